This design comes from an exercise in tuning for small area and a short achievable clock period on the open sky130 flow, not from production work.
The RTL was checked by simulation tests, not by an equivalence proof against the original design.
Runs are listed by start time; runs that overlapped did not see each other's results, and the first one shown may already differ from the original design.
Some runs may be left out. An edit can pass the tests and still lose a function that they never use.
No driver is modelled on the clock port, so clocking that relies on it looks cheaper here than on a real chip.
Power and IR drop assume default switching activity.

**flow/constraint.sdc**
```tcl
create_clock -name core_clock -period 6.5 [get_ports {cpu_clock_i}]
set_input_delay 1.3000 -clock core_clock [delete_from_list [all_inputs] [get_ports {cpu_clock_i}]]
set_output_delay 1.3000 -clock core_clock [all_outputs]
set_load 0.01 [all_outputs]
```
**flow/design.v**
```verilog
`default_nettype none
package branch_pkg;
    typedef logic [31:0] word_t;
    typedef logic [29:0] pc_word_t;     
    typedef logic [5:0]  rob_id_t;
    typedef logic [5:0]  preg_t;        
    typedef logic [1:0]  bm_cntr_t;     
    typedef logic [1:0]  btype_t;
    localparam btype_t BTYPE_COND = 2'd0;
    localparam btype_t BTYPE_JUMP = 2'd2;
    typedef struct packed {
        word_t    operand_1;
        word_t    operand_2;
        word_t    offset;
        pc_word_t pc;
        logic     auipc;
        logic     lui;
        logic     jal;
        logic     jalr;
        logic [2:0] bnch_cond;          
        rob_id_t  rob_id;
        preg_t    dest;
    } branch_op_t;
    typedef struct packed {
        logic     hit;
        pc_word_t target;
        logic     way;
        bm_cntr_t cntr;
        btype_t   btype;
    } btb_pred_t;
    typedef struct packed {
        word_t    result;
        logic     wb_valid;
        preg_t    dest;
        rob_id_t  rob_id;
        logic     excp;                 
    } resolve_t;
    typedef struct packed {
        logic     valid;
        pc_word_t vpc;
        word_t    target;               
        logic     taken;
        btype_t   btype;
        logic     way;
        bm_cntr_t cntr;                 
    } btb_update_t;
endpackage
`default_nettype wire
`timescale 1ns/10ps
`default_nettype none
module btb_table #(
    parameter int BTB_SETS = 64
) (
    input   wire logic                      cpu_clock_i,
    input   wire logic                      reset_i,
    input   wire branch_pkg::pc_word_t      lookup_vpc_i,
    output  branch_pkg::btb_pred_t          pred_o,
    input   wire branch_pkg::btb_update_t   upd_i,
    output  logic                           busy_o
);
    localparam int IDX_W = $clog2(BTB_SETS);
    localparam int TAG_W = 30 - IDX_W;
    logic [TAG_W-1:0]     tag_q    [2*BTB_SETS];
    branch_pkg::pc_word_t target_q [2*BTB_SETS];
    branch_pkg::btype_t   btype_q  [2*BTB_SETS];
    branch_pkg::bm_cntr_t cntr_q   [2*BTB_SETS];
    logic [1:0] valid_q [BTB_SETS];
    logic       repl_q  [BTB_SETS];     
    logic [IDX_W-1:0] rd_idx;
    logic [TAG_W-1:0] rd_tag;
    logic [1:0]       rd_match;
    logic             rd_way;
    logic [IDX_W-1:0] wr_idx;
    logic [TAG_W-1:0] wr_tag;
    logic [1:0]       wr_match;
    logic             wr_hit;
    logic             wr_way;
    branch_pkg::bm_cntr_t wr_cntr;
    assign busy_o = upd_i.valid;
    assign rd_idx = lookup_vpc_i[IDX_W-1:0];
    assign rd_tag = lookup_vpc_i[29:IDX_W];
    always_comb begin
        for (int w = 0; w < 2; w++) begin
            rd_match[w] = valid_q[rd_idx][w] && (tag_q[{rd_idx, w[0]}] == rd_tag);
        end
        rd_way   = rd_match[1];
    end
    assign wr_idx = upd_i.vpc[IDX_W-1:0];
    assign wr_tag = upd_i.vpc[29:IDX_W];
    always_comb begin
        for (int w = 0; w < 2; w++) begin
            wr_match[w] = valid_q[wr_idx][w] && (tag_q[{wr_idx, w[0]}] == wr_tag);
        end
        wr_hit = |wr_match;
        if (wr_match[upd_i.way]) begin
            wr_way = upd_i.way;
        end else if (wr_match[!upd_i.way]) begin
            wr_way = !upd_i.way;
        end else begin
            wr_way = repl_q[wr_idx];
        end
    end
    always_comb begin
        if (upd_i.btype == branch_pkg::BTYPE_JUMP) begin
            wr_cntr = 2'b11;
        end else if (!wr_hit) begin
            wr_cntr = upd_i.taken ? 2'b10 : 2'b01;     
        end else if (upd_i.taken) begin
            wr_cntr = (upd_i.cntr == 2'b11) ? 2'b11 : upd_i.cntr + 2'b01;
        end else begin
            wr_cntr = (upd_i.cntr == 2'b00) ? 2'b00 : upd_i.cntr - 2'b01;
        end
    end
    always_ff @(posedge cpu_clock_i) begin
        if (upd_i.valid) begin
            tag_q[{wr_idx, wr_way}]    <= wr_tag;
            target_q[{wr_idx, wr_way}] <= upd_i.target[31:2];
            btype_q[{wr_idx, wr_way}]  <= upd_i.btype;
            cntr_q[{wr_idx, wr_way}]   <= wr_cntr;
        end else begin
            pred_o.hit    <= |rd_match;
            pred_o.target <= target_q[{rd_idx, rd_way}];
            pred_o.way    <= rd_way;
            pred_o.cntr   <= (|rd_match) ? cntr_q[{rd_idx, rd_way}] : 2'b00;
            pred_o.btype  <= btype_q[{rd_idx, rd_way}];
        end
    end
    always_ff @(posedge cpu_clock_i) begin
        if (reset_i) begin
            for (int s = 0; s < BTB_SETS; s++) begin
                valid_q[s] <= 2'b00;
                repl_q[s]  <= 1'b0;
            end
        end else if (upd_i.valid) begin
            valid_q[wr_idx][wr_way] <= 1'b1;
            repl_q[wr_idx]          <= !wr_way;
        end
    end
endmodule
`default_nettype wire
`timescale 1ns/10ps
`default_nettype none
module branch_dispatch (
    input   wire logic                      cpu_clock_i,
    input   wire logic                      reset_i,
    input   wire logic                      flush_i,
    input   wire branch_pkg::branch_op_t    op_i,
    input   wire logic                      op_valid_i,
    output  logic                           op_ready_o,
    input   wire logic                      btb_busy_i,
    output  branch_pkg::pc_word_t           lookup_vpc_o,
    input   wire branch_pkg::btb_pred_t     pred_i,
    output  branch_pkg::branch_op_t         issue_op_o,
    output  branch_pkg::btb_pred_t          issue_pred_o,
    output  logic                           issue_valid_o
);
    branch_pkg::branch_op_t lkp_op_q;       
    logic                   lkp_valid_q;
    branch_pkg::branch_op_t hold_op_q;      
    logic                   hold_valid_q;
    logic                   accept;
    logic                   read_fire;
    assign op_ready_o = !btb_busy_i;
    assign accept     = op_valid_i && op_ready_o;
    assign read_fire  = lkp_valid_q && !btb_busy_i;
    assign lookup_vpc_o = lkp_op_q.pc;
    always_ff @(posedge cpu_clock_i) begin
        if (reset_i || flush_i) begin
            lkp_valid_q  <= 1'b0;
            hold_valid_q <= 1'b0;
        end else begin
            if (accept) begin
                lkp_valid_q <= 1'b1;
            end else if (read_fire) begin
                lkp_valid_q <= 1'b0;
            end
            hold_valid_q <= read_fire;
        end
    end
    always_ff @(posedge cpu_clock_i) begin
        if (accept) begin
            lkp_op_q <= op_i;
        end
        if (read_fire) begin
            hold_op_q <= lkp_op_q;     
        end
    end
    assign issue_op_o    = hold_op_q;
    assign issue_pred_o  = pred_i;
    assign issue_valid_o = hold_valid_q;
endmodule
`default_nettype wire
`timescale 1ns/10ps
`default_nettype none
module branch_unit (
    input   wire logic                      cpu_clock_i,
    input   wire logic                      reset_i,
    input   wire logic                      flush_i,
    input   wire branch_pkg::branch_op_t    op_i,
    input   wire branch_pkg::btb_pred_t     pred_i,
    input   wire logic                      valid_i,
    output  branch_pkg::resolve_t           res_o,
    output  logic                           res_valid_o,
    output  branch_pkg::btb_update_t        upd_o
);
    branch_pkg::word_t  pc_byte;
    branch_pkg::word_t  link_addr;
    branch_pkg::word_t  taken_target;
    branch_pkg::word_t  next_addr;
    branch_pkg::word_t  result;
    branch_pkg::btype_t actual_type;
    logic eq;
    logic gt_low;
    logic gt_s;
    logic gt_u;
    logic gt;
    logic lt;
    logic cond_true;
    logic is_jump;
    logic is_upper;
    logic taken;
    logic wrong_miss;
    logic wrong_target;
    logic wrong_type;
    logic wrong_cntr;
    logic mispredict;
    logic fire;
    assign is_jump  = op_i.jal || op_i.jalr;
    assign is_upper = op_i.lui || op_i.auipc;
    assign eq     = op_i.operand_1 == op_i.operand_2;
    assign gt_low = op_i.operand_1[30:0] > op_i.operand_2[30:0];
    always_comb begin
        if (op_i.operand_1[31] == op_i.operand_2[31]) begin
            gt_s = gt_low;
            gt_u = gt_low;
        end else begin
            gt_s = !op_i.operand_1[31];     
            gt_u = op_i.operand_1[31];
        end
    end
    assign gt = op_i.bnch_cond[1] ? gt_u : gt_s;
    assign lt = !(gt || eq);
    always_comb begin
        case ({op_i.bnch_cond[2], op_i.bnch_cond[0]})
            2'b00:   cond_true = eq;      
            2'b01:   cond_true = !eq;     
            2'b10:   cond_true = lt;      
            default: cond_true = !lt;     
        endcase
    end
    assign taken = is_jump || (cond_true && !is_upper);
    assign pc_byte      = {op_i.pc, 2'b00};
    assign link_addr    = pc_byte + 32'd4;
    assign taken_target = (op_i.jalr ? op_i.operand_1 : pc_byte) + op_i.offset;
    assign next_addr    = taken ? taken_target : link_addr;
    always_comb begin
        if (op_i.lui) begin
            result = op_i.offset;
        end else if (op_i.auipc) begin
            result = pc_byte + op_i.offset;
        end else begin
            result = link_addr;
        end
    end
    assign actual_type = is_jump ? branch_pkg::BTYPE_JUMP : branch_pkg::BTYPE_COND;
    assign wrong_miss   = !pred_i.hit;
    assign wrong_target = pred_i.hit && taken && ({pred_i.target, 2'b00} != next_addr);
    assign wrong_type   = pred_i.hit && (pred_i.btype != actual_type);
    assign wrong_cntr   = pred_i.hit && !is_jump && (pred_i.cntr[1] != taken);
    assign mispredict   = !is_upper && (wrong_miss || wrong_target || wrong_type || wrong_cntr);
    assign fire = valid_i && !flush_i;
    always_ff @(posedge cpu_clock_i) begin
        if (reset_i) begin
            res_valid_o    <= 1'b0;
            res_o.wb_valid <= 1'b0;
            res_o.excp     <= 1'b0;
            upd_o.valid    <= 1'b0;
        end else begin
            res_valid_o    <= fire;
            res_o.wb_valid <= fire && (is_upper || is_jump) && (op_i.dest != '0);
            res_o.excp     <= fire && mispredict;
            upd_o.valid    <= fire && !is_upper;
        end
    end
    always_ff @(posedge cpu_clock_i) begin
        res_o.result <= result;
        res_o.dest   <= op_i.dest;
        res_o.rob_id <= op_i.rob_id;
        upd_o.vpc    <= op_i.pc;
        upd_o.target <= taken_target;
        upd_o.taken  <= taken;
        upd_o.btype  <= actual_type;
        upd_o.way    <= pred_i.way;
        upd_o.cntr   <= pred_i.cntr;
    end
endmodule
`default_nettype wire
`timescale 1ns/10ps
`default_nettype none
module branch_cluster #(
    parameter int BTB_SETS = 64
) (
    input   wire logic                      cpu_clock_i,
    input   wire logic                      reset_i,
    input   wire logic                      flush_i,
    input   wire branch_pkg::branch_op_t    op_i,
    input   wire logic                      op_valid_i,
    output  logic                           op_ready_o,
    output  branch_pkg::resolve_t           res_o,
    output  logic                           res_valid_o
);
    branch_pkg::pc_word_t    lookup_vpc;
    branch_pkg::btb_pred_t   pred;
    branch_pkg::branch_op_t  issue_op;
    branch_pkg::btb_pred_t   issue_pred;
    logic                    issue_valid;
    branch_pkg::btb_update_t upd;
    logic                    btb_busy;
    branch_dispatch u_dispatch (
        .cpu_clock_i   (cpu_clock_i),
        .reset_i       (reset_i),
        .flush_i       (flush_i),
        .op_i          (op_i),
        .op_valid_i    (op_valid_i),
        .op_ready_o    (op_ready_o),
        .btb_busy_i    (btb_busy),
        .lookup_vpc_o  (lookup_vpc),
        .pred_i        (pred),
        .issue_op_o    (issue_op),
        .issue_pred_o  (issue_pred),
        .issue_valid_o (issue_valid)
    );
    btb_table #(
        .BTB_SETS (BTB_SETS)
    ) u_btb (
        .cpu_clock_i  (cpu_clock_i),
        .reset_i      (reset_i),
        .lookup_vpc_i (lookup_vpc),
        .pred_o       (pred),
        .upd_i        (upd),
        .busy_o       (btb_busy)
    );
    branch_unit u_branch (
        .cpu_clock_i (cpu_clock_i),
        .reset_i     (reset_i),
        .flush_i     (flush_i),
        .op_i        (issue_op),
        .pred_i      (issue_pred),
        .valid_i     (issue_valid),
        .res_o       (res_o),
        .res_valid_o (res_valid_o),
        .upd_o       (upd)
    );
endmodule
`default_nettype wire
`timescale 1ns/10ps
`default_nettype none
module branch_cluster_top (
    input   wire logic                      cpu_clock_i,
    input   wire logic                      reset_i,
    input   wire logic                      flush_i,
    input   wire logic [144:0]              op_i,
    input   wire logic                      op_valid_i,
    output  logic                           op_ready_o,
    output  logic [45:0]                    res_o,
    output  logic                           res_valid_o
);
    branch_pkg::resolve_t res;
    branch_cluster #(
        .BTB_SETS (32)
    ) u_cluster (
        .cpu_clock_i (cpu_clock_i),
        .reset_i     (reset_i),
        .flush_i     (flush_i),
        .op_i        (branch_pkg::branch_op_t'(op_i)),
        .op_valid_i  (op_valid_i),
        .op_ready_o  (op_ready_o),
        .res_o       (res),
        .res_valid_o (res_valid_o)
    );
    assign res_o = res;
endmodule
`default_nettype wire
```
**flow/config.mk**
```make
export PLATFORM = sky130hd
export DESIGN_NAME = branch_cluster_top
export DESIGN_NICKNAME = branch_cluster_top
export VERILOG_FILES = /design/flow/design.v
export SDC_FILE = /design/flow/constraint.sdc
export NUM_CORES = 4
export LEC_CHECK = 0
export CAP_MARGIN = 20
export CORE_MARGIN = 2
export CORE_UTILIZATION = 40
export SETUP_SLACK_MARGIN = 0.4
export SLEW_MARGIN = 20
```
**flow/run.sh**
```bash
#!/bin/bash
# synth_recipe.tcl (not shown) runs the flow's synth.tcl, then flattens the netlist and writes it again
# the make line also repeats each setting of config.mk as NAME=value (left out here)
make -C /OpenROAD-flow-scripts/flow DESIGN_CONFIG=/design/flow/config.mk WORK_HOME=/design/flow/orfs CLKGATE_MAP_FILE= SYNTH_SCRIPT=/design/flow/synth_recipe.tcl finish
```
==> results of run 1 <==
## per-layer routing
metal  up-vias  wire length [µm]  part of all wire  GRT usage
met5         -               142           0.00023          0
met2      7356            278000              0.45      0.409
met3      1236             79000              0.13     0.0763
met1     55100            233000              0.38      0.371
li1      39000                 -                 -          -
met4        24             28900             0.047      0.107
## sequential cells by signal, indices dropped and copies added, names as in the netlist, named ones only
register / cells
u_cluster.u_branch.res_o: 46
u_cluster.u_branch.res_valid_o: 1
u_cluster.u_branch.upd_o: 66
u_cluster.u_btb.btype_q: 64
u_cluster.u_btb.cntr_q: 128
u_cluster.u_btb.pred_o: 35
u_cluster.u_btb.repl_q: 32
u_cluster.u_btb.tag_q: 1600
u_cluster.u_btb.target_q: 1920
u_cluster.u_btb.valid_q: 64
u_cluster.u_dispatch.hold_op_q: 145
u_cluster.u_dispatch.hold_valid_q: 1
u_cluster.u_dispatch.lkp_op_q: 145
u_cluster.u_dispatch.lkp_valid_q: 1
## cell type report
type / instances / area, µm²
fillers: 36100 / 231000
repair buffers: 1122 / 14300
clock inverters: 249 / 2400
flip-flops and latches: 4253 / 127000
inverters: 110 / 419
diodes: 14 / 35.0
multi-input cells: 3828 / 48300
well taps: 5904 / 7390
clock buffers: 532 / 11300
## metrics by stage
step                total power (W)  instance area (µm²)
finish                       0.0589               211000
global placement             0.0347               197000
detailed placement           0.0348               197000
CTS                          0.0590               210000
floorplan                    0.0332               177000
global route                 0.0602               211000
## cell usage after synthesis, drive strengths merged, types with 83 or more instances
| cell | instances |
|---|---|
| mux2i | 85 |
| nor2 | 413 |
| buf | 243 |
| mux4 | 1403 |
| o22ai | 152 |
| dfxtp | 120 |
| nor3 | 90 |
| edfxtp | 4133 |
| xor2 | 104 |
| xnor2 | 83 |
| ha | 92 |
| inv | 108 |
| nand2 | 159 |
| a22oi | 256 |
| a21oi | 90 |
| clkbuf | 284 |
## worst min path at each step
stage                     cells after the start                          end  slack [ps]
after CTS                                     0  u_cluster.u_branch.res_o[2]         350
after floorplan                               0  u_cluster.u_branch.res_o[1]         320
after global routing                          0  u_cluster.u_branch.res_o[5]         350
after detailed placement                      0  u_cluster.u_branch.res_o[3]         330
final                                         0  u_cluster.u_branch.res_o[2]         340
after global placement                        0  u_cluster.u_branch.res_o[1]         330
## cells by family (layout without fill, tap and decap cells)
kind of cell	Yosys count	count (layout)	synth area share
other cells	0	14	0
simple gates	1183	1183	0.0334
mux	1536	1536	0.186
fa+ha+maj	94	94	0.00672
flops	4253	4253	0.714
buf+inv	637	2013	0.0172
xor+xnor	193	193	0.0100
compound gates	822	822	0.0323
## power by group through the flow
stage	sequential, W	clock [W]	combinational, W
floorplan	0.0314	0	0.00176
global placement	0.0316	0	0.00308
detailed placement	0.0317	0	0.00310
CTS	0.0311	0.0248	0.00312
global route	0.0311	0.0258	0.00336
finish	0.0311	0.0246	0.00324
## repair_timing
item / in CTS / in global routing
endpoints found under the setup margin: 11 / 22
gates cloned: 0 / 2
setup buffers: 4 / 12
pin swaps: 1 / 1
resized for setup: 4 / 5
==> flow_summary_export.csv, run 1 <==
group,metric,value,unit
cells_and_area,nets,9977,
cts,cts_buffer_depth,4,
cts,htreeDepth,5,
power_and_ir_drop,p_switching,0.0132,W
worst_setup_path,critical_path_arrival,6830,ps
floorplanning,die_width,670,µm
timing,slew_headroom,0.161,
worst_setup_path,r2r.worst_path.cells,14,
worst_setup_path,max_stage_delay,620,ps
cells_and_area,drive_gt1_frac,0.321,
global_route,grt_max_degree,147,
power_and_ir_drop,pwr-share-clk,0.417,
global_route,antenna_found_initial,42,
yosys,yosysSeqAreaShare,0.714,
worst_setup_path,critPathTopFamily,"simple AND/OR/NAND/NOR gates",
global_route,grt_overflow_total,0,
worst_setup_path,crit_path_end,"u_cluster.u_btb.target_q[35][20]",
detailed_routing,vias_per_cell,6.41,
timing,period_share,0.953,
power_and_ir_drop,powerDensity,279,mW/mm²
floorplanning,core_region_area,0.441,mm²
global_route,grt_pass1_vias,100000,
worst_setup_path,crit_path_start_kind,"flop",
worst_setup_path,r2r-end,"u_cluster.u_btb.target_q[35][20]",
hold_path,hold_path_class,"flop to flop",
cells_and_area,stdcell_count,16000,
power_and_ir_drop,switching_share,0.225,
cts,cts_tree,"built",
floorplanning,row_count,244,
power_and_ir_drop,comb_power_share,0.055,
cts,path_clk_slew,60,ps
worst_setup_path,crit_fanout,27,
floorplanning,die-area,0.448,mm²
power_and_ir_drop,vdd_drop_max,0.000233,V
place,hpwlAfterDp,403000,µm
timing,fin_hold_ws,343,ps
cells_and_area,final_util,0.477,
power_and_ir_drop,p_int,0.0456,W
detailed_routing,drtAntennaViolNets,0,
cts,cts_sinks,4253,
cts,clock-root-buffer,"clkbuf_16",
cts,worstSkewPairLatency,1000,ps
cts,cts-buffers-inserted,419,
yosys,synth_top_area_frac,0.701,
flow_run,max_cap_viol_count,0,
yosys,synthFlopType,"edfxtp_1",
worst_setup_path,critical_path_class,"flop to flop",
timing,tns,0,ps
timing,setup_ws,305,ps
worst_setup_path,cp.depth,14,
yosys,async_reset_ff_frac,0,
yosys,synthesis.area,0.177,mm²
timing,min_period,6200,ps
power_and_ir_drop,seq_power_share,0.528,
worst_setup_path,startpoint,"u_cluster.u_branch.upd_o[38]",
floorplanning,io_pins,197,
timing,drv_slew,0,
worst_setup_path,worst_path_max_delay_cell,"nor4_1",
worst_setup_path,crit_top_cell,"buf_12",
status,status,"finished clean",
cells_and_area,final_cell_mix,"edfxtp_1 (4133), mux4_2 (1403), buf_4 (495)",
timing,fin_worst_skew,55.4,ps
cells_and_area,final_common_cell,"edfxtp_1",
worst_setup_path,reg2reg_slack,300,ps
timing,hold_viol,0,
worst_setup_path,crit_required,7140,ps
detailed_routing,wl_per_cell,38.7,µm
yosys,synth_top_area_cell,"edfxtp_1",
global_route,track_usage,0.270,
place,io_buffers,196,
yosys,netlist-cell-type-count,80,
cts,ctsHoldBuffers,0,
detailed_routing,drt-pass1-iter-count,8,
timing,tightest_slew,1250,ps
cells_and_area,area_delta_synth_final,19.0,%
power_and_ir_drop,power.leakage,67.1,nW
place,dp_slack,241,ps
worst_setup_path,r2r-start,"u_cluster.u_branch.upd_o[38]",
detailed_routing,drc,0,
place,dp_cells,15200,
yosys,synth.area.top_cells,"edfxtp_1 (70%), mux4_2 (18%), dfxtp_1 (1.4%)",
timing,setup_viol,0,
hold_path,min_from,"u_cluster.u_dispatch.hold_op_q[7]",
yosys,syn_area_per_cell,20.3,µm²
floorplanning,initial_core_util,0.401,
yosys,ys.warnings.count,3,
worst_setup_path,crit_buf_inv,5,
yosys,synth_edf_count,4133,
worst_setup_path,cp-end-kind,"flop",
yosys,ys_seq_elements,4253,
floorplanning,die_h,670,µm
yosys,postSynthCellCount,8718,
detailed_routing,drt-total-wl,620000,µm
yosys,synth_fp_nets,8961,
timing,grt_setup_unrepaired,"false",
timing,max_freq,161,MHz
global_route,grt_pass1_wl,841000,µm
detailed_routing,drtIter0Drc,17000,
worst_setup_path,path_cells,"buf_12 -> buf_12 -> buf_4 -> mux4_2 -> a22oi_1 -> nand4_1 -> xor2_1 -> nor4_1 -> nand4_1 -> nor2_1 -> o22a_4 -> buf_4 -> and3_4 -> buf_12",
detailed_routing,vias,103000,
place,gp_congestion,0.942,
==> inputs of run 2 (changes only) <==
==> flow/design.v (replaced) <==
`default_nettype none
package branch_pkg;
    typedef logic [31:0] word_t;
    typedef logic [29:0] pc_word_t;     
    typedef logic [5:0]  rob_id_t;
    typedef logic [5:0]  preg_t;        
    typedef logic [1:0]  bm_cntr_t;     
    typedef struct packed {
        word_t    operand_1;
        word_t    operand_2;
        word_t    offset;
        pc_word_t pc;
        logic     auipc;
        logic     lui;
        logic     jal;
        logic     jalr;
        logic [2:0] bnch_cond;          
        rob_id_t  rob_id;
        preg_t    dest;
    } branch_op_t;
    typedef struct packed {
        word_t    result;
        logic     wb_valid;
        preg_t    dest;
        rob_id_t  rob_id;
        logic     excp;                 
    } resolve_t;
    typedef struct packed {
        pc_word_t pc;
        word_t    tt;                   
        logic     taken;
        logic     jump;
        logic     upper;                
        logic     wb;                   
        rob_id_t  rob_id;
        preg_t    dest;
    } exec_op_t;
    typedef struct packed {
        logic     valid;
        pc_word_t vpc;
        pc_word_t target;               
        logic     taken;
        logic     jump;
        bm_cntr_t cntr;                 
        logic [1:0] match;              
    } btb_update_t;
endpackage
`default_nettype wire
`timescale 1ns/10ps
`default_nettype none
module btb_table (
    input   wire logic                      cpu_clock_i,
    input   wire logic                      reset_i,
    input   wire logic [31:0]               lookup_set_i,    
    input   wire branch_pkg::pc_word_t      lookup_vpc_i,
    input   wire branch_pkg::word_t         lookup_tt_i,
    output  logic [1:0]                     rd_match_o,      
    output  logic [1:0]                     rd_jump_o,
    output  logic [3:0]                     rd_cntr_o,       
    output  logic [1:0]                     rd_teq_o,        
    input   wire branch_pkg::btb_update_t   upd_i,
    output  logic                           wr_way_o,
    output  logic                           busy_o
);
    localparam int SETS  = 32;
    localparam int TAG_W = 25;
    logic [TAG_W-1:0]      tag_q    [SETS][2];
    branch_pkg::pc_word_t  target_q [SETS][2];
    logic                  t_q      [SETS][2];
    logic [1:0]            c_q      [SETS][2];
    logic                  repl_q   [SETS];
    logic [4:0]       wr_idx;
    logic [TAG_W-1:0] wr_tag;
    logic             wr_hit;
    logic             wr_way;
    logic             wr_repl;
    logic [1:0]       wr_cntr;
    assign busy_o = upd_i.valid;
    for (genvar w = 0; w < 2; w++) begin : g_rd
        logic [TAG_W-1:0]     r_tag;
        branch_pkg::pc_word_t r_target;
        logic                 r_t;
        logic [1:0]           r_c;
        always_comb begin
            r_tag    = '0;
            r_target = '0;
            r_t      = 1'b0;
            r_c      = '0;
            for (int s = 0; s < SETS; s++) begin
                r_tag    = r_tag    | ({TAG_W{lookup_set_i[s]}} & tag_q[s][w]);
                r_target = r_target | ({30{lookup_set_i[s]}} & target_q[s][w]);
                r_t      = r_t      | (lookup_set_i[s] & t_q[s][w]);
                r_c      = r_c      | ({2{lookup_set_i[s]}} & c_q[s][w]);
            end
        end
        assign rd_match_o[w]       = (!r_t || r_c[0]) && (r_tag == lookup_vpc_i[29:5]);
        assign rd_jump_o[w]        = r_t;
        assign rd_cntr_o[2*w +: 2] = r_c;
        assign rd_teq_o[w]         = (r_target == lookup_tt_i[31:2]);
    end
    assign wr_idx = upd_i.vpc[4:0];
    assign wr_tag = upd_i.vpc[29:5];
    assign wr_hit = |upd_i.match;
    always_comb begin
        wr_repl = 1'b0;
        for (int s = 0; s < SETS; s++) begin
            wr_repl = wr_repl | ((wr_idx == 5'(s)) & repl_q[s]);
        end
    end
    assign wr_way   = upd_i.match[1] || (!upd_i.match[0] && wr_repl);
    assign wr_way_o = wr_way;
    always_comb begin
        if (upd_i.jump) begin
            wr_cntr = 2'b11;
        end else if (!wr_hit) begin
            wr_cntr = upd_i.taken ? 2'b10 : 2'b01;
        end else if (upd_i.taken) begin
            wr_cntr = (upd_i.cntr == 2'b11) ? 2'b11 : upd_i.cntr + 2'b01;
        end else begin
            wr_cntr = (upd_i.cntr == 2'b00) ? 2'b00 : upd_i.cntr - 2'b01;
        end
    end
    for (genvar s = 0; s < SETS; s++) begin : g_set
        logic set_we;
        assign set_we = upd_i.valid && (wr_idx == 5'(s));
        for (genvar w = 0; w < 2; w++) begin : g_way
            logic we;
            logic st_en;
            assign we    = set_we && (wr_way == w[0]);
            assign st_en = we || reset_i;
            always_ff @(posedge cpu_clock_i) begin
                if (we) begin
                    tag_q[s][w]    <= wr_tag;
                    target_q[s][w] <= upd_i.target;
                    c_q[s][w][1]   <= wr_cntr[1];
                end
                if (st_en) begin
                    t_q[s][w]      <= reset_i || upd_i.jump;
                    c_q[s][w][0]   <= !reset_i && wr_cntr[0];
                end
            end
        end
        always_ff @(posedge cpu_clock_i) begin
            if (set_we || reset_i) begin
                repl_q[s] <= !reset_i && !wr_way;
            end
        end
    end
endmodule
`default_nettype wire
`timescale 1ns/10ps
`default_nettype none
module branch_dispatch (
    input   wire logic                      cpu_clock_i,
    input   wire logic                      reset_i,
    input   wire logic                      flush_i,
    input   wire branch_pkg::branch_op_t    op_i,
    input   wire logic                      op_valid_i,
    output  logic                           op_ready_o,
    input   wire logic                      btb_busy_i,
    output  branch_pkg::exec_op_t           lkp_op_o,
    output  logic [31:0]                    lkp_set_o,      
    output  logic                           issue_valid_o
);
    branch_pkg::exec_op_t ex;
    branch_pkg::word_t    base;
    logic                 eq;
    logic                 gt_low;
    logic                 gt;
    logic                 lt;
    logic                 cond_true;
    logic                 lkp_valid_q;
    logic                 hold_valid_q;
    logic                 accept;
    logic                 read_fire;
    assign op_ready_o = !btb_busy_i;
    assign accept     = op_valid_i && !btb_busy_i;
    assign read_fire  = lkp_valid_q && !btb_busy_i;
    assign eq     = op_i.operand_1 == op_i.operand_2;
    assign gt_low = op_i.operand_1[30:0] > op_i.operand_2[30:0];
    always_comb begin
        if (op_i.operand_1[31] == op_i.operand_2[31]) begin
            gt = gt_low;
        end else begin
            gt = op_i.bnch_cond[1] ? op_i.operand_1[31] : op_i.operand_2[31];
        end
    end
    assign lt = !(gt || eq);
    always_comb begin
        case ({op_i.bnch_cond[2], op_i.bnch_cond[0]})
            2'b00:   cond_true = eq;
            2'b01:   cond_true = !eq;
            2'b10:   cond_true = lt;
            default: cond_true = !lt;
        endcase
    end
    always_comb begin
        if (op_i.lui) begin
            base = '0;
        end else if (op_i.jalr && !op_i.auipc) begin
            base = op_i.operand_1;
        end else begin
            base = {op_i.pc, 2'b00};
        end
    end
    assign ex.pc     = op_i.pc;
    assign ex.tt     = base + op_i.offset;
    assign ex.jump   = op_i.jal || op_i.jalr;
    assign ex.upper  = op_i.lui || op_i.auipc;
    assign ex.taken  = ex.jump || (cond_true && !ex.upper);
    assign ex.wb     = (ex.upper || ex.jump) && (op_i.dest != '0);
    assign ex.rob_id = op_i.rob_id;
    assign ex.dest   = op_i.dest;
    always_ff @(posedge cpu_clock_i) begin
        if (reset_i || flush_i) begin
            lkp_valid_q  <= 1'b0;
            hold_valid_q <= 1'b0;
        end else begin
            if (accept) begin
                lkp_valid_q <= 1'b1;
            end else if (read_fire) begin
                lkp_valid_q <= 1'b0;
            end
            hold_valid_q <= read_fire;
        end
    end
    always_ff @(posedge cpu_clock_i) begin
        if (!btb_busy_i) begin
            lkp_op_o  <= ex;
            lkp_set_o <= 32'd1 << op_i.pc[4:0];
        end
    end
    assign issue_valid_o = hold_valid_q;
endmodule
`default_nettype wire
`timescale 1ns/10ps
`default_nettype none
module branch_unit (
    input   wire logic                      cpu_clock_i,
    input   wire logic                      reset_i,
    input   wire logic                      flush_i,
    input   wire branch_pkg::exec_op_t      lkp_op_i,
    input   wire logic [1:0]                rd_match_i,
    input   wire logic [1:0]                rd_jump_i,
    input   wire logic [3:0]                rd_cntr_i,
    input   wire logic [1:0]                rd_teq_i,
    input   wire logic                      valid_i,
    input   wire logic                      wr_way_i,
    output  branch_pkg::resolve_t           res_o,
    output  logic                           res_valid_o,
    output  branch_pkg::btb_update_t        upd_o
);
    branch_pkg::exec_op_t hold_q;
    logic [1:0]           hold_match_q;
    logic [1:0]           hold_cntr_q;
    logic                 hold_excp_q;
    branch_pkg::exec_op_t res_q;
    logic                 res_excp_q;
    logic                 upd_valid_q;
    logic [1:0]           upd_cntr_q;
    logic [1:0]           upd_match_q;
    logic [1:0] ok;
    logic       excp;
    logic [1:0] cntr;
    logic       fire;
    logic       same_set;
    logic       same_pc;
    logic [1:0] match_now;
    for (genvar w = 0; w < 2; w++) begin : g_ok
        assign ok[w] = (rd_jump_i[w] == lkp_op_i.jump)
                    && (!lkp_op_i.taken || (rd_teq_i[w] && (lkp_op_i.tt[1:0] == 2'b00)))
                    && (lkp_op_i.jump || (rd_cntr_i[2*w+1] == lkp_op_i.taken));
    end
    always_comb begin
        if (rd_match_i[1]) begin
            excp = !ok[1];
            cntr = rd_cntr_i[3:2];
        end else if (rd_match_i[0]) begin
            excp = !ok[0];
            cntr = rd_cntr_i[1:0];
        end else begin
            excp = 1'b1;
            cntr = 2'b00;
        end
    end
    always_ff @(posedge cpu_clock_i) begin
        hold_q       <= lkp_op_i;
        hold_match_q <= rd_match_i;
        hold_cntr_q  <= cntr;
        hold_excp_q  <= excp && !lkp_op_i.upper;
    end
    assign same_set = upd_valid_q && (res_q.pc[4:0] == hold_q.pc[4:0]);
    assign same_pc  = res_q.pc[29:5] == hold_q.pc[29:5];
    for (genvar w = 0; w < 2; w++) begin : g_m
        assign match_now[w] = (same_set && (wr_way_i == w[0])) ? same_pc : hold_match_q[w];
    end
    assign fire = valid_i && !flush_i;
    always_ff @(posedge cpu_clock_i) begin
        if (reset_i) begin
            res_valid_o <= 1'b0;
            upd_valid_q <= 1'b0;
        end else begin
            res_valid_o <= fire;
            upd_valid_q <= fire && !hold_q.upper;
        end
    end
    always_ff @(posedge cpu_clock_i) begin
        res_q       <= hold_q;
        res_excp_q  <= hold_excp_q;
        upd_cntr_q  <= hold_cntr_q;
        upd_match_q <= match_now;
    end
    assign res_o.result   = res_q.upper ? res_q.tt : {res_q.pc + 30'd1, 2'b00};
    assign res_o.wb_valid = res_q.wb;
    assign res_o.dest     = res_q.dest;
    assign res_o.rob_id   = res_q.rob_id;
    assign res_o.excp     = res_excp_q;
    assign upd_o.valid    = upd_valid_q;
    assign upd_o.vpc      = res_q.pc;
    assign upd_o.target   = res_q.tt[31:2];
    assign upd_o.taken    = res_q.taken;
    assign upd_o.jump     = res_q.jump;
    assign upd_o.cntr     = upd_cntr_q;
    assign upd_o.match    = upd_match_q;
endmodule
`default_nettype wire
`timescale 1ns/10ps
`default_nettype none
module branch_cluster #(
    parameter int BTB_SETS = 32     
) (
    input   wire logic                      cpu_clock_i,
    input   wire logic                      reset_i,
    input   wire logic                      flush_i,
    input   wire branch_pkg::branch_op_t    op_i,
    input   wire logic                      op_valid_i,
    output  logic                           op_ready_o,
    output  branch_pkg::resolve_t           res_o,
    output  logic                           res_valid_o
);
    branch_pkg::exec_op_t      lkp_op;
    logic [31:0]               lkp_set;
    logic [1:0]                rd_match;
    logic [1:0]                rd_jump;
    logic [3:0]                rd_cntr;
    logic [1:0]                rd_teq;
    logic                      issue_valid;
    branch_pkg::btb_update_t   upd;
    logic                      wr_way;
    logic                      btb_busy;
    branch_dispatch u_dispatch (
        .cpu_clock_i   (cpu_clock_i),
        .reset_i       (reset_i),
        .flush_i       (flush_i),
        .op_i          (op_i),
        .op_valid_i    (op_valid_i),
        .op_ready_o    (op_ready_o),
        .btb_busy_i    (btb_busy),
        .lkp_op_o      (lkp_op),
        .lkp_set_o     (lkp_set),
        .issue_valid_o (issue_valid)
    );
    btb_table u_btb (
        .cpu_clock_i  (cpu_clock_i),
        .reset_i      (reset_i),
        .lookup_set_i (lkp_set),
        .lookup_vpc_i (lkp_op.pc),
        .lookup_tt_i  (lkp_op.tt),
        .rd_match_o   (rd_match),
        .rd_jump_o    (rd_jump),
        .rd_cntr_o    (rd_cntr),
        .rd_teq_o     (rd_teq),
        .upd_i        (upd),
        .wr_way_o     (wr_way),
        .busy_o       (btb_busy)
    );
    branch_unit u_branch (
        .cpu_clock_i (cpu_clock_i),
        .reset_i     (reset_i),
        .flush_i     (flush_i),
        .lkp_op_i    (lkp_op),
        .rd_match_i  (rd_match),
        .rd_jump_i   (rd_jump),
        .rd_cntr_i   (rd_cntr),
        .rd_teq_i    (rd_teq),
        .valid_i     (issue_valid),
        .wr_way_i    (wr_way),
        .res_o       (res_o),
        .res_valid_o (res_valid_o),
        .upd_o       (upd)
    );
endmodule
`default_nettype wire
`timescale 1ns/10ps
`default_nettype none
module branch_cluster_top (
    input   wire logic                      cpu_clock_i,
    input   wire logic                      reset_i,
    input   wire logic                      flush_i,
    input   wire logic [144:0]              op_i,
    input   wire logic                      op_valid_i,
    output  logic                           op_ready_o,
    output  logic [45:0]                    res_o,
    output  logic                           res_valid_o
);
    branch_pkg::resolve_t res;
    branch_cluster #(
        .BTB_SETS (32)
    ) u_cluster (
        .cpu_clock_i (cpu_clock_i),
        .reset_i     (reset_i),
        .flush_i     (flush_i),
        .op_i        (branch_pkg::branch_op_t'(op_i)),
        .op_valid_i  (op_valid_i),
        .op_ready_o  (op_ready_o),
        .res_o       (res),
        .res_valid_o (res_valid_o)
    );
    assign res_o = res;
endmodule
`default_nettype wire
==> run 2 against run 1 <==
Effect of this change:
- still clean on timing, DRC and antenna
- critical path depth shrank 4
- fmax is 5.5% higher
- wire length is 5.3% lower
- final cell count shrank 15%
- sequential share of layout area grew 10 points
- critical endpoint is now res_o[44]
==> flow_summary_export.csv, run 2 <==
group,metric,value,unit
place,post_dp_cell_area,0.157,mm²
detailed_routing,wl_per_cell,43.1,µm
cells_and_area,final_cell_mix,"edfxtp_1 (3854), a22oi_1 (1033), a22o_1 (416)",
cts,post_cts_buffers,0,
hold_path,hold_path_class,"flop to flop",
place,io_buffers,196,
global_route,top_usage_layer,"met2",
global_route,grt_pass1_vias,86600,
place,dp_slack,875,ps
yosys,ys_seq_elements,4024,
cells_and_area,nets,8673,
detailed_routing,drtIter0Drc,19800,
cts,cts_sinks,4024,
cts,cts_tree,"built",
worst_setup_path,worst_path_max_delay_cell,"clkdlybuf4s50_1",
power_and_ir_drop,switching_share,0.229,
cts,cts-buffers-inserted,395,
worst_setup_path,r2r-start,"u_cluster.u_dispatch.lkp_set_o[4]",
worst_setup_path,critical_path_class,"flop to primary output",
timing,fin_hold_ws,303,ps
timing,drv_slew,0,
power_and_ir_drop,vdd_drop_max,0.000218,V
cells_and_area,top_regs,"u_cluster.u_btb.target_q x1920, u_cluster.u_btb.tag_q x1600, u_cluster.u_btb.c_q x128",
timing,setup_viol,0,
yosys,async_reset_ff_frac,0,
yosys,synth_top_area_cell,"edfxtp_1",
yosys,synthesis.area,0.147,mm²
detailed_routing,vias,92500,
global_route,grt_overflow_total,0,
worst_setup_path,r2r-end,"u_cluster.u_branch.hold_excp_q",
yosys,yosysMostFrequentCell,"edfxtp_1",
floorplanning,die_width,611,µm
power_and_ir_drop,p_switching,0.0127,W
cells_and_area,final_common_cell,"edfxtp_1",
detailed_routing,drt-pass1-iter-count,8,
detailed_routing,drc,0,
floorplanning,io_pins,197,
worst_setup_path,crit_fanout,23,
yosys,synth_fp_nets,8138,
cts,clock-root-buffer,"clkbuf_16",
status,status,"finished clean",
power_and_ir_drop,power.leakage,53.4,nW
power_and_ir_drop,powerDensity,327,mW/mm²
timing,period_share,0.903,
cells_and_area,area_delta_synth_final,15.5,%
detailed_routing,vias_per_cell,6.80,
cts,ctsHoldBuffers,0,
cells_and_area,n_fill_cell,30700,
yosys,yosysSeqAreaShare,0.809,
power_and_ir_drop,comb_power_share,0.056,
place,gp_congestion,0.974,
power_and_ir_drop,pwr-share-clk,0.406,
yosys,synth_edf_count,3854,
floorplanning,row_count,222,
power_and_ir_drop,p_int,0.0429,W
place,hpwlAfterDp,323000,µm
yosys,ys_top_cells_by_count,"edfxtp_1 (3854), a22oi_1 (1033), a22o_1 (416)",
timing,setup_ws,629,ps
global_route,track_usage,0.305,
floorplanning,initial_core_util,0.402,
hold_path,hold_depth,0,
hold_path,min_to,"u_cluster.u_branch.res_q[24]",
hold_path,min_from,"u_cluster.u_branch.hold_q[24]",
worst_setup_path,cp-end-kind,"primary output",
flow_run,max_cap_viol_count,0,
floorplanning,die-area,0.373,mm²
cells_and_area,design_area,0.170,mm²
timing,slew_headroom,0.141,
yosys,synthFlopType,"edfxtp_1",
worst_setup_path,crit_required,5200,ps
worst_setup_path,crit_path_start_kind,"flop",
cells_and_area,regMostFlops,"u_cluster.u_btb.target_q",
worst_setup_path,r2r.worst_path.cells,11,
global_route,grt_use_met3,0.0801,
cells_and_area,drive_gt1_frac,0.138,
global_route,use_met2,0.461,
worst_setup_path,crit_top_cell,"and3_1",
cts,worstSkewPairLatency,950,ps
detailed_routing,drt-total-wl,587000,µm
timing,fin_worst_skew,73.4,ps
yosys,synth.area.top_cells,"edfxtp_1 (79%), a22oi_1 (5.3%), a22o_1 (2.5%)",
yosys,netlist-cell-type-count,65,
global_route,antenna_found_initial,27,
timing,min_period,5870,ps
yosys,syn_area_per_cell,18.6,µm²
worst_setup_path,max_stage_delay,800,ps
timing,max_freq,170,MHz
timing,grt_setup_unrepaired,"false",
worst_setup_path,path_cells,"and3_1 -> and3_1 -> nand3_1 -> nor2_1 -> and2_1 -> and3_1 -> nand4_1 -> xor2_1 -> o21ai_0 -> clkdlybuf4s50_1",
power_and_ir_drop,seq_power_share,0.538,
cts,cts_buffer_depth,4,
global_route,grt_max_degree,69,
floorplanning,core_region_area,0.366,mm²
yosys,postSynthCellCount,7920,
timing,tightest_slew,1280,ps
detailed_routing,drtAntennaViolNets,0,
floorplanning,die_h,611,µm
global_route,gr-usage-met1,0.406,
cells_and_area,largest_register_ffs,1920,
yosys,ys.warnings.count,8,
global_route,grt_pass1_wl,772000,µm
timing,hold_viol,0,
cts,path_clk_slew,60,ps
worst_setup_path,critical_path_arrival,4570,ps
worst_setup_path,reg2reg_slack,1110,ps
yosys,synth_top_area_frac,0.786,
cts,htreeDepth,5,
run 2: cell types whose count changed after synthesis, sizes merged, moves of 163 or more:
| cell | delta |
|---|---|
| clkbuf | -202 |
| nor2 | -303 |
| a22oi | +777 |
| buf | +163 |
| edfxtp | -279 |
| mux4 | -1402 |
| nand4 | +292 |
| a22o | +407 |
| a221oi | +403 |
run 2: worst max path at each step:
stage	startpoint	to	cells past startpoint
after global routing	u_cluster.u_branch.res_q[52]	res_o[42]	10
final	u_cluster.u_branch.res_q[52]	res_o[44]	10
after global placement	op_i[15]	u_cluster.u_dispatch.lkp_op_o[47]	16
after detailed placement	op_i[15]	u_cluster.u_dispatch.lkp_op_o[47]	16
after CTS	u_cluster.u_branch.res_q[50]	res_o[41]	8
after floorplan	u_cluster.u_branch.res_q[48]	u_cluster.u_btb.c_q[56][0]	14
run 2: routing by layer:
layer	part of all wire	wire, µm	vias to the layer above
li1	-	-	34300
met1	0.35	206000	47900
met2	0.44	259000	8693
met3	0.15	85200	1614
met4	0.062	36500	16
met5	0.00016	96	-
run 2: power by group through the flow:
stage | combinational [W] | clock, W | sequential [W]
after global routing | 0.00318 | 0.0235 | 0.0299
after floorplan | 0.00107 | 0 | 0.0304
after detailed placement | 0.00298 | 0 | 0.0304
final | 0.00313 | 0.0226 | 0.0299
after CTS | 0.00300 | 0.0225 | 0.0298
after global placement | 0.00294 | 0 | 0.0304
run 2: cell families after synthesis:
| kind of cell | after synthesis | synth area share |
|---|---|---|
| AOI/OAI and AO/OA | 2071 | 0.112 |
| adders and majority gates | 70 | 0.00598 |
| and+or+nand+nor | 1007 | 0.0378 |
| buffers and inverters | 541 | 0.0223 |
| muxes | 9 | 0.000722 |
| DFF | 4024 | 0.809 |
| xor gates and xnor gates | 198 | 0.0118 |
run 2: final cells by class:
| cell class | instances | area (µm²) | share of cell area |
|---|---|---|---|
| diodes | 13 | 32.5 | 0.000191 |
| clock buffers | 511 | 10800 | 0.0633 |
| clock inverters | 207 | 1770 | 0.0104 |
| inverters | 53 | 204 | 0.00120 |
| multi-input cells | 3355 | 25400 | 0.150 |
| flip-flops and latches | 4024 | 119000 | 0.701 |
| well taps | 4816 | 6030 | 0.0354 |
| repair buffers | 626 | 6610 | 0.0389 |
run 2: metrics by stage:
stage | total power (W) | setup TNS [ps] | instances | utilization
3_3_place_gp | 0.0333 | 0 | 12900 | 0.430
5_1_grt | 0.0566 | 0 | 13600 | 0.464
4_1_cts | 0.0554 | 0 | 13600 | 0.464
3_5_place_dp | 0.0334 | 0 | 12900 | 0.430
6_report | 0.0556 | 0 | 13600 | 0.465
2_1_floorplan | 0.0315 | -53530 | 7920 | -
run 2: worst max-delay path: cells and delay by family (launching register included):
kind / cells / cell delay, ps
flops: 1 / 610
xor+xnor: 1 / 160
compound gates: 1 / 470
simple gates: 7 / 1600
buf+inv: 1 / 800
run 2: what timing repair did:
action	in CTS	in global routing
setup endpoints to repair	1	1
cloned	0	0
endpoints found under the hold margin	0	0
gates resized for setup	1	2
==> inputs of run 3 (changes only) <==
--- a/flow/design.v
+++ b/flow/design.v
@@ -39,10 +39,9 @@
         logic     valid;
         pc_word_t vpc;
         pc_word_t target;               
-        logic     taken;
         logic     jump;
+        logic     way;                  
         bm_cntr_t cntr;                 
-        logic [1:0] match;              
     } btb_update_t;
 endpackage
 `default_nettype wire
@@ -54,12 +53,14 @@
     input   wire logic [31:0]               lookup_set_i,    
     input   wire branch_pkg::pc_word_t      lookup_vpc_i,
     input   wire branch_pkg::word_t         lookup_tt_i,
-    output  logic [1:0]                     rd_match_o,      
+    output  logic [1:0]                     rd_valid_o,
     output  logic [1:0]                     rd_jump_o,
     output  logic [3:0]                     rd_cntr_o,       
-    output  logic [1:0]                     rd_teq_o,        
+    output  logic [3:0]                     rd_tag_eq_o,     
+    output  logic [3:0]                     rd_tgt_eq_o,
     input   wire branch_pkg::btb_update_t   upd_i,
-    output  logic                           wr_way_o,
+    input   wire logic [4:0]                repl_idx_i,
+    output  logic                           repl_o,
     output  logic                           busy_o
 );
     localparam int SETS  = 32;
@@ -71,10 +72,7 @@
     logic                  repl_q   [SETS];
     logic [4:0]       wr_idx;
     logic [TAG_W-1:0] wr_tag;
-    logic             wr_hit;
     logic             wr_way;
-    logic             wr_repl;
-    logic [1:0]       wr_cntr;
     assign busy_o = upd_i.valid;
     for (genvar w = 0; w < 2; w++) begin : g_rd
         logic [TAG_W-1:0]     r_tag;
@@ -93,33 +91,23 @@
                 r_c      = r_c      | ({2{lookup_set_i[s]}} & c_q[s][w]);
             end
         end
-        assign rd_match_o[w]       = (!r_t || r_c[0]) && (r_tag == lookup_vpc_i[29:5]);
+        assign rd_valid_o[w]       = !r_t || r_c[0];
         assign rd_jump_o[w]        = r_t;
         assign rd_cntr_o[2*w +: 2] = r_c;
-        assign rd_teq_o[w]         = (r_target == lookup_tt_i[31:2]);
+        assign rd_tag_eq_o[2*w]    = (r_tag[12:0] == lookup_vpc_i[17:5]);
+        assign rd_tag_eq_o[2*w+1]  = (r_tag[24:13] == lookup_vpc_i[29:18]);
+        assign rd_tgt_eq_o[2*w]    = (r_target[14:0] == lookup_tt_i[16:2]);
+        assign rd_tgt_eq_o[2*w+1]  = (r_target[29:15] == lookup_tt_i[31:17]);
     end
-    assign wr_idx = upd_i.vpc[4:0];
-    assign wr_tag = upd_i.vpc[29:5];
-    assign wr_hit = |upd_i.match;
     always_comb begin
-        wr_repl = 1'b0;
+        repl_o = 1'b0;
         for (int s = 0; s < SETS; s++) begin
-            wr_repl = wr_repl | ((wr_idx == 5'(s)) & repl_q[s]);
-        end
-    end
-    assign wr_way   = upd_i.match[1] || (!upd_i.match[0] && wr_repl);
-    assign wr_way_o = wr_way;
-    always_comb begin
-        if (upd_i.jump) begin
-            wr_cntr = 2'b11;
-        end else if (!wr_hit) begin
-            wr_cntr = upd_i.taken ? 2'b10 : 2'b01;
-        end else if (upd_i.taken) begin
-            wr_cntr = (upd_i.cntr == 2'b11) ? 2'b11 : upd_i.cntr + 2'b01;
-        end else begin
-            wr_cntr = (upd_i.cntr == 2'b00) ? 2'b00 : upd_i.cntr - 2'b01;
+            repl_o = repl_o | ((repl_idx_i == 5'(s)) & repl_q[s]);
         end
     end
+    assign wr_idx = upd_i.vpc[4:0];
+    assign wr_tag = upd_i.vpc[29:5];
+    assign wr_way = upd_i.way;
     for (genvar s = 0; s < SETS; s++) begin : g_set
         logic set_we;
         assign set_we = upd_i.valid && (wr_idx == 5'(s));
@@ -132,11 +120,11 @@
                 if (we) begin
                     tag_q[s][w]    <= wr_tag;
                     target_q[s][w] <= upd_i.target;
-                    c_q[s][w][1]   <= wr_cntr[1];
+                    c_q[s][w][1]   <= upd_i.cntr[1];
                 end
                 if (st_en) begin
                     t_q[s][w]      <= reset_i || upd_i.jump;
-                    c_q[s][w][0]   <= !reset_i && wr_cntr[0];
+                    c_q[s][w][0]   <= !reset_i && upd_i.cntr[0];
                 end
             end
         end
@@ -240,25 +228,37 @@
     input   wire logic                      reset_i,
     input   wire logic                      flush_i,
     input   wire branch_pkg::exec_op_t      lkp_op_i,
-    input   wire logic [1:0]                rd_match_i,
+    input   wire logic [1:0]                rd_valid_i,
     input   wire logic [1:0]                rd_jump_i,
     input   wire logic [3:0]                rd_cntr_i,
-    input   wire logic [1:0]                rd_teq_i,
+    input   wire logic [3:0]                rd_tag_eq_i,
+    input   wire logic [3:0]                rd_tgt_eq_i,
     input   wire logic                      valid_i,
-    input   wire logic                      wr_way_i,
+    output  logic [4:0]                     repl_idx_o,
+    input   wire logic                      repl_i,
     output  branch_pkg::resolve_t           res_o,
     output  logic                           res_valid_o,
+    output  logic                           ready_o,
     output  branch_pkg::btb_update_t        upd_o
 );
     branch_pkg::exec_op_t hold_q;
-    logic [1:0]           hold_match_q;
-    logic [1:0]           hold_cntr_q;
-    logic                 hold_excp_q;
-    branch_pkg::exec_op_t res_q;
+    logic [1:0]           hold_valid_q;
+    logic [1:0]           hold_jump_q;
+    logic [3:0]           hold_cntr_q;
+    logic [3:0]           hold_tag_eq_q;
+    logic [3:0]           hold_tgt_eq_q;
+    logic [1:0]           hold_match;
+    branch_pkg::word_t    res_result_q;
+    logic                 res_wb_q;
+    branch_pkg::preg_t    res_dest_q;
+    branch_pkg::rob_id_t  res_rob_id_q;
     logic                 res_excp_q;
+    branch_pkg::pc_word_t upd_vpc_q;
+    branch_pkg::pc_word_t upd_target_q;
+    logic                 upd_jump_q;
     logic                 upd_valid_q;
     logic [1:0]           upd_cntr_q;
-    logic [1:0]           upd_match_q;
+    logic                 upd_way_q;
     logic [1:0] ok;
     logic       excp;
     logic [1:0] cntr;
@@ -266,62 +266,91 @@
     logic       same_set;
     logic       same_pc;
     logic [1:0] match_now;
+    logic       hit_now;
+    logic       repl_now;
+    logic       way_next;
+    logic [1:0] cntr_next;
+    always_ff @(posedge cpu_clock_i) begin
+        hold_q        <= lkp_op_i;
+        hold_valid_q  <= rd_valid_i;
+        hold_jump_q   <= rd_jump_i;
+        hold_cntr_q   <= rd_cntr_i;
+        hold_tag_eq_q <= rd_tag_eq_i;
+        hold_tgt_eq_q <= rd_tgt_eq_i;
+    end
     for (genvar w = 0; w < 2; w++) begin : g_ok
-        assign ok[w] = (rd_jump_i[w] == lkp_op_i.jump)
-                    && (!lkp_op_i.taken || (rd_teq_i[w] && (lkp_op_i.tt[1:0] == 2'b00)))
-                    && (lkp_op_i.jump || (rd_cntr_i[2*w+1] == lkp_op_i.taken));
+        assign hold_match[w] = hold_valid_q[w] && (&hold_tag_eq_q[2*w +: 2]);
+        assign ok[w] = (hold_jump_q[w] == hold_q.jump)
+                    && (!hold_q.taken || ((&hold_tgt_eq_q[2*w +: 2]) && (hold_q.tt[1:0] == 2'b00)))
+                    && (hold_q.jump || (hold_cntr_q[2*w+1] == hold_q.taken));
     end
     always_comb begin
-        if (rd_match_i[1]) begin
+        if (hold_match[1]) begin
             excp = !ok[1];
-            cntr = rd_cntr_i[3:2];
-        end else if (rd_match_i[0]) begin
+            cntr = hold_cntr_q[3:2];
+        end else if (hold_match[0]) begin
             excp = !ok[0];
-            cntr = rd_cntr_i[1:0];
+            cntr = hold_cntr_q[1:0];
         end else begin
             excp = 1'b1;
             cntr = 2'b00;
         end
     end
-    always_ff @(posedge cpu_clock_i) begin
-        hold_q       <= lkp_op_i;
-        hold_match_q <= rd_match_i;
-        hold_cntr_q  <= cntr;
-        hold_excp_q  <= excp && !lkp_op_i.upper;
-    end
-    assign same_set = upd_valid_q && (res_q.pc[4:0] == hold_q.pc[4:0]);
-    assign same_pc  = res_q.pc[29:5] == hold_q.pc[29:5];
+    assign same_set = upd_valid_q && (upd_vpc_q[4:0] == hold_q.pc[4:0]);
+    assign same_pc  = upd_vpc_q[29:5] == hold_q.pc[29:5];
     for (genvar w = 0; w < 2; w++) begin : g_m
-        assign match_now[w] = (same_set && (wr_way_i == w[0])) ? same_pc : hold_match_q[w];
+        assign match_now[w] = (same_set && (upd_way_q == w[0])) ? same_pc : hold_match[w];
+    end
+    assign repl_idx_o = hold_q.pc[4:0];
+    assign repl_now   = same_set ? !upd_way_q : repl_i;
+    assign hit_now  = |match_now;
+    assign way_next = match_now[1] || (!match_now[0] && repl_now);
+    always_comb begin
+        if (hold_q.jump) begin
+            cntr_next = 2'b11;
+        end else if (!hit_now) begin
+            cntr_next = hold_q.taken ? 2'b10 : 2'b01;
+        end else if (hold_q.taken) begin
+            cntr_next = (cntr == 2'b11) ? 2'b11 : cntr + 2'b01;
+        end else begin
+            cntr_next = (cntr == 2'b00) ? 2'b00 : cntr - 2'b01;
+        end
     end
     assign fire = valid_i && !flush_i;
     always_ff @(posedge cpu_clock_i) begin
         if (reset_i) begin
             res_valid_o <= 1'b0;
             upd_valid_q <= 1'b0;
+            ready_o     <= 1'b1;
         end else begin
             res_valid_o <= fire;
             upd_valid_q <= fire && !hold_q.upper;
+            ready_o     <= !(fire && !hold_q.upper);
         end
     end
     always_ff @(posedge cpu_clock_i) begin
-        res_q       <= hold_q;
-        res_excp_q  <= hold_excp_q;
-        upd_cntr_q  <= hold_cntr_q;
-        upd_match_q <= match_now;
-    end
-    assign res_o.result   = res_q.upper ? res_q.tt : {res_q.pc + 30'd1, 2'b00};
-    assign res_o.wb_valid = res_q.wb;
-    assign res_o.dest     = res_q.dest;
-    assign res_o.rob_id   = res_q.rob_id;
+        res_result_q <= hold_q.upper ? hold_q.tt : {hold_q.pc + 30'd1, 2'b00};
+        res_wb_q     <= hold_q.wb;
+        res_dest_q   <= hold_q.dest;
+        res_rob_id_q <= hold_q.rob_id;
+        res_excp_q   <= excp && !hold_q.upper;
+        upd_vpc_q    <= hold_q.pc;
+        upd_target_q <= hold_q.tt[31:2];
+        upd_jump_q   <= hold_q.jump;
+        upd_way_q    <= way_next;
+        upd_cntr_q   <= cntr_next;
+    end
+    assign res_o.result   = res_result_q;
+    assign res_o.wb_valid = res_wb_q;
+    assign res_o.dest     = res_dest_q;
+    assign res_o.rob_id   = res_rob_id_q;
     assign res_o.excp     = res_excp_q;
     assign upd_o.valid    = upd_valid_q;
-    assign upd_o.vpc      = res_q.pc;
-    assign upd_o.target   = res_q.tt[31:2];
-    assign upd_o.taken    = res_q.taken;
-    assign upd_o.jump     = res_q.jump;
+    assign upd_o.vpc      = upd_vpc_q;
+    assign upd_o.target   = upd_target_q;
+    assign upd_o.jump     = upd_jump_q;
+    assign upd_o.way      = upd_way_q;
     assign upd_o.cntr     = upd_cntr_q;
-    assign upd_o.match    = upd_match_q;
 endmodule
 `default_nettype wire
 `timescale 1ns/10ps
@@ -340,13 +369,15 @@
 );
     branch_pkg::exec_op_t      lkp_op;
     logic [31:0]               lkp_set;
-    logic [1:0]                rd_match;
+    logic [1:0]                rd_valid;
     logic [1:0]                rd_jump;
     logic [3:0]                rd_cntr;
-    logic [1:0]                rd_teq;
+    logic [3:0]                rd_tag_eq;
+    logic [3:0]                rd_tgt_eq;
     logic                      issue_valid;
     branch_pkg::btb_update_t   upd;
-    logic                      wr_way;
+    logic [4:0]                repl_idx;
+    logic                      repl;
     logic                      btb_busy;
     branch_dispatch u_dispatch (
         .cpu_clock_i   (cpu_clock_i),
@@ -354,7 +385,7 @@
         .flush_i       (flush_i),
         .op_i          (op_i),
         .op_valid_i    (op_valid_i),
-        .op_ready_o    (op_ready_o),
+        .op_ready_o    (),
         .btb_busy_i    (btb_busy),
         .lkp_op_o      (lkp_op),
         .lkp_set_o     (lkp_set),
@@ -366,12 +397,14 @@
         .lookup_set_i (lkp_set),
         .lookup_vpc_i (lkp_op.pc),
         .lookup_tt_i  (lkp_op.tt),
-        .rd_match_o   (rd_match),
+        .rd_valid_o   (rd_valid),
         .rd_jump_o    (rd_jump),
         .rd_cntr_o    (rd_cntr),
-        .rd_teq_o     (rd_teq),
+        .rd_tag_eq_o  (rd_tag_eq),
+        .rd_tgt_eq_o  (rd_tgt_eq),
         .upd_i        (upd),
-        .wr_way_o     (wr_way),
+        .repl_idx_i   (repl_idx),
+        .repl_o       (repl),
         .busy_o       (btb_busy)
     );
     branch_unit u_branch (
@@ -379,14 +412,17 @@
         .reset_i     (reset_i),
         .flush_i     (flush_i),
         .lkp_op_i    (lkp_op),
-        .rd_match_i  (rd_match),
+        .rd_valid_i  (rd_valid),
         .rd_jump_i   (rd_jump),
         .rd_cntr_i   (rd_cntr),
-        .rd_teq_i    (rd_teq),
+        .rd_tag_eq_i (rd_tag_eq),
+        .rd_tgt_eq_i (rd_tgt_eq),
         .valid_i     (issue_valid),
-        .wr_way_i    (wr_way),
+        .repl_idx_o  (repl_idx),
+        .repl_i      (repl),
         .res_o       (res_o),
         .res_valid_o (res_valid_o),
+        .ready_o     (op_ready_o),
         .upd_o       (upd)
     );
 endmodule
--- a/flow/config.mk
+++ b/flow/config.mk
@@ -7,6 +7,6 @@
 export LEC_CHECK = 0
 export CAP_MARGIN = 20
 export CORE_MARGIN = 2
-export CORE_UTILIZATION = 40
-export SETUP_SLACK_MARGIN = 0.4
+export CORE_UTILIZATION = 50
+export SETUP_SLACK_MARGIN = 3.5
 export SLEW_MARGIN = 20
==> run 3 against run 2 <==
Effect of this change:
- sequential power up 3%
- largest power group unchanged
- register-to-register slack better by 2200 ps
- die area down 20%
==> flow_summary_export.csv, run 3 <==
group,metric,value,unit
timing,setup_ws,3320,ps
cts,cts_sinks,4063,
yosys,synth_compound_area_frac,0.111,
timing,slew_headroom,0.237,
place,dp_slack,1470,ps
detailed_routing,vias_per_cell,7.31,
cells_and_area,nets,8793,
yosys,synthFlopType,"edfxtp_1",
yosys,synth_fa_ha_area_frac,0.00594,
detailed_routing,wl_per_cell,45.6,µm
yosys,synthesis.area,0.147,mm²
detailed_routing,drt-total-wl,585000,µm
place,io_buffers,196,
worst_setup_path,crit_required,7070,ps
cts,worstSkewPairLatency,1000,ps
cells_and_area,largest_register_ffs,1920,
detailed_routing,drt-pass1-iter-count,9,
cells_and_area,top_regs,"u_cluster.u_btb.target_q x1920, u_cluster.u_btb.tag_q x1600, u_cluster.u_btb.c_q x128",
cells_and_area,n_fill_cell,21400,
timing,grt_setup_unrepaired,"true",
worst_setup_path,cp-end-kind,"flop",
timing,min_period,3180,ps
detailed_routing,vias,93800,
cts,ctsHoldBuffers,0,
yosys,synth_top_area_frac,0.789,
cts,htreeDepth,5,
floorplanning,row_count,198,
floorplanning,die_h,546,µm
worst_setup_path,crit_fanout,48,
yosys,yosysSeqAreaShare,0.818,
yosys,synth.area.mux_share,0.000648,
power_and_ir_drop,p_int,0.0438,W
hold_path,hold_path_class,"flop to flop",
yosys,synth_fp_nets,8178,
place,hpwlAfterDp,291000,µm
worst_setup_path,r2r-start,"u_cluster.u_branch.upd_way_q",
global_route,grt_overflow_total,0,
cells_and_area,multi_input_area,0.0265,mm²
floorplanning,die-area,0.298,mm²
detailed_routing,drtAntennaViolNets,0,
global_route,grt_max_degree,70,
power_and_ir_drop,p_switching,0.0129,W
yosys,yosysMostFrequentCell,"edfxtp_1",
cells_and_area,regMostFlops,"u_cluster.u_btb.target_q",
floorplanning,core_region_area,0.291,mm²
floorplanning,die_width,546,µm
power_and_ir_drop,powerDensity,329,mW/mm²
timing,hold_viol,0,
power_and_ir_drop,power.leakage,55.0,nW
cts,cts-buffers-inserted,406,
cts,clock-root-buffer,"clkbuf_16",
timing,fin_worst_skew,57.8,ps
yosys,netlist-cell-type-count,60,
place,gp_congestion,0.927,
timing,tightest_slew,1140,ps
timing,period_share,0.489,
power_and_ir_drop,seq_power_share,0.544,
timing,setup_viol,0,
worst_setup_path,crit_path_start_kind,"flop",
power_and_ir_drop,comb_power_share,0.041,
cells_and_area,final_cell_mix,"edfxtp_1 (3854), a22oi_1 (954), a22o_1 (458)",
yosys,async_reset_ff_frac,0,
timing,drv_slew,0,
yosys,synth_edf_count,3854,
yosys,synth_comb_area_leader,"compound AO/OA/AOI/OAI gates",
yosys,ys_seq_elements,4063,
hold_path,min_from,"u_cluster.u_branch.hold_q[5]",
global_route,antenna_found_initial,38,
timing,max_freq,315,MHz
yosys,ys_top_cells_by_count,"edfxtp_1 (3854), a22oi_1 (954), a221oi_1 (458), a22o_1 (458), nand4_1 (381)",
global_route,grt_pass1_vias,86600,
yosys,synth_top_area_cell,"edfxtp_1",
yosys,syn_area_per_cell,18.4,µm²
cells_and_area,area_delta_synth_final,17.4,%
detailed_routing,drc,0,
floorplanning,io_pins,197,
yosys,synthSimpleGateAreaFrac,0.0385,
yosys,postSynthCellCount,7960,
timing,tns,0,ps
cells_and_area,drive_gt1_frac,0.157,
cts,cts_tree,"built",
cells_and_area,final_common_cell,"edfxtp_1",
worst_setup_path,startpoint,"u_cluster.u_branch.upd_way_q",
power_and_ir_drop,switching_share,0.227,
cts,path_clk_slew,60,ps
status,status,"finished clean",
yosys,synth_xor_area_frac,0.0118,
yosys,synth.area.top_cells,"edfxtp_1 (79%), a22oi_1 (4.9%), dfxtp_1 (2.9%)",
cells_and_area,final-seq-area,0.120,mm²
worst_setup_path,critical_path_arrival,3750,ps
global_route,track_usage,0.372,
global_route,grt_pass1_wl,754000,µm
power_and_ir_drop,vdd_drop_max,0.000258,V
floorplanning,initial_core_util,0.503,
cts,cts_buffer_depth,4,
flow_run,max_cap_viol_count,0,
worst_setup_path,critical_path_class,"flop to flop",
yosys,ys.warnings.count,8,
detailed_routing,drtIter0Drc,20400,
power_and_ir_drop,pwr-share-clk,0.415,
## run 3: changes by cell type in the layout (fill, tap and decap cells not counted), sizes merged, moves of 42 or more
| cell | before | now |
|---|---|---|
| a22oi | 1033 | 954 |
| clkdlybuf4s50 | 195 | 123 |
| xnor2 | 131 | 61 |
| xor2 | 67 | 136 |
| and3 | 14 | 64 |
| a22o | 416 | 458 |
## run 3: repair_timing
action | CTS | global route
setup buffers | 95 | 54
gates resized for setup | 301 | 169
pin swaps | 75 | 85
endpoints found under the hold margin | 0 | 0
gates cloned | 13 | 26
endpoints found under the setup margin | 1033 | 595
## run 3: power groups by stage
stage / logic (W) / clock network, W / registers [W]
after floorplan: 0.000963 / 0 / 0.0307
after global placement: 0.00197 / 0 / 0.0313
after detailed placement: 0.00200 / 0 / 0.0313
after CTS: 0.00214 / 0.0234 / 0.0307
after global routing: 0.00239 / 0.0244 / 0.0308
final: 0.00233 / 0.0235 / 0.0308
## run 3: through the flow
| step | instance area, µm² | hold WS [ps] | std cells | util | total power (W) |
|---|---|---|---|---|---|
| 2_1_floorplan | 147000 | 310 | 7960 | - | 0.0317 |
| 3_3_place_gp | 155000 | 310 | 11900 | 0.533 | 0.0332 |
| 3_5_place_dp | 155000 | 312 | 11900 | 0.533 | 0.0333 |
| 4_1_cts | 170000 | 327 | 12700 | 0.585 | 0.0563 |
| 5_1_grt | 172000 | 332 | 12800 | 0.591 | 0.0576 |
| 6_report | 172000 | 325 | 12800 | 0.591 | 0.0566 |
## run 3: cell families (layout without fill, tap and decap cells)
family / Yosys count / in the layout
buffers and inverters: 526 / 1453
XOR/XNOR: 197 / 197
AO/OA/AOI/OAI: 2058 / 2058
other: 0 / 29
adder cells (fa/ha/maj): 69 / 69
multiplexers: 9 / 9
AND/OR/NAND/NOR: 1038 / 1059
flip-flops: 4063 / 4063
## run 3: worst max-delay path, cell delays in order (launching register included)
cell and delay [ps]:
dfxtp_4 740, buf_6 510, and3_4 780, buf_4 570
## run 3: cell type report
| cell class | count | area share |
|---|---|---|
| Clock buffer | 536 | 0.0640 |
| Sequential cell | 4063 | 0.697 |
| Clock inverter | 205 | 0.0127 |
| Antenna cell | 29 | 0.000422 |
| Multi-Input combinational cell | 3392 | 0.154 |
| Tap cell | 3900 | 0.0283 |
| Inverter | 54 | 0.00120 |
| Timing Repair Buffer | 658 | 0.0420 |
## run 3: path summary, 6_finish.rpt
| kind | end | slack [ps] | cells past startpoint |
|---|---|---|---|
| worst min-delay path | u_cluster.u_branch.res_dest_q[5] | 330 | 0 |
| worst max register to register | u_cluster.u_btb.target_q[25][25] | 3320 | 3 |
| worst min register to register | u_cluster.u_branch.res_dest_q[5] | 330 | 0 |
| worst max-delay path | u_cluster.u_btb.target_q[25][25] | 3320 | 3 |
## run 3: routing by layer
layer | part of all wire | routed length (µm) | GRT usage
met5 | 0.00021 | 125 | 0
met2 | 0.44 | 257000 | 0.564
met3 | 0.15 | 86500 | 0.0797
met4 | 0.070 | 40700 | 0.203
met1 | 0.34 | 200000 | 0.507
==> inputs of run 4 (changes only) <==
--- a/flow/design.v
+++ b/flow/design.v
@@ -27,14 +27,33 @@
     } resolve_t;
     typedef struct packed {
         pc_word_t pc;
-        word_t    tt;                   
-        logic     taken;
+        word_t    tp;                   
+        word_t    tg;                   
+        logic     eq_hi;                
+        logic     gt_hi;                
+        logic     eq_lo;                
+        logic     gt_lo;                
+        logic     sign_1;
+        logic     sign_2;
+        logic [2:0] bnch_cond;
         logic     jump;
         logic     upper;                
         logic     wb;                   
         rob_id_t  rob_id;
         preg_t    dest;
-    } exec_op_t;
+    } lkp_op_t;
+    typedef struct packed {
+        pc_word_t pc;
+        logic [15:0] tt_lo;
+        logic     tt_c16;               
+        logic [15:0] tt_hi;             
+        logic     taken;
+        logic     jump;
+        logic     upper;
+        logic     wb;
+        rob_id_t  rob_id;
+        preg_t    dest;
+    } hold_op_t;
     typedef struct packed {
         logic     valid;
         pc_word_t vpc;
@@ -52,12 +71,13 @@
     input   wire logic                      reset_i,
     input   wire logic [31:0]               lookup_set_i,    
     input   wire branch_pkg::pc_word_t      lookup_vpc_i,
-    input   wire branch_pkg::word_t         lookup_tt_i,
+    input   wire branch_pkg::word_t         lookup_tp_i,     
+    input   wire branch_pkg::word_t         lookup_tg_i,     
     output  logic [1:0]                     rd_valid_o,
     output  logic [1:0]                     rd_jump_o,
     output  logic [3:0]                     rd_cntr_o,       
     output  logic [3:0]                     rd_tag_eq_o,     
-    output  logic [3:0]                     rd_tgt_eq_o,
+    output  logic [7:0]                     rd_tgt_eq_o,     
     input   wire branch_pkg::btb_update_t   upd_i,
     input   wire logic [4:0]                repl_idx_i,
     output  logic                           repl_o,
@@ -96,8 +116,15 @@
         assign rd_cntr_o[2*w +: 2] = r_c;
         assign rd_tag_eq_o[2*w]    = (r_tag[12:0] == lookup_vpc_i[17:5]);
         assign rd_tag_eq_o[2*w+1]  = (r_tag[24:13] == lookup_vpc_i[29:18]);
-        assign rd_tgt_eq_o[2*w]    = (r_target[14:0] == lookup_tt_i[16:2]);
-        assign rd_tgt_eq_o[2*w+1]  = (r_target[29:15] == lookup_tt_i[31:17]);
+        logic [31:0] r_c32;
+        logic [31:0] need_c;
+        logic [31:0] miss;
+        assign r_c32  = {r_target, 2'b00};
+        assign need_c = {lookup_tg_i[30:0] | (lookup_tp_i[30:0] & ~r_c32[30:0]), 1'b0};
+        assign miss   = lookup_tp_i ^ r_c32 ^ need_c;
+        for (genvar q = 0; q < 4; q++) begin : g_q
+            assign rd_tgt_eq_o[4*w+q] = ~|miss[8*q +: 8];
+        end
     end
     always_comb begin
         repl_o = 1'b0;
@@ -144,44 +171,32 @@
     input   wire logic                      flush_i,
     input   wire branch_pkg::branch_op_t    op_i,
     input   wire logic                      op_valid_i,
-    output  logic                           op_ready_o,
     input   wire logic                      btb_busy_i,
-    output  branch_pkg::exec_op_t           lkp_op_o,
+    output  branch_pkg::lkp_op_t            lkp_op_o,
     output  logic [31:0]                    lkp_set_o,      
     output  logic                           issue_valid_o
 );
-    branch_pkg::exec_op_t ex;
-    branch_pkg::word_t    base;
-    logic                 eq;
-    logic                 gt_low;
-    logic                 gt;
-    logic                 lt;
-    logic                 cond_true;
-    logic                 lkp_valid_q;
-    logic                 hold_valid_q;
-    logic                 accept;
-    logic                 read_fire;
-    assign op_ready_o = !btb_busy_i;
-    assign accept     = op_valid_i && !btb_busy_i;
-    assign read_fire  = lkp_valid_q && !btb_busy_i;
-    assign eq     = op_i.operand_1 == op_i.operand_2;
-    assign gt_low = op_i.operand_1[30:0] > op_i.operand_2[30:0];
-    always_comb begin
-        if (op_i.operand_1[31] == op_i.operand_2[31]) begin
-            gt = gt_low;
-        end else begin
-            gt = op_i.bnch_cond[1] ? op_i.operand_1[31] : op_i.operand_2[31];
+    branch_pkg::lkp_op_t ex;
+    branch_pkg::word_t   base;
+    logic                lkp_valid_q;
+    logic                hold_valid_q;
+    logic                accept;
+    logic                read_fire;
+    function automatic logic gt16(input logic [15:0] a, input logic [15:0] b);
+        logic [15:0] g;
+        logic [15:0] e;
+        g = a & ~b;
+        e = ~(a ^ b);
+        for (int w = 1; w < 16; w = w * 2) begin
+            for (int i = 0; i + w < 16; i = i + 2 * w) begin
+                g[i] = g[i + w] | (e[i + w] & g[i]);
+                e[i] = e[i + w] & e[i];
+            end
         end
-    end
-    assign lt = !(gt || eq);
-    always_comb begin
-        case ({op_i.bnch_cond[2], op_i.bnch_cond[0]})
-            2'b00:   cond_true = eq;
-            2'b01:   cond_true = !eq;
-            2'b10:   cond_true = lt;
-            default: cond_true = !lt;
-        endcase
-    end
+        gt16 = g[0];
+    endfunction
+    assign accept    = op_valid_i && !btb_busy_i;
+    assign read_fire = lkp_valid_q && !btb_busy_i;
     always_comb begin
         if (op_i.lui) begin
             base = '0;
@@ -191,14 +206,21 @@
             base = {op_i.pc, 2'b00};
         end
     end
-    assign ex.pc     = op_i.pc;
-    assign ex.tt     = base + op_i.offset;
-    assign ex.jump   = op_i.jal || op_i.jalr;
-    assign ex.upper  = op_i.lui || op_i.auipc;
-    assign ex.taken  = ex.jump || (cond_true && !ex.upper);
-    assign ex.wb     = (ex.upper || ex.jump) && (op_i.dest != '0);
-    assign ex.rob_id = op_i.rob_id;
-    assign ex.dest   = op_i.dest;
+    assign ex.pc        = op_i.pc;
+    assign ex.tp        = base ^ op_i.offset;
+    assign ex.tg        = base & op_i.offset;
+    assign ex.eq_hi     = op_i.operand_1[30:16] == op_i.operand_2[30:16];
+    assign ex.gt_hi     = gt16({1'b0, op_i.operand_1[30:16]}, {1'b0, op_i.operand_2[30:16]});
+    assign ex.eq_lo     = op_i.operand_1[15:0] == op_i.operand_2[15:0];
+    assign ex.gt_lo     = gt16(op_i.operand_1[15:0], op_i.operand_2[15:0]);
+    assign ex.sign_1    = op_i.operand_1[31];
+    assign ex.sign_2    = op_i.operand_2[31];
+    assign ex.bnch_cond = op_i.bnch_cond;
+    assign ex.jump      = op_i.jal || op_i.jalr;
+    assign ex.upper     = op_i.lui || op_i.auipc;
+    assign ex.wb        = (ex.upper || ex.jump) && (op_i.dest != '0);
+    assign ex.rob_id    = op_i.rob_id;
+    assign ex.dest      = op_i.dest;
     always_ff @(posedge cpu_clock_i) begin
         if (reset_i || flush_i) begin
             lkp_valid_q  <= 1'b0;
@@ -227,12 +249,12 @@
     input   wire logic                      cpu_clock_i,
     input   wire logic                      reset_i,
     input   wire logic                      flush_i,
-    input   wire branch_pkg::exec_op_t      lkp_op_i,
+    input   wire branch_pkg::lkp_op_t       lkp_op_i,
     input   wire logic [1:0]                rd_valid_i,
     input   wire logic [1:0]                rd_jump_i,
     input   wire logic [3:0]                rd_cntr_i,
     input   wire logic [3:0]                rd_tag_eq_i,
-    input   wire logic [3:0]                rd_tgt_eq_i,
+    input   wire logic [7:0]                rd_tgt_eq_i,
     input   wire logic                      valid_i,
     output  logic [4:0]                     repl_idx_o,
     input   wire logic                      repl_i,
@@ -241,12 +263,13 @@
     output  logic                           ready_o,
     output  branch_pkg::btb_update_t        upd_o
 );
-    branch_pkg::exec_op_t hold_q;
+    branch_pkg::hold_op_t hold_d;
+    branch_pkg::hold_op_t hold_q;
     logic [1:0]           hold_valid_q;
     logic [1:0]           hold_jump_q;
     logic [3:0]           hold_cntr_q;
     logic [3:0]           hold_tag_eq_q;
-    logic [3:0]           hold_tgt_eq_q;
+    logic [7:0]           hold_tgt_eq_q;
     logic [1:0]           hold_match;
     branch_pkg::word_t    res_result_q;
     logic                 res_wb_q;
@@ -270,8 +293,63 @@
     logic       repl_now;
     logic       way_next;
     logic [1:0] cntr_next;
+    logic       eq;
+    logic       gt_low;
+    logic       gt;
+    logic       lt;
+    logic       cond_true;
+    logic [15:0] tt_hi;
+    branch_pkg::word_t tt;
+    function automatic logic [16:0] ks16(input logic [15:0] p, input logic [15:0] g);
+        logic [15:0] pp;
+        logic [15:0] gg;
+        logic [15:0] pn;
+        logic [15:0] gn;
+        logic [16:0] r;
+        pp = p;
+        gg = g;
+        for (int d = 1; d < 16; d = d * 2) begin
+            pn = pp;
+            gn = gg;
+            for (int i = d; i < 16; i++) begin
+                gn[i] = gg[i] | (pp[i] & gg[i-d]);
+                pn[i] = pp[i] & pp[i-d];
+            end
+            pp = pn;
+            gg = gn;
+        end
+        r = {gg[15], p ^ {gg[14:0], 1'b0}};
+        ks16 = r;
+    endfunction
+    assign eq     = lkp_op_i.eq_hi && lkp_op_i.eq_lo && (lkp_op_i.sign_1 == lkp_op_i.sign_2);
+    assign gt_low = lkp_op_i.gt_hi || (lkp_op_i.eq_hi && lkp_op_i.gt_lo);
+    always_comb begin
+        if (lkp_op_i.sign_1 == lkp_op_i.sign_2) begin
+            gt = gt_low;
+        end else begin
+            gt = lkp_op_i.bnch_cond[1] ? lkp_op_i.sign_1 : lkp_op_i.sign_2;
+        end
+    end
+    assign lt = !(gt || eq);
+    always_comb begin
+        case ({lkp_op_i.bnch_cond[2], lkp_op_i.bnch_cond[0]})
+            2'b00:   cond_true = eq;
+            2'b01:   cond_true = !eq;
+            2'b10:   cond_true = lt;
+            default: cond_true = !lt;
+        endcase
+    end
+    assign {hold_d.tt_c16, hold_d.tt_lo} = ks16(lkp_op_i.tp[15:0], lkp_op_i.tg[15:0]);
+    assign hold_d.tt_hi  = 16'(ks16(lkp_op_i.tp[31:16], lkp_op_i.tg[31:16]));
+    assign hold_d.pc     = lkp_op_i.pc;
+    assign hold_d.taken  = lkp_op_i.jump || (cond_true && !lkp_op_i.upper);
+    assign hold_d.jump   = lkp_op_i.jump;
+    assign hold_d.upper  = lkp_op_i.upper;
+    assign hold_d.wb     = lkp_op_i.wb;
+    assign hold_d.rob_id = lkp_op_i.rob_id;
+    assign hold_d.dest   = lkp_op_i.dest;
     always_ff @(posedge cpu_clock_i) begin
-        hold_q        <= lkp_op_i;
+        hold_q        <= hold_d;
         hold_valid_q  <= rd_valid_i;
         hold_jump_q   <= rd_jump_i;
         hold_cntr_q   <= rd_cntr_i;
@@ -281,7 +359,7 @@
     for (genvar w = 0; w < 2; w++) begin : g_ok
         assign hold_match[w] = hold_valid_q[w] && (&hold_tag_eq_q[2*w +: 2]);
         assign ok[w] = (hold_jump_q[w] == hold_q.jump)
-                    && (!hold_q.taken || ((&hold_tgt_eq_q[2*w +: 2]) && (hold_q.tt[1:0] == 2'b00)))
+                    && (!hold_q.taken || (&hold_tgt_eq_q[4*w +: 4]))
                     && (hold_q.jump || (hold_cntr_q[2*w+1] == hold_q.taken));
     end
     always_comb begin
@@ -316,6 +394,8 @@
             cntr_next = (cntr == 2'b00) ? 2'b00 : cntr - 2'b01;
         end
     end
+    assign tt_hi = hold_q.tt_hi + {15'd0, hold_q.tt_c16};
+    assign tt    = {tt_hi, hold_q.tt_lo};
     assign fire = valid_i && !flush_i;
     always_ff @(posedge cpu_clock_i) begin
         if (reset_i) begin
@@ -329,13 +409,13 @@
         end
     end
     always_ff @(posedge cpu_clock_i) begin
-        res_result_q <= hold_q.upper ? hold_q.tt : {hold_q.pc + 30'd1, 2'b00};
+        res_result_q <= hold_q.upper ? tt : {hold_q.pc + 30'd1, 2'b00};
         res_wb_q     <= hold_q.wb;
         res_dest_q   <= hold_q.dest;
         res_rob_id_q <= hold_q.rob_id;
         res_excp_q   <= excp && !hold_q.upper;
         upd_vpc_q    <= hold_q.pc;
-        upd_target_q <= hold_q.tt[31:2];
+        upd_target_q <= tt[31:2];
         upd_jump_q   <= hold_q.jump;
         upd_way_q    <= way_next;
         upd_cntr_q   <= cntr_next;
@@ -367,13 +447,13 @@
     output  branch_pkg::resolve_t           res_o,
     output  logic                           res_valid_o
 );
-    branch_pkg::exec_op_t      lkp_op;
+    branch_pkg::lkp_op_t       lkp_op;
     logic [31:0]               lkp_set;
     logic [1:0]                rd_valid;
     logic [1:0]                rd_jump;
     logic [3:0]                rd_cntr;
     logic [3:0]                rd_tag_eq;
-    logic [3:0]                rd_tgt_eq;
+    logic [7:0]                rd_tgt_eq;
     logic                      issue_valid;
     branch_pkg::btb_update_t   upd;
     logic [4:0]                repl_idx;
@@ -385,7 +465,6 @@
         .flush_i       (flush_i),
         .op_i          (op_i),
         .op_valid_i    (op_valid_i),
-        .op_ready_o    (),
         .btb_busy_i    (btb_busy),
         .lkp_op_o      (lkp_op),
         .lkp_set_o     (lkp_set),
@@ -396,7 +475,8 @@
         .reset_i      (reset_i),
         .lookup_set_i (lkp_set),
         .lookup_vpc_i (lkp_op.pc),
-        .lookup_tt_i  (lkp_op.tt),
+        .lookup_tp_i  (lkp_op.tp),
+        .lookup_tg_i  (lkp_op.tg),
         .rd_valid_o   (rd_valid),
         .rd_jump_o    (rd_jump),
         .rd_cntr_o    (rd_cntr),
==> flow/flow/run.sh (new file) <==
#!/bin/bash
# The standard layout, with a hand-built three-level clock tree in place of
# TritonCTS's (see mycts.tcl): ORFS's CTS step sources mycts.tcl first, and
# TritonCTS then finds no clock net left to buffer.
set -euo pipefail
here=$(pwd)
export PRE_CTS_TCL=$here/flow/mycts.tcl
export CTS_ARGS="-clk_nets cpu_clock_i -repair_clock_nets -dont_use_dummy_load"
bash standard.sh > $here/standard.log 2>&1
==> flow/flow/mycts.tcl (new file) <==
# Builds a three-level clock tree by hand (root, mid, leaf buffers of
# sky130_fd_sc_hd__clkbuf_16), from recursive bisection of the flip-flops by
# position, before ORFS's CTS step runs.
set mycts_leaf_max [expr {[info exists ::env(MYCTS_LEAF)] ? $::env(MYCTS_LEAF) : 24}]
set mycts_mid_max  [expr {[info exists ::env(MYCTS_MID)] ? $::env(MYCTS_MID) : 14}]
set mycts_buf sky130_fd_sc_hd__clkbuf_16

set ::mycts_block [ord::get_db_block]
set db [ord::get_db]
set ::mycts_bufm [$db findMaster $mycts_buf]
set clknet [$::mycts_block findNet cpu_clock_i]

# Sinks: {x y iterm}
set sinks {}
foreach it [$clknet getITerms] {
  set inst [$it getInst]
  set bb [$inst getBBox]
  set x [expr {([$bb xMin] + [$bb xMax]) / 2}]
  set y [expr {([$bb yMin] + [$bb yMax]) / 2}]
  lappend sinks [list $x $y $it]
}
puts "mycts: [llength $sinks] sinks"

proc mycts_split {items maxn} {
  if {[llength $items] <= $maxn} { return [list $items] }
  set xs [lmap i $items {lindex $i 0}]
  set ys [lmap i $items {lindex $i 1}]
  set dx [expr {[tcl::mathfunc::max {*}$xs] - [tcl::mathfunc::min {*}$xs]}]
  set dy [expr {[tcl::mathfunc::max {*}$ys] - [tcl::mathfunc::min {*}$ys]}]
  set k [expr {$dx >= $dy ? 0 : 1}]
  set s [lsort -integer -index $k $items]
  # Split so both halves hold whole groups of maxn where possible
  set n [llength $s]
  set groups [expr {($n + $maxn - 1) / $maxn}]
  set left [expr {($groups / 2) * $n / $groups}]
  if {$left < 1} { set left [expr {$n / 2}] }
  return [concat [mycts_split [lrange $s 0 [expr {$left - 1}]] $maxn] [mycts_split [lrange $s $left end] $maxn]]
}

proc mycts_center {items} {
  set sx 0; set sy 0
  foreach i $items { set sx [expr {$sx + [lindex $i 0]}]; set sy [expr {$sy + [lindex $i 1]}] }
  set n [llength $items]
  return [list [expr {$sx / $n}] [expr {$sy / $n}]]
}

set mycts_n 0
proc mycts_buffer {name x y items} {
  set block $::mycts_block; set bufm $::mycts_bufm
  set inst [odb::dbInst_create $block $bufm $name]
  set w [[$inst getMaster] getWidth]
  set h [[$inst getMaster] getHeight]
  $inst setOrigin [expr {$x - $w / 2}] [expr {$y - $h / 2}]
  $inst setPlacementStatus PLACED
  set net [odb::dbNet_create $block "${name}_net"]
  $net setSigType CLOCK
  [$inst findITerm X] connect $net
  foreach i $items {
    set it [lindex $i 2]
    $it disconnect
    $it connect $net
  }
  return [$inst findITerm A]
}

set leaves {}
set li 0
foreach g [mycts_split $sinks $mycts_leaf_max] {
  lassign [mycts_center $g] x y
  set a [mycts_buffer "mycts_leaf_$li" $x $y $g]
  lappend leaves [list $x $y $a]
  incr li
}
set mids {}
set mi 0
foreach g [mycts_split $leaves $mycts_mid_max] {
  lassign [mycts_center $g] x y
  set a [mycts_buffer "mycts_mid_$mi" $x $y $g]
  lappend mids [list $x $y $a]
  incr mi
}
lassign [mycts_center $mids] x y
set a [mycts_buffer "mycts_root" $x $y $mids]
$a connect $clknet
puts "mycts: $li leaf buffers, $mi mid buffers, 1 root"
set_propagated_clock [all_clocks]
==> flow/standard.sh (new file) <==
#!/bin/bash
# synth_recipe.tcl (not shown) runs the flow's synth.tcl, then flattens the netlist and writes it again
# the make line also repeats each setting of config.mk as NAME=value (left out here)
make -C /OpenROAD-flow-scripts/flow DESIGN_CONFIG=/design/flow/config.mk WORK_HOME=/design/flow/orfs CLKGATE_MAP_FILE= SYNTH_SCRIPT=/design/flow/synth_recipe.tcl "${@:-finish}"
--- a/flow/config.mk
+++ b/flow/config.mk
@@ -7,6 +7,6 @@
 export LEC_CHECK = 0
 export CAP_MARGIN = 20
 export CORE_MARGIN = 2
-export CORE_UTILIZATION = 50
-export SETUP_SLACK_MARGIN = 3.5
+export CORE_UTILIZATION = 55
+export SETUP_SLACK_MARGIN = 4.0
 export SLEW_MARGIN = 20
removed: flow/run.sh
==> run 4 against run 3 <==
Effect of this change:
- synthesized cell count rose by 2.3%
- clock power is 44% lower
- first-iteration DRC count grew 16%
- worst setup slack better by 130 ps
- largest power group unchanged
- via count grew 7.0%
- power down 17%
- final cell count is 2.4% lower
- register-to-register slack better by 130 ps
- fmax rose by 4.3%
- core utilization up 5.5 points
- hold slack better by 6.9 ps
- critical endpoint is now u_cluster.u_branch.hold_tgt_eq_q[4]
==> flow_summary_export.csv, run 4 <==
group,metric,value,unit
yosys,synth_compound_area_frac,0.110,
detailed_routing,drt-pass1-iter-count,8,
cells_and_area,largest_register_ffs,1920,
yosys,ys_top_cells_by_count,"edfxtp_1 (3893), a22oi_1 (951), a22o_1 (460)",
power_and_ir_drop,p_total,0.0472,W
power_and_ir_drop,switching_share,0.235,
yosys,netlist-cell-type-count,67,
detailed_routing,drt-total-wl,679000,µm
yosys,async_reset_ff_frac,0,
detailed_routing,drtAntennaViolNets,0,
yosys,syn_area_per_cell,18.4,µm²
timing,min_period,3050,ps
place,hpwlAfterDp,309000,µm
global_route,grt_overflow_total,0,
yosys,synth.area.top_cells,"edfxtp_1 (78%), a22oi_1 (4.8%), dfxtp_1 (2.9%)",
global_route,grt_pass1_vias,88400,
global_route,track_usage,0.467,
yosys,ys.warnings.count,8,
floorplanning,initial_core_util,0.553,
yosys,synth.area.mux_share,0.000359,
yosys,ys_seq_elements,4107,
yosys,synth_fp_nets,8422,
yosys,synthFlopType,"edfxtp_1",
power_and_ir_drop,p_int,0.0362,W
cells_and_area,area_delta_synth_final,16.7,%
power_and_ir_drop,pwr-share-clk,0.277,
yosys,synth_top_area_frac,0.780,
detailed_routing,vias,100000,
floorplanning,row_count,191,
place,gp_congestion,0.950,
place,dp_cells,11700,
detailed_routing,wl_per_cell,54.2,µm
yosys,synthesis.area,0.150,mm²
floorplanning,die-area,0.277,mm²
worst_setup_path,crit_fanout,9,
timing,hold_viol,0,
cells_and_area,final_cell_mix,"edfxtp_1 (3893), a22oi_1 (939), a22o_1 (456)",
cells_and_area,drive_gt1_frac,0.194,
global_route,antenna_found_initial,60,
power_and_ir_drop,seq_power_share,0.648,
timing,fin_hold_ws,332,ps
detailed_routing,drc,0,
floorplanning,io_pins,197,
worst_setup_path,crit_path_start_kind,"flop",
yosys,synth_top_area_cell,"edfxtp_1",
timing,period_share,0.469,
cells_and_area,top_regs,"u_cluster.u_btb.target_q x1920, u_cluster.u_btb.tag_q x1600, u_cluster.u_btb.c_q x128",
yosys,synth_fa_ha_area_frac,0.0109,
worst_setup_path,crit_required,7530,ps
timing,tightest_slew,1160,ps
hold_path,hold_path_class,"flop to flop",
worst_setup_path,critical_path_arrival,4080,ps
worst_setup_path,critical_path_class,"flop to flop",
detailed_routing,vias_per_cell,8.02,
timing,drv_slew,0,
cts,path_clk_slew,100,ps
flow_run,max_cap_viol_count,0,
yosys,synth_comb_area_leader,"compound AO/OA/AOI/OAI gates",
yosys,synthSimpleGateAreaFrac,0.0403,
global_route,grt_pass1_wl,850000,µm
status,status,"finished clean",
timing,max_freq,328,MHz
yosys,yosysMostFrequentCell,"edfxtp_1",
cts,worstSkewPairLatency,1130,ps
floorplanning,die_h,526,µm
cells_and_area,stdcell_count,12500,
place,io_buffers,196,
power_and_ir_drop,powerDensity,270,mW/mm²
yosys,yosysSeqAreaShare,0.809,
detailed_routing,drtIter0Drc,23600,
global_route,grt_max_degree,79,
cells_and_area,nets,9186,
worst_setup_path,cp-end-kind,"flop",
yosys,postSynthCellCount,8143,
floorplanning,die_width,526,µm
timing,tns,0,ps
floorplanning,core_region_area,0.271,mm²
yosys,synth_xor_area_frac,0.0122,
cells_and_area,final_common_cell,"edfxtp_1",
timing,slew_headroom,0.227,
cells_and_area,regMostFlops,"u_cluster.u_btb.target_q",
power_and_ir_drop,comb_power_share,0.075,
cts,ctsHoldBuffers,0,
timing,grt_setup_unrepaired,"true",
timing,setup_viol,0,
power_and_ir_drop,p_switching,0.0111,W
power_and_ir_drop,vdd_drop_max,0.000418,V
yosys,synth_edf_count,3893,
timing,fin_worst_skew,169,ps
power_and_ir_drop,power.leakage,55.9,nW
## run 4: layout make-up
class / count / area, µm²
multi-input cells: 3516 / 29300
flip-flops and latches: 4107 / 121000
well taps: 3570 / 4470
inverters: 48 / 196
plain buffers: 186 / 4650
fillers: 18600 / 96100
diodes: 52 / 130
repair buffers: 1048 / 14800
## run 4: cell families (layout without fill, tap and decap cells)
family                     count (synthesis)  in the layout
xor gates and xnor gates                 209            209
buffers and inverters                    520           1282
other                                      0             52
DFF                                     4107           4107
muxes                                      5              5
AOI/OAI and AO/OA                       2041           2041
and+or+nand+nor                         1131           1131
adders and majority gates                130            130
## run 4: timing repair
action                     4_1_cts  5_1_grt
resized for setup             1030      288
setup endpoints to repair     3619     1500
pin swaps                      227      151
gates cloned                    90       30
setup buffers                  323      105
## run 4: critical path: stages, from the launching register on
cell and delay (ps):
edfxtp_1 480, buf_6 190, buf_16 170, buf_4 230, a22oi_1 230, nand4_1 300, nor3_4 600, ha_4 290
xor2_1 170, nor4_2 280
## run 4: metal layers
layer  share of wire  up-vias  GRT usage
met3            0.17     2692      0.149
met2            0.42    11400      0.664
met5         0.00055        -          0
met1            0.32    51000      0.605
met4           0.096       28      0.348
li1                -    35300          -
## run 4: worst paths after layout
check	slack (ps)	start	depth (start not counted)	end
max reg2reg	3450	u_cluster.u_dispatch.lkp_set_o[21]	9	u_cluster.u_branch.hold_tgt_eq_q[4]
min	330	u_cluster.u_branch.hold_q[8]	0	u_cluster.u_branch.res_rob_id_q[2]
min reg2reg	330	u_cluster.u_branch.hold_q[8]	0	u_cluster.u_branch.res_rob_id_q[2]
max	3450	u_cluster.u_dispatch.lkp_set_o[21]	9	u_cluster.u_branch.hold_tgt_eq_q[4]
## run 4: power by group through the flow
stage	clock (W)	sequential [W]	combinational (W)
floorplan	0	0.0311	0.00118
global placement	0	0.0312	0.00268
CTS	0.0129	0.0306	0.00321
global route	0.0137	0.0306	0.00358
detailed placement	0	0.0312	0.00271
finish	0.0131	0.0306	0.00353
## run 4: metrics by stage
stage	setup slack, ps	area, µm²	utilization
finish	3450	175000	0.645
global route	3520	175000	0.645
CTS	3650	172000	0.634
detailed placement	2600	158000	0.582
global placement	2680	158000	0.582
floorplan	3390	150000	-
==> inputs of run 5 (changes only) <==
--- a/flow/design.v
+++ b/flow/design.v
@@ -29,10 +29,8 @@
         pc_word_t pc;
         word_t    tp;                   
         word_t    tg;                   
-        logic     eq_hi;                
-        logic     gt_hi;                
-        logic     eq_lo;                
-        logic     gt_lo;                
+        logic [3:0] eq_q;               
+        logic [3:0] gt_q;               
         logic     sign_1;
         logic     sign_2;
         logic [2:0] bnch_cond;
@@ -182,19 +180,21 @@
     logic                hold_valid_q;
     logic                accept;
     logic                read_fire;
-    function automatic logic gt16(input logic [15:0] a, input logic [15:0] b);
-        logic [15:0] g;
-        logic [15:0] e;
+    function automatic logic gt8(input logic [7:0] a, input logic [7:0] b);
+        logic [7:0] g;
+        logic [7:0] e;
         g = a & ~b;
         e = ~(a ^ b);
-        for (int w = 1; w < 16; w = w * 2) begin
-            for (int i = 0; i + w < 16; i = i + 2 * w) begin
+        for (int w = 1; w < 8; w = w * 2) begin
+            for (int i = 0; i + w < 8; i = i + 2 * w) begin
                 g[i] = g[i + w] | (e[i + w] & g[i]);
                 e[i] = e[i + w] & e[i];
             end
         end
-        gt16 = g[0];
+        gt8 = g[0];
     endfunction
+    logic [31:0] op_a;
+    logic [31:0] op_b;
     assign accept    = op_valid_i && !btb_busy_i;
     assign read_fire = lkp_valid_q && !btb_busy_i;
     always_comb begin
@@ -209,10 +209,12 @@
     assign ex.pc        = op_i.pc;
     assign ex.tp        = base ^ op_i.offset;
     assign ex.tg        = base & op_i.offset;
-    assign ex.eq_hi     = op_i.operand_1[30:16] == op_i.operand_2[30:16];
-    assign ex.gt_hi     = gt16({1'b0, op_i.operand_1[30:16]}, {1'b0, op_i.operand_2[30:16]});
-    assign ex.eq_lo     = op_i.operand_1[15:0] == op_i.operand_2[15:0];
-    assign ex.gt_lo     = gt16(op_i.operand_1[15:0], op_i.operand_2[15:0]);
+    assign op_a = {1'b0, op_i.operand_1[30:0]};
+    assign op_b = {1'b0, op_i.operand_2[30:0]};
+    for (genvar k = 0; k < 4; k++) begin : g_cmp
+        assign ex.eq_q[k] = op_a[8*k +: 8] == op_b[8*k +: 8];
+        assign ex.gt_q[k] = gt8(op_a[8*k +: 8], op_b[8*k +: 8]);
+    end
     assign ex.sign_1    = op_i.operand_1[31];
     assign ex.sign_2    = op_i.operand_2[31];
     assign ex.bnch_cond = op_i.bnch_cond;
@@ -321,8 +323,11 @@
         r = {gg[15], p ^ {gg[14:0], 1'b0}};
         ks16 = r;
     endfunction
-    assign eq     = lkp_op_i.eq_hi && lkp_op_i.eq_lo && (lkp_op_i.sign_1 == lkp_op_i.sign_2);
-    assign gt_low = lkp_op_i.gt_hi || (lkp_op_i.eq_hi && lkp_op_i.gt_lo);
+    assign eq     = (&lkp_op_i.eq_q) && (lkp_op_i.sign_1 == lkp_op_i.sign_2);
+    assign gt_low = lkp_op_i.gt_q[3]
+                 || (lkp_op_i.eq_q[3] && lkp_op_i.gt_q[2])
+                 || (lkp_op_i.eq_q[3] && lkp_op_i.eq_q[2] && lkp_op_i.gt_q[1])
+                 || (lkp_op_i.eq_q[3] && lkp_op_i.eq_q[2] && lkp_op_i.eq_q[1] && lkp_op_i.gt_q[0]);
     always_comb begin
         if (lkp_op_i.sign_1 == lkp_op_i.sign_2) begin
             gt = gt_low;
==> flow/flow/run.sh (replaced) <==
#!/bin/bash
# The standard layout, with a hand-built clock tree in place of TritonCTS's
# (see mycts.tcl): ORFS's CTS step sources mycts.tcl first. TritonCTS is then
# pointed at a net with no clock sinks (res_valid_o), so it leaves the tree
# as built; the rest of the CTS step (placement legalization, timing repair)
# runs as usual.
set -euo pipefail
here=$(pwd)
export PRE_CTS_TCL=$here/flow/mycts.tcl
export CTS_ARGS="-clk_nets res_valid_o -dont_use_dummy_load"
bash standard.sh > $here/standard.log 2>&1
--- a/flow/flow/mycts.tcl
+++ b/flow/flow/mycts.tcl
@@ -1,8 +1,7 @@
-# Builds a three-level clock tree by hand (root, mid, leaf buffers of
+# Builds a three-level clock tree by hand (root, mid and leaf buffers of
 # sky130_fd_sc_hd__clkbuf_16), from recursive bisection of the flip-flops by
 # position, before ORFS's CTS step runs.
 set mycts_leaf_max [expr {[info exists ::env(MYCTS_LEAF)] ? $::env(MYCTS_LEAF) : 24}]
-set mycts_mid_max  [expr {[info exists ::env(MYCTS_MID)] ? $::env(MYCTS_MID) : 14}]
 set mycts_buf sky130_fd_sc_hd__clkbuf_16
 
 set ::mycts_block [ord::get_db_block]
@@ -71,16 +70,25 @@
   lappend leaves [list $x $y $a]
   incr li
 }
+# MYCTS_NMID (24) mid buffers over the leaf buffers, and four roots over the mids,
+# each root fed by the clock port
 set mids {}
 set mi 0
-foreach g [mycts_split $leaves $mycts_mid_max] {
+set mycts_nmid [expr {[info exists ::env(MYCTS_NMID)] ? $::env(MYCTS_NMID) : 24}]
+set per [expr {([llength $leaves] + $mycts_nmid - 1) / $mycts_nmid}]
+foreach g [mycts_split $leaves $per] {
   lassign [mycts_center $g] x y
   set a [mycts_buffer "mycts_mid_$mi" $x $y $g]
   lappend mids [list $x $y $a]
   incr mi
 }
-lassign [mycts_center $mids] x y
-set a [mycts_buffer "mycts_root" $x $y $mids]
-$a connect $clknet
-puts "mycts: $li leaf buffers, $mi mid buffers, 1 root"
+set roots 0
+set per [expr {([llength $mids] + 3) / 4}]
+foreach g [mycts_split $mids $per] {
+  lassign [mycts_center $g] x y
+  set a [mycts_buffer "mycts_root_$roots" $x $y $g]
+  $a connect $clknet
+  incr roots
+}
+puts "mycts: $li leaf buffers, $mi mid buffers, $roots roots"
 set_propagated_clock [all_clocks]
--- a/flow/config.mk
+++ b/flow/config.mk
@@ -8,5 +8,5 @@
 export CAP_MARGIN = 20
 export CORE_MARGIN = 2
 export CORE_UTILIZATION = 55
-export SETUP_SLACK_MARGIN = 4.0
+export SETUP_SLACK_MARGIN = 3.95
 export SLEW_MARGIN = 20
==> run 5 against run 4 <==
Effect of this change:
- still clean on timing, DRC and antenna
- wire length shrank 1.8%
- sequential cell count is 4 higher
- register-to-register slack better by 30 ps
- sequential share of layout area up 0.50 points
- synthesized cell count barely moved
- core utilization is 0.42 points lower
- fmax is 1.1% higher
- final cell count fell by 0.61%
- critical path depth is 1 higher
- global-route usage decreased by 0.71 points
- critical path type unchanged
==> flow_summary_export.csv, run 5 <==
group,metric,value,unit
place,dp_slack,2480,ps
cells_and_area,top_regs,"u_cluster.u_btb.target_q x1920, u_cluster.u_btb.tag_q x1600, u_cluster.u_btb.c_q x128",
floorplanning,io_pins,197,
detailed_routing,routed.top_layer,"met5",
detailed_routing,vias,99000,
yosys,synthFlopType,"edfxtp_1",
floorplanning,initial_core_util,0.554,
yosys,async_reset_ff_frac,0,
timing,slew_headroom,0.213,
place,hpwlAfterDp,301000,µm
place,dp_cells,11700,
power_and_ir_drop,vdd_drop_max,0.000328,V
yosys,postSynthCellCount,8150,
cells_and_area,area_delta_synth_final,15.8,%
floorplanning,row_count,191,
timing,hold_viol,0,
floorplanning,die_width,526,µm
global_route,grt_max_degree,79,
timing,fin_worst_skew,63.0,ps
cells_and_area,final_cell_mix,"edfxtp_1 (3897), a22oi_1 (939), a22o_1 (450)",
global_route,grt_pass1_wl,839000,µm
yosys,synth_edf_count,3897,
worst_setup_path,crit_path_start_kind,"flop",
worst_setup_path,critical_path_arrival,3650,ps
cells_and_area,largest_register_ffs,1920,
cells_and_area,stdcell_count,12500,
yosys,ys.warnings.count,8,
yosys,netlist-cell-type-count,72,
cts,worstSkewPairLatency,690,ps
floorplanning,die-area,0.277,mm²
timing,drv_slew,0,
detailed_routing,wl_met3,113000,µm
cells_and_area,nets,9091,
detailed_routing,wl_per_cell,53.5,µm
timing,min_period,3010,ps
timing,setup_viol,0,
timing,max_freq,332,MHz
detailed_routing,drt-pass1-iter-count,8,
flow_run,max_cap_viol_count,0,
yosys,synth_fp_nets,8429,
global_route,grt_pass1_vias,87800,
worst_setup_path,crit_required,7130,ps
detailed_routing,wl_met1,214000,µm
yosys,synth_top_area_cell,"edfxtp_1",
yosys,yosysSeqAreaShare,0.808,
yosys,yosysMostFrequentCell,"edfxtp_1",
worst_setup_path,critical_path_class,"flop to flop",
timing,period_share,0.464,
detailed_routing,drtIter0Drc,24200,
detailed_routing,vias_per_cell,7.96,
power_and_ir_drop,powerDensity,274,mW/mm²
cells_and_area,regMostFlops,"u_cluster.u_btb.target_q",
yosys,synth_top_area_frac,0.780,
cells_and_area,drive_gt1_frac,0.179,
global_route,track_usage,0.460,
timing,setup_ws,3490,ps
detailed_routing,wl_met2,280000,µm
cts,path_clk_slew,100,ps
detailed_routing,drtAntennaViolNets,0,
floorplanning,die_h,526,µm
timing,tightest_slew,1170,ps
place,io_buffers,196,
timing,tns,0,ps
timing,grt_setup_unrepaired,"true",
global_route,antenna_found_initial,47,
cells_and_area,final_common_cell,"edfxtp_1",
cts,ctsHoldBuffers,0,
floorplanning,core_region_area,0.271,mm²
worst_setup_path,crit_fanout,55,
detailed_routing,drc,0,
power_and_ir_drop,power.leakage,55.3,nW
place,gp_congestion,0.948,
yosys,ys_seq_elements,4111,
global_route,grt_overflow_total,0,
yosys,ys_top_cells_by_count,"edfxtp_1 (3897), a22oi_1 (958), a22o_1 (453)",
detailed_routing,drt-total-wl,667000,µm
yosys,synth.area.top_cells,"edfxtp_1 (78%), a22oi_1 (4.8%), dfxtp_1 (2.9%)",
yosys,syn_area_per_cell,18.4,µm²
hold_path,hold_path_class,"flop to flop",
yosys,synthesis.area,0.150,mm²
worst_setup_path,cp-end-kind,"flop",
status,status,"finished clean",
[run 5: cells by family after synthesis]
logic type               after synthesis  share of synthesized area
AO/OA/AOI/OAI                       2036                      0.110
AND/OR/NAND/NOR                     1131                     0.0405
flip-flops                          4111                      0.808
buffers and inverters                525                     0.0176
multiplexers                           8                   0.000809
XOR/XNOR                             209                     0.0122
adder cells (fa/ha/maj)              130                     0.0108
[run 5: path summary, 6_finish.rpt]
kind,cells after the start,to,slack (ps),startpoint
max,10,u_cluster.u_branch.hold_tgt_eq_q[6],3490,u_cluster.u_dispatch.lkp_set_o[19]
min,0,u_cluster.u_branch.res_wb_q,330,u_cluster.u_branch.hold_q[12]
max reg2reg,10,u_cluster.u_branch.hold_tgt_eq_q[6],3490,u_cluster.u_dispatch.lkp_set_o[19]
min reg2reg,0,u_cluster.u_branch.res_wb_q,330,u_cluster.u_branch.hold_q[12]
[run 5: final cells by class]
cell class              count  area (µm²)
inverters                  50         206
repair inverters            1        5.00
plain buffers             198        4950
fillers                 18600       97200
flip-flops and latches   4111      121000
diodes                     70         175
multi-input cells        3515       29100
well taps                3570        4470
repair buffers            935       13400
[run 5: layer usage]
metal  vias to the layer above  global-route usage
li1                      35100                   -
met1                     50300               0.608
met2                     11100               0.658
met3                      2522               0.145
met4                        22               0.307
met5                         -                   0
[run 5: power by group]
| part | leakage, nW | total, W | internal [W] | switching [W] |
|---|---|---|---|---|
| registers | 37.1 | 0.0308 | 0.0299 | 0.000850 |
| clock network | 2.44 | 0.0135 | 0.00549 | 0.00799 |
| logic | 15.7 | 0.00331 | 0.00111 | 0.00220 |
[run 5: worst max-delay path: stages, from the launching register on]
cell	delay, ps
edfxtp_1	440
buf_12	240
a22o_1	410
a221oi_2	230
nand4_1	190
nor3_4	380
ha_1	210
nor2_1	50
xnor2_1	230
nand4_1	190
nor2_1	130
[run 5: metrics by stage]
step	utilization	instance area, µm²	hold WS [ps]	total power, W
after detailed placement	0.582	158000	312	0.0340
after global placement	0.582	158000	311	0.0339
after global routing	0.641	174000	341	0.0483
final	0.641	174000	334	0.0476
after CTS	0.632	171000	334	0.0470
after floorplan	-	151000	310	0.0323
[run 5: what timing repair did]
action	in CTS	in global routing
setup buffers	266	83
endpoints found under the setup margin	3666	659
resized for setup	825	247
pin swaps	242	145
gates cloned	92	22
==> inputs of run 6 (changes only) <==
--- a/flow/design.v
+++ b/flow/design.v
@@ -68,6 +68,7 @@
     input   wire logic                      cpu_clock_i,
     input   wire logic                      reset_i,
     input   wire logic [31:0]               lookup_set_i,    
+    input   wire logic [31:0]               lookup_set_1_i,  
     input   wire branch_pkg::pc_word_t      lookup_vpc_i,
     input   wire branch_pkg::word_t         lookup_tp_i,     
     input   wire branch_pkg::word_t         lookup_tg_i,     
@@ -97,16 +98,18 @@
         branch_pkg::pc_word_t r_target;
         logic                 r_t;
         logic [1:0]           r_c;
+        logic [SETS-1:0]      sel;
+        assign sel = (w == 0) ? lookup_set_i : lookup_set_1_i;
         always_comb begin
             r_tag    = '0;
             r_target = '0;
             r_t      = 1'b0;
             r_c      = '0;
             for (int s = 0; s < SETS; s++) begin
-                r_tag    = r_tag    | ({TAG_W{lookup_set_i[s]}} & tag_q[s][w]);
-                r_target = r_target | ({30{lookup_set_i[s]}} & target_q[s][w]);
-                r_t      = r_t      | (lookup_set_i[s] & t_q[s][w]);
-                r_c      = r_c      | ({2{lookup_set_i[s]}} & c_q[s][w]);
+                r_tag    = r_tag    | ({TAG_W{sel[s]}} & tag_q[s][w]);
+                r_target = r_target | ({30{sel[s]}} & target_q[s][w]);
+                r_t      = r_t      | (sel[s] & t_q[s][w]);
+                r_c      = r_c      | ({2{sel[s]}} & c_q[s][w]);
             end
         end
         assign rd_valid_o[w]       = !r_t || r_c[0];
@@ -118,7 +121,10 @@
         logic [31:0] need_c;
         logic [31:0] miss;
         assign r_c32  = {r_target, 2'b00};
-        assign need_c = {lookup_tg_i[30:0] | (lookup_tp_i[30:0] & ~r_c32[30:0]), 1'b0};
+        for (genvar i = 1; i < 32; i++) begin : g_nc
+            assign need_c[i] = r_c32[i-1] ? lookup_tg_i[i-1] : (lookup_tg_i[i-1] | lookup_tp_i[i-1]);
+        end
+        assign need_c[0] = 1'b0;
         assign miss   = lookup_tp_i ^ r_c32 ^ need_c;
         for (genvar q = 0; q < 4; q++) begin : g_q
             assign rd_tgt_eq_o[4*w+q] = ~|miss[8*q +: 8];
@@ -172,6 +178,7 @@
     input   wire logic                      btb_busy_i,
     output  branch_pkg::lkp_op_t            lkp_op_o,
     output  logic [31:0]                    lkp_set_o,      
+    output  logic [31:0]                    lkp_set_1_o,    
     output  logic                           issue_valid_o
 );
     branch_pkg::lkp_op_t ex;
@@ -179,6 +186,7 @@
     logic                lkp_valid_q;
     logic                hold_valid_q;
     logic                accept;
+    logic [4:0]          set_idx;
     logic                read_fire;
     function automatic logic gt8(input logic [7:0] a, input logic [7:0] b);
         logic [7:0] g;
@@ -238,8 +246,16 @@
     end
     always_ff @(posedge cpu_clock_i) begin
         if (!btb_busy_i) begin
-            lkp_op_o  <= ex;
-            lkp_set_o <= 32'd1 << op_i.pc[4:0];
+            lkp_op_o <= ex;
+        end
+    end
+    assign set_idx = btb_busy_i ? lkp_op_o.pc[4:0] : op_i.pc[4:0];
+    always_ff @(posedge cpu_clock_i) begin
+        lkp_set_o <= 32'd1 << set_idx;
+    end
+    for (genvar s = 0; s < 32; s++) begin : g_set_1
+        always_ff @(posedge cpu_clock_i) begin
+            lkp_set_1_o[s] <= (set_idx == 5'(s));
         end
     end
     assign issue_valid_o = hold_valid_q;
@@ -454,6 +470,7 @@
 );
     branch_pkg::lkp_op_t       lkp_op;
     logic [31:0]               lkp_set;
+    logic [31:0]               lkp_set_1;
     logic [1:0]                rd_valid;
     logic [1:0]                rd_jump;
     logic [3:0]                rd_cntr;
@@ -473,12 +490,14 @@
         .btb_busy_i    (btb_busy),
         .lkp_op_o      (lkp_op),
         .lkp_set_o     (lkp_set),
+        .lkp_set_1_o   (lkp_set_1),
         .issue_valid_o (issue_valid)
     );
     btb_table u_btb (
         .cpu_clock_i  (cpu_clock_i),
         .reset_i      (reset_i),
         .lookup_set_i (lkp_set),
+        .lookup_set_1_i (lkp_set_1),
         .lookup_vpc_i (lkp_op.pc),
         .lookup_tp_i  (lkp_op.tp),
         .lookup_tg_i  (lkp_op.tg),
==> flow/flow/run.sh (replaced) <==
#!/bin/bash
# The standard layout, with two changes:
# - a hand-built clock tree in place of TritonCTS's (see mycts.tcl): ORFS's
#   CTS step sources mycts.tcl first. TritonCTS is then pointed at a net with
#   no clock sinks (res_valid_o), so it leaves the tree as built; the rest of
#   the CTS step (placement legalization, timing repair) runs as usual.
# - the port buffers are buf_2 (timing repair resizes them where needed).
set -euo pipefail
here=$(pwd)
export PRE_CTS_TCL=$here/flow/mycts.tcl
export CTS_ARGS="-clk_nets res_valid_o -dont_use_dummy_load"
export BUFFER_PORTS_ARGS="-buffer_cell sky130_fd_sc_hd__buf_2"
bash standard.sh > $here/standard.log 2>&1
==> run 6 against run 5 <==
Effect of this change:
- still clean on timing, DRC and antenna
- sequential cell count is 32 higher
- hold slack worse by 9.0 ps
- synthesized cell count is 2.3% higher
- global-route usage is 2.8 points lower
- critical endpoint is now u_cluster.u_branch.hold_tag_eq_q[1]
- highest routed layer unchanged
==> flow_summary_export.csv, run 6 <==
group,metric,value,unit
status,status,"finished clean",
yosys,netlist-cell-type-count,71,
cells_and_area,final_cell_mix,"edfxtp_1 (3865), a22oi_1 (1223), buf_4 (422)",
yosys,synth_top_area_frac,0.771,
floorplanning,die_h,527,µm
detailed_routing,drt-pass1-iter-count,9,
global_route,track_usage,0.432,
timing,min_period,2860,ps
worst_setup_path,crit_required,7080,ps
floorplanning,die-area,0.278,mm²
power_and_ir_drop,switching_share,0.235,
worst_setup_path,r2r-end,"u_cluster.u_branch.hold_tag_eq_q[1]",
timing,fin_worst_skew,81.4,ps
power_and_ir_drop,p_int,0.0367,W
timing,slew_headroom,0.187,
yosys,synth_top_area_cell,"edfxtp_1",
power_and_ir_drop,powerDensity,278,mW/mm²
timing,setup_ws,3640,ps
cells_and_area,nets,9318,
worst_setup_path,crit_fanout,27,
cells_and_area,final_util,0.631,
yosys,yosysMostFrequentCell,"edfxtp_1",
detailed_routing,wl_met1,202000,µm
worst_setup_path,crit_path_start_kind,"flop",
timing,grt_setup_unrepaired,"true",
power_and_ir_drop,pwr-share-clk,0.283,
detailed_routing,wl_met2,269000,µm
cells_and_area,area_delta_synth_final,14.5,%
power_and_ir_drop,vdd_drop_max,0.000229,V
cells_and_area,n_fill_cell,19000,
cells_and_area,largest_register_ffs,1920,
detailed_routing,drtIter0Drc,20700,
power_and_ir_drop,p_switching,0.0113,W
global_route,grt_max_degree,74,
place,hpwlAfterDp,307000,µm
place,gp_congestion,0.978,
worst_setup_path,critical_path_class,"flop to flop",
worst_setup_path,max_stage_delay,440,ps
flow_run,max_cap_viol_count,0,
worst_setup_path,critical_path_arrival,3440,ps
yosys,async_reset_ff_frac,0,
worst_setup_path,worst_path_max_delay_cell,"nor3_4",
hold_path,hold_depth,0,
yosys,syn_area_per_cell,18.0,µm²
yosys,synthFlopType,"edfxtp_1",
yosys,postSynthCellCount,8335,
cts,path_clk_slew,100,ps
worst_setup_path,r2r.worst_path.cells,8,
place,dp_slack,2690,ps
timing,tns,0,ps
power_and_ir_drop,power.leakage,54.8,nW
hold_path,hold_path_class,"flop to flop",
timing,setup_viol,0,
detailed_routing,vias,96600,
cells_and_area,drive_gt1_frac,0.202,
timing,drv_slew,0,
power_and_ir_drop,seq_power_share,0.643,
timing,tightest_slew,1220,ps
floorplanning,die_width,527,µm
detailed_routing,routed.top_layer,"met5",
detailed_routing,drtAntennaViolNets,0,
floorplanning,io_pins,197,
timing,period_share,0.441,
detailed_routing,wl_met3,95300,µm
global_route,grt_pass1_wl,801000,µm
yosys,synthesis.area,0.150,mm²
worst_setup_path,r2r-start,"u_cluster.u_dispatch.lkp_set_o[29]",
cells_and_area,final_common_cell,"edfxtp_1",
detailed_routing,vias_per_cell,7.60,
yosys,yosysSeqAreaShare,0.808,
global_route,antenna_found_initial,45,
yosys,synth_fp_nets,8556,
floorplanning,row_count,192,
floorplanning,initial_core_util,0.551,
yosys,ys_seq_elements,4143,
yosys,ys.warnings.count,8,
timing,hold_viol,0,
cells_and_area,top_regs,"u_cluster.u_btb.target_q x1920, u_cluster.u_btb.tag_q x1600, u_cluster.u_btb.c_q x128",
power_and_ir_drop,comb_power_share,0.074,
yosys,synth_edf_count,3865,
worst_setup_path,cp-end-kind,"flop",
detailed_routing,drc,0,
worst_setup_path,reg2reg_slack,3640,ps
yosys,synth.area.top_cells,"edfxtp_1 (77%), a22oi_1 (6.5%), dfxtp_1 (3.7%)",
detailed_routing,drt-total-wl,616000,µm
global_route,grt_overflow_total,0,
worst_setup_path,path_cells,"buf_12 -> a22o_1 -> a221oi_2 -> nand4_1 -> nor3_4 -> xor2_2 -> nand4_1 -> nor3_1",
worst_setup_path,startpoint,"u_cluster.u_dispatch.lkp_set_o[29]",
hold_path,min_to,"u_cluster.u_branch.upd_target_q[8]",
cells_and_area,regMostFlops,"u_cluster.u_btb.target_q",
worst_setup_path,crit_top_cell,"nand4_1",
place,io_buffers,196,
global_route,grt_pass1_vias,88400,
yosys,ys_top_cells_by_count,"edfxtp_1 (3865), a22oi_1 (1296), nand4_1 (382)",
hold_path,min_from,"u_cluster.u_branch.hold_q[43]",
timing,max_freq,349,MHz
cts,worstSkewPairLatency,680,ps
power_and_ir_drop,p_total,0.0479,W
floorplanning,core_region_area,0.273,mm²
detailed_routing,wl_per_cell,48.5,µm
run 6: cell types whose count changed after synthesis, moves of 31 or more:
cell      delta
ha_1        -58
a22oi_1    +338
nand2_1     +31
a21oi_1     +62
a22o_1     -169
buf_1       -36
clkbuf_1    +56
dfxtp_1     +64
nor2_1      -42
a221oi_1   -147
nand3_1     +47
edfxtp_1    -32
run 6: worst max path at each step:
stage | end | slack [ps] | cells after the start
3_5_place_dp | u_cluster.u_btb.target_q[12][29] | 2690 | 6
6_report | u_cluster.u_branch.hold_tag_eq_q[1] | 3640 | 8
5_1_grt | u_cluster.u_branch.hold_tag_eq_q[0] | 3660 | 11
4_1_cts | u_cluster.u_branch.res_result_q[30] | 3690 | 11
3_3_place_gp | u_cluster.u_branch.hold_tgt_eq_q[1] | 2510 | 8
2_1_floorplan | u_cluster.u_branch.upd_cntr_q[0] | 3340 | 6
run 6: worst max-delay path: cells and delay by family, from the launching register on:
kind / cells / cell delay, ps
flops: 1 / 400
xor+xnor: 1 / 300
compound gates: 2 / 480
simple gates: 4 / 1310
buf+inv: 1 / 170
run 6: power by group through the flow:
stage,Combinational (W),Sequential [W],Clock [W]
final,0.00357,0.0308,0.0135
after global routing,0.00363,0.0308,0.0142
after CTS,0.00329,0.0308,0.0134
after detailed placement,0.00273,0.0315,0
after global placement,0.00270,0.0314,0
after floorplan,0.00117,0.0313,0
run 6: cells by family after synthesis:
family,count (synthesis),synth area share
buffers and inverters,523,0.0170
and+or+nand+nor,1214,0.0452
xor gates and xnor gates,249,0.0145
adders and majority gates,72,0.00599
DFF,4143,0.808
AOI/OAI and AO/OA,2125,0.108
muxes,9,0.000699
run 6: layout make-up:
| cell class | instances | area [µm²] | area share |
|---|---|---|---|
| sequential | 4143 | 122000 | 0.708 |
| multi-input combinational | 3708 | 29400 | 0.170 |
| timing repair buffer | 992 | 11100 | 0.0644 |
| buffer | 199 | 4980 | 0.0289 |
| tap | 3589 | 4490 | 0.0261 |
| inverter | 53 | 219 | 0.00127 |
| antenna | 30 | 75.1 | 0.000436 |
run 6: per-stage QoR:
stage	hold WS (ps)	cells	cell area (µm²)
CTS	325	12600	171000
detailed placement	312	11900	157000
floorplan	310	8335	151000
finish	325	12700	172000
global route	333	12700	172000
global placement	310	11900	157000
run 6: what timing repair did:
item | CTS | global route
gates cloned | 55 | 3
setup buffers | 447 | 56
hold buffers | 0 | 0
resized for setup | 614 | 213
endpoints found under the setup margin | 3712 | 436
pin swaps | 184 | 149
run 6: per-layer routing:
| metal | GRT usage | up-vias |
|---|---|---|
| met4 | 0.270 | 36 |
| met1 | 0.553 | 49300 |
| met2 | 0.643 | 9351 |
| met3 | 0.139 | 2051 |
| met5 | 0 | - |
| li1 | - | 35900 |
==> inputs of run 7 (changes only) <==
--- a/flow/config.mk
+++ b/flow/config.mk
@@ -7,6 +7,6 @@
 export LEC_CHECK = 0
 export CAP_MARGIN = 20
 export CORE_MARGIN = 2
-export CORE_UTILIZATION = 55
+export CORE_UTILIZATION = 62
 export SETUP_SLACK_MARGIN = 3.95
 export SLEW_MARGIN = 20
==> run 7 against run 6 <==
Effect of this change:
- still clean on timing, DRC and antenna
- via count up 3.4%
- power down 0.19%
- final cell count down 2.7%
- critical endpoint is now u_cluster.u_branch.hold_tgt_eq_q[1]
- largest power group unchanged
- highest routed layer unchanged
==> flow_summary_export.csv, run 7 <==
group,metric,value,unit
power_and_ir_drop,power.leakage,55.0,nW
yosys,synth_fp_nets,8556,
worst_setup_path,crit_top_cell,"a21oi_2",
floorplanning,die_width,497,µm
cells_and_area,largest_register_ffs,1920,
timing,max_freq,355,MHz
timing,fin_hold_ws,332,ps
worst_setup_path,startpoint,"u_cluster.u_dispatch.lkp_set_o[11]",
worst_setup_path,crit_path_start_kind,"flop",
worst_setup_path,r2r.worst_path.cells,10,
timing,grt_setup_unrepaired,"true",
yosys,async_reset_ff_frac,0,
place,hpwlAfterDp,302000,µm
timing,slew_headroom,0.123,
cells_and_area,multi_input_area,0.0291,mm²
worst_setup_path,max_stage_delay,490,ps
detailed_routing,drt-pass1-iter-count,10,
cells_and_area,final_cell_mix,"edfxtp_1 (3865), a22oi_1 (1233), buf_4 (447)",
timing,hold_viol,0,
detailed_routing,vias,99900,
worst_setup_path,path_cells,"buf_4 -> buf_12 -> a22oi_1 -> nand4_1 -> nor4_4 -> a21oi_2 -> xnor2_1 -> o21ai_1 -> a21oi_2 -> nor4_2",
yosys,netlist-cell-type-count,71,
yosys,ys_seq_elements,4143,
yosys,synth.area.top_cells,"edfxtp_1 (77%), a22oi_1 (6.5%), dfxtp_1 (3.7%)",
cells_and_area,nets,9354,
detailed_routing,wl_per_cell,50.3,µm
yosys,ys.warnings.count,8,
detailed_routing,routed.top_layer,"met5",
detailed_routing,wl_met2,253000,µm
cells_and_area,stdcell_count,12400,
yosys,yosysMostFrequentCell,"edfxtp_1",
worst_setup_path,critical_path_arrival,3400,ps
timing,fin_worst_skew,59.8,ps
cells_and_area,regMostFlops,"u_cluster.u_btb.target_q",
worst_setup_path,cp.depth,10,
yosys,synth_edf_count,3865,
hold_path,hold_path_class,"flop to flop",
power_and_ir_drop,vdd_drop_max,0.000290,V
worst_setup_path,crit_buf_inv,2,
cells_and_area,design_area,0.172,mm²
place,gp_congestion,0.932,
floorplanning,die_h,497,µm
yosys,yosysSeqAreaShare,0.808,
detailed_routing,vias_per_cell,8.07,
worst_setup_path,crit_required,7080,ps
worst_setup_path,r2r-end,"u_cluster.u_branch.hold_tgt_eq_q[1]",
cts,worstSkewPairLatency,670,ps
global_route,track_usage,0.492,
cells_and_area,drive_gt1_frac,0.204,
worst_setup_path,reg2reg_slack,3680,ps
cells_and_area,final_common_cell,"edfxtp_1",
detailed_routing,wl_met1,199000,µm
cells_and_area,area_delta_synth_final,14.5,%
worst_setup_path,r2r-start,"u_cluster.u_dispatch.lkp_set_o[11]",
detailed_routing,drc,0,
cts,ctsHoldBuffers,0,
place,io_buffers,196,
timing,drv_slew,0,
timing,tns,0,ps
yosys,syn_area_per_cell,18.0,µm²
timing,period_share,0.433,
cts,path_clk_slew,100,ps
worst_setup_path,worst_path_max_delay_cell,"dfxtp_4",
global_route,grt_max_degree,76,
yosys,synth_top_area_cell,"edfxtp_1",
worst_setup_path,crit_path_end,"u_cluster.u_branch.hold_tgt_eq_q[1]",
yosys,synth_top_area_frac,0.771,
yosys,synthesis.area,0.150,mm²
global_route,grt_overflow_total,0,
floorplanning,io_pins,197,
cells_and_area,final-seq-area,0.122,mm²
worst_setup_path,cp-end-kind,"flop",
worst_setup_path,critPathTopFamily,"simple AND/OR/NAND/NOR gates",
global_route,grt_pass1_vias,89300,
detailed_routing,drtAntennaViolNets,0,
cells_and_area,final_util,0.715,
place,dp_cells,11500,
worst_setup_path,critical_path_class,"flop to flop",
floorplanning,row_count,180,
global_route,grt_pass1_wl,801000,µm
worst_setup_path,crit_fanout,6,
cells_and_area,top_regs,"u_cluster.u_btb.target_q x1920, u_cluster.u_btb.tag_q x1600, u_cluster.u_btb.c_q x128",
floorplanning,die-area,0.247,mm²
timing,setup_viol,0,
detailed_routing,wl_met3,117000,µm
flow_run,max_cap_viol_count,0,
place,post_dp_cell_area,0.156,mm²
floorplanning,initial_core_util,0.624,
detailed_routing,drt-total-wl,622000,µm
floorplanning,core_region_area,0.241,mm²
timing,min_period,2820,ps
hold_path,hold_depth,0,
cells_and_area,n_fill_cell,15000,
power_and_ir_drop,powerDensity,278,mW/mm²
yosys,synthFlopType,"edfxtp_1",
status,status,"finished clean",
detailed_routing,drtIter0Drc,23300,
timing,tightest_slew,1300,ps
yosys,postSynthCellCount,8335,
global_route,antenna_found_initial,60,
yosys,ys_top_cells_by_count,"edfxtp_1 (3865), a22oi_1 (1296), nand4_1 (382)",
## run 7: cell counts after synthesis
Identical to the previous run, type by type.
## run 7: metrics by stage
stage	worst slack, ps	total power (W)
final	3680	0.0478
after global routing	3730	0.0485
after CTS	3750	0.0473
after detailed placement	2430	0.0342
after global placement	2470	0.0341
after floorplan	3340	0.0324
## run 7: area by class of cell
class                           count  share of cell area
Sequential cell                  4143               0.709
Multi-Input combinational cell   3703               0.169
Timing Repair Buffer             1033              0.0682
Buffer                            199              0.0289
Tap cell                         3185              0.0231
Inverter                           53             0.00131
Antenna cell                       56            0.000814
## run 7: worst min path at each step
| stage | end | start | slack (ps) |
|---|---|---|---|
| final | u_cluster.u_branch.res_rob_id_q[5] | u_cluster.u_branch.hold_q[11] | 330 |
| after floorplan | u_cluster.u_branch.res_dest_q[0] | u_cluster.u_branch.hold_q[0] | 310 |
| after global placement | u_cluster.u_branch.res_rob_id_q[0] | u_cluster.u_branch.hold_q[6] | 310 |
| after detailed placement | u_cluster.u_branch.res_rob_id_q[0] | u_cluster.u_branch.hold_q[6] | 310 |
| after global routing | u_cluster.u_branch.res_rob_id_q[0] | u_cluster.u_branch.hold_q[6] | 340 |
| after CTS | u_cluster.u_branch.res_rob_id_q[0] | u_cluster.u_branch.hold_q[6] | 330 |
## run 7: what timing repair did
item / in CTS / in global routing
setup buffers: 426 / 99
pin swaps: 202 / 117
resized for setup: 568 / 195
cloned: 60 / 12
setup endpoints to repair: 3962 / 648
## run 7: cell families after synthesis
family	count (synthesis)	synth area share
flops	4143	0.808
buf+inv	523	0.0170
compound gates	2125	0.108
simple gates	1214	0.0452
xor+xnor	249	0.0145
fa+ha+maj	72	0.00599
mux	9	0.000699
## run 7: power breakdown
group / internal (W) / switching [W]
sequential: 0.0301 / 0.000891
combinational: 0.00107 / 0.00234
clock: 0.00551 / 0.00797
total: 0.0366 / 0.0112
## run 7: routing by layer
layer	vias up	global-route usage
li1	36000	-
met3	2388	0.205
met5	-	0.00985
met4	34	0.315
met2	11500	0.671
met1	50000	0.655
==> inputs of run 8 (changes only) <==
--- a/flow/design.v
+++ b/flow/design.v
@@ -42,6 +42,7 @@
     } lkp_op_t;
     typedef struct packed {
         pc_word_t pc;
+        pc_word_t link;                 
         logic [15:0] tt_lo;
         logic     tt_c16;               
         logic [15:0] tt_hi;             
@@ -75,9 +76,10 @@
     output  logic [1:0]                     rd_valid_o,
     output  logic [1:0]                     rd_jump_o,
     output  logic [3:0]                     rd_cntr_o,       
-    output  logic [3:0]                     rd_tag_eq_o,     
-    output  logic [7:0]                     rd_tgt_eq_o,     
+    output  logic [13:0]                    rd_tag_eq_o,     
+    output  logic [15:0]                    rd_tgt_eq_o,     
     input   wire branch_pkg::btb_update_t   upd_i,
+    input   wire logic [31:0]               upd_set_i,       
     input   wire logic [4:0]                repl_idx_i,
     output  logic                           repl_o,
     output  logic                           busy_o
@@ -115,8 +117,11 @@
         assign rd_valid_o[w]       = !r_t || r_c[0];
         assign rd_jump_o[w]        = r_t;
         assign rd_cntr_o[2*w +: 2] = r_c;
-        assign rd_tag_eq_o[2*w]    = (r_tag[12:0] == lookup_vpc_i[17:5]);
-        assign rd_tag_eq_o[2*w+1]  = (r_tag[24:13] == lookup_vpc_i[29:18]);
+        for (genvar q = 0; q < 7; q++) begin : g_tq
+            localparam int LO = 4 * q;
+            localparam int HI = (q == 6) ? 24 : 4 * q + 3;
+            assign rd_tag_eq_o[7*w+q] = (r_tag[HI:LO] == lookup_vpc_i[HI+5:LO+5]);
+        end
         logic [31:0] r_c32;
         logic [31:0] need_c;
         logic [31:0] miss;
@@ -126,8 +131,8 @@
         end
         assign need_c[0] = 1'b0;
         assign miss   = lookup_tp_i ^ r_c32 ^ need_c;
-        for (genvar q = 0; q < 4; q++) begin : g_q
-            assign rd_tgt_eq_o[4*w+q] = ~|miss[8*q +: 8];
+        for (genvar q = 0; q < 8; q++) begin : g_q
+            assign rd_tgt_eq_o[8*w+q] = ~|miss[4*q +: 4];
         end
     end
     always_comb begin
@@ -141,7 +146,7 @@
     assign wr_way = upd_i.way;
     for (genvar s = 0; s < SETS; s++) begin : g_set
         logic set_we;
-        assign set_we = upd_i.valid && (wr_idx == 5'(s));
+        assign set_we = upd_set_i[s];
         for (genvar w = 0; w < 2; w++) begin : g_way
             logic we;
             logic st_en;
@@ -271,23 +276,24 @@
     input   wire logic [1:0]                rd_valid_i,
     input   wire logic [1:0]                rd_jump_i,
     input   wire logic [3:0]                rd_cntr_i,
-    input   wire logic [3:0]                rd_tag_eq_i,
-    input   wire logic [7:0]                rd_tgt_eq_i,
+    input   wire logic [13:0]               rd_tag_eq_i,
+    input   wire logic [15:0]               rd_tgt_eq_i,
     input   wire logic                      valid_i,
     output  logic [4:0]                     repl_idx_o,
     input   wire logic                      repl_i,
     output  branch_pkg::resolve_t           res_o,
     output  logic                           res_valid_o,
     output  logic                           ready_o,
-    output  branch_pkg::btb_update_t        upd_o
+    output  branch_pkg::btb_update_t        upd_o,
+    output  logic [31:0]                    upd_set_o        
 );
     branch_pkg::hold_op_t hold_d;
     branch_pkg::hold_op_t hold_q;
     logic [1:0]           hold_valid_q;
     logic [1:0]           hold_jump_q;
     logic [3:0]           hold_cntr_q;
-    logic [3:0]           hold_tag_eq_q;
-    logic [7:0]           hold_tgt_eq_q;
+    logic [13:0]          hold_tag_eq_q;
+    logic [15:0]          hold_tgt_eq_q;
     logic [1:0]           hold_match;
     branch_pkg::word_t    res_result_q;
     logic                 res_wb_q;
@@ -363,6 +369,7 @@
     assign {hold_d.tt_c16, hold_d.tt_lo} = ks16(lkp_op_i.tp[15:0], lkp_op_i.tg[15:0]);
     assign hold_d.tt_hi  = 16'(ks16(lkp_op_i.tp[31:16], lkp_op_i.tg[31:16]));
     assign hold_d.pc     = lkp_op_i.pc;
+    assign hold_d.link   = lkp_op_i.pc + 30'd1;
     assign hold_d.taken  = lkp_op_i.jump || (cond_true && !lkp_op_i.upper);
     assign hold_d.jump   = lkp_op_i.jump;
     assign hold_d.upper  = lkp_op_i.upper;
@@ -378,9 +385,9 @@
         hold_tgt_eq_q <= rd_tgt_eq_i;
     end
     for (genvar w = 0; w < 2; w++) begin : g_ok
-        assign hold_match[w] = hold_valid_q[w] && (&hold_tag_eq_q[2*w +: 2]);
+        assign hold_match[w] = hold_valid_q[w] && (&hold_tag_eq_q[7*w +: 7]);
         assign ok[w] = (hold_jump_q[w] == hold_q.jump)
-                    && (!hold_q.taken || (&hold_tgt_eq_q[4*w +: 4]))
+                    && (!hold_q.taken || (&hold_tgt_eq_q[8*w +: 8]))
                     && (hold_q.jump || (hold_cntr_q[2*w+1] == hold_q.taken));
     end
     always_comb begin
@@ -422,15 +429,17 @@
         if (reset_i) begin
             res_valid_o <= 1'b0;
             upd_valid_q <= 1'b0;
+            upd_set_o   <= '0;
             ready_o     <= 1'b1;
         end else begin
             res_valid_o <= fire;
             upd_valid_q <= fire && !hold_q.upper;
+            upd_set_o   <= (fire && !hold_q.upper) ? (32'd1 << hold_q.pc[4:0]) : '0;
             ready_o     <= !(fire && !hold_q.upper);
         end
     end
     always_ff @(posedge cpu_clock_i) begin
-        res_result_q <= hold_q.upper ? tt : {hold_q.pc + 30'd1, 2'b00};
+        res_result_q <= hold_q.upper ? tt : {hold_q.link, 2'b00};
         res_wb_q     <= hold_q.wb;
         res_dest_q   <= hold_q.dest;
         res_rob_id_q <= hold_q.rob_id;
@@ -471,11 +480,12 @@
     branch_pkg::lkp_op_t       lkp_op;
     logic [31:0]               lkp_set;
     logic [31:0]               lkp_set_1;
+    logic [31:0]               upd_set;
     logic [1:0]                rd_valid;
     logic [1:0]                rd_jump;
     logic [3:0]                rd_cntr;
-    logic [3:0]                rd_tag_eq;
-    logic [7:0]                rd_tgt_eq;
+    logic [13:0]               rd_tag_eq;
+    logic [15:0]               rd_tgt_eq;
     logic                      issue_valid;
     branch_pkg::btb_update_t   upd;
     logic [4:0]                repl_idx;
@@ -507,6 +517,7 @@
         .rd_tag_eq_o  (rd_tag_eq),
         .rd_tgt_eq_o  (rd_tgt_eq),
         .upd_i        (upd),
+        .upd_set_i    (upd_set),
         .repl_idx_i   (repl_idx),
         .repl_o       (repl),
         .busy_o       (btb_busy)
@@ -527,7 +538,8 @@
         .res_o       (res_o),
         .res_valid_o (res_valid_o),
         .ready_o     (op_ready_o),
-        .upd_o       (upd)
+        .upd_o       (upd),
+        .upd_set_o   (upd_set)
     );
 endmodule
 `default_nettype wire
--- a/flow/config.mk
+++ b/flow/config.mk
@@ -7,6 +7,6 @@
 export LEC_CHECK = 0
 export CAP_MARGIN = 20
 export CORE_MARGIN = 2
-export CORE_UTILIZATION = 62
+export CORE_UTILIZATION = 55
 export SETUP_SLACK_MARGIN = 3.95
 export SLEW_MARGIN = 20
==> run 8 against run 7 <==
Effect of this change:
- sequential power grew 2%
- clock skew rose by 3.8 ps
- die area is 14% higher
- clock power hardly changed
- largest power group unchanged
- sequential share of layout area rose by 0.95 points
- synthesized cell count up 2.2%
- power rose by 1.1%
- first-iteration DRC count shrank 14%
- register-to-register slack gained 130 ps
- design area about the same
- combinational power is 6.5% lower
- still clean
- final cell count up 4.1%
==> flow_summary_export.csv, run 8 <==
group,metric,value,unit
yosys,synth_fp_nets,8734,
place,hpwlAfterDp,300000,µm
detailed_routing,drtAntennaViolNets,0,
worst_setup_path,critPathTopFamily,"simple AND/OR/NAND/NOR gates",
worst_setup_path,cp-end-kind,"flop",
floorplanning,die-area,0.281,mm²
timing,tns,0,ps
timing,max_freq,372,MHz
global_route,grt_max_degree,72,
worst_setup_path,crit_buf_inv,2,
yosys,synth_top_area_cell,"edfxtp_1",
cells_and_area,regMostFlops,"u_cluster.u_btb.target_q",
cells_and_area,top_regs,"u_cluster.u_btb.target_q x1920, u_cluster.u_btb.tag_q x1600, u_cluster.u_btb.c_q x128",
timing,drv_slew,0,
yosys,ys_top_cells_by_count,"edfxtp_1 (3865), a22oi_1 (1326), nand4_1 (376)",
global_route,track_usage,0.416,
worst_setup_path,crit_required,7100,ps
cells_and_area,drive_gt1_frac,0.184,
detailed_routing,drc,0,
flow_run,max_cap_viol_count,0,
yosys,synthesis.area,0.152,mm²
yosys,ys_seq_elements,4223,
floorplanning,core_region_area,0.276,mm²
detailed_routing,vias_per_cell,7.47,
global_route,grt_pass1_vias,87900,
power_and_ir_drop,power.leakage,54.9,nW
cells_and_area,design_area,0.172,mm²
cells_and_area,area_delta_synth_final,13.1,%
worst_setup_path,crit_fanout,24,
floorplanning,die_h,530,µm
timing,min_period,2690,ps
timing,grt_setup_unrepaired,"true",
hold_path,hold_path_class,"flop to flop",
detailed_routing,wl_per_cell,46.7,µm
detailed_routing,vias,96200,
timing,setup_viol,0,
yosys,yosysSeqAreaShare,0.809,
global_route,grt_pass1_wl,782000,µm
cells_and_area,final_cell_mix,"edfxtp_1 (3865), a22oi_1 (1279), buf_4 (407)",
cts,path_clk_slew,100,ps
yosys,synth.area.top_cells,"edfxtp_1 (76%), a22oi_1 (6.5%), dfxtp_1 (4.7%)",
timing,slew_headroom,0.208,
cells_and_area,n_fill_cell,19500,
timing,period_share,0.414,
place,gp_congestion,0.913,
power_and_ir_drop,powerDensity,281,mW/mm²
cells_and_area,final_common_cell,"edfxtp_1",
status,status,"finished clean",
power_and_ir_drop,vdd_drop_max,0.000206,V
place,post_dp_cell_area,0.159,mm²
worst_setup_path,path_cells,"buf_8 -> a22oi_2 -> nand4_1 -> nor4_4 -> buf_6 -> xor2_1 -> or4b_1 -> o21ai_1 -> o211a_1",
floorplanning,io_pins,197,
timing,fin_worst_skew,63.6,ps
yosys,synthFlopType,"edfxtp_1",
place,io_buffers,196,
detailed_routing,drt-pass1-iter-count,7,
worst_setup_path,crit_path_start_kind,"flop",
cells_and_area,nets,9361,
yosys,async_reset_ff_frac,0,
place,dp_slack,2860,ps
worst_setup_path,critical_path_class,"flop to flop",
cts,ctsHoldBuffers,0,
floorplanning,die_width,530,µm
yosys,synth_top_area_frac,0.762,
detailed_routing,drtIter0Drc,20100,
floorplanning,row_count,193,
worst_setup_path,worst_path_max_delay_cell,"or4b_1",
floorplanning,initial_core_util,0.552,
timing,hold_viol,0,
yosys,postSynthCellCount,8518,
cells_and_area,final-seq-area,0.124,mm²
cells_and_area,multi_input_area,0.0289,mm²
yosys,syn_area_per_cell,17.9,µm²
cells_and_area,final_util,0.624,
timing,setup_ws,3810,ps
worst_setup_path,critical_path_arrival,3290,ps
global_route,antenna_found_initial,57,
yosys,netlist-cell-type-count,82,
yosys,yosysMostFrequentCell,"edfxtp_1",
cells_and_area,largest_register_ffs,1920,
timing,tightest_slew,1190,ps
worst_setup_path,max_stage_delay,530,ps
yosys,synth_edf_count,3865,
detailed_routing,drt-total-wl,601000,µm
yosys,ys.warnings.count,8,
cts,worstSkewPairLatency,680,ps
global_route,grt_overflow_total,0,
run 8: changes by cell type in the layout (fill, tap and decap cells not counted), moves of 29 or more:
cell      delta
dfxtp_1     +92
and2_4      +32
buf_4       -40
nor2b_4     +32
a22oi_1     +46
or2_2       +38
and3_2      -31
mux2_2      +32
a221oi_1    +29
nor2_4      -32
buf_12      -62
a221oi_2    -39
and3_4      -35
xor2_1      -30
run 8: layer usage:
layer / GRT usage / share of wire
met4: 0.230 / 0.070
met5: 0 / 0.00036
met2: 0.623 / 0.44
met1: 0.556 / 0.33
met3: 0.110 / 0.15
run 8: layout make-up:
class	instances	share of cell area
sequential	4223	0.718
multi-input combinational	3767	0.168
timing repair buffer	897	0.0561
buffer	202	0.0294
tap	3705	0.0269
inverter	53	0.00124
antenna	31	0.000450
timing repair inverter	1	0.0000509
run 8: worst register-to-register path: cells and delay by family, from the launching register on:
| kind | cells | cell delay (ps) |
|---|---|---|
| xor+xnor | 1 | 100 |
| buf+inv | 2 | 410 |
| simple gates | 3 | 1170 |
| flops | 1 | 420 |
| compound gates | 3 | 510 |
run 8: where the power goes:
group | switching (W) | internal, W
clock network | 0.00811 | 0.00560
registers | 0.000871 | 0.0306
logic | 0.00215 | 0.00105
total | 0.0111 | 0.0372
run 8: path summary, 6_finish.rpt:
| kind | start | endpoint | slack [ps] | cells past startpoint |
|---|---|---|---|---|
| worst max-delay path | u_cluster.u_dispatch.lkp_set_o[8] | u_cluster.u_branch.hold_tgt_eq_q[5] | 3810 | 9 |
| worst min-delay path | u_cluster.u_branch.hold_q[10] | u_cluster.u_branch.res_rob_id_q[4] | 280 | 0 |
| worst max register to register | u_cluster.u_dispatch.lkp_set_o[8] | u_cluster.u_branch.hold_tgt_eq_q[5] | 3810 | 9 |
| worst min register to register | u_cluster.u_branch.hold_q[10] | u_cluster.u_branch.res_rob_id_q[4] | 280 | 0 |
run 8: timing repair:
item	4_1_cts	5_1_grt
resized for setup	400	223
setup buffers	349	58
hold endpoints to repair	0	0
pin swaps	74	117
setup endpoints to repair	1899	245
cloned	24	10
run 8: logic make-up (layout without fill, tap and decap cells):
logic type	Yosys count	count (layout)	share of synthesized area
fa+ha+maj	67	67	0.00550
other cells	0	31	0
mux	40	40	0.00299
flops	4223	4223	0.809
compound gates	2143	2143	0.108
simple gates	1291	1295	0.0469
buf+inv	532	1153	0.0146
xor+xnor	222	222	0.0129
run 8: stage by stage:
step                hold slack, ps  total power (W)  instances
floorplan                      310           0.0330       8518
global placement               313           0.0345      12200
detailed placement             313           0.0346      12200
CTS                            299           0.0479      12800
global route                   324           0.0493      12900
finish                         285           0.0484      12900
==> inputs of run 9 (changes only) <==
--- a/flow/design.v
+++ b/flow/design.v
@@ -79,7 +79,7 @@
     output  logic [13:0]                    rd_tag_eq_o,     
     output  logic [15:0]                    rd_tgt_eq_o,     
     input   wire branch_pkg::btb_update_t   upd_i,
-    input   wire logic [31:0]               upd_set_i,       
+    input   wire logic [63:0]               upd_we_i,        
     input   wire logic [4:0]                repl_idx_i,
     output  logic                           repl_o,
     output  logic                           busy_o
@@ -146,11 +146,11 @@
     assign wr_way = upd_i.way;
     for (genvar s = 0; s < SETS; s++) begin : g_set
         logic set_we;
-        assign set_we = upd_set_i[s];
+        assign set_we = upd_we_i[2*s] || upd_we_i[2*s+1];
         for (genvar w = 0; w < 2; w++) begin : g_way
             logic we;
             logic st_en;
-            assign we    = set_we && (wr_way == w[0]);
+            assign we    = upd_we_i[2*s+w];
             assign st_en = we || reset_i;
             always_ff @(posedge cpu_clock_i) begin
                 if (we) begin
@@ -285,7 +285,7 @@
     output  logic                           res_valid_o,
     output  logic                           ready_o,
     output  branch_pkg::btb_update_t        upd_o,
-    output  logic [31:0]                    upd_set_o        
+    output  logic [63:0]                    upd_we_o         
 );
     branch_pkg::hold_op_t hold_d;
     branch_pkg::hold_op_t hold_q;
@@ -429,12 +429,12 @@
         if (reset_i) begin
             res_valid_o <= 1'b0;
             upd_valid_q <= 1'b0;
-            upd_set_o   <= '0;
+            upd_we_o    <= '0;
             ready_o     <= 1'b1;
         end else begin
             res_valid_o <= fire;
             upd_valid_q <= fire && !hold_q.upper;
-            upd_set_o   <= (fire && !hold_q.upper) ? (32'd1 << hold_q.pc[4:0]) : '0;
+            upd_we_o    <= (fire && !hold_q.upper) ? (64'd1 << {hold_q.pc[4:0], way_next}) : '0;
             ready_o     <= !(fire && !hold_q.upper);
         end
     end
@@ -480,7 +480,7 @@
     branch_pkg::lkp_op_t       lkp_op;
     logic [31:0]               lkp_set;
     logic [31:0]               lkp_set_1;
-    logic [31:0]               upd_set;
+    logic [63:0]               upd_we;
     logic [1:0]                rd_valid;
     logic [1:0]                rd_jump;
     logic [3:0]                rd_cntr;
@@ -517,7 +517,7 @@
         .rd_tag_eq_o  (rd_tag_eq),
         .rd_tgt_eq_o  (rd_tgt_eq),
         .upd_i        (upd),
-        .upd_set_i    (upd_set),
+        .upd_we_i     (upd_we),
         .repl_idx_i   (repl_idx),
         .repl_o       (repl),
         .busy_o       (btb_busy)
@@ -539,7 +539,7 @@
         .res_valid_o (res_valid_o),
         .ready_o     (op_ready_o),
         .upd_o       (upd),
-        .upd_set_o   (upd_set)
+        .upd_we_o    (upd_we)
     );
 endmodule
 `default_nettype wire
--- a/flow/config.mk
+++ b/flow/config.mk
@@ -7,6 +7,6 @@
 export LEC_CHECK = 0
 export CAP_MARGIN = 20
 export CORE_MARGIN = 2
-export CORE_UTILIZATION = 55
-export SETUP_SLACK_MARGIN = 3.95
+export CORE_UTILIZATION = 62
+export SETUP_SLACK_MARGIN = 3.88
 export SLEW_MARGIN = 20
==> run 9 against run 8 <==
Effect of this change:
- fmax shrank 2.9%
- final cell count decreased by 5.0%
- critical endpoint is now u_cluster.u_branch.hold_tag_eq_q[1]
- power increased by 0.48%
- core utilization grew 7.2 points
- synthesized cell count fell by 1.0%
- sequential power about the same
- wire length decreased by 2.4%
- first-iteration DRC count rose by 7.4%
- still clean on timing, DRC and antenna
- sequential share of layout area grew 1.1 points
==> flow_summary_export.csv, run 9 <==
group,metric,value,unit
yosys,synth_compound_area_frac,0.109,
worst_setup_path,r2r-start,"u_cluster.u_dispatch.lkp_set_o[9]",
timing,min_period,2770,ps
yosys,synth_fa_ha_area_frac,0.00550,
yosys,async_reset_ff_frac,0,
worst_setup_path,r2r.worst_path.cells,7,
yosys,ys_top_cells_by_count,"edfxtp_1 (3865), a22oi_1 (1291), dfxtp_1 (390)",
floorplanning,die_h,500,µm
timing,period_share,0.426,
hold_path,hold_depth,0,
timing,tightest_slew,1270,ps
global_route,grt_overflow_total,0,
cells_and_area,final_util,0.696,
yosys,synthesis.area,0.153,mm²
flow_run,max_cap_viol_count,0,
worst_setup_path,crit_path_start_kind,"flop",
worst_setup_path,cp-end-kind,"flop",
detailed_routing,drtIter0Drc,21600,
yosys,ys_seq_elements,4255,
yosys,synth_top_area_frac,0.761,
cts,worstSkewPairLatency,680,ps
timing,tns,0,ps
timing,drv_slew,0,
yosys,postSynthCellCount,8432,
global_route,gr-usage-met1,0.619,
floorplanning,initial_core_util,0.622,
timing,fin_worst_skew,76.1,ps
global_route,grt_pass1_vias,87000,
power_and_ir_drop,powerDensity,285,mW/mm²
yosys,ys.warnings.count,8,
cts,path_clk_slew,100,ps
place,io_buffers,196,
cells_and_area,final_cell_mix,"edfxtp_1 (3865), a22oi_1 (1278), buf_4 (365)",
worst_setup_path,crit_required,7060,ps
yosys,syn_area_per_cell,18.1,µm²
detailed_routing,vias_per_cell,7.84,
global_route,top_usage_layer,"met2",
timing,max_freq,361,MHz
floorplanning,die-area,0.250,mm²
yosys,synth_fp_nets,8648,
global_route,grt_max_degree,70,
yosys,synth_xor_area_frac,0.0148,
power_and_ir_drop,power.leakage,54.4,nW
timing,setup_viol,0,
global_route,grt_pass1_wl,763000,µm
floorplanning,core_region_area,0.245,mm²
timing,slew_headroom,0.152,
cells_and_area,nets,9211,
place,hpwlAfterDp,289000,µm
cells_and_area,area_delta_synth_final,12.0,%
hold_path,min_to,"u_cluster.u_branch.res_wb_q",
cells_and_area,n_fill_cell,15600,
yosys,synth_top_area_cell,"edfxtp_1",
yosys,synth_comb_area_leader,"compound AO/OA/AOI/OAI gates",
detailed_routing,drt-pass1-iter-count,8,
cells_and_area,largest_register_ffs,1920,
cells_and_area,drive_gt1_frac,0.176,
worst_setup_path,crit_fanout,23,
status,status,"finished clean",
worst_setup_path,reg2reg_slack,3730,ps
timing,grt_setup_unrepaired,"true",
floorplanning,die_width,500,µm
place,gp_congestion,0.920,
detailed_routing,wl_per_cell,48.0,µm
yosys,synthSimpleGateAreaFrac,0.0409,
global_route,track_usage,0.456,
global_route,use_met2,0.677,
hold_path,min_from,"u_cluster.u_branch.hold_q[12]",
yosys,synth.area.mux_share,0.00313,
power_and_ir_drop,vdd_drop_max,0.000298,V
yosys,synth.area.top_cells,"edfxtp_1 (76%), a22oi_1 (6.4%), dfxtp_1 (5.1%)",
yosys,yosysSeqAreaShare,0.812,
cells_and_area,final_common_cell,"edfxtp_1",
detailed_routing,drtAntennaViolNets,0,
global_route,antenna_found_initial,51,
worst_setup_path,startpoint,"u_cluster.u_dispatch.lkp_set_o[9]",
detailed_routing,drc,0,
hold_path,hold_path_class,"flop to flop",
global_route,grt_use_met3,0.133,
worst_setup_path,critical_path_class,"flop to flop",
cells_and_area,regMostFlops,"u_cluster.u_btb.target_q",
detailed_routing,vias,95900,
timing,hold_viol,0,
yosys,yosysMostFrequentCell,"edfxtp_1",
worst_setup_path,critical_path_arrival,3330,ps
worst_setup_path,r2r-end,"u_cluster.u_branch.hold_tag_eq_q[1]",
yosys,netlist-cell-type-count,74,
cells_and_area,top_regs,"u_cluster.u_btb.target_q x1920, u_cluster.u_btb.tag_q x1600, u_cluster.u_btb.c_q x128",
floorplanning,row_count,182,
detailed_routing,drt-total-wl,587000,µm
yosys,synth_edf_count,3865,
floorplanning,io_pins,197,
yosys,synthFlopType,"edfxtp_1",
-- run 9: routing by layer --
metal	routed length, µm	up-vias	share of wire
li1	-	35800	-
met1	193000	48800	0.33
met2	256000	9457	0.44
met3	98100	1775	0.17
met4	39600	46	0.067
met5	398	-	0.00068
-- run 9: what timing repair did --
| action | CTS | global route |
|---|---|---|
| gates resized for setup | 303 | 173 |
| pin swaps | 51 | 78 |
| endpoints found under the setup margin | 347 | 168 |
| setup buffers | 260 | 112 |
| cloned | 22 | 6 |
| hold buffers | 0 | 0 |
-- run 9: critical path: stages (launching register included) --
cell and delay [ps]:
dfxtp_4 370, buf_4 250, bufbuf_16 400, a221oi_1 330
nand4_1 150, nor3_1 620, xnor2_1 210, nor4_2 310
-- run 9: metrics by stage --
stage          cells  instance area (µm²)  total power (W)  hold WS [ps]  setup WS, ps
6_report       12200               171000           0.0486           333          3730
5_1_grt        12200               171000           0.0495           335          3750
4_1_cts        12100               169000           0.0481           332          3730
3_5_place_dp   11600               158000           0.0348           312          2180
3_3_place_gp   11600               158000           0.0347           310          2190
2_1_floorplan   8432               153000           0.0332           310          3090
-- run 9: worst max path at each step --
| stage | slack [ps] | cells past startpoint | to |
|---|---|---|---|
| finish | 3730 | 7 | u_cluster.u_branch.hold_tag_eq_q[1] |
| CTS | 3730 | 7 | u_cluster.u_branch.hold_tgt_eq_q[15] |
| detailed placement | 2180 | 7 | u_cluster.u_branch.upd_we_o[62] |
| global route | 3750 | 8 | u_cluster.u_branch.hold_tgt_eq_q[7] |
| global placement | 2190 | 7 | u_cluster.u_branch.upd_we_o[12] |
| floorplan | 3090 | 6 | u_cluster.u_dispatch.lkp_set_1_o[31] |
-- run 9: layout make-up --
| cell class | count | area [µm²] | area share |
|---|---|---|---|
| flip-flops and latches | 4255 | 125000 | 0.729 |
| multi-input cells | 3638 | 27900 | 0.164 |
| repair buffers | 833 | 8860 | 0.0519 |
| plain buffers | 205 | 5130 | 0.0300 |
| well taps | 3220 | 4030 | 0.0236 |
| inverters | 62 | 250 | 0.00147 |
| diodes | 26 | 65.1 | 0.000381 |
-- run 9: cell families after synthesis --
group / count (synthesis)
muxes: 42
buffers and inverters: 545
xor gates and xnor gates: 251
and+or+nand+nor: 1126
DFF: 4255
AOI/OAI and AO/OA: 2146
adders and majority gates: 67
-- run 9: power breakdown --
| group | switching, W | internal, W |
|---|---|---|
| Combinational | 0.00209 | 0.00107 |
| Sequential | 0.000913 | 0.0308 |
| Clock | 0.00809 | 0.00567 |
==> inputs of run 10 (changes only) <==
--- a/flow/config.mk
+++ b/flow/config.mk
@@ -5,8 +5,8 @@
 export SDC_FILE = /design/flow/constraint.sdc
 export NUM_CORES = 4
 export LEC_CHECK = 0
-export CAP_MARGIN = 20
+export CAP_MARGIN = 8
 export CORE_MARGIN = 2
 export CORE_UTILIZATION = 62
-export SETUP_SLACK_MARGIN = 3.88
-export SLEW_MARGIN = 20
+export SETUP_SLACK_MARGIN = 3.95
+export SLEW_MARGIN = 8
==> run 10 against run 9 <==
Effect of this change:
- still clean on timing, DRC and antenna
- die area stayed put
- worst setup slack better by 46 ps
- via count is 0.23% higher
- final cell count is 0.22% lower
- first-iteration DRC count is 1.6% lower
- wire length is 0.12% lower
- combinational power is 4% higher
- sequential share of layout area is 0.22 points lower
- fmax is 1.7% higher
- synthesized area stayed put
- clock power hardly changed
- register-to-register slack better by 50 ps
- largest cell class unchanged
==> flow_summary_export.csv, run 10 <==
group,metric,value,unit
cts,worstSkewPairLatency,670,ps
worst_setup_path,crit_path_start_kind,"flop",
yosys,synth_top_area_frac,0.761,
floorplanning,die_width,500,µm
timing,min_period,2720,ps
detailed_routing,vias_per_cell,7.87,
worst_setup_path,path_cells,"buf_16 -> a22o_1 -> a221oi_2 -> nand3_1 -> or4_4 -> or4_1 -> a221oi_2",
place,hpwlAfterDp,286000,µm
cells_and_area,area_delta_synth_final,12.3,%
power_and_ir_drop,switching_share,0.229,
hold_path,hold_depth,0,
worst_setup_path,worst_path_max_delay_cell,"or4_4",
cells_and_area,top_regs,"u_cluster.u_btb.target_q x1920, u_cluster.u_btb.tag_q x1600, u_cluster.u_btb.c_q x128",
power_and_ir_drop,pwr-share-clk,0.283,
hold_path,hold_path_class,"flop to flop",
timing,max_freq,367,MHz
cells_and_area,largest_register_ffs,1920,
flow_run,max_cap_viol_count,0,
yosys,syn_area_per_cell,18.1,µm²
yosys,synth_edf_count,3865,
detailed_routing,drt-total-wl,586000,µm
cells_and_area,stdcell_count,12200,
yosys,ys.warnings.count,8,
cts,path_clk_slew,90,ps
worst_setup_path,crit_fanout,14,
worst_setup_path,crit_top_cell,"a221oi_2",
place,gp_congestion,0.942,
power_and_ir_drop,powerDensity,284,mW/mm²
timing,period_share,0.419,
yosys,synth_fp_nets,8648,
timing,slew_headroom,0.109,
floorplanning,die-area,0.250,mm²
worst_setup_path,critical_path_class,"flop to flop",
worst_setup_path,reg2reg_slack,3780,ps
cells_and_area,final_cell_mix,"edfxtp_1 (3865), a22oi_1 (1264), nand4_1 (360)",
cells_and_area,final_common_cell,"edfxtp_1",
yosys,postSynthCellCount,8432,
power_and_ir_drop,seq_power_share,0.649,
worst_setup_path,cp-end-kind,"flop",
detailed_routing,drc,0,
global_route,grt_pass1_vias,87700,
yosys,netlist-cell-type-count,74,
detailed_routing,vias,96200,
yosys,yosysMostFrequentCell,"edfxtp_1",
cells_and_area,n_fill_cell,15600,
cells_and_area,multi_input_area,0.0283,mm²
worst_setup_path,r2r.worst_path.cells,7,
yosys,ys_top_cells_by_count,"edfxtp_1 (3865), a22oi_1 (1291), dfxtp_1 (390)",
floorplanning,core_region_area,0.245,mm²
worst_setup_path,r2r-start,"u_cluster.u_dispatch.lkp_set_1_o[30]",
place,dp_cells,11600,
timing,drv_slew,0,
global_route,antenna_found_initial,48,
cells_and_area,final_util,0.698,
hold_path,min_from,"u_cluster.u_branch.hold_q[11]",
global_route,grt_max_degree,70,
power_and_ir_drop,p_switching,0.0111,W
worst_setup_path,r2r-end,"u_cluster.u_branch.hold_tgt_eq_q[15]",
global_route,track_usage,0.457,
yosys,async_reset_ff_frac,0,
yosys,synth_top_area_cell,"edfxtp_1",
cells_and_area,regMostFlops,"u_cluster.u_btb.target_q",
floorplanning,initial_core_util,0.622,
timing,setup_viol,0,
yosys,synthFlopType,"edfxtp_1",
worst_setup_path,max_stage_delay,650,ps
floorplanning,io_pins,197,
timing,fin_worst_skew,52.2,ps
yosys,synthesis.area,0.153,mm²
hold_path,min_to,"u_cluster.u_branch.res_rob_id_q[5]",
detailed_routing,drtIter0Drc,21200,
status,status,"finished clean",
floorplanning,row_count,182,
worst_setup_path,critical_path_arrival,3300,ps
detailed_routing,drt-pass1-iter-count,6,
timing,hold_viol,0,
detailed_routing,drtAntennaViolNets,0,
power_and_ir_drop,comb_power_share,0.068,
yosys,ys_seq_elements,4255,
power_and_ir_drop,power.leakage,54.5,nW
yosys,synth.area.top_cells,"edfxtp_1 (76%), a22oi_1 (6.4%), dfxtp_1 (5.1%)",
worst_setup_path,crit_required,7070,ps
cells_and_area,final-seq-area,0.125,mm²
power_and_ir_drop,p_int,0.0375,W
place,io_buffers,196,
timing,tns,0,ps
timing,grt_setup_unrepaired,"true",
cells_and_area,nets,9195,
global_route,grt_pass1_wl,765000,µm
cells_and_area,drive_gt1_frac,0.180,
power_and_ir_drop,vdd_drop_max,0.000317,V
timing,tightest_slew,1340,ps
global_route,grt_overflow_total,0,
yosys,yosysSeqAreaShare,0.812,
floorplanning,die_h,500,µm
detailed_routing,wl_per_cell,48.0,µm
run 10: cell count changes in the layout (fill, tap and decap cells not counted), moves of 8 or more:
cell      delta
buf_4       -16
buf_16      +10
diode_2     -11
a221oi_2    +14
a221oi_1    -13
nor3_4      +10
dfxtp_2     +15
a22oi_1     -14
buf_8       -11
buf_6        -9
nor3_1       -8
dfxtp_4     -10
a22oi_2     +14
run 10: logic make-up after synthesis:
| family | synth area share |
|---|---|
| simple gates | 0.0409 |
| fa+ha+maj | 0.00550 |
| xor+xnor | 0.0148 |
| flops | 0.812 |
| mux | 0.00313 |
| compound gates | 0.109 |
| buf+inv | 0.0148 |
run 10: area by class of cell:
type / instances / area share
Tap cell: 3220 / 0.0235
Sequential cell: 4255 / 0.727
Timing Repair inverter: 1 / 0.0000292
Inverter: 62 / 0.00148
Multi-Input combinational cell: 3640 / 0.165
Buffer: 205 / 0.0300
Antenna cell: 15 / 0.000219
Timing Repair Buffer: 814 / 0.0525
run 10: how the worst max path moves through the flow:
stage	start	end	slack (ps)	cells after the start
detailed placement	reset_i	u_cluster.u_branch.upd_we_o[47]	2000	5
global route	u_cluster.u_dispatch.lkp_set_o[16]	u_cluster.u_branch.hold_tgt_eq_q[1]	3740	9
floorplan	u_cluster.u_branch.upd_valid_q	u_cluster.u_dispatch.lkp_set_1_o[31]	3090	6
global placement	u_cluster.u_branch.upd_vpc_q[9]	u_cluster.u_branch.upd_we_o[52]	2000	7
CTS	u_cluster.u_dispatch.lkp_op_o[28]	u_cluster.u_branch.hold_q[48]	3830	7
finish	u_cluster.u_dispatch.lkp_set_1_o[30]	u_cluster.u_branch.hold_tgt_eq_q[15]	3780	7
run 10: timing repair:
item                                    CTS  global route
gates cloned                             29             8
endpoints found under the setup margin  391           309
resized for setup                       392           191
hold buffers                              0             0
pin swaps                                73           113
setup buffers                           293            75
run 10: power groups by stage:
stage	clock network, W	registers, W	logic (W)
2_1_floorplan	0	0.0320	0.00118
3_3_place_gp	0	0.0323	0.00235
3_5_place_dp	0	0.0323	0.00240
4_1_cts	0.0136	0.0316	0.00294
5_1_grt	0.0145	0.0316	0.00337
6_report	0.0138	0.0316	0.00329
run 10: routing by layer:
| metal | up-vias | wire length, µm | share of wire | track usage |
|---|---|---|---|---|
| met1 | 48900 | 190000 | 0.32 | 0.615 |
| li1 | 35800 | - | - | - |
| met3 | 1854 | 97900 | 0.17 | 0.136 |
| met5 | - | 299 | 0.00051 | 0 |
| met2 | 9583 | 256000 | 0.44 | 0.680 |
| met4 | 36 | 41800 | 0.071 | 0.240 |
run 10: worst max-delay path: cells and delay by family, from the launching register on:
| kind | cells | cell delay, ps |
|---|---|---|
| flip-flops | 1 | 390 |
| buffers and inverters | 1 | 170 |
| AO/OA/AOI/OAI | 3 | 680 |
| AND/OR/NAND/NOR | 3 | 1350 |
run 10: per-stage QoR:
step	total power [W]	hold WS [ps]	setup slack (ps)	instance area [µm²]
2_1_floorplan	0.0332	310	3090	153000
5_1_grt	0.0495	331	3740	171000
4_1_cts	0.0481	334	3830	169000
6_report	0.0487	333	3780	171000
3_3_place_gp	0.0346	310	2000	158000
3_5_place_dp	0.0347	312	2000	158000
==> inputs of run 11 (changes only) <==
--- a/flow/design.v
+++ b/flow/design.v
@@ -76,8 +76,8 @@
     output  logic [1:0]                     rd_valid_o,
     output  logic [1:0]                     rd_jump_o,
     output  logic [3:0]                     rd_cntr_o,       
-    output  logic [13:0]                    rd_tag_eq_o,     
-    output  logic [15:0]                    rd_tgt_eq_o,     
+    output  logic [17:0]                    rd_tag_eq_o,     
+    output  logic [31:0]                    rd_tgt_eq_o,     
     input   wire branch_pkg::btb_update_t   upd_i,
     input   wire logic [63:0]               upd_we_i,        
     input   wire logic [4:0]                repl_idx_i,
@@ -117,10 +117,10 @@
         assign rd_valid_o[w]       = !r_t || r_c[0];
         assign rd_jump_o[w]        = r_t;
         assign rd_cntr_o[2*w +: 2] = r_c;
-        for (genvar q = 0; q < 7; q++) begin : g_tq
-            localparam int LO = 4 * q;
-            localparam int HI = (q == 6) ? 24 : 4 * q + 3;
-            assign rd_tag_eq_o[7*w+q] = (r_tag[HI:LO] == lookup_vpc_i[HI+5:LO+5]);
+        for (genvar q = 0; q < 9; q++) begin : g_tq
+            localparam int LO = 3 * q;
+            localparam int HI = (q == 8) ? 24 : 3 * q + 2;
+            assign rd_tag_eq_o[9*w+q] = (r_tag[HI:LO] == lookup_vpc_i[HI+5:LO+5]);
         end
         logic [31:0] r_c32;
         logic [31:0] need_c;
@@ -131,8 +131,8 @@
         end
         assign need_c[0] = 1'b0;
         assign miss   = lookup_tp_i ^ r_c32 ^ need_c;
-        for (genvar q = 0; q < 8; q++) begin : g_q
-            assign rd_tgt_eq_o[8*w+q] = ~|miss[4*q +: 4];
+        for (genvar q = 0; q < 16; q++) begin : g_q
+            assign rd_tgt_eq_o[16*w+q] = ~|miss[2*q +: 2];
         end
     end
     always_comb begin
@@ -276,8 +276,8 @@
     input   wire logic [1:0]                rd_valid_i,
     input   wire logic [1:0]                rd_jump_i,
     input   wire logic [3:0]                rd_cntr_i,
-    input   wire logic [13:0]               rd_tag_eq_i,
-    input   wire logic [15:0]               rd_tgt_eq_i,
+    input   wire logic [17:0]               rd_tag_eq_i,
+    input   wire logic [31:0]               rd_tgt_eq_i,
     input   wire logic                      valid_i,
     output  logic [4:0]                     repl_idx_o,
     input   wire logic                      repl_i,
@@ -292,8 +292,8 @@
     logic [1:0]           hold_valid_q;
     logic [1:0]           hold_jump_q;
     logic [3:0]           hold_cntr_q;
-    logic [13:0]          hold_tag_eq_q;
-    logic [15:0]          hold_tgt_eq_q;
+    logic [17:0]          hold_tag_eq_q;
+    logic [31:0]          hold_tgt_eq_q;
     logic [1:0]           hold_match;
     branch_pkg::word_t    res_result_q;
     logic                 res_wb_q;
@@ -385,9 +385,9 @@
         hold_tgt_eq_q <= rd_tgt_eq_i;
     end
     for (genvar w = 0; w < 2; w++) begin : g_ok
-        assign hold_match[w] = hold_valid_q[w] && (&hold_tag_eq_q[7*w +: 7]);
+        assign hold_match[w] = hold_valid_q[w] && (&hold_tag_eq_q[9*w +: 9]);
         assign ok[w] = (hold_jump_q[w] == hold_q.jump)
-                    && (!hold_q.taken || (&hold_tgt_eq_q[8*w +: 8]))
+                    && (!hold_q.taken || (&hold_tgt_eq_q[16*w +: 16]))
                     && (hold_q.jump || (hold_cntr_q[2*w+1] == hold_q.taken));
     end
     always_comb begin
@@ -484,8 +484,8 @@
     logic [1:0]                rd_valid;
     logic [1:0]                rd_jump;
     logic [3:0]                rd_cntr;
-    logic [13:0]               rd_tag_eq;
-    logic [15:0]               rd_tgt_eq;
+    logic [17:0]               rd_tag_eq;
+    logic [31:0]               rd_tgt_eq;
     logic                      issue_valid;
     branch_pkg::btb_update_t   upd;
     logic [4:0]                repl_idx;
--- a/flow/config.mk
+++ b/flow/config.mk
@@ -5,8 +5,8 @@
 export SDC_FILE = /design/flow/constraint.sdc
 export NUM_CORES = 4
 export LEC_CHECK = 0
-export CAP_MARGIN = 8
+export CAP_MARGIN = 20
 export CORE_MARGIN = 2
-export CORE_UTILIZATION = 62
+export CORE_UTILIZATION = 55
 export SETUP_SLACK_MARGIN = 3.95
-export SLEW_MARGIN = 8
+export SLEW_MARGIN = 20
==> run 11 against run 10 <==
Effect of this change:
- still clean on timing, DRC and antenna
- clock skew rose by 14 ps
- wire length rose by 3.0%
- critical path depth did not move
- core utilization fell by 8.8 points
- final cell count rose by 3.1%
- sequential power barely moved
- fmax fell by 11%
- critical path type unchanged
- critical endpoint is now u_cluster.u_branch.hold_tgt_eq_q[28]
- largest power group unchanged
==> flow_summary_export.csv, run 11 <==
group,metric,value,unit
status,status,"finished clean",
timing,period_share,0.471,
power_and_ir_drop,p_int,0.0375,W
yosys,synth_edf_count,3865,
power_and_ir_drop,seq_power_share,0.654,
yosys,synth.area.top_cells,"edfxtp_1 (76%), a22oi_1 (6.9%), dfxtp_1 (5.4%)",
global_route,grt_pass1_vias,86900,
power_and_ir_drop,powerDensity,289,mW/mm²
timing,grt_setup_unrepaired,"true",
yosys,synthesis.area,0.153,mm²
floorplanning,row_count,193,
timing,tns,0,ps
worst_setup_path,r2r.worst_path.cells,7,
detailed_routing,drt-pass1-iter-count,12,
timing,hold_viol,0,
worst_setup_path,r2r-end,"u_cluster.u_branch.hold_tgt_eq_q[28]",
power_and_ir_drop,p_switching,0.0112,W
yosys,synth_top_area_cell,"edfxtp_1",
floorplanning,io_pins,197,
cells_and_area,design_area,0.169,mm²
global_route,top_usage_layer,"met2",
place,dp_slack,2320,ps
power_and_ir_drop,comb_power_share,0.060,
yosys,synth_xor_area_frac,0.0137,
timing,max_freq,327,MHz
worst_setup_path,startpoint,"u_cluster.u_dispatch.lkp_set_1_o[18]",
global_route,grt_pass1_wl,780000,µm
detailed_routing,drtAntennaViolNets,0,
timing,tightest_slew,1290,ps
timing,drv_slew,0,
detailed_routing,vias_per_cell,7.61,
global_route,antenna_found_initial,51,
flow_run,max_cap_viol_count,0,
floorplanning,die_h,531,µm
place,post_dp_cell_area,0.159,mm²
worst_setup_path,cp-end-kind,"flop",
yosys,ys_top_cells_by_count,"edfxtp_1 (3865), a22oi_1 (1401), dfxtp_1 (409)",
worst_setup_path,crit_path_start_kind,"flop",
yosys,syn_area_per_cell,18.1,µm²
timing,min_period,3060,ps
cells_and_area,drive_gt1_frac,0.144,
hold_path,hold_path_class,"flop to flop",
timing,setup_ws,3440,ps
place,gp_congestion,0.887,
cells_and_area,nets,9064,
yosys,yosysMostFrequentCell,"edfxtp_1",
detailed_routing,vias,95700,
yosys,synthFlopType,"edfxtp_1",
detailed_routing,drc,0,
yosys,synth_comb_area_leader,"compound AO/OA/AOI/OAI gates",
cts,path_clk_slew,90,ps
cells_and_area,top_regs,"u_cluster.u_btb.target_q x1920, u_cluster.u_btb.tag_q x1600, u_cluster.u_btb.c_q x128",
yosys,ys.warnings.count,8,
power_and_ir_drop,pwr-share-clk,0.286,
global_route,use_met2,0.606,
floorplanning,die_width,531,µm
cells_and_area,final_common_cell,"edfxtp_1",
detailed_routing,drt-total-wl,604000,µm
timing,fin_worst_skew,66.1,ps
yosys,async_reset_ff_frac,0,
worst_setup_path,crit_fanout,58,
place,hpwlAfterDp,290000,µm
global_route,grt_overflow_total,0,
global_route,track_usage,0.416,
worst_setup_path,reg2reg_slack,3440,ps
yosys,yosysSeqAreaShare,0.814,
worst_setup_path,critical_path_class,"flop to flop",
cts,worstSkewPairLatency,670,ps
power_and_ir_drop,switching_share,0.229,
power_and_ir_drop,vdd_drop_max,0.000212,V
yosys,synth_fa_ha_area_frac,0.00549,
yosys,postSynthCellCount,8443,
cells_and_area,largest_register_ffs,1920,
yosys,ys_seq_elements,4274,
floorplanning,die-area,0.282,mm²
timing,setup_viol,0,
place,io_buffers,196,
power_and_ir_drop,power.leakage,52.8,nW
worst_setup_path,crit_required,7050,ps
global_route,grt_max_degree,87,
worst_setup_path,r2r-start,"u_cluster.u_dispatch.lkp_set_1_o[18]",
cells_and_area,regMostFlops,"u_cluster.u_btb.target_q",
timing,slew_headroom,0.139,
yosys,synth_compound_area_frac,0.106,
detailed_routing,drtIter0Drc,21400,
yosys,synth_fp_nets,8659,
global_route,gr-usage-met1,0.577,
cells_and_area,area_delta_synth_final,10.5,%
yosys,synth.area.mux_share,0.00277,
floorplanning,core_region_area,0.276,mm²
worst_setup_path,crit_path_end,"u_cluster.u_branch.hold_tgt_eq_q[28]",
yosys,synth_top_area_frac,0.760,
cells_and_area,final_cell_mix,"edfxtp_1 (3865), a22oi_1 (1401), nand4_1 (384)",
detailed_routing,wl_per_cell,48.0,µm
cells_and_area,final_util,0.611,
yosys,netlist-cell-type-count,67,
yosys,synthSimpleGateAreaFrac,0.0435,
global_route,grt_use_met3,0.103,
worst_setup_path,critical_path_arrival,3610,ps
cts,ctsHoldBuffers,0,
floorplanning,initial_core_util,0.552,
==> run 11: cell count changes in the layout (fill, tap and decap cells not counted), sizes merged, moves of 29 or more <==
cell | before | now
a211oi | 53 | 5
a21oi | 101 | 71
a221oi | 288 | 230
a22o | 287 | 233
a22oi | 1291 | 1401
and4 | 4 | 56
buf | 788 | 667
nand3 | 96 | 51
nand3b | 4 | 33
o21ai | 28 | 57
xnor2 | 197 | 143
xor2 | 50 | 95
==> run 11: how the worst min path moves through the flow <==
stage	startpoint	endpoint	cells after the start
finish	u_cluster.u_branch.hold_q[1]	u_cluster.u_branch.res_dest_q[1]	0
global route	u_cluster.u_branch.hold_q[11]	u_cluster.u_branch.res_rob_id_q[5]	0
CTS	u_cluster.u_branch.hold_q[1]	u_cluster.u_branch.res_dest_q[1]	0
detailed placement	u_cluster.u_branch.hold_q[5]	u_cluster.u_branch.res_dest_q[5]	0
global placement	u_cluster.u_branch.hold_q[11]	u_cluster.u_branch.res_rob_id_q[5]	0
floorplan	u_cluster.u_branch.hold_q[0]	u_cluster.u_branch.res_dest_q[0]	0
==> run 11: kinds of logic after synthesis <==
kind of cell,after synthesis
buf+inv,541
fa+ha+maj,67
compound gates,2124
mux,37
flops,4274
xor+xnor,238
simple gates,1162
==> run 11: layout make-up <==
type / instances / area [µm²]
Fill cell: 20000 / 108000
Antenna cell: 38 / 95.1
Tap cell: 3705 / 4640
Buffer: 206 / 5150
Timing Repair Buffer: 675 / 6780
Multi-Input combinational cell: 3630 / 26900
Inverter: 61 / 249
Sequential cell: 4274 / 125000
==> run 11: per-stage QoR <==
stage               hold WS (ps)  cells  power, W
floorplan                    310   8443    0.0334
global placement             309  12100    0.0349
detailed placement           312  12100    0.0350
CTS                          326  12500    0.0484
global route                 337  12600    0.0496
finish                       331  12600    0.0487
==> run 11: critical path, cell delays in order (launching register included) <==
cell and delay, ps:
dfxtp_4 360, buf_12 170, a22oi_1 520, nand4_1 170
nor4_2 750, nand3b_1 190, o21ai_0 110, o2bb2ai_1 160
==> run 11: routing by layer <==
| layer | vias up | share of wire | wire length [µm] |
|---|---|---|---|
| li1 | 35500 | - | - |
| met2 | 9149 | 0.43 | 260000 |
| met3 | 1685 | 0.15 | 92500 |
| met4 | 36 | 0.074 | 44500 |
| met1 | 49400 | 0.34 | 207000 |
| met5 | - | 0.00038 | 230 |
==> run 11: power by group through the flow <==
stage                     Sequential (W)  Clock, W  Combinational [W]
final                             0.0319    0.0139            0.00294
after global routing              0.0319    0.0147            0.00301
after CTS                         0.0319    0.0138            0.00268
after detailed placement          0.0326         0            0.00238
after global placement            0.0326         0            0.00233
after floorplan                   0.0322         0            0.00114
==> run 11: what timing repair did <==
action,4_1_cts,5_1_grt
setup endpoints to repair,268,180
setup buffers,170,93
gates cloned,5,3
gates resized for setup,155,80
pin swaps,6,18
==> inputs of run 12 (changes only) <==
--- a/flow/flow/run.sh
+++ b/flow/flow/run.sh
@@ -5,9 +5,11 @@
 #   no clock sinks (res_valid_o), so it leaves the tree as built; the rest of
 #   the CTS step (placement legalization, timing repair) runs as usual.
 # - the port buffers are buf_2 (timing repair resizes them where needed).
+# - after CTS's timing repair, post_cts.tcl runs the setup repair once more.
 set -euo pipefail
 here=$(pwd)
 export PRE_CTS_TCL=$here/flow/mycts.tcl
 export CTS_ARGS="-clk_nets res_valid_o -dont_use_dummy_load"
 export BUFFER_PORTS_ARGS="-buffer_cell sky130_fd_sc_hd__buf_2"
+export POST_CTS_TCL=$here/flow/post_cts.tcl
 bash standard.sh > $here/standard.log 2>&1
==> flow/flow/post_cts.tcl (new file) <==
# A second round of setup repair after ORFS's own, then legalize again
log_cmd estimate_parasitics -placement
repair_timing_helper -setup
set result [catch { detailed_placement } msg]
if { $result != 0 } {
  error "Detailed placement failed after the second repair: $msg"
}
check_placement -verbose
==> run 12 against run 11 <==
Effect of this change:
- wire length up 0.17%
- register-to-register slack improved by 440 ps
- worst setup slack gained 440 ps
- final cell count about the same
- synthesized cell count unchanged
- design area about the same
- clock power about the same
- via count fell by 0.13%
- die area did not move
- power hardly changed
- combinational power hardly changed
- core utilization about the same
- highest routed layer unchanged
==> flow_summary_export.csv, run 12 <==
group,metric,value,unit
hold_path,hold_path_class,"flop to flop",
yosys,synth_top_area_frac,0.760,
detailed_routing,vias,95600,
timing,fin_worst_skew,58.5,ps
yosys,async_reset_ff_frac,0,
cells_and_area,nets,9064,
power_and_ir_drop,power.leakage,52.8,nW
worst_setup_path,r2r.worst_path.cells,8,
worst_setup_path,crit_fanout,58,
timing,setup_viol,0,
yosys,synth.area.top_cells,"edfxtp_1 (76%), a22oi_1 (6.9%), dfxtp_1 (5.4%)",
yosys,yosysSeqAreaShare,0.814,
status,status,"finished clean",
worst_setup_path,r2r-start,"u_cluster.u_dispatch.lkp_set_o[29]",
timing,hold_viol,0,
yosys,synth_comb_area_leader,"compound AO/OA/AOI/OAI gates",
yosys,synthSimpleGateAreaFrac,0.0435,
timing,min_period,2620,ps
yosys,syn_area_per_cell,18.1,µm²
detailed_routing,wl_per_cell,48.0,µm
yosys,synthesis.area,0.153,mm²
yosys,yosysMostFrequentCell,"edfxtp_1",
floorplanning,die-area,0.282,mm²
global_route,grt_max_degree,87,
yosys,ys_seq_elements,4274,
flow_run,max_cap_viol_count,0,
cells_and_area,design_area,0.169,mm²
global_route,track_usage,0.416,
worst_setup_path,cp-end-kind,"flop",
cells_and_area,area_delta_synth_final,10.6,%
worst_setup_path,critical_path_arrival,3200,ps
hold_path,hold_depth,0,
cells_and_area,final_common_cell,"edfxtp_1",
yosys,synth.area.mux_share,0.00277,
cells_and_area,regMostFlops,"u_cluster.u_btb.target_q",
yosys,synth_xor_area_frac,0.0137,
worst_setup_path,crit_path_start_kind,"flop",
floorplanning,die_width,531,µm
floorplanning,row_count,193,
place,io_buffers,196,
detailed_routing,drt-total-wl,605000,µm
cells_and_area,final_cell_mix,"edfxtp_1 (3865), a22oi_1 (1401), nand4_1 (384)",
timing,slew_headroom,0.162,
global_route,antenna_found_initial,44,
cells_and_area,multi_input_area,0.0269,mm²
cells_and_area,n_fill_cell,19900,
yosys,synth_compound_area_frac,0.106,
detailed_routing,vias_per_cell,7.59,
power_and_ir_drop,powerDensity,289,mW/mm²
worst_setup_path,critical_path_class,"flop to flop",
detailed_routing,drtAntennaViolNets,0,
yosys,ys.warnings.count,8,
global_route,grt_overflow_total,0,
cells_and_area,largest_register_ffs,1920,
timing,tns,0,ps
cells_and_area,top_regs,"u_cluster.u_btb.target_q x1920, u_cluster.u_btb.tag_q x1600, u_cluster.u_btb.c_q x128",
place,post_dp_cell_area,0.159,mm²
floorplanning,die_h,531,µm
detailed_routing,drc,0,
global_route,grt_pass1_vias,86900,
yosys,ys_top_cells_by_count,"edfxtp_1 (3865), a22oi_1 (1401), dfxtp_1 (409)",
yosys,synthFlopType,"edfxtp_1",
yosys,synth_edf_count,3865,
timing,period_share,0.404,
hold_path,min_from,"u_cluster.u_branch.hold_q[1]",
floorplanning,core_region_area,0.276,mm²
yosys,synth_fa_ha_area_frac,0.00549,
place,hpwlAfterDp,290000,µm
power_and_ir_drop,p_total,0.0487,W
cells_and_area,drive_gt1_frac,0.144,
detailed_routing,drtIter0Drc,22200,
place,gp_congestion,0.887,
timing,drv_slew,0,
cts,worstSkewPairLatency,670,ps
cells_and_area,final-seq-area,0.125,mm²
cts,path_clk_slew,100,ps
detailed_routing,drt-pass1-iter-count,8,
timing,max_freq,381,MHz
worst_setup_path,r2r-end,"u_cluster.u_branch.hold_tgt_eq_q[10]",
yosys,synth_fp_nets,8659,
global_route,grt_pass1_wl,781000,µm
floorplanning,io_pins,197,
yosys,netlist-cell-type-count,67,
timing,grt_setup_unrepaired,"true",
yosys,synth_top_area_cell,"edfxtp_1",
timing,tightest_slew,1260,ps
worst_setup_path,reg2reg_slack,3880,ps
worst_setup_path,crit_required,7080,ps
power_and_ir_drop,vdd_drop_max,0.000209,V
floorplanning,initial_core_util,0.552,
hold_path,min_to,"u_cluster.u_branch.res_dest_q[1]",
yosys,postSynthCellCount,8443,
==> run 12: final cells by class <==
type	instances	area share
flip-flops and latches	4274	0.740
multi-input cells	3630	0.159
repair buffers	675	0.0402
plain buffers	206	0.0305
well taps	3705	0.0275
inverters	61	0.00148
diodes	41	0.000608
==> run 12: through the flow <==
step,hold WS (ps),util,setup slack [ps],cells
floorplan,310,-,3930,8443
global placement,309,0.575,2490,12100
detailed placement,312,0.575,2320,12100
global route,337,0.611,3870,12600
finish,330,0.611,3880,12600
==> run 12: kinds of logic (layout without fill, tap and decap cells) <==
group / Yosys count / count (layout)
flip-flops: 4274 / 4274
AO/OA/AOI/OAI: 2124 / 2125
AND/OR/NAND/NOR: 1162 / 1163
buffers and inverters: 541 / 942
XOR/XNOR: 238 / 238
adder cells (fa/ha/maj): 67 / 67
multiplexers: 37 / 37
other: 0 / 41
==> run 12: how the worst max path moves through the flow <==
stage | from | to
after floorplan | reset_i | u_cluster.u_btb.c_q[0][0]
after global placement | u_cluster.u_branch.upd_vpc_q[9] | u_cluster.u_branch.upd_we_o[60]
after detailed placement | u_cluster.u_branch.upd_vpc_q[9] | u_cluster.u_branch.upd_we_o[44]
after global routing | reset_i | u_cluster.u_btb.c_q[37][0]
final | u_cluster.u_dispatch.lkp_set_o[29] | u_cluster.u_branch.hold_tgt_eq_q[10]
==> run 12: worst max-delay path, cell delays in order, from the launching register on <==
cell and delay, ps:
dfxtp_4 350, buf_12 210, a22o_1 380, a221oi_1 330, and4_1 360, a31oi_1 170, xor2_1 180, o21ai_0 100
a21o_1 210
==> run 12: where the power goes <==
group / switching (W) / internal (W)
logic: 0.00202 / 0.000917
registers: 0.000964 / 0.0309
clock network: 0.00820 / 0.00570
total: 0.0112 / 0.0375
==> run 12: layer usage <==
metal	wire length (µm)	part of all wire	track usage	up-vias
met1	209000	0.35	0.579	49400
met5	193	0.00032	0	-
li1	-	-	-	35500
met2	261000	0.43	0.606	9061
met4	44200	0.073	0.237	30
met3	90900	0.15	0.101	1635
==> inputs of run 13 (changes only) <==
--- a/flow/flow/run.sh
+++ b/flow/flow/run.sh
@@ -1,5 +1,5 @@
 #!/bin/bash
-# The standard layout, with two changes:
+# The standard layout, with three changes:
 # - a hand-built clock tree in place of TritonCTS's (see mycts.tcl): ORFS's
 #   CTS step sources mycts.tcl first. TritonCTS is then pointed at a net with
 #   no clock sinks (res_valid_o), so it leaves the tree as built; the rest of
--- a/flow/config.mk
+++ b/flow/config.mk
@@ -8,5 +8,5 @@
 export CAP_MARGIN = 20
 export CORE_MARGIN = 2
 export CORE_UTILIZATION = 55
-export SETUP_SLACK_MARGIN = 3.95
+export SETUP_SLACK_MARGIN = 4.05
 export SLEW_MARGIN = 20
==> run 13 against run 12 <==
Effect of this change:
- combinational power about the same
- sequential power about the same
- critical path depth down 7
- power up 0.10%
- design area up 0.46%
- clock power about the same
- fmax up 3.6%
- worst setup slack better by 92 ps
- global-route usage up 0.069 points
- die area unchanged
==> flow_summary_export.csv, run 13 <==
group,metric,value,unit
status,status,"finished clean",
worst_setup_path,cp-end-kind,"primary output",
yosys,synth_top_area_frac,0.760,
detailed_routing,vias_per_cell,7.56,
floorplanning,die_h,531,µm
power_and_ir_drop,p_int,0.0376,W
floorplanning,row_count,193,
timing,fin_worst_skew,79.5,ps
timing,tightest_slew,1260,ps
cells_and_area,final_common_cell,"edfxtp_1",
global_route,grt_max_degree,68,
floorplanning,die_width,531,µm
cells_and_area,n_fill_cell,19900,
worst_setup_path,crit_buf_inv,1,
floorplanning,initial_core_util,0.552,
worst_setup_path,crit_path_start_kind,"flop",
hold_path,hold_path_class,"flop to flop",
flow_run,max_cap_viol_count,0,
global_route,grt_pass1_wl,782000,µm
floorplanning,io_pins,197,
timing,hold_viol,0,
yosys,netlist-cell-type-count,67,
global_route,grt_overflow_total,0,
cells_and_area,design_area,0.170,mm²
yosys,syn_area_per_cell,18.1,µm²
cells_and_area,nets,9116,
worst_setup_path,critPathTopFamily,"flip-flops",
worst_setup_path,worst_path_max_delay_cell,"dfxtp_4",
cells_and_area,largest_register_ffs,1920,
cells_and_area,top_regs,"u_cluster.u_btb.target_q x1920, u_cluster.u_btb.tag_q x1600, u_cluster.u_btb.c_q x128",
timing,slew_headroom,0.163,
timing,tns,0,ps
yosys,synth_edf_count,3865,
place,dp_cells,12100,
timing,period_share,0.389,
power_and_ir_drop,pwr-share-clk,0.286,
yosys,postSynthCellCount,8443,
yosys,synth_fp_nets,8659,
yosys,ys.warnings.count,8,
yosys,async_reset_ff_frac,0,
global_route,grt_pass1_vias,87400,
worst_setup_path,max_stage_delay,420,ps
place,post_dp_cell_area,0.159,mm²
power_and_ir_drop,powerDensity,288,mW/mm²
power_and_ir_drop,switching_share,0.229,
yosys,synth.area.top_cells,"edfxtp_1 (76%), a22oi_1 (6.9%), dfxtp_1 (5.4%)",
timing,max_freq,395,MHz
cells_and_area,stdcell_count,12600,
worst_setup_path,crit_fanout,1,
worst_setup_path,critical_path_class,"flop to primary output",
cells_and_area,final_cell_mix,"edfxtp_1 (3865), a22oi_1 (1401), nand4_1 (384)",
cells_and_area,regMostFlops,"u_cluster.u_btb.target_q",
power_and_ir_drop,comb_power_share,0.060,
power_and_ir_drop,p_switching,0.0112,W
cells_and_area,area_delta_synth_final,11.1,%
power_and_ir_drop,seq_power_share,0.655,
timing,drv_slew,0,
detailed_routing,wl_per_cell,47.6,µm
place,hpwlAfterDp,290000,µm
yosys,ys_top_cells_by_count,"edfxtp_1 (3865), a22oi_1 (1401), dfxtp_1 (409)",
timing,min_period,2530,ps
floorplanning,die-area,0.282,mm²
yosys,synthesis.area,0.153,mm²
power_and_ir_drop,vdd_drop_max,0.000292,V
detailed_routing,drc,0,
power_and_ir_drop,power.leakage,53.1,nW
global_route,antenna_found_initial,58,
detailed_routing,drt-pass1-iter-count,9,
worst_setup_path,path_cells,"buf_6",
yosys,synth_top_area_cell,"edfxtp_1",
detailed_routing,drtAntennaViolNets,0,
detailed_routing,drt-total-wl,601000,µm
timing,setup_viol,0,
cts,worstSkewPairLatency,680,ps
cells_and_area,drive_gt1_frac,0.155,
cells_and_area,final_util,0.614,
global_route,track_usage,0.417,
yosys,yosysSeqAreaShare,0.814,
place,gp_congestion,0.870,
detailed_routing,drtIter0Drc,20700,
yosys,ys_seq_elements,4274,
detailed_routing,vias,95500,
floorplanning,core_region_area,0.276,mm²
yosys,synthFlopType,"edfxtp_1",
yosys,yosysMostFrequentCell,"edfxtp_1",
worst_setup_path,critical_path_arrival,1230,ps
timing,grt_setup_unrepaired,"true",
cts,path_clk_slew,90,ps
place,io_buffers,196,
timing,setup_ws,3970,ps
worst_setup_path,crit_required,5200,ps
place,dp_slack,2170,ps
[run 13: cell types whose count changed in the layout (fill, tap and decap cells not counted), moves of 9 or more]
cell and delta:
buf_2 -12, buf_4 +38, nor4_1 -11, dfxtp_1 -11
and4_2 +9, buf_12 +15, buf_6 +15, and4_1 -13
[run 13: area by class of cell]
type	instances	area (µm²)	area share
well taps	3705	4640	0.0273
diodes	40	100	0.000590
repair buffers	727	7300	0.0430
multi-input cells	3630	27100	0.160
plain buffers	206	5150	0.0304
inverters	61	260	0.00154
flip-flops and latches	4274	125000	0.737
[run 13: power by group through the flow]
stage / clock network (W) / logic, W / registers [W]
2_1_floorplan: 0 / 0.00115 / 0.0322
5_1_grt: 0.0147 / 0.00298 / 0.0320
3_3_place_gp: 0 / 0.00223 / 0.0327
3_5_place_dp: 0 / 0.00226 / 0.0327
6_report: 0.0139 / 0.00290 / 0.0319
[run 13: worst paths after layout]
kind         slack [ps]                                    to  cells past startpoint                                 from
max                3970                             res_o[28]                      1  u_cluster.u_branch.res_result_q[14]
min                 330    u_cluster.u_branch.res_rob_id_q[5]                      0        u_cluster.u_branch.hold_q[11]
min reg2reg         330    u_cluster.u_branch.res_rob_id_q[5]                      0        u_cluster.u_branch.hold_q[11]
max reg2reg        3980  u_cluster.u_branch.hold_tgt_eq_q[13]                      8    u_cluster.u_dispatch.lkp_set_o[2]
[run 13: kinds of logic after synthesis]
kind of cell / Yosys count / synth area share
adder cells (fa/ha/maj): 67 / 0.00549
flip-flops: 4274 / 0.814
XOR/XNOR: 238 / 0.0137
AO/OA/AOI/OAI: 2124 / 0.106
buffers and inverters: 541 / 0.0141
multiplexers: 37 / 0.00277
AND/OR/NAND/NOR: 1162 / 0.0435
[run 13: layer usage]
metal,share of wire,track usage,vias up
li1,-,-,35600
met1,0.34,0.576,49200
met2,0.43,0.609,9056
met3,0.15,0.100,1625
met4,0.074,0.243,26
met5,0.00028,0,-
[run 13: stage by stage]
stage	total power (W)	hold WS [ps]
after floorplan	0.0334	310
after global placement	0.0349	310
after detailed placement	0.0350	312
after global routing	0.0496	343
final	0.0488	334
==> inputs of run 14 (changes only) <==
--- a/flow/config.mk
+++ b/flow/config.mk
@@ -7,6 +7,6 @@
 export LEC_CHECK = 0
 export CAP_MARGIN = 20
 export CORE_MARGIN = 2
-export CORE_UTILIZATION = 55
+export CORE_UTILIZATION = 60
 export SETUP_SLACK_MARGIN = 4.05
 export SLEW_MARGIN = 20
==> run 14 against run 13 <==
Effect of this change:
- still clean on timing, DRC and antenna
- power rose by 0.21%
- fmax fell by 1.3%
- worst setup slack got worse by 33 ps
- critical path depth did not move
- sequential cell count did not move
- wire length rose by 3.6%
- critical path type unchanged
==> flow_summary_export.csv, run 14 <==
group,metric,value,unit
worst_setup_path,crit_buf_inv,1,
timing,hold_viol,0,
global_route,grt_pass1_wl,788000,µm
global_route,grt_max_degree,65,
worst_setup_path,max_stage_delay,440,ps
cells_and_area,area_delta_synth_final,11.6,%
place,gp_congestion,0.901,
worst_setup_path,path_cells,"buf_6",
power_and_ir_drop,powerDensity,287,mW/mm²
cells_and_area,final_util,0.672,
cells_and_area,final_cell_mix,"edfxtp_1 (3865), a22oi_1 (1386), nand4_1 (384)",
yosys,async_reset_ff_frac,0,
cells_and_area,largest_register_ffs,1920,
timing,drv_slew,0,
timing,tightest_slew,1290,ps
status,status,"finished clean",
floorplanning,initial_core_util,0.602,
detailed_routing,drtIter0Drc,22600,
floorplanning,io_pins,197,
yosys,synth_top_area_cell,"edfxtp_1",
yosys,synth.area.top_cells,"edfxtp_1 (76%), a22oi_1 (6.9%), dfxtp_1 (5.4%)",
cts,worstSkewPairLatency,700,ps
timing,grt_setup_unrepaired,"true",
worst_setup_path,crit_path_start_kind,"flop",
timing,setup_viol,0,
place,dp_slack,2360,ps
cells_and_area,final_common_cell,"edfxtp_1",
floorplanning,die_width,508,µm
floorplanning,die_h,508,µm
power_and_ir_drop,power.leakage,53.6,nW
global_route,track_usage,0.459,
worst_setup_path,crit_required,5200,ps
cells_and_area,drive_gt1_frac,0.164,
worst_setup_path,cp-end-kind,"primary output",
timing,fin_worst_skew,81.1,ps
worst_setup_path,critPathTopFamily,"flip-flops",
place,post_dp_cell_area,0.159,mm²
place,io_buffers,196,
worst_setup_path,crit_fanout,1,
place,hpwlAfterDp,292000,µm
timing,min_period,2560,ps
global_route,grt_overflow_total,0,
yosys,synth_edf_count,3865,
detailed_routing,drc,0,
timing,period_share,0.394,
yosys,syn_area_per_cell,18.1,µm²
floorplanning,row_count,185,
global_route,grt_pass1_vias,88000,
yosys,ys_top_cells_by_count,"edfxtp_1 (3865), a22oi_1 (1401), dfxtp_1 (409)",
yosys,synthesis.area,0.153,mm²
yosys,ys.warnings.count,8,
cells_and_area,top_regs,"u_cluster.u_btb.target_q x1920, u_cluster.u_btb.tag_q x1600, u_cluster.u_btb.c_q x128",
power_and_ir_drop,vdd_drop_max,0.000259,V
yosys,synthFlopType,"edfxtp_1",
cts,path_clk_slew,100,ps
cells_and_area,final-seq-area,0.125,mm²
floorplanning,die-area,0.258,mm²
flow_run,max_cap_viol_count,0,
yosys,netlist-cell-type-count,67,
yosys,yosysMostFrequentCell,"edfxtp_1",
global_route,antenna_found_initial,59,
detailed_routing,drt-total-wl,623000,µm
detailed_routing,drt-pass1-iter-count,8,
worst_setup_path,worst_path_max_delay_cell,"dfxtp_4",
yosys,yosysSeqAreaShare,0.814,
cells_and_area,design_area,0.170,mm²
detailed_routing,wl_per_cell,50.6,µm
detailed_routing,drtAntennaViolNets,0,
cells_and_area,nets,9127,
worst_setup_path,critical_path_arrival,1260,ps
timing,slew_headroom,0.141,
hold_path,hold_path_class,"flop to flop",
timing,fin_hold_ws,319,ps
yosys,postSynthCellCount,8443,
timing,tns,0,ps
floorplanning,core_region_area,0.253,mm²
worst_setup_path,critical_path_class,"flop to primary output",
yosys,synth_fp_nets,8659,
timing,max_freq,390,MHz
cells_and_area,multi_input_area,0.0276,mm²
detailed_routing,vias,97200,
timing,setup_ws,3940,ps
detailed_routing,vias_per_cell,7.90,
yosys,synth_top_area_frac,0.760,
cells_and_area,n_fill_cell,16900,
yosys,ys_seq_elements,4274,
cells_and_area,regMostFlops,"u_cluster.u_btb.target_q",
run 14: cell count changes in the layout (fill, tap and decap cells not counted), sizes merged:
cell    previous run  this run
inv               61        60
clkbuf           209       229
nor2b             20        21
bufbuf             1        12
buf              723       703
clkinv             0         1
o22ai              5         4
diode             40        36
run 14: worst paths after layout:
| check | start | to | slack [ps] | cells past startpoint |
|---|---|---|---|---|
| setup / recovery | u_cluster.u_branch.res_result_q[31] | res_o[45] | 3940 | 1 |
| hold / removal | u_cluster.u_branch.hold_q[85] | u_cluster.u_branch.upd_vpc_q[6] | 320 | 0 |
| setup reg to reg | u_cluster.u_branch.upd_we_o[30] | u_cluster.u_btb.t_q[30] | 3970 | 3 |
| hold reg to reg | u_cluster.u_branch.hold_q[85] | u_cluster.u_branch.upd_vpc_q[6] | 320 | 0 |
run 14: layer usage:
metal  GRT usage  vias to the layer above  share of wire
met5           0                        -        0.00033
met4       0.264                       30          0.077
met3       0.104                     1952           0.16
met2       0.680                     9776           0.43
met1       0.634                    49800           0.33
li1            -                    35600              -
run 14: metrics by stage:
step | std cells | total power (W)
final | 12300 | 0.0489
after global routing | 12300 | 0.0496
after detailed placement | 11700 | 0.0350
after global placement | 11700 | 0.0349
after floorplan | 8443 | 0.0334
run 14: layout make-up:
cell class | instances | share of cell area
Buffer | 206 | 0.0303
Tap cell | 3366 | 0.0247
Multi-Input combinational cell | 3630 | 0.162
Inverter | 61 | 0.00157
Antenna cell | 36 | 0.000529
Timing Repair Buffer | 738 | 0.0479
Sequential cell | 4274 | 0.733
run 14: power by group:
| part | total, W | internal, W | switching, W |
|---|---|---|---|
| sequential | 0.0318 | 0.0309 | 0.000906 |
| clock | 0.0139 | 0.00570 | 0.00816 |
| combinational | 0.00317 | 0.00100 | 0.00217 |
| total | 0.0489 | 0.0376 | 0.0112 |
run 14: kinds of logic after synthesis:
family	Yosys count	share of synthesized area
adder cells (fa/ha/maj)	67	0.00549
flip-flops	4274	0.814
XOR/XNOR	238	0.0137
AO/OA/AOI/OAI	2124	0.106
AND/OR/NAND/NOR	1162	0.0435
multiplexers	37	0.00277
buffers and inverters	541	0.0141

## what the ideal ports hide
Ports are ideal in the flow. The routed layouts listed here were re-timed in OpenROAD.
Step 1 sets driving cells, clkbuf_16 on the clock port and buf_2 on the other inputs (assumed; they add their load-dependent delay and slew).
Step 2 times the ports against the registers' clock, not the clock port: input delays grow and output delays shrink by t, the midpoint of the rising clock arrivals with the driver on.
Three values: no drivers, after step 1, after step 2; two values: the first two.
run	t (ns)	setup slack, ns	worst data-port slew with drivers (ns)	pins driven straight from the clock port
run 1	1.091	0.305 / 0.305 / 0.305	0.09	1
run 2	1.028	0.629 / 0.515 / 0.688	0.23	1
run 3	1.084	3.323 / 3.323 / 2.354	0.12	1
run 4	1.171	3.453 / 3.431 / 2.847	0.14	1
run 5	0.889	3.486 / 3.486 / 3.235	0.12	4
run 6	0.871	3.635 / 3.635 / 3.324	0.27	4
run 7	0.901	3.685 / 3.683 / 3.325	0.10	4
run 8	0.888	3.812 / 3.690 / 3.009	0.35	4
run 9	0.881	3.730 / 3.633 / 3.082	0.28	4
run 10	0.863	3.775 / 3.729 / 3.191	0.27	4
run 11	0.886	3.439 / 3.438 / 3.204	0.30	4
run 12	0.887	3.876 / 3.755 / 3.226	0.30	4
run 13	0.873	3.968 / 3.736 / 3.377	0.18	4
run 14	0.895	3.936 / 3.694 / 3.363	0.18	4
After both steps setup and hold are still met in every run listed. The setup slack of run 3, which loses most, moves by 0.000 ns with the drivers and by -0.969 ns with both steps.
